Context: an optimization exercise on an open-source flow, tuned for small area. The choices shown serve that exercise and are no tape-out recipe.
At most, simulation tests tie the RTL to the original design; equivalence was not proved.
The runs stand in the order in which they began. Some may have run side by side, so a run need not build on the results above it, and the first need not be the original design.
Not every run is shown, and edits may drop behaviour that the tests do not exercise.
For runs 3 and 5, only the layout was checked, not whether the RTL still works.
No driver is modelled on the clock port, so clocking that relies on it looks cheaper here than on a real chip.

## flow/constraint.sdc

```tcl
create_clock -name core_clock -period 10.0 [get_ports {clk2}]
set_input_delay 2.0000 -clock core_clock [delete_from_list [all_inputs] [get_ports {clk2}]]
set_output_delay 2.0000 -clock core_clock [all_outputs]
set_load 0.01 [all_outputs]
```

## flow/run.sh

```bash
#!/bin/bash
# synth_recipe.tcl (not shown) runs the flow's synth.tcl, then flattens the netlist and writes it again
# the make line also repeats each setting of config.mk as NAME=value (left out here)
make -C /OpenROAD-flow-scripts/flow DESIGN_CONFIG=/design/flow/config.mk WORK_HOME=/design/flow/orfs CLKGATE_MAP_FILE= SYNTH_SCRIPT=/design/flow/synth_recipe.tcl finish
```

## flow/config.mk

```make
export PLATFORM = sky130hd
export DESIGN_NAME = dot_entry_top
export DESIGN_NICKNAME = dot_entry_top
export VERILOG_FILES = /design/flow/design.v
export SDC_FILE = /design/flow/constraint.sdc
export NUM_CORES = 4
export LEC_CHECK = 0
export CAP_MARGIN = 20
export CORE_MARGIN = 2
export CORE_UTILIZATION = 40
export SLEW_MARGIN = 20
```

## flow/design.v

```verilog
`default_nettype none
package dot_entry_pkg;
	typedef enum logic [2:0] {
		PH_START,
		PH_LOAD_A,
		PH_WAIT_B,
		PH_LOAD_B,
		PH_WAIT_MAC,
		PH_MAC,
		PH_DONE
	} phase_e;
	typedef logic [16-1:0]        word_t;
	typedef logic [4-1:0]         nibble_t;
	typedef logic [$clog2(8)-1:0] elem_idx_t;
	typedef logic [8-1:0]         seg_t;       
endpackage
`default_nettype wire
`timescale 1ns/10ps
`default_nettype none
module entry_sequencer (
	input  logic                  clk2,
	input  logic                  rst,
	input  logic                  next_trigger,
	input  logic                  key_valid,
	input  dot_entry_pkg::nibble_t               key_nibble,
	input  logic                  mac_done,
	input  dot_entry_pkg::word_t                 mac_sum,
	output logic [1:0]            bank_we,
	output dot_entry_pkg::elem_idx_t             wr_addr,
	output dot_entry_pkg::word_t                 wr_data,
	output logic                  mac_start,
	output dot_entry_pkg::word_t                 disp_word,
	output logic [3:0]            phase_code,
	output logic [8-1:0] tracker
);
	typedef logic [$clog2(4)-1:0] nib_cnt_t;
	localparam nib_cnt_t  LAST_NIB  = nib_cnt_t'(4 - 1);
	localparam dot_entry_pkg::elem_idx_t LAST_ELEM = dot_entry_pkg::elem_idx_t'(8 - 1);
	dot_entry_pkg::phase_e    phase;
	dot_entry_pkg::phase_e    phase_nxt;
	nib_cnt_t  nib_cnt;
	nib_cnt_t  nib_nxt;
	dot_entry_pkg::elem_idx_t elem_cnt;
	dot_entry_pkg::elem_idx_t elem_nxt;
	dot_entry_pkg::word_t     word_buf;
	dot_entry_pkg::word_t     buf_nxt;
	dot_entry_pkg::word_t     disp_nxt;
	dot_entry_pkg::word_t     asm_word;
	logic      load_phase;
	logic      word_done;
	function automatic logic [8-1:0] track_of(dot_entry_pkg::phase_e ph, dot_entry_pkg::elem_idx_t idx);
		if (ph == dot_entry_pkg::PH_LOAD_A || ph == dot_entry_pkg::PH_LOAD_B)
			track_of = ~({{(8-1){1'b0}}, 1'b1} << idx);
		else
			track_of = 8'hFF;
	endfunction
	assign load_phase = (phase == dot_entry_pkg::PH_LOAD_A) || (phase == dot_entry_pkg::PH_LOAD_B);
	assign word_done  = load_phase && key_valid && (nib_cnt == LAST_NIB);
	always_comb begin
		asm_word = word_buf;
		asm_word[nib_cnt*4 +: 4] = key_nibble;
	end
	assign bank_we[0] = word_done && (phase == dot_entry_pkg::PH_LOAD_A);
	assign bank_we[1] = word_done && (phase == dot_entry_pkg::PH_LOAD_B);
	assign wr_addr    = elem_cnt;
	assign wr_data    = asm_word;
	always_comb begin
		phase_nxt = phase;
		nib_nxt   = nib_cnt;
		elem_nxt  = elem_cnt;
		buf_nxt   = word_buf;
		disp_nxt  = disp_word;
		case (phase)
			dot_entry_pkg::PH_START, dot_entry_pkg::PH_WAIT_B: begin
				if (next_trigger) begin
					phase_nxt = (phase == dot_entry_pkg::PH_START) ? dot_entry_pkg::PH_LOAD_A : dot_entry_pkg::PH_LOAD_B;
					nib_nxt   = '0;
					elem_nxt  = '0;
					buf_nxt   = '0;
					disp_nxt  = '0;       
				end
			end
			dot_entry_pkg::PH_LOAD_A, dot_entry_pkg::PH_LOAD_B: begin
				if (key_valid) begin
					disp_nxt = asm_word;
					if (word_done) begin
						nib_nxt  = '0;
						buf_nxt  = '0;
						elem_nxt = elem_cnt + 1'b1;
						if (elem_cnt == LAST_ELEM)
							phase_nxt = (phase == dot_entry_pkg::PH_LOAD_A) ? dot_entry_pkg::PH_WAIT_B : dot_entry_pkg::PH_WAIT_MAC;
					end else begin
						nib_nxt = nib_cnt + 1'b1;
						buf_nxt = asm_word;
					end
				end
			end
			dot_entry_pkg::PH_WAIT_MAC: if (next_trigger) phase_nxt = dot_entry_pkg::PH_MAC;
			dot_entry_pkg::PH_MAC: begin
				if (mac_done) begin
					phase_nxt = dot_entry_pkg::PH_DONE;
					disp_nxt  = mac_sum;
				end
			end
			dot_entry_pkg::PH_DONE: phase_nxt = dot_entry_pkg::PH_DONE;     
			default: phase_nxt = dot_entry_pkg::PH_START;
		endcase
	end
	always_ff @(posedge clk2 or posedge rst) begin
		if (rst) begin
			phase     <= dot_entry_pkg::PH_START;
			nib_cnt   <= '0;
			elem_cnt  <= '0;
			word_buf  <= '0;
			disp_word <= 16'h172E;
			tracker   <= 8'hFF;
			mac_start <= 1'b0;
		end else begin
			phase     <= phase_nxt;
			nib_cnt   <= nib_nxt;
			elem_cnt  <= elem_nxt;
			word_buf  <= buf_nxt;
			disp_word <= disp_nxt;
			tracker   <= track_of(phase_nxt, elem_nxt);
			mac_start <= (phase == dot_entry_pkg::PH_WAIT_MAC) && next_trigger;    
		end
	end
	always_comb begin
		case (phase)
			dot_entry_pkg::PH_START:               phase_code = 4'h1;
			dot_entry_pkg::PH_LOAD_A, dot_entry_pkg::PH_WAIT_B:   phase_code = 4'h2;
			dot_entry_pkg::PH_LOAD_B, dot_entry_pkg::PH_WAIT_MAC: phase_code = 4'h4;
			dot_entry_pkg::PH_DONE:                phase_code = 4'h8;
			default:                phase_code = 4'h0;
		endcase
	end
endmodule
`default_nettype wire
`timescale 1ns/10ps
`default_nettype none
module vector_bank (
	input  logic      clk2,
	input  logic      rst,
	input  logic      we,
	input  dot_entry_pkg::elem_idx_t wr_addr,
	input  dot_entry_pkg::word_t     wr_data,
	input  dot_entry_pkg::elem_idx_t rd_addr,
	output dot_entry_pkg::word_t     rd_data
);
	dot_entry_pkg::word_t mem [8];
	always_ff @(posedge clk2 or posedge rst) begin
		if (rst) begin
			for (int i = 0; i < 8; i++) begin
				mem[i] <= '0;
			end
		end else if (we) begin
			mem[wr_addr] <= wr_data;
		end
	end
	assign rd_data = mem[rd_addr];     
endmodule
`default_nettype wire
`timescale 1ns/10ps
`default_nettype none
module mac_engine (
	input  logic      clk2,
	input  logic      rst,
	input  logic      mac_start,
	input  dot_entry_pkg::word_t     a_data,
	input  dot_entry_pkg::word_t     b_data,
	output dot_entry_pkg::elem_idx_t rd_addr,
	output logic      mac_done,
	output dot_entry_pkg::word_t     mac_sum
);
	localparam dot_entry_pkg::elem_idx_t LAST_ELEM = dot_entry_pkg::elem_idx_t'(8 - 1);
	logic  reading;
	dot_entry_pkg::word_t prod_full;
	dot_entry_pkg::word_t prod;
	logic  prod_valid;
	logic  prod_last;
	assign prod_full = a_data * b_data;     
	always_ff @(posedge clk2 or posedge rst) begin
		if (rst) begin
			reading <= 1'b0;
			rd_addr <= '0;
		end else if (mac_start) begin
			reading <= 1'b1;
			rd_addr <= '0;
		end else if (reading) begin
			rd_addr <= rd_addr + 1'b1;
			if (rd_addr == LAST_ELEM)
				reading <= 1'b0;
		end
	end
	always_ff @(posedge clk2 or posedge rst) begin
		if (rst) begin
			prod_valid <= 1'b0;
			prod_last  <= 1'b0;
		end else begin
			prod_valid <= reading;
			prod_last  <= reading && (rd_addr == LAST_ELEM);
		end
	end
	always_ff @(posedge clk2) begin
		prod <= prod_full;
	end
	always_ff @(posedge clk2 or posedge rst) begin
		if (rst) begin
			mac_sum  <= '0;
			mac_done <= 1'b0;
		end else begin
			mac_done <= prod_valid && prod_last;
			if (mac_start)
				mac_sum <= '0;
			else if (prod_valid)
				mac_sum <= mac_sum + prod;     
		end
	end
endmodule
`default_nettype wire
`timescale 1ns/10ps
`default_nettype none
module hex_display (
	input  dot_entry_pkg::word_t disp_word,
	output dot_entry_pkg::seg_t  seg0,
	output dot_entry_pkg::seg_t  seg1,
	output dot_entry_pkg::seg_t  seg2,
	output dot_entry_pkg::seg_t  seg3
);
	function automatic dot_entry_pkg::seg_t seg_of(dot_entry_pkg::nibble_t nib);
		case (nib)
			4'h0: seg_of = 8'hC0;
			4'h1: seg_of = 8'hF9;
			4'h2: seg_of = 8'hA4;
			4'h3: seg_of = 8'hB0;
			4'h4: seg_of = 8'h99;
			4'h5: seg_of = 8'h92;
			4'h6: seg_of = 8'h82;
			4'h7: seg_of = 8'hF8;
			4'h8: seg_of = 8'h80;
			4'h9: seg_of = 8'h98;
			4'hA: seg_of = 8'h88;
			4'hB: seg_of = 8'h83;
			4'hC: seg_of = 8'hC6;
			4'hD: seg_of = 8'hA1;
			4'hE: seg_of = 8'h86;
			4'hF: seg_of = 8'h8E;
			default: seg_of = 8'hC0;
		endcase
	endfunction
	assign seg0 = seg_of(disp_word[3:0]);       
	assign seg1 = seg_of(disp_word[7:4]);
	assign seg2 = seg_of(disp_word[11:8]);
	assign seg3 = seg_of(disp_word[15:12]);
endmodule
`default_nettype wire
`timescale 1ns/10ps
`default_nettype none
module dot_entry_top (
	input  logic       clk2,
	input  logic       rst,
	input  logic       next_trigger,
	input  logic       key_valid,
	input  dot_entry_pkg::nibble_t    key_nibble,
	output logic [3:0] phase_code,
	output logic [7:0] tracker,
	output dot_entry_pkg::seg_t       seg0,
	output dot_entry_pkg::seg_t       seg1,
	output dot_entry_pkg::seg_t       seg2,
	output dot_entry_pkg::seg_t       seg3,
	output dot_entry_pkg::word_t      dot_result
);
	localparam int NBANKS = 2;     
	logic [NBANKS-1:0] bank_we;
	dot_entry_pkg::elem_idx_t         wr_addr;
	dot_entry_pkg::elem_idx_t         rd_addr;
	dot_entry_pkg::word_t             wr_data;
	dot_entry_pkg::word_t             rd_data [NBANKS];
	logic              mac_start;
	logic              mac_done;
	dot_entry_pkg::word_t             disp_word;
	entry_sequencer seq_i (
		.clk2         (clk2),
		.rst          (rst),
		.next_trigger (next_trigger),
		.key_valid    (key_valid),
		.key_nibble   (key_nibble),
		.mac_done     (mac_done),
		.mac_sum      (dot_result),
		.bank_we      (bank_we),
		.wr_addr      (wr_addr),
		.wr_data      (wr_data),
		.mac_start    (mac_start),
		.disp_word    (disp_word),
		.phase_code   (phase_code),
		.tracker      (tracker)
	);
	for (genvar g = 0; g < NBANKS; g++) begin : g_bank
		vector_bank bank_i (
			.clk2    (clk2),
			.rst     (rst),
			.we      (bank_we[g]),
			.wr_addr (wr_addr),
			.wr_data (wr_data),
			.rd_addr (rd_addr),
			.rd_data (rd_data[g])
		);
	end
	mac_engine mac_i (
		.clk2      (clk2),
		.rst       (rst),
		.mac_start (mac_start),
		.a_data    (rd_data[0]),
		.b_data    (rd_data[1]),
		.rd_addr   (rd_addr),
		.mac_done  (mac_done),
		.mac_sum   (dot_result)
	);
	hex_display disp_i (
		.disp_word (disp_word),
		.seg0      (seg0),
		.seg1      (seg1),
		.seg2      (seg2),
		.seg3      (seg3)
	);
endmodule
`default_nettype wire
```

==> key figures, run 1 <==
GRT
  – Largest net degree at the start of global routing: 146
  – Initial antenna violation count: 2
  – Number of global-route vias before repair: 15174
  – First-pass GRT wire length: 87.33 mm
  – Tot GR Track Use: 0.2135
  – Total global routing overflow: 0

CTS
  – Latest clock arrival within the worst-skew pair: 580 ps
  – CTS Buf Count: 41
  – Clock buffer depth: 3
  – H-tree depth: 2
  – Post-CTS Setup Repair Bufs: 0
  – Root buffer cell: clkbuf_16
  – Worst-path clk slew: 60 ps
  – CTS resizes: 0
  – Clock Sinks: 344
  – CTS tree: done
  – Hold_buf cts: 0

Timing
  – Final Max Slew Viols: 0
  – # setup viols final: 0
  – Final min period: 8424 ps
  – Setup tns final: 0 ps
  – RSZ-0062 raised after global routing: no
  – Final Skew: 21.22 ps
  – Worst setup margin: 1576 ps
  – Least-Margin Pin Slew: 1056 ps
  – Rel. slew slack: 0.2944
  – Period Utilization, post-route: 0.8424
  – Final hold viol count: 0
  – F_max: 118.7 MHz

Drt
  – WL per Instance: 19.03 um
  – Iter 0 DRT Violations: 1301
  – Drt total wl: 54.98 mm
  – Via Count: 15474
  – Routed Antenna Nets: 0
  – DRT Pass-1 Iters: 6
  – Drc violations: 0
  – Routed vias/inst: 5.356

Yosys
  – Number of synthesized flops with an enable pin: 0
  – Fraction of registers with async set or reset after synthesis: 0.9535
  – Post-Syn Area: 20110 um^2
  – Flops & latches, synth: 344
  – Register area share after synthesis: 0.4250
  – Synth Flop Type: dfrtp_1
  – Area leader, netlist: dfrtp_1
  – YS warnings: 7
  – Post-synthesis area per instance: 9.223 um^2
  – Ranking of synthesized cells by area: dfrtp_1, fa_1, nand2_1
  – Post-synthesis cell count: 2181
  – Count of different cell masters after synthesis: 70
  – Yosys top cell area share: 0.3882

Finish
  – Non-Filler Instances: 2889
  – Final Core Density: 0.4555
  – Commonest cells after routing, fill and taps aside: nand2_1, dfrtp_1, o21ai_0
  – Commonest non-fill, non-tap cell in the layout: nand2_1
  – Ratio of cells with drive above 1 in the final layout: 0.09653
  – Inserted Diodes: 0
  – Post-layout nets: 2378
  – Synth-to-Final Area Change: 12.91%
  – Fillers: 4824

Floorplan
  – Die height: 228.2 um
  – Initial core utilization: 0.4034
  – Top-level I/O count: 68
  – # rows: 82
  – Die width: 228.2 um
  – Die area: 52100 um^2
  – Core area: 49860 um^2

Min path
  – Hold_sp: mac_i.prod_last
  – Hold Path Depth: 1
  – Hold Path Class: reg -> reg
  – Hold Path End: mac_i.mac_done

Worst setup path
  – Crit-path slowest cell: dfrtp_2
  – Top delay family on crit path: adder cells
  – Flop2flop setup slack: 1580 ps
  – Crit path kind: reg -> reg
  – Crit path max fanout: 56
  – Crit-path max cell delay: 800 ps
  – Buf/Inv on CP: 6
  – Worst path arrival time: 8890 ps
  – Worst r2r path cells: 22
  – Cell mode on critical path: fa_1
  – Worst r2r dst: mac_i.prod[15]
  – Worst endpoint required time: 10460 ps
  – Crit path launch type: flip-flop
  – Setup crit end kind: flip-flop
  – Reg2Reg Launch Point: mac_i.rd_addr[2]
  – CP cell instances: inv_1 > ha_1 > buf_4 > or4_4 > or2_4 > o21ai_0 > nor2_1 > fa_1 > inv_1 > fa_1 > inv_1 > fa_1 > inv_1 > fa_1 > fa_1 > fa_1 > inv_1 > ha_1 > o2111ai_1 > nand3_1 > o41ai_1 > xnor3_1

Placement
  – Setup WS pre-CTS: 1563 ps
  – Placer Congestion: 0.8897
  – Dpl cells: 2816
  – Buffers on Ports: 63
  – Post-DP HPWL: 37.64 mm

Run
  – MaxCap Viol Count: 0

Status
  – Outcome: no timing/DRC/antenna violations
[metal layers]
metal  wire length (um)  part of all wire  track usage
met3               3669             0.067      0.03700
met2              24580              0.45       0.3319
met4               1623             0.030      0.07210
met5                 13           0.00024            0
met1              25090              0.46       0.3019
[kinds of logic after synthesis]
logic type	count (synthesis)	synth area share
AO/OA/AOI/OAI	530	0.1607
XOR/XNOR	53	0.02414
adder cells (fa/ha/maj)	182	0.1434
buffers and inverters	283	0.05673
flip-flops	344	0.4250
multiplexers	64	0.03465
other	1	0.0001864
AND/OR/NAND/NOR	724	0.1552
[layout make-up]
type                       count  area (um^2)  area share
multi-input combinational   1557        10500      0.4621
clock inverter                14        157.7    0.006942
tap                          672        840.8     0.03702
clock buffer                  58         1191     0.05245
inverter                     144        544.3     0.02397
sequential                   344         8549      0.3765
timing repair buffer         100        932.1     0.04104
[how the worst max path moves through the flow]
stage                           to  slack [ps]        startpoint  cells after the start
global placement    mac_i.prod[15]        1780  mac_i.rd_addr[2]                     22
detailed placement  mac_i.prod[15]        1560  mac_i.rd_addr[2]                     22
CTS                 mac_i.prod[15]        1580  mac_i.rd_addr[2]                     22
floorplan           mac_i.prod[15]        2290  mac_i.rd_addr[2]                     29
finish              mac_i.prod[15]        1580  mac_i.rd_addr[2]                     22
global route        mac_i.prod[15]        1140  mac_i.rd_addr[2]                     22
[synth_stat cells (all sizes together) (6+ instances only)]
| cell type | count |
|---|---|
| a21o | 6 |
| a21oi | 99 |
| a221oi | 19 |
| a222oi | 20 |
| a22o | 21 |
| a31o | 8 |
| a31oi | 24 |
| a41oi | 7 |
| and2 | 11 |
| buf | 32 |
| clkbuf | 107 |
| dfrtp | 312 |
| dfstp | 16 |
| dfxtp | 16 |
| fa | 81 |
| ha | 101 |
| inv | 144 |
| mux2 | 45 |
| mux2i | 19 |
| nand2 | 376 |
| nand2b | 23 |
| nand3 | 29 |
| nand4 | 7 |
| nor2 | 178 |
| nor2b | 52 |
| nor3 | 24 |
| o21a | 7 |
| o21ai | 283 |
| xnor2 | 45 |
| xor2 | 7 |
[registers in the layout, indices dropped and copies added, names as in the netlist]
signal             cells
mac_i.prod            16
seq_i.disp_word       16
seq_i.elem_cnt         3
seq_i.word_buf        16
seq_i.mac_start        1
mac_i.reading          1
mac_i.prod_valid       1
seq_i.nib_cnt          2
mac_i.mac_sum         16
g_bank.bank_i.mem    256
mac_i.rd_addr          3
mac_i.prod_last        1
mac_i.mac_done         1
seq_i.phase            3
seq_i.tracker          8
[per-stage QoR]
step | hold WS [ps] | cell area (um^2)
2_1_floorplan | 351.9 | 20130
3_3_place_gp | 437.2 | 21310
3_5_place_dp | 440.1 | 21320
4_1_cts | 457.8 | 22670
5_1_grt | 479.6 | 22710
6_report | 456.3 | 22710
Power of run 1 is left out: the tool's default activity adds up to more than one toggle a clock period on the data nets, which glitch-free logic cannot reach.
==> inputs of run 2 (changes only) <==
==> flow/design.v (replaced) <==
`default_nettype none
package dot_entry_pkg;
	typedef enum logic [2:0] {
		PH_START,
		PH_LOAD_A,
		PH_WAIT_B,
		PH_LOAD_B,
		PH_WAIT_MAC,
		PH_MAC,
		PH_DONE
	} phase_e;
	typedef logic [16-1:0]        word_t;
	typedef logic [4-1:0]         nibble_t;
	typedef logic [$clog2(8)-1:0] elem_idx_t;
	typedef logic [8-1:0]         seg_t;       
endpackage
`default_nettype wire
`timescale 1ns/10ps
`default_nettype none
module hex_display (
	input  dot_entry_pkg::word_t disp_word,
	output dot_entry_pkg::seg_t  seg0,
	output dot_entry_pkg::seg_t  seg1,
	output dot_entry_pkg::seg_t  seg2,
	output dot_entry_pkg::seg_t  seg3
);
	function automatic dot_entry_pkg::seg_t seg_of(dot_entry_pkg::nibble_t nib);
		case (nib)
			4'h0: seg_of = 8'hC0;
			4'h1: seg_of = 8'hF9;
			4'h2: seg_of = 8'hA4;
			4'h3: seg_of = 8'hB0;
			4'h4: seg_of = 8'h99;
			4'h5: seg_of = 8'h92;
			4'h6: seg_of = 8'h82;
			4'h7: seg_of = 8'hF8;
			4'h8: seg_of = 8'h80;
			4'h9: seg_of = 8'h98;
			4'hA: seg_of = 8'h88;
			4'hB: seg_of = 8'h83;
			4'hC: seg_of = 8'hC6;
			4'hD: seg_of = 8'hA1;
			4'hE: seg_of = 8'h86;
			4'hF: seg_of = 8'h8E;
			default: seg_of = 8'hC0;
		endcase
	endfunction
	assign seg0 = seg_of(disp_word[3:0]);       
	assign seg1 = seg_of(disp_word[7:4]);
	assign seg2 = seg_of(disp_word[11:8]);
	assign seg3 = seg_of(disp_word[15:12]);
endmodule
`default_nettype wire
`timescale 1ns/10ps
`default_nettype none
module dot_entry_top (
	input  logic        clk2,
	input  logic        rst,
	input  logic        next_trigger,
	input  logic        key_valid,
	input  logic [3:0]  key_nibble,
	output logic [3:0]  phase_code,
	output logic [7:0]  tracker,
	output logic [7:0]  seg0,
	output logic [7:0]  seg1,
	output logic [7:0]  seg2,
	output logic [7:0]  seg3,
	output logic [15:0] dot_result
);
	logic [1:0]  phase;
	logic [5:0]  cnt;
	logic [15:0] disp;
	logic [15:0] acc;
	logic [15:0] vec [8];      
	logic ph_start, ph_a, ph_b, ph_done;
	logic loading, waiting, keyload, word_done, advance;
	logic [15:0] asm_word;
	logic [15:0] prod;
	assign ph_start = (phase == 2'd0);
	assign ph_a     = (phase == 2'd1);
	assign ph_b     = (phase == 2'd2);
	assign ph_done  = (phase == 2'd3);
	assign loading   = (ph_a & ~cnt[5]) | (ph_b & cnt[5]);
	assign waiting   = (ph_a & cnt[5]) | (ph_b & ~cnt[5]);
	assign keyload   = loading & key_valid;
	assign word_done = keyload & (cnt[1:0] == 2'd3);
	assign advance   = next_trigger & (ph_start | waiting);
	always_comb begin
		for (int j = 0; j < 4; j++) begin
			if (cnt[1:0] == j[1:0])
				asm_word[j*4 +: 4] = key_nibble;
			else if (cnt[1:0] == 2'd0)
				asm_word[j*4 +: 4] = 4'h0;
			else
				asm_word[j*4 +: 4] = disp[j*4 +: 4];
		end
	end
	assign prod = acc
		+ (vec[0]         & {16{key_nibble[0]}})
		+ ((vec[0] << 1)  & {16{key_nibble[1]}})
		+ ((vec[0] << 2)  & {16{key_nibble[2]}})
		+ ((vec[0] << 3)  & {16{key_nibble[3]}});
	always_ff @(posedge clk2 or posedge rst) begin
		if (rst) begin
			phase <= 2'd0;
			cnt   <= '0;
			disp  <= 16'h172E;
			acc   <= '0;
		end else begin
			if (advance)
				phase <= phase + 2'd1;
			if (keyload)
				cnt <= cnt + 6'd1;
			if (keyload)
				disp <= asm_word;
			else if (advance)
				disp <= ph_b ? acc : 16'h0;
			if (keyload & ph_b)
				acc <= prod;
		end
	end
	always_ff @(posedge clk2) begin
		if (word_done) begin
			for (int i = 0; i < 7; i++)
				vec[i] <= vec[i+1];
			vec[7] <= asm_word;
		end else if (keyload) begin
			vec[0] <= vec[0] << 4;
		end
	end
	assign phase_code = {ph_done, ph_b, ph_a, ph_start};
	assign tracker    = loading ? ~(8'h01 << cnt[4:2]) : 8'hFF;
	assign dot_result = acc;
	hex_display disp_i (
		.disp_word (disp),
		.seg0      (seg0),
		.seg1      (seg1),
		.seg2      (seg2),
		.seg3      (seg3)
	);
endmodule
`default_nettype wire
==> key figures, run 2 <==
Status
  – Outcome: no timing/DRC/antenna violations

CTS
  – CTS Buf Count: 17 (-59%)
  – CTS tree: done
  – CTS resizes: 0 (unchanged)
  – Worst-path clk slew: 70 ps (about the same)
  – Latest clock arrival within the worst-skew pair: 430 ps (-150 ps)
  – Clock buffer depth: 2 (-1)
  – Hold_buf cts: 0 (unchanged)
  – Post-CTS Setup Repair Bufs: 0 (unchanged)
  – Root buffer cell: clkbuf_16
  – H-tree depth: 4 (+2)
  – Clock Sinks: 168 (-51%)

Finish
  – Inserted Diodes: 0 (unchanged)
  – Fillers: 1972 (-59%)
  – Largest register FFs: 128 (-50%)
  – Commonest non-fill, non-tap cell in the layout: nand2_1
  – Post-layout nets: 921 (-61%)
  – Largest register by flop count: vec
  – Commonest cells after routing, fill and taps aside: nand2_1, edfxtp_1, inv_1
  – Ratio of cells with drive above 1 in the final layout: 0.07592 (-0.02061)
  – Synth-to-Final Area Change: 15.82%
  – Largest regs: vec x128, acc x16, disp x16

Yosys
  – Count of different cell masters after synthesis: 53 (-24%)
  – Most common cell in the netlist: nand2_1
  – Flops & latches, synth: 168 (-51%)
  – Synth Flop Type: edfxtp_1
  – Post-Syn Area: 9019 um^2 (-55%)
  – Post-synthesis cell count: 785 (-64%)
  – Area leader, netlist: edfxtp_1
  – Fraction of registers with async set or reset after synthesis: 0.2381 (-0.7154)
  – YS warnings: 3 (-4)
  – Register area share after synthesis: 0.5383 (+0.1133)
  – Synth cell count leaders: nand2_1, edfxtp_1, inv_1
  – Post-synthesis area per instance: 11.49 um^2 (+25%)
  – Ranking of synthesized cells by area: edfxtp_1, dfrtp_1, fa_1
  – Yosys top cell area share: 0.4262 (+0.03804)
  – Number of synthesized flops with an enable pin: 128 (+128)

Drt
  – WL per Instance: 16.54 um (-13%)
  – DRT Pass-1 Iters: 5 (-1)
  – Routed Antenna Nets: 0 (unchanged)
  – Iter 0 DRT Violations: 377 (-71%)
  – Via Count: 5617 (-64%)
  – Drc violations: 0 (unchanged)
  – Drt total wl: 18.57 mm (-66%)
  – Routed vias/inst: 5.002 (-6.6%)

Timing
  – Setup tns final: 0 ps (unchanged)
  – # setup viols final: 0 (unchanged)
  – Final Skew: 9.891 ps (-11.33 ps)
  – F_max: 159.5 MHz (+34%)
  – Rel. slew slack: 0.2908 (-0.003611)
  – Least-Margin Pin Slew: 1064 ps (+7.975 ps)
  – Period Utilization, post-route: 0.6268 (-0.2156)
  – Final hold viol count: 0 (unchanged)
  – Final Max Slew Viols: 0 (unchanged)
  – Final min period: 6268 ps (-2156 ps)
  – RSZ-0062 raised after global routing: no

Floorplan
  – # rows: 54 (-34%)
  – Die area: 23760 um^2 (-54%)
  – Top-level I/O count: 68 (unchanged)
  – Die width: 154.2 um (-32%)
  – Core area: 21960 um^2 (-56%)
  – Initial core utilization: 0.4107 (+0.007320)
  – Die height: 154.2 um (-32%)

Worst setup path
  – Crit path launch type: input port
  – Crit path max fanout: 19 (-66%)
  – Worst r2r path cells: 11 (-50%)
  – Flop2flop setup slack: 5630 ps (+4050 ps)
  – Reg2Reg Launch Point: phase[0]
  – Crit path kind: in -> reg
  – Worst path arrival time: 6630 ps (-2260 ps)
  – Setup crit end kind: flip-flop
  – Worst r2r dst: cnt[4]
  – Worst endpoint required time: 10370 ps (-90 ps)

Min path
  – Hold_sp: vec[3][7]
  – Hold Path End: vec[2][7]
  – Hold Path Class: reg -> reg
  – Hold Path Depth: 0 (-1)

Placement
  – Post-DP HPWL: 12.97 mm (-66%)
  – Buffers on Ports: 63 (unchanged)
  – Placer Congestion: 0.8263 (-7.1%)

GRT
  – Largest net degree at the start of global routing: 86 (-41%)
  – First-pass GRT wire length: 30.16 mm (-65%)
  – Initial antenna violation count: 0 (-2)
  – Total global routing overflow: 0 (unchanged)
  – Number of global-route vias before repair: 5548 (-63%)
  – Tot GR Track Use: 0.1640 (-0.04951)

Run
  – MaxCap Viol Count: 0 (unchanged)
==> run 2: cell count changes after synthesis, moves of 61 or more <==
| cell | previous run | this run |
|---|---|---|
| a21oi_1 | 99 | 17 |
| clkbuf_1 | 107 | 27 |
| dfrtp_1 | 312 | 32 |
| edfxtp_1 | 0 | 128 |
| inv_1 | 144 | 83 |
| nand2_1 | 374 | 138 |
| nor2_1 | 177 | 30 |
| o21ai_0 | 278 | 46 |
==> run 2: logic make-up (layout without fill, tap and decap cells) <==
kind of cell	count (synthesis)	after routing	synth area share
fa+ha+maj	83	83	0.1484
mux	20	20	0.02414
compound gates	134	134	0.09656
flops	168	168	0.5383
simple gates	229	229	0.1121
xor+xnor	20	20	0.01942
buf+inv	130	185	0.06063
other cells	1	4	0.0004158
==> run 2: stage by stage <==
stage,util,worst slack (ps),area (um^2),cells,hold slack [ps]
2_1_floorplan,-,4115,9030,788,400.3
3_3_place_gp,0.4476,3349,9829,1091,400.5
3_5_place_dp,0.4476,3280,9829,1091,404.5
4_1_cts,0.4757,3729,10450,1123,421.0
5_1_grt,0.4757,3452,10450,1123,425.0
6_report,0.4757,3732,10450,1123,420.6
==> run 2: layer usage <==
| metal | wire, um | share of wire | vias to the layer above | global-route usage |
|---|---|---|---|---|
| li1 | - | - | 2739 | - |
| met5 | 0 | 0 | - | 0 |
| met1 | 8972 | 0.48 | 2760 | 0.2334 |
| met2 | 8764 | 0.47 | 101 | 0.2567 |
| met4 | 255 | 0.014 | 0 | 0.04673 |
| met3 | 579 | 0.031 | 17 | 0.03213 |
==> run 2: worst max-delay path by stage <==
stage / startpoint / to / slack (ps) / depth (start not counted)
6_report: key_nibble[1] / acc[13] / 3730 / 15
5_1_grt: key_nibble[0] / acc[13] / 3450 / 14
4_1_cts: key_nibble[0] / acc[13] / 3730 / 14
3_5_place_dp: key_nibble[0] / acc[13] / 3280 / 14
3_3_place_gp: key_nibble[0] / acc[13] / 3350 / 14
2_1_floorplan: key_nibble[0] / acc[13] / 4110 / 15
==> run 2: worst max-delay path, stage by stage <==
cell	delay [ps]
clkdlybuf4s50_1	1060
nand2_1	160
fa_1	510
fa_1	520
fa_1	420
inv_1	70
ha_1	170
inv_1	60
fa_1	420
nor2b_2	180
o31ai_2	110
a22oi_2	210
a21oi_1	140
or4_1	490
nand3_1	90
==> run 2: area by class of cell <==
| type | instances | area [um^2] | area share |
|---|---|---|---|
| flip-flops and latches | 168 | 4855 | 0.4648 |
| multi-input cells | 490 | 3632 | 0.3477 |
| repair buffers | 68 | 668.1 | 0.06397 |
| clock buffers | 17 | 425.4 | 0.04073 |
| well taps | 280 | 350.3 | 0.03354 |
| inverters | 85 | 324.1 | 0.03103 |
| clock inverters | 15 | 190.2 | 0.01821 |
Power of run 2 is not shown: the default activity estimate is doubtful for this run.
==> inputs of run 3 (changes only) <==
--- a/flow/design.v
+++ b/flow/design.v
@@ -70,40 +70,188 @@
 	logic [1:0]  phase;
 	logic [5:0]  cnt;
+	logic        hide;         
+	logic [15:0] wr;
+	logic [15:0] acc;
+	logic [15:0] vec [7];
+	logic ph_start, ph_a, ph_b, ph_done;
+	logic loading, waiting, keyload, advance;
+	logic [1:0]  nib;
+	logic [3:0]  shown;        
+	logic [15:0] wr_nxt;
+	logic [15:0] mcand;
+	logic [15:0] prod;
 	logic [15:0] disp;
-	logic [15:0] acc;
-	logic [15:0] vec [8];      
-	logic ph_start, ph_a, ph_b, ph_done;
-	logic loading, waiting, keyload, word_done, advance;
-	logic [15:0] asm_word;
-	logic [15:0] prod;
 	assign ph_start = (phase == 2'd0);
 	assign ph_a     = (phase == 2'd1);
 	assign ph_b     = (phase == 2'd2);
 	assign ph_done  = (phase == 2'd3);
-	assign loading   = (ph_a & ~cnt[5]) | (ph_b & cnt[5]);
-	assign waiting   = (ph_a & cnt[5]) | (ph_b & ~cnt[5]);
-	assign keyload   = loading & key_valid;
-	assign word_done = keyload & (cnt[1:0] == 2'd3);
-	assign advance   = next_trigger & (ph_start | waiting);
+	assign nib      = cnt[1:0];
+	assign loading = (ph_a & ~cnt[5]) | (ph_b & cnt[5]);
+	assign waiting = (ph_a & cnt[5]) | (ph_b & ~cnt[5]);
+	assign keyload = loading & key_valid;
+	assign advance = next_trigger & (ph_start | waiting);
+	always_comb begin
+		for (int j = 0; j < 4; j++)
+			shown[j] = ~hide & ((nib == 2'd0) | (j[1:0] < nib));
+	end
 	always_comb begin
 		for (int j = 0; j < 4; j++) begin
-			if (cnt[1:0] == j[1:0])
-				asm_word[j*4 +: 4] = key_nibble;
-			else if (cnt[1:0] == 2'd0)
-				asm_word[j*4 +: 4] = 4'h0;
+			if (j[1:0] == nib)
+				wr_nxt[j*4 +: 4] = key_nibble;
+			else if (j[1:0] < nib)
+				wr_nxt[j*4 +: 4] = wr[j*4 +: 4];
+			else if (nib == 2'd0)
+				wr_nxt[j*4 +: 4] = vec[0][j*4-4 +: 4];
 			else
-				asm_word[j*4 +: 4] = disp[j*4 +: 4];
-		end
-	end
-	assign prod = acc
-		+ (vec[0]         & {16{key_nibble[0]}})
-		+ ((vec[0] << 1)  & {16{key_nibble[1]}})
-		+ ((vec[0] << 2)  & {16{key_nibble[2]}})
-		+ ((vec[0] << 3)  & {16{key_nibble[3]}});
+				wr_nxt[j*4 +: 4] = wr[j*4-4 +: 4];
+		end
+	end
+	always_comb begin
+		for (int j = 0; j < 4; j++) begin
+			if (nib == 2'd0)
+				mcand[j*4 +: 4] = vec[0][j*4 +: 4];
+			else if (j[1:0] >= nib)
+				mcand[j*4 +: 4] = wr[j*4 +: 4];
+			else
+				mcand[j*4 +: 4] = 4'h0;
+		end
+	end
+	logic [15:0] sum;
+	logic s0, s1, s2, s3, s4, s5, s6, s7, s8, s9, s10, s11, s12, s13, s14, s15, s16, s17, s18, s19, s20, s21, s22, s23, s24, s25, s26, s27, s28, s29, s30, s31, s32, s33, s34, s35, s36, s37, s38, s39, s40, s41, s42, s43, s44, s45, s46, s47, s48, s49, s50, s51, s52, s53, s54, s55, s56, s57, c0, c1, c2, c3, c4, c5, c6, c7, c8, c9, c10, c11, c12, c13, c14, c15, c16, c17, c18, c19, c20, c21, c22, c23, c24, c25, c26, c27, c28, c29, c30, c31, c32, c33, c34, c35, c36, c37, c38, c39, c40, c41, c42, c43, c44, c45, c46, c47, c48, c49, c50, c51, c52, c53, c54, c55, c56, c57;
+	assign s0 = acc[0] ^ (key_nibble[0] & mcand[0]);
+	assign c0 = acc[0] & (key_nibble[0] & mcand[0]);
+	assign s1 = acc[1] ^ (key_nibble[0] & mcand[1]) ^ (key_nibble[1] & mcand[0]);
+	assign c1 = (acc[1] & (key_nibble[0] & mcand[1])) | ((key_nibble[1] & mcand[0]) & (acc[1] ^ (key_nibble[0] & mcand[1])));
+	assign s2 = c0 ^ s1;
+	assign c2 = c0 & s1;
+	assign s3 = acc[2] ^ (key_nibble[0] & mcand[2]) ^ (key_nibble[1] & mcand[1]);
+	assign c3 = (acc[2] & (key_nibble[0] & mcand[2])) | ((key_nibble[1] & mcand[1]) & (acc[2] ^ (key_nibble[0] & mcand[2])));
+	assign s4 = (key_nibble[2] & mcand[0]) ^ c1 ^ s3;
+	assign c4 = ((key_nibble[2] & mcand[0]) & c1) | (s3 & ((key_nibble[2] & mcand[0]) ^ c1));
+	assign s5 = c2 ^ s4;
+	assign c5 = c2 & s4;
+	assign s6 = acc[3] ^ (key_nibble[0] & mcand[3]) ^ (key_nibble[1] & mcand[2]);
+	assign c6 = (acc[3] & (key_nibble[0] & mcand[3])) | ((key_nibble[1] & mcand[2]) & (acc[3] ^ (key_nibble[0] & mcand[3])));
+	assign s7 = (key_nibble[2] & mcand[1]) ^ (key_nibble[3] & mcand[0]) ^ c3;
+	assign c7 = ((key_nibble[2] & mcand[1]) & (key_nibble[3] & mcand[0])) | (c3 & ((key_nibble[2] & mcand[1]) ^ (key_nibble[3] & mcand[0])));
+	assign s8 = s6 ^ c4 ^ s7;
+	assign c8 = (s6 & c4) | (s7 & (s6 ^ c4));
+	assign s9 = c5 ^ s8;
+	assign c9 = c5 & s8;
+	assign s10 = acc[4] ^ (key_nibble[0] & mcand[4]) ^ (key_nibble[1] & mcand[3]);
+	assign c10 = (acc[4] & (key_nibble[0] & mcand[4])) | ((key_nibble[1] & mcand[3]) & (acc[4] ^ (key_nibble[0] & mcand[4])));
+	assign s11 = (key_nibble[2] & mcand[2]) ^ (key_nibble[3] & mcand[1]) ^ c6;
+	assign c11 = ((key_nibble[2] & mcand[2]) & (key_nibble[3] & mcand[1])) | (c6 & ((key_nibble[2] & mcand[2]) ^ (key_nibble[3] & mcand[1])));
+	assign s12 = s10 ^ c7 ^ s11;
+	assign c12 = (s10 & c7) | (s11 & (s10 ^ c7));
+	assign s13 = c8 ^ s12 ^ c9;
+	assign c13 = (c8 & s12) | (c9 & (c8 ^ s12));
+	assign s14 = acc[5] ^ (key_nibble[0] & mcand[5]) ^ (key_nibble[1] & mcand[4]);
+	assign c14 = (acc[5] & (key_nibble[0] & mcand[5])) | ((key_nibble[1] & mcand[4]) & (acc[5] ^ (key_nibble[0] & mcand[5])));
+	assign s15 = (key_nibble[2] & mcand[3]) ^ (key_nibble[3] & mcand[2]) ^ c10;
+	assign c15 = ((key_nibble[2] & mcand[3]) & (key_nibble[3] & mcand[2])) | (c10 & ((key_nibble[2] & mcand[3]) ^ (key_nibble[3] & mcand[2])));
+	assign s16 = s14 ^ c11 ^ s15;
+	assign c16 = (s14 & c11) | (s15 & (s14 ^ c11));
+	assign s17 = c12 ^ s16 ^ c13;
+	assign c17 = (c12 & s16) | (c13 & (c12 ^ s16));
+	assign s18 = acc[6] ^ (key_nibble[0] & mcand[6]) ^ (key_nibble[1] & mcand[5]);
+	assign c18 = (acc[6] & (key_nibble[0] & mcand[6])) | ((key_nibble[1] & mcand[5]) & (acc[6] ^ (key_nibble[0] & mcand[6])));
+	assign s19 = (key_nibble[2] & mcand[4]) ^ (key_nibble[3] & mcand[3]) ^ c14;
+	assign c19 = ((key_nibble[2] & mcand[4]) & (key_nibble[3] & mcand[3])) | (c14 & ((key_nibble[2] & mcand[4]) ^ (key_nibble[3] & mcand[3])));
+	assign s20 = s18 ^ c15 ^ s19;
+	assign c20 = (s18 & c15) | (s19 & (s18 ^ c15));
+	assign s21 = c16 ^ s20 ^ c17;
+	assign c21 = (c16 & s20) | (c17 & (c16 ^ s20));
+	assign s22 = acc[7] ^ (key_nibble[0] & mcand[7]) ^ (key_nibble[1] & mcand[6]);
+	assign c22 = (acc[7] & (key_nibble[0] & mcand[7])) | ((key_nibble[1] & mcand[6]) & (acc[7] ^ (key_nibble[0] & mcand[7])));
+	assign s23 = (key_nibble[2] & mcand[5]) ^ (key_nibble[3] & mcand[4]) ^ c18;
+	assign c23 = ((key_nibble[2] & mcand[5]) & (key_nibble[3] & mcand[4])) | (c18 & ((key_nibble[2] & mcand[5]) ^ (key_nibble[3] & mcand[4])));
+	assign s24 = s22 ^ c19 ^ s23;
+	assign c24 = (s22 & c19) | (s23 & (s22 ^ c19));
+	assign s25 = c20 ^ s24 ^ c21;
+	assign c25 = (c20 & s24) | (c21 & (c20 ^ s24));
+	assign s26 = acc[8] ^ (key_nibble[0] & mcand[8]) ^ (key_nibble[1] & mcand[7]);
+	assign c26 = (acc[8] & (key_nibble[0] & mcand[8])) | ((key_nibble[1] & mcand[7]) & (acc[8] ^ (key_nibble[0] & mcand[8])));
+	assign s27 = (key_nibble[2] & mcand[6]) ^ (key_nibble[3] & mcand[5]) ^ c22;
+	assign c27 = ((key_nibble[2] & mcand[6]) & (key_nibble[3] & mcand[5])) | (c22 & ((key_nibble[2] & mcand[6]) ^ (key_nibble[3] & mcand[5])));
+	assign s28 = s26 ^ c23 ^ s27;
+	assign c28 = (s26 & c23) | (s27 & (s26 ^ c23));
+	assign s29 = c24 ^ s28 ^ c25;
+	assign c29 = (c24 & s28) | (c25 & (c24 ^ s28));
+	assign s30 = acc[9] ^ (key_nibble[0] & mcand[9]) ^ (key_nibble[1] & mcand[8]);
+	assign c30 = (acc[9] & (key_nibble[0] & mcand[9])) | ((key_nibble[1] & mcand[8]) & (acc[9] ^ (key_nibble[0] & mcand[9])));
+	assign s31 = (key_nibble[2] & mcand[7]) ^ (key_nibble[3] & mcand[6]) ^ c26;
+	assign c31 = ((key_nibble[2] & mcand[7]) & (key_nibble[3] & mcand[6])) | (c26 & ((key_nibble[2] & mcand[7]) ^ (key_nibble[3] & mcand[6])));
+	assign s32 = s30 ^ c27 ^ s31;
+	assign c32 = (s30 & c27) | (s31 & (s30 ^ c27));
+	assign s33 = c28 ^ s32 ^ c29;
+	assign c33 = (c28 & s32) | (c29 & (c28 ^ s32));
+	assign s34 = acc[10] ^ (key_nibble[0] & mcand[10]) ^ (key_nibble[1] & mcand[9]);
+	assign c34 = (acc[10] & (key_nibble[0] & mcand[10])) | ((key_nibble[1] & mcand[9]) & (acc[10] ^ (key_nibble[0] & mcand[10])));
+	assign s35 = (key_nibble[2] & mcand[8]) ^ (key_nibble[3] & mcand[7]) ^ c30;
+	assign c35 = ((key_nibble[2] & mcand[8]) & (key_nibble[3] & mcand[7])) | (c30 & ((key_nibble[2] & mcand[8]) ^ (key_nibble[3] & mcand[7])));
+	assign s36 = s34 ^ c31 ^ s35;
+	assign c36 = (s34 & c31) | (s35 & (s34 ^ c31));
+	assign s37 = c32 ^ s36 ^ c33;
+	assign c37 = (c32 & s36) | (c33 & (c32 ^ s36));
+	assign s38 = acc[11] ^ (key_nibble[0] & mcand[11]) ^ (key_nibble[1] & mcand[10]);
+	assign c38 = (acc[11] & (key_nibble[0] & mcand[11])) | ((key_nibble[1] & mcand[10]) & (acc[11] ^ (key_nibble[0] & mcand[11])));
+	assign s39 = (key_nibble[2] & mcand[9]) ^ (key_nibble[3] & mcand[8]) ^ c34;
+	assign c39 = ((key_nibble[2] & mcand[9]) & (key_nibble[3] & mcand[8])) | (c34 & ((key_nibble[2] & mcand[9]) ^ (key_nibble[3] & mcand[8])));
+	assign s40 = s38 ^ c35 ^ s39;
+	assign c40 = (s38 & c35) | (s39 & (s38 ^ c35));
+	assign s41 = c36 ^ s40 ^ c37;
+	assign c41 = (c36 & s40) | (c37 & (c36 ^ s40));
+	assign s42 = acc[12] ^ (key_nibble[0] & mcand[12]) ^ (key_nibble[1] & mcand[11]);
+	assign c42 = (acc[12] & (key_nibble[0] & mcand[12])) | ((key_nibble[1] & mcand[11]) & (acc[12] ^ (key_nibble[0] & mcand[12])));
+	assign s43 = (key_nibble[2] & mcand[10]) ^ (key_nibble[3] & mcand[9]) ^ c38;
+	assign c43 = ((key_nibble[2] & mcand[10]) & (key_nibble[3] & mcand[9])) | (c38 & ((key_nibble[2] & mcand[10]) ^ (key_nibble[3] & mcand[9])));
+	assign s44 = s42 ^ c39 ^ s43;
+	assign c44 = (s42 & c39) | (s43 & (s42 ^ c39));
+	assign s45 = c40 ^ s44 ^ c41;
+	assign c45 = (c40 & s44) | (c41 & (c40 ^ s44));
+	assign s46 = acc[13] ^ (key_nibble[0] & mcand[13]) ^ (key_nibble[1] & mcand[12]);
+	assign c46 = (acc[13] & (key_nibble[0] & mcand[13])) | ((key_nibble[1] & mcand[12]) & (acc[13] ^ (key_nibble[0] & mcand[13])));
+	assign s47 = (key_nibble[2] & mcand[11]) ^ (key_nibble[3] & mcand[10]) ^ c42;
+	assign c47 = ((key_nibble[2] & mcand[11]) & (key_nibble[3] & mcand[10])) | (c42 & ((key_nibble[2] & mcand[11]) ^ (key_nibble[3] & mcand[10])));
+	assign s48 = s46 ^ c43 ^ s47;
+	assign c48 = (s46 & c43) | (s47 & (s46 ^ c43));
+	assign s49 = c44 ^ s48 ^ c45;
+	assign c49 = (c44 & s48) | (c45 & (c44 ^ s48));
+	assign s50 = acc[14] ^ (key_nibble[0] & mcand[14]) ^ (key_nibble[1] & mcand[13]);
+	assign c50 = (acc[14] & (key_nibble[0] & mcand[14])) | ((key_nibble[1] & mcand[13]) & (acc[14] ^ (key_nibble[0] & mcand[14])));
+	assign s51 = (key_nibble[2] & mcand[12]) ^ (key_nibble[3] & mcand[11]) ^ c46;
+	assign c51 = ((key_nibble[2] & mcand[12]) & (key_nibble[3] & mcand[11])) | (c46 & ((key_nibble[2] & mcand[12]) ^ (key_nibble[3] & mcand[11])));
+	assign s52 = s50 ^ c47 ^ s51;
+	assign c52 = (s50 & c47) | (s51 & (s50 ^ c47));
+	assign s53 = c48 ^ s52 ^ c49;
+	assign c53 = (c48 & s52) | (c49 & (c48 ^ s52));
+	assign s54 = acc[15] ^ (key_nibble[0] & mcand[15]) ^ (key_nibble[1] & mcand[14]);
+	assign s55 = (key_nibble[2] & mcand[13]) ^ (key_nibble[3] & mcand[12]) ^ c50;
+	assign s56 = s54 ^ c51 ^ s55;
+	assign s57 = c52 ^ s56 ^ c53;
+	assign sum[0] = s0;
+	assign sum[1] = s2;
+	assign sum[2] = s5;
+	assign sum[3] = s9;
+	assign sum[4] = s13;
+	assign sum[5] = s17;
+	assign sum[6] = s21;
+	assign sum[7] = s25;
+	assign sum[8] = s29;
+	assign sum[9] = s33;
+	assign sum[10] = s37;
+	assign sum[11] = s41;
+	assign sum[12] = s45;
+	assign sum[13] = s49;
+	assign sum[14] = s53;
+	assign sum[15] = s57;
+	assign prod = sum;
 	always_ff @(posedge clk2 or posedge rst) begin
 		if (rst) begin
 			phase <= 2'd0;
 			cnt   <= '0;
-			disp  <= 16'h172E;
+			hide  <= 1'b0;
+			wr    <= 16'h172E;
 			acc   <= '0;
 		end else begin
@@ -113,7 +261,11 @@
 				cnt <= cnt + 6'd1;
 			if (keyload)
-				disp <= asm_word;
-			else if (advance)
-				disp <= ph_b ? acc : 16'h0;
+				hide <= 1'b0;
+			else if (advance & ~ph_b)
+				hide <= 1'b1;
+			if (keyload)
+				wr <= wr_nxt;
+			else if (advance & ph_b)
+				wr <= acc;
 			if (keyload & ph_b)
 				acc <= prod;
@@ -121,15 +273,17 @@
 	end
 	always_ff @(posedge clk2) begin
-		if (word_done) begin
-			for (int i = 0; i < 7; i++)
+		if (keyload & (nib == 2'd0)) begin
+			for (int i = 0; i < 6; i++)
 				vec[i] <= vec[i+1];
-			vec[7] <= asm_word;
-		end else if (keyload) begin
-			vec[0] <= vec[0] << 4;
-		end
+			vec[6] <= wr;
+		end
+	end
+	always_comb begin
+		for (int j = 0; j < 4; j++)
+			disp[j*4 +: 4] = shown[j] ? wr[j*4 +: 4] : 4'h0;
 	end
 	assign phase_code = {ph_done, ph_b, ph_a, ph_start};
 	assign tracker    = loading ? ~(8'h01 << cnt[4:2]) : 8'hFF;
-	assign dot_result = acc;
+	assign dot_result = wr;
 	hex_display disp_i (
 		.disp_word (disp),
==> flow/flow/run.sh (new file) <==
#!/bin/bash
# Standard layout, with each tool's output in a log file of its own
bash standard.sh > standard.log 2>&1
==> flow/standard.sh (new file) <==
#!/bin/bash
# synth_recipe.tcl (not shown) runs the flow's synth.tcl, then flattens the netlist and writes it again
# the make line also repeats each setting of config.mk as NAME=value (left out here)
make -C /OpenROAD-flow-scripts/flow DESIGN_CONFIG=/design/flow/config.mk WORK_HOME=/design/flow/orfs CLKGATE_MAP_FILE= SYNTH_SCRIPT=/design/flow/synth_recipe.tcl "${@:-finish}"
removed: flow/run.sh
==> key figures, run 3 <==
Timing
  – Final Skew: 8.997 ps (-0.8938 ps)
  – Rel. slew slack: 0.2825 (-0.008281)
  – RSZ-0062 raised after global routing: no
  – F_max: 105.6 MHz (-34%)
  – # setup viols final: 0 (unchanged)
  – Setup tns final: 0 ps (unchanged)
  – Period Utilization, post-route: 0.9471 (+0.3203)
  – Final Max Slew Viols: 0 (unchanged)
  – Least-Margin Pin Slew: 1073 ps (+9.258 ps)
  – Final min period: 9471 ps (+3203 ps)
  – Final hold viol count: 0 (unchanged)

Finish
  – Largest register by flop count: vec
  – Commonest cells after routing, fill and taps aside: edfxtp_1, inv_1, clkdlybuf4s50_1
  – Fillers: 1916 (-2.8%)
  – Largest register FFs: 112 (-13%)
  – Inserted Diodes: 0 (unchanged)
  – Post-layout nets: 846 (-8.1%)
  – Largest regs: vec x112, acc x16, wr x16
  – Ratio of cells with drive above 1 in the final layout: 0.09233 (+0.01641)
  – Commonest non-fill, non-tap cell in the layout: edfxtp_1
  – Synth-to-Final Area Change: 16.30%

Worst setup path
  – Flop2flop setup slack: 1460 ps (-4170 ps)
  – Buf/Inv on CP: 2 (-1)
  – Setup crit end kind: flip-flop
  – Critical Path Sink: acc[15]
  – Crit path depth: 23 (+8)
  – Worst path arrival time: 9810 ps (+3180 ps)
  – Cell mode on critical path: fa_1
  – Worst r2r path cells: 26 (+15)
  – Crit-path slowest cell: clkdlybuf4s50_1
  – Crit path launch type: input port
  – Worst endpoint required time: 10340 ps (-30 ps)
  – Crit path launch: key_nibble[0]
  – CP cell instances: clkdlybuf4s50_1 > nand3_1 > fa_1 > fa_1 > fa_1 > inv_1 > ha_1 > fa_1 > fa_1 > fa_1 > fa_1 > fa_1 > fa_1 > fa_1 > fa_1 > fa_1 > fa_1 > fa_1 > xnor2_1 > xnor2_1 > xnor3_1 > mux2i_1 > xnor2_1
  – Crit path kind: in -> reg
  – Crit-path max cell delay: 580 ps (-480 ps)
  – Worst r2r dst: acc[15]
  – Reg2Reg Launch Point: cnt[1]
  – Crit path max fanout: 4 (-15)
  – Top delay family on crit path: adder cells

Floorplan
  – Initial core utilization: 0.4070 (-0.003679)
  – Die width: 150.0 um (-2.7%)
  – Die area: 22510 um^2 (-5.3%)
  – # rows: 53 (-1.9%)
  – Top-level I/O count: 68 (unchanged)
  – Die height: 150.0 um (-2.7%)
  – Core area: 20960 um^2 (-4.6%)

CTS
  – CTS resizes: 0 (unchanged)
  – Root buffer cell: clkbuf_16
  – CTS tree: done
  – Post-CTS Setup Repair Bufs: 0 (unchanged)
  – CTS Buf Count: 17 (unchanged)
  – Worst-path clk slew: 60 ps (about the same)
  – Clock Sinks: 153 (-8.9%)
  – H-tree depth: 4 (unchanged)
  – Latest clock arrival within the worst-skew pair: 420 ps (about the same)
  – Hold_buf cts: 0 (unchanged)
  – Clock buffer depth: 2 (unchanged)

Placement
  – Buffers on Ports: 63 (unchanged)
  – Post-DP HPWL: 11.96 mm (-7.8%)
  – Placer Congestion: 0.8538 (+3.3%)

Drt
  – DRT Pass-1 Iters: 5 (unchanged)
  – WL per Instance: 16.30 um (-1.4%)
  – Routed vias/inst: 5.110 (+2.2%)
  – Via Count: 5335 (-5.0%)
  – Drc violations: 0 (unchanged)
  – Routed Antenna Nets: 0 (unchanged)
  – Drt total wl: 17.02 mm (-8.4%)
  – Iter 0 DRT Violations: 299 (-21%)

Yosys
  – Fraction of registers with async set or reset after synthesis: 0.2680 (+0.02988)
  – Register area share after synthesis: 0.5158 (-0.02252)
  – Ranking of synthesized cells by area: edfxtp_1, fa_1, dfrtp_1
  – Area leader, netlist: edfxtp_1
  – YS warnings: 5 (+2)
  – Synth Flop Type: edfxtp_1
  – Count of different cell masters after synthesis: 49 (-7.5%)
  – Yosys top cell area share: 0.3943 (-0.03188)
  – Synth cell count leaders: edfxtp_1, inv_1, nand2_1
  – Post-Syn Area: 8529 um^2 (-5.4%)
  – Most common cell in the netlist: edfxtp_1
  – Post-synthesis area per instance: 12.03 um^2 (+4.7%)
  – Flops & latches, synth: 153 (-8.9%)
  – Post-synthesis cell count: 709 (-9.7%)
  – Number of synthesized flops with an enable pin: 112 (-13%)

Min path
  – Hold Path Class: reg -> reg

Status
  – Outcome: no timing/DRC/antenna violations

GRT
  – First-pass GRT wire length: 27.62 mm (-8.4%)
  – Number of global-route vias before repair: 5368 (-3.2%)
  – Total global routing overflow: 0 (unchanged)
  – Initial antenna violation count: 0 (unchanged)
  – Tot GR Track Use: 0.1594 (-0.004596)
  – Largest net degree at the start of global routing: 66 (-23%)

Run
  – MaxCap Viol Count: 0 (unchanged)
## run 3: changes by cell type after synthesis, sizes merged, moves of 10 or more
| cell | change |
|---|---|
| a21oi | +11 |
| edfxtp | -16 |
| fa | +10 |
| ha | -11 |
| mux2 | +14 |
| mux2i | +20 |
| nand2 | -78 |
| nor2 | +15 |
| o211ai | -10 |
| o21a | -11 |
| o21ai | -20 |
## run 3: layout make-up
| type | count | area, um^2 | area share |
|---|---|---|---|
| well taps | 275 | 344.1 | 0.03469 |
| clock buffers | 19 | 432.9 | 0.04364 |
| repair buffers | 71 | 690.7 | 0.06963 |
| flip-flops and latches | 153 | 4399 | 0.4435 |
| inverters | 76 | 287.8 | 0.02901 |
| multi-input cells | 437 | 3631 | 0.3660 |
| clock inverters | 13 | 133.9 | 0.01350 |
## run 3: how the worst min path moves through the flow
stage	to	start	depth (start not counted)	slack, ps
after floorplan	vec[0][0]	vec[1][0]	0	400
after global placement	vec[5][6]	vec[6][6]	0	400
after detailed placement	vec[0][3]	vec[1][3]	0	400
after CTS	vec[5][2]	vec[6][2]	0	420
after global routing	vec[5][2]	vec[6][2]	0	420
final	vec[3][5]	vec[4][5]	0	420
## run 3: per-layer routing
layer,vias to the layer above,share of wire,GRT usage
li1,2510,-,-
met2,131,0.48,0.2589
met4,0,0.019,0.05849
met1,2669,0.45,0.2143
met3,25,0.047,0.02927
met5,-,0,0
## run 3: logic make-up after synthesis
kind of cell | Yosys count | synth area share
other | 1 | 0.0004397
AOI/OAI and AO/OA | 113 | 0.08493
adders and majority gates | 82 | 0.1643
buffers and inverters | 122 | 0.06014
DFF | 153 | 0.5158
xor gates and xnor gates | 10 | 0.01188
muxes | 54 | 0.06880
and+or+nand+nor | 174 | 0.09374
## run 3: stage by stage
stage | hold slack [ps] | cells | area, um^2 | worst slack (ps) | utilization
2_1_floorplan | 400.3 | 712 | 8541 | 590.2 | -
6_report | 418.4 | 1044 | 9920 | 529.4 | 0.4734
4_1_cts | 418.2 | 1044 | 9920 | 517.2 | 0.4734
3_3_place_gp | 401.1 | 1012 | 9353 | 254.5 | 0.4463
5_1_grt | 421.5 | 1044 | 9920 | 222.8 | 0.4734
3_5_place_dp | 404.5 | 1012 | 9353 | 82.06 | 0.4463
Power of run 3 is not shown: the default activity estimate is doubtful for this run.
==> inputs of run 4 (changes only) <==
==> flow/design.v (replaced) <==
`default_nettype none
package dot_entry_pkg;
	typedef enum logic [2:0] {
		PH_START,
		PH_LOAD_A,
		PH_WAIT_B,
		PH_LOAD_B,
		PH_WAIT_MAC,
		PH_MAC,
		PH_DONE
	} phase_e;
	typedef logic [16-1:0]        word_t;
	typedef logic [4-1:0]         nibble_t;
	typedef logic [$clog2(8)-1:0] elem_idx_t;
	typedef logic [8-1:0]         seg_t;       
endpackage
`default_nettype wire
`timescale 1ns/10ps
`default_nettype none
module hex_display (
	input  dot_entry_pkg::word_t disp_word,
	output dot_entry_pkg::seg_t  seg0,
	output dot_entry_pkg::seg_t  seg1,
	output dot_entry_pkg::seg_t  seg2,
	output dot_entry_pkg::seg_t  seg3
);
	function automatic dot_entry_pkg::seg_t seg_of(dot_entry_pkg::nibble_t nib);
		case (nib)
			4'h0: seg_of = 8'hC0;
			4'h1: seg_of = 8'hF9;
			4'h2: seg_of = 8'hA4;
			4'h3: seg_of = 8'hB0;
			4'h4: seg_of = 8'h99;
			4'h5: seg_of = 8'h92;
			4'h6: seg_of = 8'h82;
			4'h7: seg_of = 8'hF8;
			4'h8: seg_of = 8'h80;
			4'h9: seg_of = 8'h98;
			4'hA: seg_of = 8'h88;
			4'hB: seg_of = 8'h83;
			4'hC: seg_of = 8'hC6;
			4'hD: seg_of = 8'hA1;
			4'hE: seg_of = 8'h86;
			4'hF: seg_of = 8'h8E;
			default: seg_of = 8'hC0;
		endcase
	endfunction
	assign seg0 = seg_of(disp_word[3:0]);       
	assign seg1 = seg_of(disp_word[7:4]);
	assign seg2 = seg_of(disp_word[11:8]);
	assign seg3 = seg_of(disp_word[15:12]);
endmodule
`default_nettype wire
`timescale 1ns/10ps
`default_nettype none
module dot_entry_top (
	input  logic        clk2,
	input  logic        rst,
	input  logic        next_trigger,
	input  logic        key_valid,
	input  logic [3:0]  key_nibble,
	output logic [3:0]  phase_code,
	output logic [7:0]  tracker,
	output logic [7:0]  seg0,
	output logic [7:0]  seg1,
	output logic [7:0]  seg2,
	output logic [7:0]  seg3,
	output logic [15:0] dot_result
);
	logic [1:0]  phase;
	logic [5:0]  cnt;
	logic        hide;         
	logic [15:0] wr;
	logic [15:0] acc;
	logic [15:0] vec [7];
	logic ph_start, ph_a, ph_b, ph_done;
	logic loading, waiting, keyload, advance;
	logic [1:0]  nib;
	logic [3:0]  shown;        
	logic [15:0] wr_nxt;
	logic [15:0] mcand;
	logic [15:0] prod;
	logic [15:0] disp;
	assign ph_start = (phase == 2'd0);
	assign ph_a     = (phase == 2'd1);
	assign ph_b     = (phase == 2'd2);
	assign ph_done  = (phase == 2'd3);
	assign nib      = cnt[1:0];
	assign loading = (ph_a & ~cnt[5]) | (ph_b & cnt[5]);
	assign waiting = (ph_a & cnt[5]) | (ph_b & ~cnt[5]);
	assign keyload = loading & key_valid;
	assign advance = next_trigger & (ph_start | waiting);
	always_comb begin
		for (int j = 0; j < 4; j++)
			shown[j] = ~hide & ((nib == 2'd0) | (j[1:0] < nib));
	end
	always_comb begin
		for (int j = 0; j < 4; j++) begin
			if (j[1:0] == nib)
				wr_nxt[j*4 +: 4] = key_nibble;
			else if (j[1:0] < nib)
				wr_nxt[j*4 +: 4] = wr[j*4 +: 4];
			else if (nib == 2'd0)
				wr_nxt[j*4 +: 4] = vec[0][j*4-4 +: 4];
			else
				wr_nxt[j*4 +: 4] = wr[j*4-4 +: 4];
		end
	end
	always_comb begin
		for (int j = 0; j < 4; j++) begin
			if (nib == 2'd0)
				mcand[j*4 +: 4] = vec[0][j*4 +: 4];
			else if (j[1:0] >= nib)
				mcand[j*4 +: 4] = wr[j*4 +: 4];
			else
				mcand[j*4 +: 4] = 4'h0;
		end
	end
	logic [3:0] mnib;
	assign mnib = key_nibble & {4{keyload & ph_b}};
	logic [15:0] sum;
	logic s0, s1, s2, s3, s4, s5, s6, s7, s8, s9, s10, s11, s12, s13, s14, s15, s16, s17, s18, s19, s20, s21, s22, s23, s24, s25, s26, s27, s28, s29, s30, s31, s32, s33, s34, s35, s36, s37, s38, s39, s40, s41, s42, s43, s44, s45, s46, s47, s48, s49, s50, s51, s52, s53, s54, s55, s56, s57, c0, c1, c2, c3, c4, c5, c6, c7, c8, c9, c10, c11, c12, c13, c14, c15, c16, c17, c18, c19, c20, c21, c22, c23, c24, c25, c26, c27, c28, c29, c30, c31, c32, c33, c34, c35, c36, c37, c38, c39, c40, c41, c42, c43, c44, c45, c46, c47, c48, c49, c50, c51, c52, c53, c54, c55, c56, c57;
	assign s0 = acc[0] ^ (mnib[0] & mcand[0]);
	assign c0 = acc[0] & (mnib[0] & mcand[0]);
	assign s1 = acc[1] ^ (mnib[0] & mcand[1]) ^ (mnib[1] & mcand[0]);
	assign c1 = (acc[1] & (mnib[0] & mcand[1])) | ((mnib[1] & mcand[0]) & (acc[1] ^ (mnib[0] & mcand[1])));
	assign s2 = c0 ^ s1;
	assign c2 = c0 & s1;
	assign s3 = acc[2] ^ (mnib[0] & mcand[2]) ^ (mnib[1] & mcand[1]);
	assign c3 = (acc[2] & (mnib[0] & mcand[2])) | ((mnib[1] & mcand[1]) & (acc[2] ^ (mnib[0] & mcand[2])));
	assign s4 = (mnib[2] & mcand[0]) ^ c1 ^ s3;
	assign c4 = ((mnib[2] & mcand[0]) & c1) | (s3 & ((mnib[2] & mcand[0]) ^ c1));
	assign s5 = c2 ^ s4;
	assign c5 = c2 & s4;
	assign s6 = acc[3] ^ (mnib[0] & mcand[3]) ^ (mnib[1] & mcand[2]);
	assign c6 = (acc[3] & (mnib[0] & mcand[3])) | ((mnib[1] & mcand[2]) & (acc[3] ^ (mnib[0] & mcand[3])));
	assign s7 = (mnib[2] & mcand[1]) ^ (mnib[3] & mcand[0]) ^ c3;
	assign c7 = ((mnib[2] & mcand[1]) & (mnib[3] & mcand[0])) | (c3 & ((mnib[2] & mcand[1]) ^ (mnib[3] & mcand[0])));
	assign s8 = s6 ^ c4 ^ s7;
	assign c8 = (s6 & c4) | (s7 & (s6 ^ c4));
	assign s9 = c5 ^ s8;
	assign c9 = c5 & s8;
	assign s10 = acc[4] ^ (mnib[0] & mcand[4]) ^ (mnib[1] & mcand[3]);
	assign c10 = (acc[4] & (mnib[0] & mcand[4])) | ((mnib[1] & mcand[3]) & (acc[4] ^ (mnib[0] & mcand[4])));
	assign s11 = (mnib[2] & mcand[2]) ^ (mnib[3] & mcand[1]) ^ c6;
	assign c11 = ((mnib[2] & mcand[2]) & (mnib[3] & mcand[1])) | (c6 & ((mnib[2] & mcand[2]) ^ (mnib[3] & mcand[1])));
	assign s12 = s10 ^ c7 ^ s11;
	assign c12 = (s10 & c7) | (s11 & (s10 ^ c7));
	assign s13 = c8 ^ s12 ^ c9;
	assign c13 = (c8 & s12) | (c9 & (c8 ^ s12));
	assign s14 = acc[5] ^ (mnib[0] & mcand[5]) ^ (mnib[1] & mcand[4]);
	assign c14 = (acc[5] & (mnib[0] & mcand[5])) | ((mnib[1] & mcand[4]) & (acc[5] ^ (mnib[0] & mcand[5])));
	assign s15 = (mnib[2] & mcand[3]) ^ (mnib[3] & mcand[2]) ^ c10;
	assign c15 = ((mnib[2] & mcand[3]) & (mnib[3] & mcand[2])) | (c10 & ((mnib[2] & mcand[3]) ^ (mnib[3] & mcand[2])));
	assign s16 = s14 ^ c11 ^ s15;
	assign c16 = (s14 & c11) | (s15 & (s14 ^ c11));
	assign s17 = c12 ^ s16 ^ c13;
	assign c17 = (c12 & s16) | (c13 & (c12 ^ s16));
	assign s18 = acc[6] ^ (mnib[0] & mcand[6]) ^ (mnib[1] & mcand[5]);
	assign c18 = (acc[6] & (mnib[0] & mcand[6])) | ((mnib[1] & mcand[5]) & (acc[6] ^ (mnib[0] & mcand[6])));
	assign s19 = (mnib[2] & mcand[4]) ^ (mnib[3] & mcand[3]) ^ c14;
	assign c19 = ((mnib[2] & mcand[4]) & (mnib[3] & mcand[3])) | (c14 & ((mnib[2] & mcand[4]) ^ (mnib[3] & mcand[3])));
	assign s20 = s18 ^ c15 ^ s19;
	assign c20 = (s18 & c15) | (s19 & (s18 ^ c15));
	assign s21 = c16 ^ s20 ^ c17;
	assign c21 = (c16 & s20) | (c17 & (c16 ^ s20));
	assign s22 = acc[7] ^ (mnib[0] & mcand[7]) ^ (mnib[1] & mcand[6]);
	assign c22 = (acc[7] & (mnib[0] & mcand[7])) | ((mnib[1] & mcand[6]) & (acc[7] ^ (mnib[0] & mcand[7])));
	assign s23 = (mnib[2] & mcand[5]) ^ (mnib[3] & mcand[4]) ^ c18;
	assign c23 = ((mnib[2] & mcand[5]) & (mnib[3] & mcand[4])) | (c18 & ((mnib[2] & mcand[5]) ^ (mnib[3] & mcand[4])));
	assign s24 = s22 ^ c19 ^ s23;
	assign c24 = (s22 & c19) | (s23 & (s22 ^ c19));
	assign s25 = c20 ^ s24 ^ c21;
	assign c25 = (c20 & s24) | (c21 & (c20 ^ s24));
	assign s26 = acc[8] ^ (mnib[0] & mcand[8]) ^ (mnib[1] & mcand[7]);
	assign c26 = (acc[8] & (mnib[0] & mcand[8])) | ((mnib[1] & mcand[7]) & (acc[8] ^ (mnib[0] & mcand[8])));
	assign s27 = (mnib[2] & mcand[6]) ^ (mnib[3] & mcand[5]) ^ c22;
	assign c27 = ((mnib[2] & mcand[6]) & (mnib[3] & mcand[5])) | (c22 & ((mnib[2] & mcand[6]) ^ (mnib[3] & mcand[5])));
	assign s28 = s26 ^ c23 ^ s27;
	assign c28 = (s26 & c23) | (s27 & (s26 ^ c23));
	assign s29 = c24 ^ s28 ^ c25;
	assign c29 = (c24 & s28) | (c25 & (c24 ^ s28));
	assign s30 = acc[9] ^ (mnib[0] & mcand[9]) ^ (mnib[1] & mcand[8]);
	assign c30 = (acc[9] & (mnib[0] & mcand[9])) | ((mnib[1] & mcand[8]) & (acc[9] ^ (mnib[0] & mcand[9])));
	assign s31 = (mnib[2] & mcand[7]) ^ (mnib[3] & mcand[6]) ^ c26;
	assign c31 = ((mnib[2] & mcand[7]) & (mnib[3] & mcand[6])) | (c26 & ((mnib[2] & mcand[7]) ^ (mnib[3] & mcand[6])));
	assign s32 = s30 ^ c27 ^ s31;
	assign c32 = (s30 & c27) | (s31 & (s30 ^ c27));
	assign s33 = c28 ^ s32 ^ c29;
	assign c33 = (c28 & s32) | (c29 & (c28 ^ s32));
	assign s34 = acc[10] ^ (mnib[0] & mcand[10]) ^ (mnib[1] & mcand[9]);
	assign c34 = (acc[10] & (mnib[0] & mcand[10])) | ((mnib[1] & mcand[9]) & (acc[10] ^ (mnib[0] & mcand[10])));
	assign s35 = (mnib[2] & mcand[8]) ^ (mnib[3] & mcand[7]) ^ c30;
	assign c35 = ((mnib[2] & mcand[8]) & (mnib[3] & mcand[7])) | (c30 & ((mnib[2] & mcand[8]) ^ (mnib[3] & mcand[7])));
	assign s36 = s34 ^ c31 ^ s35;
	assign c36 = (s34 & c31) | (s35 & (s34 ^ c31));
	assign s37 = c32 ^ s36 ^ c33;
	assign c37 = (c32 & s36) | (c33 & (c32 ^ s36));
	assign s38 = acc[11] ^ (mnib[0] & mcand[11]) ^ (mnib[1] & mcand[10]);
	assign c38 = (acc[11] & (mnib[0] & mcand[11])) | ((mnib[1] & mcand[10]) & (acc[11] ^ (mnib[0] & mcand[11])));
	assign s39 = (mnib[2] & mcand[9]) ^ (mnib[3] & mcand[8]) ^ c34;
	assign c39 = ((mnib[2] & mcand[9]) & (mnib[3] & mcand[8])) | (c34 & ((mnib[2] & mcand[9]) ^ (mnib[3] & mcand[8])));
	assign s40 = s38 ^ c35 ^ s39;
	assign c40 = (s38 & c35) | (s39 & (s38 ^ c35));
	assign s41 = c36 ^ s40 ^ c37;
	assign c41 = (c36 & s40) | (c37 & (c36 ^ s40));
	assign s42 = acc[12] ^ (mnib[0] & mcand[12]) ^ (mnib[1] & mcand[11]);
	assign c42 = (acc[12] & (mnib[0] & mcand[12])) | ((mnib[1] & mcand[11]) & (acc[12] ^ (mnib[0] & mcand[12])));
	assign s43 = (mnib[2] & mcand[10]) ^ (mnib[3] & mcand[9]) ^ c38;
	assign c43 = ((mnib[2] & mcand[10]) & (mnib[3] & mcand[9])) | (c38 & ((mnib[2] & mcand[10]) ^ (mnib[3] & mcand[9])));
	assign s44 = s42 ^ c39 ^ s43;
	assign c44 = (s42 & c39) | (s43 & (s42 ^ c39));
	assign s45 = c40 ^ s44 ^ c41;
	assign c45 = (c40 & s44) | (c41 & (c40 ^ s44));
	assign s46 = acc[13] ^ (mnib[0] & mcand[13]) ^ (mnib[1] & mcand[12]);
	assign c46 = (acc[13] & (mnib[0] & mcand[13])) | ((mnib[1] & mcand[12]) & (acc[13] ^ (mnib[0] & mcand[13])));
	assign s47 = (mnib[2] & mcand[11]) ^ (mnib[3] & mcand[10]) ^ c42;
	assign c47 = ((mnib[2] & mcand[11]) & (mnib[3] & mcand[10])) | (c42 & ((mnib[2] & mcand[11]) ^ (mnib[3] & mcand[10])));
	assign s48 = s46 ^ c43 ^ s47;
	assign c48 = (s46 & c43) | (s47 & (s46 ^ c43));
	assign s49 = c44 ^ s48 ^ c45;
	assign c49 = (c44 & s48) | (c45 & (c44 ^ s48));
	assign s50 = acc[14] ^ (mnib[0] & mcand[14]) ^ (mnib[1] & mcand[13]);
	assign c50 = (acc[14] & (mnib[0] & mcand[14])) | ((mnib[1] & mcand[13]) & (acc[14] ^ (mnib[0] & mcand[14])));
	assign s51 = (mnib[2] & mcand[12]) ^ (mnib[3] & mcand[11]) ^ c46;
	assign c51 = ((mnib[2] & mcand[12]) & (mnib[3] & mcand[11])) | (c46 & ((mnib[2] & mcand[12]) ^ (mnib[3] & mcand[11])));
	assign s52 = s50 ^ c47 ^ s51;
	assign c52 = (s50 & c47) | (s51 & (s50 ^ c47));
	assign s53 = c48 ^ s52 ^ c49;
	assign c53 = (c48 & s52) | (c49 & (c48 ^ s52));
	assign s54 = acc[15] ^ (mnib[0] & mcand[15]) ^ (mnib[1] & mcand[14]);
	assign s55 = (mnib[2] & mcand[13]) ^ (mnib[3] & mcand[12]) ^ c50;
	assign s56 = s54 ^ c51 ^ s55;
	assign s57 = c52 ^ s56 ^ c53;
	assign sum[0] = s0;
	assign sum[1] = s2;
	assign sum[2] = s5;
	assign sum[3] = s9;
	assign sum[4] = s13;
	assign sum[5] = s17;
	assign sum[6] = s21;
	assign sum[7] = s25;
	assign sum[8] = s29;
	assign sum[9] = s33;
	assign sum[10] = s37;
	assign sum[11] = s41;
	assign sum[12] = s45;
	assign sum[13] = s49;
	assign sum[14] = s53;
	assign sum[15] = s57;
	assign prod = sum;
	always_ff @(posedge clk2 or posedge rst) begin
		if (rst) begin
			phase <= 2'd0;
			cnt   <= '0;
			hide  <= 1'b0;
			wr    <= 16'h172E;
			acc   <= '0;
		end else begin
			if (advance)
				phase <= phase + 2'd1;
			if (keyload)
				cnt <= cnt + 6'd1;
			if (keyload)
				hide <= 1'b0;
			else if (advance & ~ph_b)
				hide <= 1'b1;
			if (keyload)
				wr <= wr_nxt;
			else if (advance & ph_b)
				wr <= acc;
			acc <= prod;
		end
	end
	always_ff @(posedge clk2) begin
		if (keyload & (nib == 2'd0)) begin
			for (int i = 0; i < 6; i++)
				vec[i] <= vec[i+1];
			vec[6] <= wr;
		end
	end
	always_comb begin
		for (int j = 0; j < 4; j++)
			disp[j*4 +: 4] = shown[j] ? wr[j*4 +: 4] : 4'h0;
	end
	assign phase_code = {ph_done, ph_b, ph_a, ph_start};
	assign tracker    = loading ? ~(8'h01 << cnt[4:2]) : 8'hFF;
	assign dot_result = wr;
	hex_display disp_i (
		.disp_word (disp),
		.seg0      (seg0),
		.seg1      (seg1),
		.seg2      (seg2),
		.seg3      (seg3)
	);
endmodule
`default_nettype wire
==> flow/flow/run.sh (replaced) <==
#!/bin/bash
# Layout flow: the standard synthesis, then the combinational logic
# between the registers and full adders is remapped for area (registers,
# their names and cell types are kept), then the standard layout with
# small port buffers and a clock tree of small buffers.
# Each tool writes its full output to a log file of its own here.
set -euo pipefail
HERE=$(pwd)
FL=$HERE/flow
R=$HERE/orfs/results/sky130hd/dot_entry_top/base
LIB=$FLOW_HOME/platforms/sky130hd/lib/sky130_fd_sc_hd__tt_025C_1v80.lib
ABC_SCRIPT=${ABC_SCRIPT:-"strash;dch -f;map -a"}

# 1. standard synthesis
bash standard.sh synth > synth.log 2>&1
cp $R/1_2_yosys.v $HERE/std_synth.v

# 2. remap the combinational logic
KEEP="sky130_fd_sc_hd__df* sky130_fd_sc_hd__edf* sky130_fd_sc_hd__fa_* sky130_fd_sc_hd__conb_1"
cat > resyn_a.ys <<EOS
read_liberty -ignore_miss_func $LIB
read_verilog $HERE/std_synth.v
hierarchy -top $FLOW_TOP
setattr -mod -set keep_hierarchy 1 $KEEP
flatten
opt_clean -purge
write_json $HERE/flat.json
EOS
yosys -s resyn_a.ys > resyn_a.log 2>&1
# full adders to flip (inputs and outputs inverted) so no inverter sits between two adders
python3 $FL/faflip.py flat.json $FLOW_TOP flip0.txt flip1.txt 2> faflip.log
echo "$ABC_SCRIPT" | tr ';' '\n' > resyn.abc
for k in 0 1; do
SEL=""
for c in $(cat flip$k.txt); do SEL="$SEL $FLOW_TOP/$c"; done
cat > resyn_b$k.ys <<EOS
read_liberty -ignore_miss_func $LIB
read_verilog $HERE/std_synth.v
hierarchy -top $FLOW_TOP
setattr -mod -set keep_hierarchy 1 $KEEP
flatten
# internal wire names go, so the ports keep their drivers without aliases
rename -hide w:* i:* o:* %u %d
opt_clean -purge
$( [ -n "$SEL" ] && echo "techmap -map $FL/faflip.v $SEL" )
chtype -map \$__FAFLIP sky130_fd_sc_hd__fa_1
techmap
opt_expr
opt_clean -purge
abc -liberty $LIB -script $HERE/resyn.abc $(cat $FL/dontuse.txt)
opt_clean -purge
# the cell types abc used lost their modules in flatten: read them back as black boxes
read_liberty -lib -overwrite $LIB
setundef -zero
hilomap -singleton -hicell sky130_fd_sc_hd__conb_1 HI -locell sky130_fd_sc_hd__conb_1 LO
splitnets
opt_clean -purge
insbuf -buf sky130_fd_sc_hd__buf_4 A X
select $FLOW_TOP
tee -o $HERE/resyn_stat$k.txt stat -liberty $LIB
check -assert
write_verilog -noattr -nohex -nodec -selected $HERE/resyn$k.v
EOS
yosys -s resyn_b$k.ys > resyn_b$k.log 2>&1
done
a0=$(grep -m1 "Chip area for module" resyn_stat0.txt | awk '{print $NF}')
a1=$(grep -m1 "Chip area for module" resyn_stat1.txt | awk '{print $NF}')
if python3 -c "import sys; sys.exit(0 if $a0 <= $a1 else 1)"; then k=0; else k=1; fi
echo "remapped areas: $a0 $a1, keeping $k" > resyn_choice.log
cp resyn$k.v $R/1_2_yosys.v
rm -f $R/1_synth.odb $R/1_synth.sdc

# 3. standard layout
bash standard.sh \
  BUFFER_PORTS_ARGS="-buffer_cell sky130_fd_sc_hd__buf_1" \
  CTS_ARGS="-sink_clustering_enable -repair_clock_nets -dont_use_dummy_load -buf_list sky130_fd_sc_hd__clkbuf_4" \
  POST_CTS_TCL=$FL/post_cts.tcl \
  finish > layout.log 2>&1
==> flow/flow/dontuse.txt (new file) <==
-dont_use sky130_fd_sc_hd__lpflow_bleeder_1 -dont_use sky130_fd_sc_hd__lpflow_clkbufkapwr_1 -dont_use sky130_fd_sc_hd__lpflow_clkbufkapwr_16 -dont_use sky130_fd_sc_hd__lpflow_clkbufkapwr_2 -dont_use sky130_fd_sc_hd__lpflow_clkbufkapwr_4 -dont_use sky130_fd_sc_hd__lpflow_clkbufkapwr_8 -dont_use sky130_fd_sc_hd__lpflow_clkinvkapwr_1 -dont_use sky130_fd_sc_hd__lpflow_clkinvkapwr_16 -dont_use sky130_fd_sc_hd__lpflow_clkinvkapwr_2 -dont_use sky130_fd_sc_hd__lpflow_clkinvkapwr_4 -dont_use sky130_fd_sc_hd__lpflow_clkinvkapwr_8 -dont_use sky130_fd_sc_hd__lpflow_decapkapwr_12 -dont_use sky130_fd_sc_hd__lpflow_decapkapwr_3 -dont_use sky130_fd_sc_hd__lpflow_decapkapwr_4 -dont_use sky130_fd_sc_hd__lpflow_decapkapwr_6 -dont_use sky130_fd_sc_hd__lpflow_decapkapwr_8 -dont_use sky130_fd_sc_hd__lpflow_inputiso0n_1 -dont_use sky130_fd_sc_hd__lpflow_inputiso0p_1 -dont_use sky130_fd_sc_hd__lpflow_inputiso1n_1 -dont_use sky130_fd_sc_hd__lpflow_inputiso1p_1 -dont_use sky130_fd_sc_hd__lpflow_inputisolatch_1 -dont_use sky130_fd_sc_hd__lpflow_isobufsrc_1 -dont_use sky130_fd_sc_hd__lpflow_isobufsrc_16 -dont_use sky130_fd_sc_hd__lpflow_isobufsrc_2 -dont_use sky130_fd_sc_hd__lpflow_isobufsrc_4 -dont_use sky130_fd_sc_hd__lpflow_isobufsrc_8 -dont_use sky130_fd_sc_hd__lpflow_isobufsrckapwr_16 -dont_use sky130_fd_sc_hd__lpflow_lsbuf_lh_hl_isowell_tap_1 -dont_use sky130_fd_sc_hd__lpflow_lsbuf_lh_hl_isowell_tap_2 -dont_use sky130_fd_sc_hd__lpflow_lsbuf_lh_hl_isowell_tap_4 -dont_use sky130_fd_sc_hd__lpflow_lsbuf_lh_isowell_4 -dont_use sky130_fd_sc_hd__lpflow_lsbuf_lh_isowell_tap_1 -dont_use sky130_fd_sc_hd__lpflow_lsbuf_lh_isowell_tap_2 -dont_use sky130_fd_sc_hd__lpflow_lsbuf_lh_isowell_tap_4 -dont_use sky130_fd_sc_hd__probe_p_8 -dont_use sky130_fd_sc_hd__probec_p_8 
==> flow/flow/faflip.py (new file) <==
#!/usr/bin/env python3
"""Choose which full-adder cells to flip (all inputs and outputs inverted,
which leaves the function unchanged) so that fewest inverters sit between
adders. Reads a yosys JSON netlist of the flattened design, writes two lists
of cells to flip (a set and its complement).
Usage: faflip.py flat.json TOP out1 out2"""
import json, sys
d = json.load(open(sys.argv[1]))
mod = d["modules"][sys.argv[2] if len(sys.argv) > 2 else "dot_entry_top"]
cells = mod['cells']
fa = {n: c for n, c in cells.items() if c['type'] == 'sky130_fd_sc_hd__fa_1'}
nots = {}   # output bit -> input bit
for n, c in cells.items():
    if c['type'] == '$_NOT_':
        nots[c['connections']['Y'][0]] = c['connections']['A'][0]
drv = {}    # bit -> (fa name)
for n, c in fa.items():
    for p in ('COUT', 'SUM'):
        drv[c['connections'][p][0]] = n
# edges: (fa_src, fa_dst, parity)
edges = []
for n, c in fa.items():
    for p in ('A', 'B', 'CIN'):
        b = c['connections'][p][0]
        par = 0
        while b in nots:
            b = nots[b]; par ^= 1
        if b in drv:
            edges.append((drv[b], n, par))
flip = {n: 0 for n in fa}
def cost():
    return sum((par ^ flip[s] ^ flip[t]) for s, t, par in edges)
best = cost()
print('edges', len(edges), 'inverted before', best, file=sys.stderr)
improved = True
while improved:
    improved = False
    for n in fa:
        flip[n] ^= 1
        c = cost()
        if c < best:
            best = c; improved = True
        else:
            flip[n] ^= 1
print('inverted after', best, 'flipped', sum(flip.values()), file=sys.stderr)
# the flip set and its complement both leave no inverter between adders;
# write both, the flow keeps whichever maps smaller
open(sys.argv[3], 'w').write(' '.join(n for n in fa if flip[n]) + '\n')
open(sys.argv[4], 'w').write(' '.join(n for n in fa if not flip[n]) + '\n')
==> flow/flow/faflip.v (new file) <==
module \sky130_fd_sc_hd__fa_1 (A, B, CIN, COUT, SUM);
	input A, B, CIN;
	output COUT, SUM;
	wire cn, sn;
	\$__FAFLIP _TECHMAP_REPLACE_ (.A(~A), .B(~B), .CIN(~CIN), .COUT(cn), .SUM(sn));
	assign COUT = ~cn;
	assign SUM = ~sn;
endmodule
==> flow/flow/post_cts.tcl (new file) <==
set n_up 0
foreach inst [get_cells clkbuf_*] {
  if { [get_property $inst ref_name] != "sky130_fd_sc_hd__clkbuf_4" } { continue }
  set out [get_pins -of_objects $inst -filter "direction == output"]
  set net [get_nets -of_objects $out]
  set loads [llength [get_pins -of_objects $net -filter "direction == input"]]
  if { $loads >= 11 } {
    replace_cell $inst sky130_fd_sc_hd__clkbuf_8
    incr n_up
  }
}
puts "post_cts.tcl: upsized $n_up clock buffers"
detailed_placement
check_placement -verbose
--- a/flow/config.mk
+++ b/flow/config.mk
@@ -8,4 +8,4 @@
 export CAP_MARGIN = 20
 export CORE_MARGIN = 2
-export CORE_UTILIZATION = 40
+export CORE_UTILIZATION = 65
 export SLEW_MARGIN = 20
==> key figures, run 4 <==
Status
  – Outcome: no timing/DRC/antenna violations

Worst setup path
  – Worst path arrival time: 9460 ps (-350 ps)
  – Crit path kind: in -> reg
  – Reg2Reg Launch Point: phase[0]
  – Setup crit end kind: flip-flop
  – Worst r2r path cells: 27 (+3.8%)
  – Flop2flop setup slack: 1700 ps (+240 ps)
  – Worst r2r dst: acc[15]
  – Worst endpoint required time: 10380 ps (+40 ps)
  – Crit path launch type: input port
  – Crit path max fanout: 9 (+5)
  – Crit path launch: key_valid

Floorplan
  – Core area: 10940 um^2 (-48%)
  – Top-level I/O count: 68 (unchanged)
  – Die height: 110.4 um (-26%)
  – Die width: 110.4 um (-26%)
  – Initial core utilization: 0.6732 (+0.2662)
  – # rows: 38 (-28%)
  – Die area: 12190 um^2 (-46%)

Drt
  – Via Count: 5155 (-3.4%)
  – DRT Pass-1 Iters: 8 (+3)
  – Iter 0 DRT Violations: 797 (+170%)
  – Routed Antenna Nets: 0 (unchanged)
  – Drc violations: 0 (unchanged)
  – Routed vias/inst: 6.086 (+19%)
  – Drt total wl: 16.47 mm (-3.2%)
  – WL per Instance: 19.44 um (+19%)

CTS
  – Worst-path clk slew: 90 ps (+30 ps)
  – Latest clock arrival within the worst-skew pair: 460 ps (+40 ps)
  – CTS tree: done
  – Clock Sinks: 153 (unchanged)

Placement
  – Post-Place Cell Area: 7838 um^2 (-16%)
  – Post-DP HPWL: 11.57 mm (-3.2%)
  – Dpl cells: 830 (-18%)
  – Placer Congestion: 0.9324 (+9.2%)
  – Buffers on Ports: 63 (unchanged)

Timing
  – Period Utilization, post-route: 0.9084 (-0.03867)
  – Final min period: 9084 ps (-386.7 ps)
  – Final Skew: 35.77 ps (+26.78 ps)
  – Setup tns final: 0 ps (unchanged)
  – F_max: 110.1 MHz (+4.3%)
  – Final hold viol count: 0 (unchanged)
  – Least-Margin Pin Slew: 807.7 ps (-265.4 ps)
  – Final Max Slew Viols: 0 (unchanged)
  – # setup viols final: 0 (unchanged)
  – Rel. slew slack: 0.4615 (+0.1790)
  – RSZ-0062 raised after global routing: no

Min path
  – Hold Path Class: reg -> reg
  – Hold Path Depth: 0 (unchanged)
  – Hold Path End: vec[1][6]
  – Hold_sp: vec[2][6]

GRT
  – Total global routing overflow: 0 (unchanged)
  – Largest net degree at the start of global routing: 67 (+1.5%)
  – Tot GR Track Use: 0.2846 (+0.1252)
  – Number of global-route vias before repair: 4986 (-7.1%)
  – Initial antenna violation count: 0 (unchanged)
  – First-pass GRT wire length: 26.54 mm (-3.9%)

Finish
  – Fillers: 747 (-61%)
  – Largest register by flop count: vec
  – Post-layout nets: 767 (-9.3%)
  – Largest register FFs: 112 (unchanged)
  – Commonest cells after routing, fill and taps aside: nor2_1, edfxtp_1, clkinv_1
  – Commonest non-fill, non-tap cell in the layout: nor2_1
  – Ratio of cells with drive above 1 in the final layout: 0.05375 (-0.03858)
  – Register Area: 4399 um^2 (unchanged)
  – Final instance area: 8009 um^2 (-19%)
  – Multi-input gate area: 2715 um^2 (-25%)
  – Largest regs: vec x112, acc x16, wr x16
  – Synth-to-Final Area Change: 8.787%
  – Inserted Diodes: 0 (unchanged)
  – Non-Filler Instances: 847 (-19%)

Yosys
  – Post-synthesis cell count: 618 (-13%)
  – Post-synthesis area per instance: 11.91 um^2 (-0.98%)
  – YS warnings: 5 (unchanged)
  – Post-Syn Area: 7362 um^2 (-14%)

Run
  – MaxCap Viol Count: 0 (unchanged)
-- run 4: cell count changes in the layout (fill, tap and decap cells not counted), sizes merged, moves of 13 or more --
| cell | before | now |
|---|---|---|
| clkinv | 2 | 65 |
| clkdlybuf4s50 | 63 | 0 |
| mux2i | 26 | 0 |
| mux2 | 28 | 0 |
| buf | 8 | 72 |
| a22oi | 0 | 13 |
| ha | 32 | 0 |
| inv | 83 | 0 |
| nor2 | 45 | 131 |
| and2 | 17 | 0 |
-- run 4: through the flow --
step           hold slack [ps]  setup slack [ps]  utilization
6_report                 399.8             916.1       0.7324
5_1_grt                  405.0             621.6       0.7324
3_5_place_dp             404.5             484.9       0.7167
3_3_place_gp             401.5             693.0       0.7167
2_1_floorplan            400.3             735.7            -
-- run 4: cell type report --
cell class              count  share of cell area
clock buffers              17             0.02140
inverters                  65             0.03046
multi-input cells         400              0.3390
flip-flops and latches    153              0.5493
well taps                 140             0.02187
repair buffers             72             0.03796
-- run 4: metal layers --
layer / up-vias / routed length, um / GRT usage
met1: 2527 / 6807 / 0.3947
li1: 2327 / - / -
met5: - / 0 / 0
met3: 32 / 1095 / 0.07355
met2: 269 / 8193 / 0.4421
met4: 0 / 370 / 0.1075
-- run 4: critical path: stages --
cell and delay (ps):
buf_1 110, nand2_1 70, clkinv_1 50, nand3_1 260, nor2_1 220, fa_1 470, fa_1 410, fa_1 480
and3_2 230, fa_1 380, fa_1 420, fa_1 390, fa_1 420, fa_1 400, fa_1 430, fa_1 410
fa_1 410, fa_1 400, fa_1 400, fa_1 390, xor2_1 180, xnor2_1 190, xor2_1 180, xor2_1 150
-- run 4: how the worst max path moves through the flow --
stage               slack [ps]      end
floorplan                  740    wr[8]
global placement           690  acc[15]
detailed placement         480  acc[15]
global route               620  acc[15]
finish                     920  acc[15]
Power of run 4 is not shown: the default activity estimate is doubtful for this run.
==> inputs of run 5 (changes only) <==
==> flow/design.v (replaced) <==
`default_nettype none
package dot_entry_pkg;
	typedef enum logic [2:0] {
		PH_START,
		PH_LOAD_A,
		PH_WAIT_B,
		PH_LOAD_B,
		PH_WAIT_MAC,
		PH_MAC,
		PH_DONE
	} phase_e;
	typedef logic [16-1:0]        word_t;
	typedef logic [4-1:0]         nibble_t;
	typedef logic [$clog2(8)-1:0] elem_idx_t;
	typedef logic [8-1:0]         seg_t;       
endpackage
`default_nettype wire
`timescale 1ns/10ps
`default_nettype none
module hex_display (
	input  dot_entry_pkg::word_t disp_word,
	output dot_entry_pkg::seg_t  seg0,
	output dot_entry_pkg::seg_t  seg1,
	output dot_entry_pkg::seg_t  seg2,
	output dot_entry_pkg::seg_t  seg3
);
	function automatic dot_entry_pkg::seg_t seg_of(dot_entry_pkg::nibble_t nib);
		case (nib)
			4'h0: seg_of = 8'hC0;
			4'h1: seg_of = 8'hF9;
			4'h2: seg_of = 8'hA4;
			4'h3: seg_of = 8'hB0;
			4'h4: seg_of = 8'h99;
			4'h5: seg_of = 8'h92;
			4'h6: seg_of = 8'h82;
			4'h7: seg_of = 8'hF8;
			4'h8: seg_of = 8'h80;
			4'h9: seg_of = 8'h98;
			4'hA: seg_of = 8'h88;
			4'hB: seg_of = 8'h83;
			4'hC: seg_of = 8'hC6;
			4'hD: seg_of = 8'hA1;
			4'hE: seg_of = 8'h86;
			4'hF: seg_of = 8'h8E;
			default: seg_of = 8'hC0;
		endcase
	endfunction
	assign seg0 = seg_of(disp_word[3:0]);       
	assign seg1 = seg_of(disp_word[7:4]);
	assign seg2 = seg_of(disp_word[11:8]);
	assign seg3 = seg_of(disp_word[15:12]);
endmodule
`default_nettype wire
`timescale 1ns/10ps
`default_nettype none
module dot_entry_top (
	input  logic        clk2,
	input  logic        rst,
	input  logic        next_trigger,
	input  logic        key_valid,
	input  logic [3:0]  key_nibble,
	output logic [3:0]  phase_code,
	output logic [7:0]  tracker,
	output logic [7:0]  seg0,
	output logic [7:0]  seg1,
	output logic [7:0]  seg2,
	output logic [7:0]  seg3,
	output logic [15:0] dot_result
);
	logic [1:0]  phase;
	logic [5:0]  cnt;
	logic        hide;         
	logic [15:0] wr;
	logic [15:0] acc;
	logic [15:0] vec [7];
	logic ph_start, ph_a, ph_b, ph_done;
	logic loading, waiting, keyload, advance;
	logic [1:0]  nib;
	logic [3:0]  shown;        
	logic [15:0] wr_nxt;
	logic [15:0] mcand;
	logic [15:0] prod;
	logic [15:0] disp;
	assign ph_start = (phase == 2'd0);
	assign ph_a     = (phase == 2'd1);
	assign ph_b     = (phase == 2'd2);
	assign ph_done  = (phase == 2'd3);
	assign nib      = cnt[1:0];
	assign loading = (ph_a & ~cnt[5]) | (ph_b & cnt[5]);
	assign waiting = (ph_a & cnt[5]) | (ph_b & ~cnt[5]);
	assign keyload = loading & key_valid;
	assign advance = next_trigger & (ph_start | waiting);
	always_comb begin
		for (int j = 0; j < 4; j++)
			shown[j] = ~hide & ((nib == 2'd0) | (j[1:0] < nib));
	end
	always_comb begin
		for (int j = 0; j < 4; j++) begin
			if (j[1:0] == nib)
				wr_nxt[j*4 +: 4] = key_nibble;
			else if (j[1:0] < nib)
				wr_nxt[j*4 +: 4] = wr[j*4 +: 4];
			else if (nib == 2'd0)
				wr_nxt[j*4 +: 4] = vec[0][j*4-4 +: 4];
			else
				wr_nxt[j*4 +: 4] = wr[j*4-4 +: 4];
		end
	end
	always_comb begin
		for (int j = 0; j < 4; j++) begin
			if (nib == 2'd0)
				mcand[j*4 +: 4] = vec[0][j*4 +: 4];
			else if (j[1:0] >= nib)
				mcand[j*4 +: 4] = wr[j*4 +: 4];
			else
				mcand[j*4 +: 4] = 4'h0;
		end
	end
	logic       mac_en;
	logic       p;
	logic       one0, two0, neg0, one1, two1, neg1;
	logic [15:0] r0, r1;
	assign mac_en = keyload & ph_b;
	assign p      = ((nib == 2'd1) & wr[3]) | ((nib == 2'd2) & wr[7]) | ((nib == 2'd3) & wr[11]);
	assign one0 = mac_en & (key_nibble[0] ^ p);
	assign two0 = mac_en & ((key_nibble[1] & ~key_nibble[0] & ~p) | (~key_nibble[1] & key_nibble[0] & p));
	assign neg0 = mac_en & key_nibble[1] & ~(key_nibble[0] & p);
	assign one1 = mac_en & (key_nibble[2] ^ key_nibble[1]);
	assign two1 = mac_en & ((key_nibble[3] & ~key_nibble[2] & ~key_nibble[1]) | (~key_nibble[3] & key_nibble[2] & key_nibble[1]));
	assign neg1 = mac_en & key_nibble[3] & ~(key_nibble[2] & key_nibble[1]);
	assign r0 = ((mcand & {16{one0}}) | ({mcand[14:0], 1'b0} & {16{two0}})) ^ {16{neg0}};
	assign r1 = ((mcand & {16{one1}}) | ({mcand[14:0], 1'b0} & {16{two1}})) ^ {16{neg1}};
	logic [15:0] sum;
	logic s0, s1, s2, s3, s4, s5, s6, s7, s8, s9, s10, s11, s12, s13, s14, s15, s16, s17, s18, s19, s20, s21, s22, s23, s24, s25, s26, s27, s28, s29, c0, c1, c2, c3, c4, c5, c6, c7, c8, c9, c10, c11, c12, c13, c14, c15, c16, c17, c18, c19, c20, c21, c22, c23, c24, c25, c26, c27, c28, c29;
	assign s0 = acc[0] ^ neg0 ^ r0[0];
	assign c0 = (acc[0] & neg0) | (r0[0] & (acc[0] ^ neg0));
	assign s1 = acc[1] ^ r0[1] ^ c0;
	assign c1 = (acc[1] & r0[1]) | (c0 & (acc[1] ^ r0[1]));
	assign s2 = acc[2] ^ neg1 ^ r0[2];
	assign c2 = (acc[2] & neg1) | (r0[2] & (acc[2] ^ neg1));
	assign s3 = r1[0] ^ s2 ^ c1;
	assign c3 = (r1[0] & s2) | (c1 & (r1[0] ^ s2));
	assign s4 = acc[3] ^ r0[3] ^ r1[1];
	assign c4 = (acc[3] & r0[3]) | (r1[1] & (acc[3] ^ r0[3]));
	assign s5 = c2 ^ s4 ^ c3;
	assign c5 = (c2 & s4) | (c3 & (c2 ^ s4));
	assign s6 = acc[4] ^ r0[4] ^ r1[2];
	assign c6 = (acc[4] & r0[4]) | (r1[2] & (acc[4] ^ r0[4]));
	assign s7 = c4 ^ s6 ^ c5;
	assign c7 = (c4 & s6) | (c5 & (c4 ^ s6));
	assign s8 = acc[5] ^ r0[5] ^ r1[3];
	assign c8 = (acc[5] & r0[5]) | (r1[3] & (acc[5] ^ r0[5]));
	assign s9 = c6 ^ s8 ^ c7;
	assign c9 = (c6 & s8) | (c7 & (c6 ^ s8));
	assign s10 = acc[6] ^ r0[6] ^ r1[4];
	assign c10 = (acc[6] & r0[6]) | (r1[4] & (acc[6] ^ r0[6]));
	assign s11 = c8 ^ s10 ^ c9;
	assign c11 = (c8 & s10) | (c9 & (c8 ^ s10));
	assign s12 = acc[7] ^ r0[7] ^ r1[5];
	assign c12 = (acc[7] & r0[7]) | (r1[5] & (acc[7] ^ r0[7]));
	assign s13 = c10 ^ s12 ^ c11;
	assign c13 = (c10 & s12) | (c11 & (c10 ^ s12));
	assign s14 = acc[8] ^ r0[8] ^ r1[6];
	assign c14 = (acc[8] & r0[8]) | (r1[6] & (acc[8] ^ r0[8]));
	assign s15 = c12 ^ s14 ^ c13;
	assign c15 = (c12 & s14) | (c13 & (c12 ^ s14));
	assign s16 = acc[9] ^ r0[9] ^ r1[7];
	assign c16 = (acc[9] & r0[9]) | (r1[7] & (acc[9] ^ r0[9]));
	assign s17 = c14 ^ s16 ^ c15;
	assign c17 = (c14 & s16) | (c15 & (c14 ^ s16));
	assign s18 = acc[10] ^ r0[10] ^ r1[8];
	assign c18 = (acc[10] & r0[10]) | (r1[8] & (acc[10] ^ r0[10]));
	assign s19 = c16 ^ s18 ^ c17;
	assign c19 = (c16 & s18) | (c17 & (c16 ^ s18));
	assign s20 = acc[11] ^ r0[11] ^ r1[9];
	assign c20 = (acc[11] & r0[11]) | (r1[9] & (acc[11] ^ r0[11]));
	assign s21 = c18 ^ s20 ^ c19;
	assign c21 = (c18 & s20) | (c19 & (c18 ^ s20));
	assign s22 = acc[12] ^ r0[12] ^ r1[10];
	assign c22 = (acc[12] & r0[12]) | (r1[10] & (acc[12] ^ r0[12]));
	assign s23 = c20 ^ s22 ^ c21;
	assign c23 = (c20 & s22) | (c21 & (c20 ^ s22));
	assign s24 = acc[13] ^ r0[13] ^ r1[11];
	assign c24 = (acc[13] & r0[13]) | (r1[11] & (acc[13] ^ r0[13]));
	assign s25 = c22 ^ s24 ^ c23;
	assign c25 = (c22 & s24) | (c23 & (c22 ^ s24));
	assign s26 = acc[14] ^ r0[14] ^ r1[12];
	assign c26 = (acc[14] & r0[14]) | (r1[12] & (acc[14] ^ r0[14]));
	assign s27 = c24 ^ s26 ^ c25;
	assign c27 = (c24 & s26) | (c25 & (c24 ^ s26));
	assign s28 = acc[15] ^ r0[15] ^ r1[13];
	assign s29 = c26 ^ s28 ^ c27;
	assign sum[0] = s0;
	assign sum[1] = s1;
	assign sum[2] = s3;
	assign sum[3] = s5;
	assign sum[4] = s7;
	assign sum[5] = s9;
	assign sum[6] = s11;
	assign sum[7] = s13;
	assign sum[8] = s15;
	assign sum[9] = s17;
	assign sum[10] = s19;
	assign sum[11] = s21;
	assign sum[12] = s23;
	assign sum[13] = s25;
	assign sum[14] = s27;
	assign sum[15] = s29;
	assign prod = sum;
	always_ff @(posedge clk2 or posedge rst) begin
		if (rst) begin
			phase <= 2'd0;
			cnt   <= '0;
			hide  <= 1'b0;
			wr    <= 16'h172E;
			acc   <= '0;
		end else begin
			if (advance)
				phase <= phase + 2'd1;
			if (keyload)
				cnt <= cnt + 6'd1;
			if (keyload)
				hide <= 1'b0;
			else if (advance & ~ph_b)
				hide <= 1'b1;
			if (keyload)
				wr <= wr_nxt;
			else if (advance & ph_b)
				wr <= acc;
			acc <= prod;
		end
	end
	always_ff @(posedge clk2) begin
		if (keyload & (nib == 2'd0)) begin
			for (int i = 0; i < 6; i++)
				vec[i] <= vec[i+1];
			vec[6] <= wr;
		end
	end
	always_comb begin
		for (int j = 0; j < 4; j++)
			disp[j*4 +: 4] = shown[j] ? wr[j*4 +: 4] : 4'h0;
	end
	assign phase_code = {ph_done, ph_b, ph_a, ph_start};
	assign tracker    = loading ? ~(8'h01 << cnt[4:2]) : 8'hFF;
	assign dot_result = wr;
	hex_display disp_i (
		.disp_word (disp),
		.seg0      (seg0),
		.seg1      (seg1),
		.seg2      (seg2),
		.seg3      (seg3)
	);
endmodule
`default_nettype wire
--- a/flow/flow/run.sh
+++ b/flow/flow/run.sh
@@ -10,5 +10,5 @@
 R=$HERE/orfs/results/sky130hd/dot_entry_top/base
 LIB=$FLOW_HOME/platforms/sky130hd/lib/sky130_fd_sc_hd__tt_025C_1v80.lib
-ABC_SCRIPT=${ABC_SCRIPT:-"strash;dch -f;map -a"}
+ABC_SCRIPT=${ABC_SCRIPT:-"strash;&get -n;&deepsyn -T 60;&put;dch -f;amap"}
 
 # 1. standard synthesis
@@ -62,6 +62,7 @@
 write_verilog -noattr -nohex -nodec -selected $HERE/resyn$k.v
 EOS
-yosys -s resyn_b$k.ys > resyn_b$k.log 2>&1
+yosys -s resyn_b$k.ys > resyn_b$k.log 2>&1 &
 done
+wait
 a0=$(grep -m1 "Chip area for module" resyn_stat0.txt | awk '{print $NF}')
 a1=$(grep -m1 "Chip area for module" resyn_stat1.txt | awk '{print $NF}')
==> key figures, run 5 <==
Floorplan
  – Die height: 107.1 um (-3.0%)
  – Die area: 11480 um^2 (-5.9%)
  – # rows: 37 (-2.6%)
  – Top-level I/O count: 68 (unchanged)
  – Core area: 10320 um^2 (-5.6%)
  – Die width: 107.1 um (-3.0%)
  – Initial core utilization: 0.6697 (-0.003490)

Timing
  – Least-Margin Pin Slew: 839.3 ps (+31.57 ps)
  – Final Skew: 35.85 ps (+0.07450 ps)
  – Final Max Slew Viols: 0 (unchanged)
  – Final hold viol count: 0 (unchanged)
  – Final min period: 9226 ps (+142.5 ps)
  – Setup tns final: 0 ps (unchanged)
  – Rel. slew slack: 0.4405 (-0.02105)
  – F_max: 108.4 MHz (-1.5%)
  – # setup viols final: 0 (unchanged)
  – RSZ-0062 raised after global routing: no
  – Period Utilization, post-route: 0.9226 (+0.01425)

Finish
  – Largest register by flop count: vec
  – Post-layout nets: 685 (-11%)
  – Non-Filler Instances: 784 (-7.4%)
  – Multi-input gate area: 2301 um^2 (-15%)
  – Largest register FFs: 112 (unchanged)
  – Synth-to-Final Area Change: 9.844%
  – Fillers: 697 (-6.7%)
  – Commonest non-fill, non-tap cell in the layout: edfxtp_1
  – Commonest cells after routing, fill and taps aside: edfxtp_1, nor2_1, buf_1
  – Largest regs: vec x112, acc x16, wr x16
  – Register Area: 4399 um^2 (unchanged)
  – Inserted Diodes: 0 (unchanged)
  – Ratio of cells with drive above 1 in the final layout: 0.06327 (+0.009523)

Drt
  – Iter 0 DRT Violations: 561 (-30%)
  – Drt total wl: 16.83 mm (+2.2%)
  – Drc violations: 0 (unchanged)
  – WL per Instance: 21.47 um (+10%)
  – DRT Pass-1 Iters: 6 (-2)
  – Routed vias/inst: 6.541 (+7.5%)
  – Via Count: 5128 (-0.52%)
  – Routed Antenna Nets: 0 (unchanged)

Min path
  – Hold_sp: vec[6][13]
  – Hold Path End: vec[5][13]
  – Hold Path Class: reg -> reg
  – Hold Path Depth: 0 (unchanged)

Yosys
  – YS warnings: 5 (unchanged)
  – Post-synthesis cell count: 553 (-11%)
  – Post-Syn Area: 6914 um^2 (-6.1%)
  – Post-synthesis area per instance: 12.50 um^2 (+5.0%)

Status
  – Outcome: no timing/DRC/antenna violations

Run
  – MaxCap Viol Count: 0 (unchanged)

GRT
  – Met2 Resource Use GR: 0.4937 (+0.05154)
  – Global routing usage on met3: 0.07477 (+0.001226)
  – GR peak layer: met2
  – Total global routing overflow: 0 (unchanged)
  – First-pass GRT wire length: 26.84 mm (+1.1%)
  – Largest net degree at the start of global routing: 61 (-9.0%)
  – Tot GR Track Use: 0.3218 (+0.03725)
  – GR Layer Usage met1: 0.4512 (+0.05648)
  – Number of global-route vias before repair: 4912 (-1.5%)
  – Initial antenna violation count: 0 (unchanged)

Worst setup path
  – Buf/Inv on CP: 2 (unchanged)
  – Crit path launch type: input port
  – Setup crit end kind: flip-flop
  – Top delay family on crit path: adder cells
  – Crit-path slowest cell: fa_1
  – Reg2Reg Launch Point: cnt[0]
  – Crit-path max cell delay: 490 ps (about the same)
  – CP cell instances: buf_1 > clkinv_1 > nand2_1 > o21ai_0 > or3_1 > o221ai_1 > fa_1 > fa_1 > fa_1 > fa_1 > fa_1 > fa_1 > fa_1 > fa_1 > fa_1 > fa_1 > fa_1 > fa_1 > fa_1 > fa_1 > a21oi_1 > nor2_1 > a21oi_1
  – Cell mode on critical path: fa_1
  – Worst endpoint required time: 10360 ps (-20 ps)
  – Worst r2r dst: acc[15]
  – Crit path kind: in -> reg
  – Crit path max fanout: 6 (-3)
  – Worst path arrival time: 9590 ps (+130 ps)
  – Worst r2r path cells: 24 (-11%)
  – Flop2flop setup slack: 1070 ps (-630 ps)

Placement
  – Dpl cells: 767 (-7.6%)
  – Post-DP HPWL: 11.87 mm (+2.6%)
  – Buffers on Ports: 63 (unchanged)
  – Placer Congestion: 0.9708 (+4.1%)

CTS
  – Latest clock arrival within the worst-skew pair: 450 ps (about the same)
  – Worst-path clk slew: 100 ps (about the same)
  – Clock Sinks: 153 (unchanged)
  – CTS tree: done
[run 5: cell count changes in the layout (fill, tap and decap cells not counted), sizes merged, moves of 9 or more]
cell    delta
nand3     -14
nor2      -52
o221ai    +14
xor2      -12
o22ai     +26
or3       +12
clkinv     -9
nand2     -23
fa        -23
[run 5: per-stage QoR]
stage	utilization	setup slack, ps	hold slack (ps)	instance area (um^2)
detailed placement	0.7197	434.9	404.5	7430
floorplan	-	954.5	400.3	6925
global route	0.7357	397.8	408.2	7595
global placement	0.7197	582.6	400.6	7430
finish	0.7357	773.7	406.9	7595
[run 5: layout make-up]
class,count,share of cell area
clock buffers,17,0.02175
multi-input cells,344,0.3030
flip-flops and latches,153,0.5792
inverters,56,0.02768
well taps,136,0.02241
repair buffers,78,0.04596
[run 5: worst max-delay path by stage]
stage,from,endpoint,slack (ps),cells past startpoint
after floorplan,key_nibble[0],acc[15],950,23
after global placement,key_nibble[0],acc[15],580,24
after detailed placement,key_nibble[0],acc[15],430,24
after global routing,key_nibble[0],acc[15],400,23
final,key_nibble[0],acc[15],770,23
[run 5: per-layer routing]
layer  wire [um]  vias up
met5           0        -
met4         439        0
met3        1831       43
met2        8084      366
met1        6477     2450
li1            -     2269
Power of run 5 is not shown: the default activity estimate is doubtful for this run.
==> inputs of run 6 (changes only) <==
--- a/flow/design.v
+++ b/flow/design.v
@@ -70,5 +70,4 @@
 	logic [1:0]  phase;
 	logic [5:0]  cnt;
-	logic        hide;         
 	logic [15:0] wr;
 	logic [15:0] acc;
@@ -76,4 +75,5 @@
 	logic ph_start, ph_a, ph_b, ph_done;
 	logic loading, waiting, keyload, advance;
+	logic hide;               
 	logic [1:0]  nib;
 	logic [3:0]  shown;        
@@ -91,4 +91,5 @@
 	assign keyload = loading & key_valid;
 	assign advance = next_trigger & (ph_start | waiting);
+	assign hide    = loading & (cnt[4:0] == 5'd0);
 	always_comb begin
 		for (int j = 0; j < 4; j++)
@@ -212,5 +213,4 @@
 			phase <= 2'd0;
 			cnt   <= '0;
-			hide  <= 1'b0;
 			wr    <= 16'h172E;
 			acc   <= '0;
@@ -220,8 +220,4 @@
 			if (keyload)
 				cnt <= cnt + 6'd1;
-			if (keyload)
-				hide <= 1'b0;
-			else if (advance & ~ph_b)
-				hide <= 1'b1;
 			if (keyload)
 				wr <= wr_nxt;
==> key figures, run 6 <==
Status
  – Outcome: no timing/DRC/antenna violations

Timing
  – RSZ-0062 raised after global routing: no
  – Least-Margin Pin Slew: 930.2 ps (+90.96 ps)
  – Setup tns final: 0 ps (unchanged)
  – # setup viols final: 0 (unchanged)
  – Final Max Slew Viols: 0 (unchanged)
  – F_max: 107.5 MHz (-0.80%)
  – Final Skew: 32.47 ps (-3.382 ps)
  – Final min period: 9300 ps (+73.94 ps)
  – Rel. slew slack: 0.3776 (-0.06293)
  – Period Utilization, post-route: 0.9300 (+0.007394)
  – Final hold viol count: 0 (unchanged)

Yosys
  – YS warnings: 5 (unchanged)
  – Post-Syn Area: 6843 um^2 (-1.0%)
  – Post-synthesis cell count: 541 (-2.2%)
  – Post-synthesis area per instance: 12.65 um^2 (+1.2%)

CTS
  – Clock Sinks: 152 (-0.65%)
  – Latest clock arrival within the worst-skew pair: 420 ps (-30 ps)
  – CTS tree: done
  – Worst-path clk slew: 110 ps (about the same)

Finish
  – Commonest non-fill, non-tap cell in the layout: edfxtp_1
  – Inserted Diodes: 0 (unchanged)
  – Largest register FFs: 112 (unchanged)
  – Final instance area: 7487 um^2 (-1.4%)
  – Ratio of cells with drive above 1 in the final layout: 0.05854 (-0.004727)
  – Post-layout nets: 669 (-2.3%)
  – Synth-to-Final Area Change: 9.417%
  – Largest regs: vec x112, acc x16, wr x16
  – Final Core Density: 0.7285 (-0.007156)
  – Non-Filler Instances: 768 (-2.0%)
  – Largest register by flop count: vec
  – Commonest cells after routing, fill and taps aside: edfxtp_1, nor2_1, clkinv_1
  – Fillers: 720 (+3.3%)

Worst setup path
  – Worst endpoint required time: 10350 ps (about the same)
  – Worst path arrival time: 9650 ps (+60 ps)
  – Crit path launch type: input port
  – Crit path max fanout: 8 (+2)
  – Crit path kind: in -> reg
  – Top delay family on crit path: adder cells
  – Cell mode on critical path: fa_1
  – Crit path depth: 26 (+13%)
  – Crit-path max cell delay: 480 ps (about the same)
  – Crit-path slowest cell: fa_1
  – Setup crit end kind: flip-flop
  – Worst r2r path cells: 28 (+17%)
  – Buf/Inv on CP: 4 (+2)

Floorplan
  – Die height: 106.6 um (-0.49%)
  – Core area: 10280 um^2 (-0.45%)
  – # rows: 37 (unchanged)
  – Die area: 11360 um^2 (-0.99%)
  – Die width: 106.6 um (-0.49%)
  – Top-level I/O count: 68 (unchanged)
  – Initial core utilization: 0.6658 (-0.003923)

Drt
  – Routed vias/inst: 6.473 (-1.0%)
  – Via Count: 4971 (-3.1%)
  – Iter 0 DRT Violations: 466 (-17%)
  – Drc violations: 0 (unchanged)
  – Routed Antenna Nets: 0 (unchanged)
  – Drt total wl: 15.17 mm (-9.9%)
  – DRT Pass-1 Iters: 6 (unchanged)
  – WL per Instance: 19.75 um (-8.0%)

GRT
  – Number of global-route vias before repair: 4783 (-2.6%)
  – Tot GR Track Use: 0.2851 (-0.03669)
  – First-pass GRT wire length: 24.09 mm (-10%)
  – Largest net degree at the start of global routing: 61 (unchanged)
  – Initial antenna violation count: 0 (unchanged)
  – Total global routing overflow: 0 (unchanged)

Placement
  – Post-DP HPWL: 10.73 mm (-9.6%)
  – Buffers on Ports: 63 (unchanged)
  – Post-Place Cell Area: 7328 um^2 (-1.4%)
  – Placer Congestion: 0.9678 (-0.31%)
  – Dpl cells: 751 (-2.1%)

Min path
  – Hold Path Depth: 0 (unchanged)
  – Hold Path Class: reg -> reg

Run
  – MaxCap Viol Count: 0 (unchanged)
## run 6: final timing paths
check	from	to	slack (ps)
max	key_nibble[1]	acc[15]	700
min	vec[1][8]	vec[0][8]	400
max reg2reg	cnt[1]	acc[15]	1220
min reg2reg	vec[1][8]	vec[0][8]	400
max in group asynchronous	rst	acc[9]	7940
min in group asynchronous	rst	acc[6]	1670
## run 6: area by class of cell
| type | count | area (um^2) | share of cell area |
|---|---|---|---|
| inverters | 65 | 244.0 | 0.03259 |
| repair buffers | 74 | 319.1 | 0.04261 |
| clock buffers | 17 | 158.9 | 0.02122 |
| multi-input cells | 324 | 2221 | 0.2966 |
| flip-flops and latches | 152 | 4374 | 0.5842 |
| well taps | 136 | 170.2 | 0.02273 |
## run 6: metal layers
metal  GRT usage  vias to the layer above  part of all wire
li1            -                     2239                 -
met1      0.4024                     2402              0.41
met2      0.4240                      293              0.47
met3     0.08693                       37             0.091
met4      0.1104                        0             0.024
met5           0                        -                 0
## run 6: worst reg2reg max path: cells and delay by family (launching register included)
family,cells,cell delay (ps)
and+or+nand+nor,6,810
adders and majority gates,14,5690
DFF,1,510
AOI/OAI and AO/OA,5,1340
buffers and inverters,3,380
## run 6: metrics by stage
step | hold slack [ps] | worst slack [ps]
after floorplan | 400.3 | 798.2
after global placement | 400.9 | 615.3
after detailed placement | 404.5 | 293.8
after global routing | 402.4 | 400.9
final | 395.2 | 699.7
Power of run 6 is not shown: the default activity estimate is doubtful for this run.
==> inputs of run 7 (changes only) <==
--- a/flow/config.mk
+++ b/flow/config.mk
@@ -6,6 +6,7 @@
 export NUM_CORES = 4
 export LEC_CHECK = 0
-export CAP_MARGIN = 20
+export CAP_MARGIN = 10
 export CORE_MARGIN = 2
 export CORE_UTILIZATION = 65
-export SLEW_MARGIN = 20
+export GPL_TIMING_DRIVEN = 0
+export SLEW_MARGIN = 10
==> key figures, run 7 <==
Worst setup path
  – Crit-path max cell delay: 820 ps (+340 ps)
  – Worst r2r path cells: 24 (-14%)
  – Crit path kind: in -> reg
  – Reg2Reg Launch Point: cnt[0]
  – Flop2flop setup slack: 850 ps (-370 ps)
  – Crit path launch: key_valid
  – Worst endpoint required time: 10370 ps (+20 ps)
  – Crit-path slowest cell: nor3_2
  – Crit path max fanout: 12 (+4)
  – Critical Path Sink: acc[15]
  – Worst path arrival time: 10050 ps (+400 ps)
  – CP cell instances: buf_1 > nand3_1 > nor3_2 > clkinv_1 > o21ai_0 > fa_1 > fa_1 > fa_1 > fa_1 > fa_1 > fa_1 > fa_1 > fa_1 > fa_1 > fa_1 > fa_1 > fa_1 > fa_1 > fa_1 > a21oi_1 > nor2_1 > a21oi_1
  – Cell mode on critical path: fa_1
  – Worst r2r dst: acc[15]
  – Setup crit end kind: flip-flop
  – Crit path launch type: input port

Timing
  – F_max: 103.2 MHz (-4.0%)
  – Worst hold slack: 385.6 ps (-9.594 ps)
  – RSZ-0062 raised after global routing: no
  – # setup viols final: 0 (unchanged)
  – Final hold viol count: 0 (unchanged)
  – Period Utilization, post-route: 0.9688 (+0.03875)
  – Final Max Slew Viols: 0 (unchanged)
  – Final Skew: 31.50 ps (-0.9618 ps)
  – Final min period: 9688 ps (+387.5 ps)
  – Rel. slew slack: 0.2635 (-0.1141)
  – Least-Margin Pin Slew: 1101 ps (+170.5 ps)

Floorplan
  – Die width: 106.6 um (unchanged)
  – Top-level I/O count: 68 (unchanged)
  – Core area: 10280 um^2 (unchanged)
  – # rows: 37 (unchanged)
  – Die area: 11360 um^2 (unchanged)
  – Die height: 106.6 um (unchanged)
  – Initial core utilization: 0.6658 (unchanged)

CTS
  – Clock Sinks: 152 (unchanged)
  – Worst-path clk slew: 100 ps (about the same)
  – CTS tree: done
  – Latest clock arrival within the worst-skew pair: 440 ps (+20 ps)

Finish
  – Largest register by flop count: vec
  – Largest register FFs: 112 (unchanged)
  – Synth-to-Final Area Change: 9.673%
  – Final Core Density: 0.7302 (+0.001705)
  – Fillers: 700 (-2.8%)
  – Ratio of cells with drive above 1 in the final layout: 0.05901 (+0.0004669)
  – Largest regs: vec x112, acc x16, wr x16
  – Commonest cells after routing, fill and taps aside: edfxtp_1, nor2_1, clkinv_1, buf_1, o22ai_1
  – Multi-input gate area: 2231 um^2 (+0.45%)
  – Inserted Diodes: 0 (unchanged)
  – Post-layout nets: 664 (-0.75%)
  – Register Area: 4374 um^2 (unchanged)
  – Commonest non-fill, non-tap cell in the layout: edfxtp_1

Drt
  – Routed vias/inst: 6.582 (+1.7%)
  – WL per Instance: 19.94 um (+0.97%)
  – Drc violations: 0 (unchanged)
  – Iter 0 DRT Violations: 466 (unchanged)
  – DRT Pass-1 Iters: 6 (unchanged)
  – Drt total wl: 15.21 mm (+0.31%)
  – Via Count: 5022 (+1.0%)
  – Routed Antenna Nets: 0 (unchanged)

GRT
  – First-pass GRT wire length: 23.72 mm (-1.5%)
  – Largest net degree at the start of global routing: 41 (-33%)
  – Initial antenna violation count: 0 (unchanged)
  – Tot GR Track Use: 0.2799 (-0.005177)
  – Total global routing overflow: 0 (unchanged)
  – Number of global-route vias before repair: 4706 (-1.6%)

Yosys
  – Post-synthesis area per instance: 12.65 um^2 (unchanged)
  – Post-Syn Area: 6843 um^2 (unchanged)
  – YS warnings: 5 (unchanged)
  – Post-synthesis cell count: 541 (unchanged)

Run
  – MaxCap Viol Count: 0 (unchanged)

Placement
  – Placer Congestion: 0.9127 (-5.7%)
  – Post-DP HPWL: 10.30 mm (-4.1%)
  – Buffers on Ports: 63 (unchanged)

Min path
  – Hold Path Class: reg -> reg

Status
  – Outcome: no timing/DRC/antenna violations
run 7: final cells by class:
type                            instances  share of cell area
Buffer                                  3            0.003001
Inverter                               65             0.03268
Sequential cell                       152              0.5829
Clock buffer                           17             0.02201
Multi-Input combinational cell        324              0.2973
Timing Repair Buffer                   66             0.03951
Tap cell                              136             0.02267
run 7: worst min path at each step:
stage	to	from	cells past startpoint	slack, ps
after global routing	vec[1][8]	vec[2][8]	0	390
final	vec[1][14]	vec[2][14]	0	390
after global placement	vec[5][2]	vec[6][2]	0	400
after detailed placement	vec[1][14]	vec[2][14]	0	400
after floorplan	vec[0][0]	vec[1][0]	0	400
run 7: metal layers:
layer  up-vias  global-route usage  wire (um)  part of all wire
met1      2403              0.3909       6261              0.41
met4         0              0.1150        306             0.020
met5         -                   0          0                 0
met3        39             0.08085       1442             0.095
li1       2216                   -          -                 -
met2       364              0.4208       7201              0.47
run 7: per-stage QoR:
stage	cells	cell area (um^2)	TNS, ps	setup slack (ps)
2_1_floorplan	544	6854	0	798.2
3_3_place_gp	743	7261	-20310	-659.7
3_5_place_dp	746	7335	-227.2	-227.2
5_1_grt	763	7505	0	18.31
6_report	763	7505	0	312.3
run 7: worst max-delay path: cells and delay by family:
family / cells / cell delay, ps
fa+ha+maj: 14 / 5720
compound gates: 3 / 640
simple gates: 3 / 1280
buf+inv: 2 / 410
Power of run 7 is not shown: the default activity estimate is doubtful for this run.
==> inputs of run 8 (changes only) <==
--- a/flow/flow/run.sh
+++ b/flow/flow/run.sh
@@ -10,5 +10,6 @@
 R=$HERE/orfs/results/sky130hd/dot_entry_top/base
 LIB=$FLOW_HOME/platforms/sky130hd/lib/sky130_fd_sc_hd__tt_025C_1v80.lib
-ABC_SCRIPT=${ABC_SCRIPT:-"strash;&get -n;&deepsyn -T 60;&put;dch -f;amap"}
+ABC_SCRIPT=${ABC_SCRIPT:-"strash;&get -n;&deepsyn -T 60 -S SEED;&put;dch -f;amap"}
+SEEDS=${SEEDS:-"0 1 2"}
 
 # 1. standard synthesis
@@ -30,9 +31,13 @@
 # full adders to flip (inputs and outputs inverted) so no inverter sits between two adders
 python3 $FL/faflip.py flat.json $FLOW_TOP flip0.txt flip1.txt 2> faflip.log
-echo "$ABC_SCRIPT" | tr ';' '\n' > resyn.abc
+# several abc runs (both flip sets, a few random seeds for deepsyn); the
+# smallest netlist is kept
 for k in 0 1; do
 SEL=""
 for c in $(cat flip$k.txt); do SEL="$SEL $FLOW_TOP/$c"; done
-cat > resyn_b$k.ys <<EOS
+for seed in $SEEDS; do
+t=${k}_$seed
+echo "$ABC_SCRIPT" | sed "s/SEED/$seed/" | tr ';' '\n' > resyn_$t.abc
+cat > resyn_b$t.ys <<EOS
 read_liberty -ignore_miss_func $LIB
 read_verilog $HERE/std_synth.v
@@ -48,5 +53,5 @@
 opt_expr
 opt_clean -purge
-abc -liberty $LIB -script $HERE/resyn.abc $(cat $FL/dontuse.txt)
+abc -liberty $LIB -script $HERE/resyn_$t.abc $(cat $FL/dontuse.txt) $FLOW_TOP
 opt_clean -purge
 # the cell types abc used lost their modules in flatten: read them back as black boxes
@@ -58,16 +63,22 @@
 insbuf -buf sky130_fd_sc_hd__buf_4 A X
 select $FLOW_TOP
-tee -o $HERE/resyn_stat$k.txt stat -liberty $LIB
+tee -o $HERE/resyn_stat$t.txt stat -liberty $LIB
 check -assert
-write_verilog -noattr -nohex -nodec -selected $HERE/resyn$k.v
+write_verilog -noattr -nohex -nodec -selected $HERE/resyn$t.v
 EOS
-yosys -s resyn_b$k.ys > resyn_b$k.log 2>&1 &
+yosys -s resyn_b$t.ys > resyn_b$t.log 2>&1 &
+done
 done
 wait
-a0=$(grep -m1 "Chip area for module" resyn_stat0.txt | awk '{print $NF}')
-a1=$(grep -m1 "Chip area for module" resyn_stat1.txt | awk '{print $NF}')
-if python3 -c "import sys; sys.exit(0 if $a0 <= $a1 else 1)"; then k=0; else k=1; fi
-echo "remapped areas: $a0 $a1, keeping $k" > resyn_choice.log
-cp resyn$k.v $R/1_2_yosys.v
+best=""; besta=""
+for f in resyn_stat*.txt; do
+  t=${f#resyn_stat}; t=${t%.txt}
+  [ -f resyn$t.v ] || continue
+  a=$(grep -m1 "Chip area for module" $f | awk '{print $NF}')
+  echo "remapped area $t: $a" >> resyn_choice.log
+  if [ -z "$best" ] || python3 -c "import sys; sys.exit(0 if $a < $besta else 1)"; then best=$t; besta=$a; fi
+done
+echo "keeping $best" >> resyn_choice.log
+cp resyn$best.v $R/1_2_yosys.v
 rm -f $R/1_synth.odb $R/1_synth.sdc
 
--- a/flow/config.mk
+++ b/flow/config.mk
@@ -6,7 +6,6 @@
 export NUM_CORES = 4
 export LEC_CHECK = 0
-export CAP_MARGIN = 10
+export CAP_MARGIN = 20
 export CORE_MARGIN = 2
 export CORE_UTILIZATION = 65
-export GPL_TIMING_DRIVEN = 0
-export SLEW_MARGIN = 10
+export SLEW_MARGIN = 20
==> key figures, run 8 <==
Worst setup path
  – Flop2flop setup slack: 1220 ps (+370 ps)
  – Critical Path Sink: acc[15]
  – Reg2Reg Launch Point: cnt[1]
  – Worst r2r path cells: 28 (+17%)
  – Crit path launch type: input port
  – Cell mode on critical path: fa_1
  – Worst endpoint required time: 10350 ps (-20 ps)
  – Worst r2r dst: acc[15]
  – Setup crit end kind: flip-flop
  – Crit path max fanout: 8 (-4)
  – Crit-path max cell delay: 480 ps (-340 ps)
  – Crit-path slowest cell: fa_1
  – Worst path arrival time: 9650 ps (-400 ps)
  – Crit path kind: in -> reg
  – Crit path launch: key_nibble[1]

Floorplan
  – Die width: 106.6 um (unchanged)
  – Initial core utilization: 0.6658 (unchanged)
  – # rows: 37 (unchanged)
  – Core area: 10280 um^2 (unchanged)
  – Die area: 11360 um^2 (unchanged)
  – Top-level I/O count: 68 (unchanged)
  – Die height: 106.6 um (unchanged)

Timing
  – Least-Margin Pin Slew: 930.2 ps (-170.5 ps)
  – Final min period: 9300 ps (-387.5 ps)
  – Setup tns final: 0 ps (unchanged)
  – Rel. slew slack: 0.3776 (+0.1141)
  – F_max: 107.5 MHz (+4.2%)
  – Final Skew: 32.47 ps (+0.9618 ps)
  – Final hold viol count: 0 (unchanged)
  – Final Max Slew Viols: 0 (unchanged)
  – # setup viols final: 0 (unchanged)
  – RSZ-0062 raised after global routing: no
  – Period Utilization, post-route: 0.9300 (-0.03875)

Finish
  – Register Area: 4374 um^2 (unchanged)
  – Final instance area: 7487 um^2 (-0.23%)
  – Ratio of cells with drive above 1 in the final layout: 0.05854 (-0.0004669)
  – Commonest non-fill, non-tap cell in the layout: edfxtp_1
  – Multi-input gate area: 2221 um^2 (-0.45%)
  – Largest register by flop count: vec
  – Non-Filler Instances: 768 (+0.66%)
  – Inserted Diodes: 0 (unchanged)
  – Largest regs: vec x112, acc x16, wr x16
  – Post-layout nets: 669 (+0.75%)
  – Commonest cells after routing, fill and taps aside: edfxtp_1, nor2_1, clkinv_1
  – Largest register FFs: 112 (unchanged)
  – Fillers: 720 (+2.9%)
  – Synth-to-Final Area Change: 9.417%

CTS
  – Worst-path clk slew: 110 ps (about the same)
  – Clock Sinks: 152 (unchanged)
  – CTS tree: done
  – Latest clock arrival within the worst-skew pair: 420 ps (-20 ps)

Placement
  – Placer Congestion: 0.9678 (+6.0%)
  – Dpl cells: 751 (+0.67%)
  – Buffers on Ports: 63 (unchanged)
  – Post-Place Cell Area: 7328 um^2 (about the same)
  – Post-DP HPWL: 10.73 mm (+4.2%)

Drt
  – Drc violations: 0 (unchanged)
  – WL per Instance: 19.75 um (-0.96%)
  – Routed Antenna Nets: 0 (unchanged)
  – DRT Pass-1 Iters: 6 (unchanged)
  – Iter 0 DRT Violations: 466 (unchanged)
  – Drt total wl: 15.17 mm (-0.31%)
  – Via Count: 4971 (-1.0%)
  – Routed vias/inst: 6.473 (-1.7%)

GRT
  – Number of global-route vias before repair: 4783 (+1.6%)
  – Initial antenna violation count: 0 (unchanged)
  – Largest net degree at the start of global routing: 61 (+49%)
  – Total global routing overflow: 0 (unchanged)
  – Tot GR Track Use: 0.2851 (+0.005177)
  – First-pass GRT wire length: 24.09 mm (+1.6%)

Yosys
  – Post-synthesis area per instance: 12.65 um^2 (unchanged)
  – Post-synthesis cell count: 541 (unchanged)
  – Post-Syn Area: 6843 um^2 (unchanged)
  – YS warnings: 5 (unchanged)

Status
  – Outcome: no timing/DRC/antenna violations

Run
  – MaxCap Viol Count: 0 (unchanged)

Min path
  – Hold Path Class: reg -> reg
==> run 8: metrics by stage <==
stage,util,hold slack (ps),worst slack [ps]
2_1_floorplan,-,400.3,798.2
3_3_place_gp,0.7131,400.9,615.3
3_5_place_dp,0.7131,404.5,293.8
5_1_grt,0.7285,402.4,400.9
6_report,0.7285,395.2,699.7
==> run 8: layer usage <==
| metal | GRT usage | wire length, um | up-vias |
|---|---|---|---|
| li1 | - | - | 2239 |
| met1 | 0.4024 | 6258 | 2402 |
| met2 | 0.4240 | 7155 | 293 |
| met3 | 0.08693 | 1379 | 37 |
| met4 | 0.1104 | 371 | 0 |
| met5 | 0 | 0 | - |
==> run 8: layout make-up <==
type | count | area share
sequential | 152 | 0.5842
tap | 136 | 0.02273
timing repair buffer | 74 | 0.04261
multi-input combinational | 324 | 0.2966
clock buffer | 17 | 0.02122
inverter | 65 | 0.03259
==> run 8: worst max-delay path: cells and delay by family <==
family          cells  cell delay [ps]
compound gates      4              550
fa+ha+maj          14             5680
buf+inv             4              790
simple gates        4              640
==> run 8: worst min-delay path by stage <==
stage                            end  cells past startpoint        from  slack [ps]
final                      vec[0][8]                      0   vec[1][8]         400
after global routing      vec[3][14]                      0  vec[4][14]         400
after detailed placement   vec[2][3]                      0   vec[3][3]         400
after global placement     vec[5][7]                      0   vec[6][7]         400
after floorplan            vec[0][0]                      0   vec[1][0]         400
Power of run 8 is not shown: the default activity estimate is doubtful for this run.
==> inputs of run 9 (changes only) <==
--- a/flow/design.v
+++ b/flow/design.v
@@ -222,6 +222,4 @@
 			if (keyload)
 				wr <= wr_nxt;
-			else if (advance & ph_b)
-				wr <= acc;
 			acc <= prod;
 		end
@@ -236,9 +234,9 @@
 	always_comb begin
 		for (int j = 0; j < 4; j++)
-			disp[j*4 +: 4] = shown[j] ? wr[j*4 +: 4] : 4'h0;
+			disp[j*4 +: 4] = ph_done ? acc[j*4 +: 4] : shown[j] ? wr[j*4 +: 4] : 4'h0;
 	end
 	assign phase_code = {ph_done, ph_b, ph_a, ph_start};
 	assign tracker    = loading ? ~(8'h01 << cnt[4:2]) : 8'hFF;
-	assign dot_result = wr;
+	assign dot_result = acc;
 	hex_display disp_i (
 		.disp_word (disp),
==> key figures, run 9 <==
Status
  – Outcome: no timing/DRC/antenna violations

Drt
  – WL per Instance: 20.16 um (+2.1%)
  – Routed vias/inst: 6.339 (-2.1%)
  – Iter 0 DRT Violations: 402 (-14%)
  – Top sig layer: met4
  – Routed Antenna Nets: 0 (unchanged)
  – Via Count: 4792 (-3.6%)
  – Drt total wl: 15.24 mm (+0.50%)
  – Drc violations: 0 (unchanged)
  – Met2 WL: 7.492 mm (+4.7%)
  – WL met3: 1.286 mm (-6.7%)
  – Routed length on met1: 6.075 mm (-2.9%)
  – DRT Pass-1 Iters: 5 (-1)

Timing
  – Least-Margin Pin Slew: 821.6 ps (-108.6 ps)
  – F_max: 107.7 MHz (+0.16%)
  – Final Max Slew Viols: 0 (unchanged)
  – Final hold viol count: 0 (unchanged)
  – Final Skew: 35.72 ps (+3.258 ps)
  – RSZ-0062 raised after global routing: no
  – # setup viols final: 0 (unchanged)
  – Period Utilization, post-route: 0.9286 (-0.001463)
  – Setup tns final: 0 ps (unchanged)
  – Rel. slew slack: 0.4502 (+0.07266)
  – Final min period: 9286 ps (-14.63 ps)

Placement
  – Post-Place Cell Area: 7242 um^2 (-1.2%)
  – Post-DP HPWL: 10.90 mm (+1.5%)
  – Placer Congestion: 0.8928 (-7.7%)
  – Buffers on Ports: 63 (unchanged)

Worst setup path
  – Worst endpoint required time: 10350 ps (about the same)
  – Crit path launch type: input port
  – CP cell instances: buf_1 > clkinv_1 > o21ai_0 > or3_1 > o221ai_1 > fa_1 > fa_1 > fa_1 > fa_1 > fa_1 > fa_1 > fa_1 > fa_1 > fa_1 > fa_1 > fa_1 > fa_1 > fa_1 > a21oi_1 > nor2_1 > a21oi_1 > nor2_1 > a21oi_1
  – Crit path kind: in -> reg
  – Crit-path slowest cell: fa_1
  – Buf/Inv on CP: 2 (-2)
  – Worst path arrival time: 9640 ps (about the same)
  – Cell mode on critical path: fa_1
  – Crit path max fanout: 13 (+5)
  – Top delay family on crit path: adder cells
  – Setup crit end kind: flip-flop
  – Crit-path max cell delay: 490 ps (about the same)

CTS
  – Clock Sinks: 152 (unchanged)
  – Worst-path clk slew: 90 ps (-20 ps)
  – Latest clock arrival within the worst-skew pair: 450 ps (+30 ps)
  – CTS tree: done

GRT
  – Largest net degree at the start of global routing: 65 (+6.6%)
  – First-pass GRT wire length: 23.85 mm (-0.97%)
  – Tot GR Track Use: 0.2900 (+0.004836)
  – Initial antenna violation count: 0 (unchanged)
  – Total global routing overflow: 0 (unchanged)
  – Number of global-route vias before repair: 4552 (-4.8%)

Yosys
  – YS warnings: 5 (unchanged)
  – Post-synthesis cell count: 529 (-2.2%)
  – Post-synthesis area per instance: 12.77 um^2 (+0.98%)
  – Post-Syn Area: 6756 um^2 (-1.3%)

Finish
  – Inserted Diodes: 0 (unchanged)
  – Multi-input gate area: 2183 um^2 (-1.7%)
  – Final instance area: 7407 um^2 (-1.1%)
  – Register Area: 4374 um^2 (unchanged)
  – Largest register by flop count: vec
  – Largest regs: vec x112, acc x16, wr x16
  – Fillers: 684 (-5.0%)
  – Commonest non-fill, non-tap cell in the layout: edfxtp_1
  – Largest register FFs: 112 (unchanged)
  – Commonest cells after routing, fill and taps aside: edfxtp_1, nor2_1, buf_1
  – Post-layout nets: 657 (-1.8%)
  – Final Core Density: 0.7273 (-0.001239)
  – Synth-to-Final Area Change: 9.630%
  – Ratio of cells with drive above 1 in the final layout: 0.05968 (+0.001133)

Floorplan
  – Die height: 106.0 um (-0.61%)
  – # rows: 37 (unchanged)
  – Die area: 11230 um^2 (-1.2%)
  – Core area: 10180 um^2 (-0.90%)
  – Top-level I/O count: 68 (unchanged)
  – Die width: 106.0 um (-0.61%)
  – Initial core utilization: 0.6634 (-0.002424)

Min path
  – Hold Path Class: reg -> reg

Run
  – MaxCap Viol Count: 0 (unchanged)
[run 9: worst reg2reg max path: stages (launching register included)]
cell	delay, ps
dfrtp_1	410
clkinv_1	140
nor2_1	470
a222oi_1	240
nor2b_1	220
or3_1	400
or2_0	230
o221ai_1	230
fa_1	470
fa_1	430
fa_1	420
fa_1	410
fa_1	450
fa_1	440
fa_1	390
fa_1	400
fa_1	410
fa_1	390
fa_1	380
fa_1	390
fa_1	400
fa_1	410
a21oi_1	190
nor2_1	60
a21oi_1	150
nor2_1	60
a21oi_1	140
[run 9: area by class of cell]
cell class	count	area share
multi-input cells	325	0.2948
clock buffers	17	0.02230
well taps	136	0.02297
inverters	52	0.02635
repair buffers	74	0.04307
flip-flops and latches	152	0.5905
[run 9: metrics by stage]
stage / hold slack [ps] / cells / worst slack (ps)
finish: 397.4 / 756 / 714.4
global placement: 400.3 / 739 / 481.1
detailed placement: 404.5 / 739 / 314.9
global route: 392.2 / 756 / 309.6
floorplan: 400.3 / 532 / 796.3
[run 9: routing by layer]
metal,up-vias,track usage
li1,2167,-
met1,2305,0.3857
met2,269,0.4682
met3,51,0.08093
met4,0,0.09962
met5,-,0
[run 9: final timing paths]
kind | cells past startpoint | slack, ps | end | startpoint
worst max register to register | 26 | 1220 | acc[15] | cnt[0]
min in group asynchronous | 3 | 1650 | wr[6] | rst
worst min register to register | 0 | 400 | vec[3][6] | vec[4][6]
worst min-delay path | 0 | 400 | vec[3][6] | vec[4][6]
worst max-delay path | 23 | 710 | acc[15] | key_nibble[1]
max in group asynchronous | 3 | 7940 | phase[1] | rst
Power of run 9 is not shown: the default activity estimate is doubtful for this run.
==> inputs of run 10 (changes only) <==
--- a/flow/design.v
+++ b/flow/design.v
@@ -212,16 +212,20 @@
 		if (rst) begin
 			phase <= 2'd0;
-			cnt   <= '0;
-			wr    <= 16'h172E;
 			acc   <= '0;
 		end else begin
 			if (advance)
 				phase <= phase + 2'd1;
-			if (keyload)
-				cnt <= cnt + 6'd1;
-			if (keyload)
-				wr <= wr_nxt;
 			acc <= prod;
 		end
+	end
+	always_ff @(posedge clk2) begin
+		if (keyload)
+			wr <= wr_nxt;
+	end
+	always_ff @(posedge clk2) begin
+		if (ph_start)
+			cnt <= '0;
+		else if (keyload)
+			cnt <= cnt + 6'd1;
 	end
 	always_ff @(posedge clk2) begin
@@ -234,5 +238,5 @@
 	always_comb begin
 		for (int j = 0; j < 4; j++)
-			disp[j*4 +: 4] = ph_done ? acc[j*4 +: 4] : shown[j] ? wr[j*4 +: 4] : 4'h0;
+			disp[j*4 +: 4] = ph_done ? acc[j*4 +: 4] : ph_start ? 4'(16'h172E >> (j*4)) : shown[j] ? wr[j*4 +: 4] : 4'h0;
 	end
 	assign phase_code = {ph_done, ph_b, ph_a, ph_start};
--- a/flow/flow/run.sh
+++ b/flow/flow/run.sh
@@ -1,7 +1,8 @@
 #!/bin/bash
 # Layout flow: the standard synthesis, then the combinational logic
-# between the registers and full adders is remapped for area (registers,
-# their names and cell types are kept), then the standard layout with
-# small port buffers and a clock tree of small buffers.
+# between the registers and full adders is remapped for area with abc
+# (registers, their names and cell types are kept; the smallest of a few
+# runs is used), then the standard layout with small port buffers and a
+# clock tree of small buffers (see post_cts.tcl).
 # Each tool writes its full output to a log file of its own here.
 set -euo pipefail
@@ -11,5 +12,6 @@
 LIB=$FLOW_HOME/platforms/sky130hd/lib/sky130_fd_sc_hd__tt_025C_1v80.lib
 ABC_SCRIPT=${ABC_SCRIPT:-"strash;&get -n;&deepsyn -T 60 -S SEED;&put;dch -f;amap"}
-SEEDS=${SEEDS:-"0 1 2"}
+SEEDS0=${SEEDS0:-"0 1 2 3 4"}   # deepsyn seeds for flip set 0
+SEEDS1=${SEEDS1:-"0"}           # and for flip set 1
 
 # 1. standard synthesis
@@ -36,4 +38,5 @@
 SEL=""
 for c in $(cat flip$k.txt); do SEL="$SEL $FLOW_TOP/$c"; done
+if [ $k = 0 ]; then SEEDS=$SEEDS0; else SEEDS=$SEEDS1; fi
 for seed in $SEEDS; do
 t=${k}_$seed
==> flow/flow/post_cts.tcl (replaced) <==
set_propagated_clock [all_clocks]
estimate_parasitics -placement
set n_up 0
foreach inst [get_cells clkbuf_*] {
  if { [get_property $inst ref_name] != "sky130_fd_sc_hd__clkbuf_4" } { continue }
  set out [get_pins -of_objects $inst -filter "direction == output"]
  set net [get_nets -of_objects $out]
  set worst 0.0
  set flops 0
  foreach pin [get_pins -of_objects $net -filter "direction == input"] {
    if { [get_property $pin name] != "CLK" } { continue }
    incr flops
    set s [get_property $pin slew_max]
    if { $s > $worst } { set worst $s }
  }
  if { $flops > 0 && $worst > 0.100 } {
    puts "post_cts.tcl: [get_property $inst name] drives $flops clock pins, slew $worst ns: upsized"
    replace_cell $inst sky130_fd_sc_hd__clkbuf_8
    incr n_up
  }
}
puts "post_cts.tcl: upsized $n_up clock buffers"
detailed_placement
check_placement -verbose
estimate_parasitics -placement
==> key figures, run 10 <==
Drt
  – WL per Instance: 22.04 um (+9.3%)
  – Drt total wl: 16.53 mm (+8.5%)
  – Routed Antenna Nets: 0 (unchanged)
  – Via Count: 4972 (+3.8%)
  – Drc violations: 0 (unchanged)
  – Iter 0 DRT Violations: 745 (+85%)
  – DRT Pass-1 Iters: 6 (+1)
  – Routed vias/inst: 6.629 (+4.6%)

Worst setup path
  – Worst path arrival time: 9800 ps (+160 ps)
  – Crit-path slowest cell: fa_1
  – Crit path kind: in -> reg
  – Crit-path max cell delay: 510 ps (+20 ps)
  – Cell mode on critical path: fa_1
  – Worst r2r path cells: 26 (unchanged)
  – Buf/Inv on CP: 3 (+1)
  – Worst endpoint required time: 10460 ps (+110 ps)
  – Crit path launch: key_nibble[0]
  – Crit path launch type: input port
  – Setup crit end kind: flip-flop
  – Worst r2r dst: acc[15]
  – Flop2flop setup slack: 970 ps (-250 ps)
  – Crit path max fanout: 4 (-9)
  – Top delay family on crit path: adder cells
  – Reg2Reg Launch Point: cnt[1]

Finish
  – Commonest non-fill, non-tap cell in the layout: edfxtp_1
  – Post-layout nets: 651 (-0.91%)
  – Synth-to-Final Area Change: 10.19%
  – Largest regs: vec x112, acc x16, wr x16
  – Largest register FFs: 112 (unchanged)
  – Fillers: 646 (-5.6%)
  – Largest register by flop count: vec
  – Non-Filler Instances: 750 (-0.79%)
  – Inserted Diodes: 0 (unchanged)
  – Ratio of cells with drive above 1 in the final layout: 0.05049 (-0.009189)
  – Commonest cells after routing, fill and taps aside: edfxtp_1, clkinv_1, nor2_1

Timing
  – Worst setup margin: 659.8 ps (-54.57 ps)
  – Period Utilization, post-route: 0.9340 (+0.005457)
  – Worst hold slack: 404.8 ps (+7.458 ps)
  – Final Max Slew Viols: 0 (unchanged)
  – F_max: 107.1 MHz (-0.58%)
  – Final min period: 9340 ps (+54.57 ps)
  – Final hold viol count: 0 (unchanged)
  – # setup viols final: 0 (unchanged)
  – RSZ-0062 raised after global routing: no
  – Final Skew: 32.14 ps (-3.585 ps)
  – Rel. slew slack: 0.3898 (-0.06045)
  – Setup tns final: 0 ps (unchanged)
  – Least-Margin Pin Slew: 915.3 ps (+93.71 ps)

Yosys
  – Post-Syn Area: 6775 um^2 (+0.28%)
  – Post-synthesis cell count: 521 (-1.5%)
  – YS warnings: 5 (unchanged)
  – Post-synthesis area per instance: 13.00 um^2 (+1.8%)

Floorplan
  – Die width: 106.1 um (+0.13%)
  – Top-level I/O count: 68 (unchanged)
  – # rows: 37 (unchanged)
  – Core area: 10230 um^2 (+0.45%)
  – Initial core utilization: 0.6622 (-0.001167)
  – Die area: 11260 um^2 (+0.26%)
  – Die height: 106.1 um (+0.13%)

CTS
  – Clock Sinks: 152 (unchanged)
  – CTS tree: done
  – Worst-path clk slew: 90 ps (about the same)
  – Latest clock arrival within the worst-skew pair: 580 ps (+130 ps)

Min path
  – Hold Path End: vec[3][0]
  – Hold_sp: vec[4][0]
  – Hold Path Depth: 0 (unchanged)
  – Hold Path Class: reg -> reg

GRT
  – Number of global-route vias before repair: 4736 (+4.0%)
  – Initial antenna violation count: 0 (unchanged)
  – First-pass GRT wire length: 25.85 mm (+8.4%)
  – Largest net degree at the start of global routing: 77 (+18%)
  – Tot GR Track Use: 0.3161 (+0.02618)
  – Total global routing overflow: 0 (unchanged)

Placement
  – Setup WS pre-CTS: 96.22 ps (-218.6 ps)
  – Buffers on Ports: 63 (unchanged)
  – Placer Congestion: 0.9597 (+7.5%)
  – Post-DP HPWL: 11.86 mm (+8.8%)
  – Dpl cells: 732 (-0.95%)

Status
  – Outcome: no timing/DRC/antenna violations

Run
  – MaxCap Viol Count: 0 (unchanged)
==> run 10: stage by stage <==
stage,area (um^2),utilization
floorplan,6787,-
global placement,7268,0.7104
finish,7466,0.7297
detailed placement,7268,0.7104
global route,7466,0.7297
==> run 10: how the worst max path moves through the flow <==
| stage | endpoint | slack (ps) | cells after the start |
|---|---|---|---|
| finish | acc[15] | 660 | 26 |
| global route | acc[15] | 380 | 27 |
| global placement | acc[15] | 270 | 26 |
| floorplan | acc[15] | 670 | 25 |
| detailed placement | acc[15] | 100 | 26 |
==> run 10: area by class of cell <==
type / count / area, um^2 / area share
flip-flops and latches: 152 / 4414 / 0.5913
well taps: 136 / 170.2 / 0.02279
clock buffers: 17 / 177.7 / 0.02380
inverters: 67 / 251.5 / 0.03369
multi-input cells: 302 / 2106 / 0.2821
repair buffers: 76 / 346.6 / 0.04642
==> run 10: routing by layer <==
layer  up-vias  GRT usage  share of wire
met5         -          0              0
met4         0     0.1551          0.041
met3        64    0.06254          0.096
met2       340     0.4982           0.48
met1      2399     0.4281           0.38
li1       2169          -              -
Power of run 10 is not shown: the default activity estimate is doubtful for this run.
==> inputs of run 11 (changes only) <==
--- a/flow/design.v
+++ b/flow/design.v
@@ -212,20 +212,16 @@
 		if (rst) begin
 			phase <= 2'd0;
+			cnt   <= '0;
+			wr    <= 16'h172E;
 			acc   <= '0;
 		end else begin
 			if (advance)
 				phase <= phase + 2'd1;
+			if (keyload)
+				cnt <= cnt + 6'd1;
+			if (keyload)
+				wr <= wr_nxt;
 			acc <= prod;
 		end
-	end
-	always_ff @(posedge clk2) begin
-		if (keyload)
-			wr <= wr_nxt;
-	end
-	always_ff @(posedge clk2) begin
-		if (ph_start)
-			cnt <= '0;
-		else if (keyload)
-			cnt <= cnt + 6'd1;
 	end
 	always_ff @(posedge clk2) begin
@@ -238,5 +234,5 @@
 	always_comb begin
 		for (int j = 0; j < 4; j++)
-			disp[j*4 +: 4] = ph_done ? acc[j*4 +: 4] : ph_start ? 4'(16'h172E >> (j*4)) : shown[j] ? wr[j*4 +: 4] : 4'h0;
+			disp[j*4 +: 4] = ph_done ? acc[j*4 +: 4] : shown[j] ? wr[j*4 +: 4] : 4'h0;
 	end
 	assign phase_code = {ph_done, ph_b, ph_a, ph_start};
--- a/flow/flow/post_cts.tcl
+++ b/flow/flow/post_cts.tcl
@@ -14,5 +14,5 @@
     if { $s > $worst } { set worst $s }
   }
-  if { $flops > 0 && $worst > 0.100 } {
+  if { $flops > 0 && $worst > 0.110 } {
     puts "post_cts.tcl: [get_property $inst name] drives $flops clock pins, slew $worst ns: upsized"
     replace_cell $inst sky130_fd_sc_hd__clkbuf_8
==> key figures, run 11 <==
Drt
  – DRT Pass-1 Iters: 7 (+1)
  – Via Count: 4746 (-4.5%)
  – Routed Antenna Nets: 0 (unchanged)
  – Drt total wl: 15.14 mm (-8.4%)
  – Iter 0 DRT Violations: 440 (-41%)
  – Drc violations: 0 (unchanged)
  – Routed vias/inst: 6.278 (-5.3%)
  – WL per Instance: 20.03 um (-9.1%)

Finish
  – Post-layout nets: 657 (+0.92%)
  – Largest register FFs: 112 (unchanged)
  – Commonest cells after routing, fill and taps aside: edfxtp_1, nor2_1, buf_1
  – Final instance area: 7388 um^2 (-1.0%)
  – Synth-to-Final Area Change: 9.352%
  – Largest register by flop count: vec
  – Largest regs: vec x112, acc x16, wr x16
  – Ratio of cells with drive above 1 in the final layout: 0.05968 (+0.009189)
  – Commonest non-fill, non-tap cell in the layout: edfxtp_1
  – Inserted Diodes: 0 (unchanged)

Status
  – Outcome: no timing/DRC/antenna violations

Min path
  – Hold Path Class: reg -> reg
  – Hold Path Depth: 0 (unchanged)
  – Hold_sp: vec[4][3]

Timing
  – Final Skew: 32.26 ps (+0.1213 ps)
  – Rel. slew slack: 0.4446 (+0.05486)
  – Worst hold slack: 395.0 ps (-9.863 ps)
  – Final min period: 9167 ps (-173.1 ps)
  – F_max: 109.1 MHz (+1.9%)
  – Period Utilization, post-route: 0.9167 (-0.01731)
  – # setup viols final: 0 (unchanged)
  – Final Max Slew Viols: 0 (unchanged)
  – Final hold viol count: 0 (unchanged)
  – Setup tns final: 0 ps (unchanged)
  – Least-Margin Pin Slew: 830.0 ps (-85.35 ps)
  – RSZ-0062 raised after global routing: no

Floorplan
  – Core area: 10180 um^2 (-0.45%)
  – # rows: 37 (unchanged)
  – Die area: 11230 um^2 (-0.26%)
  – Initial core utilization: 0.6634 (+0.001167)
  – Die width: 106.0 um (-0.13%)
  – Top-level I/O count: 68 (unchanged)
  – Die height: 106.0 um (-0.13%)

Worst setup path
  – Crit path launch type: input port
  – Crit path launch: key_nibble[1]
  – Worst r2r path cells: 27 (+3.8%)
  – Worst endpoint required time: 10470 ps (about the same)
  – Reg2Reg Launch Point: cnt[0]
  – Crit path max fanout: 13 (+9)
  – Crit path kind: in -> reg
  – Setup crit end kind: flip-flop
  – Worst path arrival time: 9640 ps (-160 ps)

Run
  – MaxCap Viol Count: 0 (unchanged)

Yosys
  – Post-Syn Area: 6756 um^2 (-0.28%)
  – Post-synthesis cell count: 529 (+1.5%)
  – Post-synthesis area per instance: 12.77 um^2 (-1.8%)
  – YS warnings: 5 (unchanged)

GRT
  – Number of global-route vias before repair: 4574 (-3.4%)
  – GR peak layer: met2
  – Tot GR Track Use: 0.2913 (-0.02482)
  – Met2 Resource Use GR: 0.4654 (-0.03272)
  – Largest net degree at the start of global routing: 65 (-16%)
  – Global routing usage on met3: 0.08461 (+0.02207)
  – Total global routing overflow: 0 (unchanged)
  – First-pass GRT wire length: 23.95 mm (-7.3%)
  – Initial antenna violation count: 0 (unchanged)
  – GR Layer Usage met1: 0.3840 (-0.04416)

CTS
  – CTS tree: done
  – Worst-path clk slew: 100 ps (about the same)
  – Latest clock arrival within the worst-skew pair: 560 ps (-20 ps)
  – Clock Sinks: 152 (unchanged)

Placement
  – Post-Place Cell Area: 7242 um^2 (-0.36%)
  – Buffers on Ports: 63 (unchanged)
  – Post-DP HPWL: 10.90 mm (-8.1%)
  – Placer Congestion: 0.8928 (-7.0%)
[run 11: path summary, 6_finish.rpt]
| path | end | slack [ps] |
|---|---|---|
| hold reg to reg | vec[3][3] | 390 |
| setup reg to reg | acc[15] | 1230 |
| min in group asynchronous | wr[6] | 1540 |
| hold / removal | vec[3][3] | 390 |
| setup / recovery | acc[15] | 830 |
| max in group asynchronous | acc[8] | 8060 |
[run 11: final cells by class]
type	instances	area (um^2)
flip-flops and latches	152	4374
fillers	686	2796
multi-input cells	325	2183
repair buffers	74	319.1
inverters	52	195.2
well taps	136	170.2
clock buffers	17	146.4
[run 11: per-stage QoR]
stage	utilization	instances	setup slack, ps
after floorplan	-	532	796.3
after global placement	0.7111	739	481.1
after detailed placement	0.7111	739	314.9
after global routing	0.7254	756	450.3
final	0.7254	756	832.9
[run 11: worst max-delay path, cell delays in order]
cell and delay (ps):
buf_1 300, clkinv_1 300, o21ai_0 360, or3_1 440, o221ai_1 250, fa_1 490, fa_1 440, fa_1 410
fa_1 450, fa_1 440, fa_1 390, fa_1 390, fa_1 410, fa_1 390, fa_1 390, fa_1 390
fa_1 400, fa_1 400, a21oi_1 190, nor2_1 60, a21oi_1 150, nor2_1 60, a21oi_1 140
[run 11: metal layers]
metal  up-vias  routed length (um)
met5         -                   0
met4         0                 362
met3        36                1110
met2       247                7450
met1      2300                6219
li1       2163                   -
Power of run 11 is not shown: the default activity estimate is doubtful for this run.
==> inputs of run 12 (changes only) <==
--- a/flow/config.mk
+++ b/flow/config.mk
@@ -9,3 +9,4 @@
 export CORE_MARGIN = 2
 export CORE_UTILIZATION = 65
+export GPL_TIMING_DRIVEN = 0
 export SLEW_MARGIN = 20
==> key figures, run 12 <==
Min path
  – Hold_sp: vec[3][2]
  – Hold Path End: vec[2][2]
  – Hold Path Depth: 0 (unchanged)
  – Hold Path Class: reg -> reg

Finish
  – Largest regs: vec x112, acc x16, wr x16
  – Largest register FFs: 112 (unchanged)
  – Ratio of cells with drive above 1 in the final layout: 0.06311 (+0.003429)
  – Commonest non-fill, non-tap cell in the layout: edfxtp_1
  – Commonest cells after routing, fill and taps aside: edfxtp_1, nor2_1, buf_1
  – Post-layout nets: 655 (-0.30%)
  – Non-Filler Instances: 755 (-0.13%)
  – Synth-to-Final Area Change: 10.41%
  – Largest register by flop count: vec

Floorplan
  – Initial core utilization: 0.6634 (unchanged)
  – Die height: 106.0 um (unchanged)
  – Die width: 106.0 um (unchanged)
  – # rows: 37 (unchanged)
  – Core area: 10180 um^2 (unchanged)
  – Top-level I/O count: 68 (unchanged)
  – Die area: 11230 um^2 (unchanged)

Worst setup path
  – Crit path kind: in -> reg
  – Worst path arrival time: 10180 ps (+540 ps)
  – Worst endpoint required time: 10480 ps (about the same)
  – Crit path max fanout: 14 (+1)
  – Worst r2r dst: acc[15]
  – Worst r2r path cells: 26 (-3.7%)
  – Reg2Reg Launch Point: cnt[0]
  – Setup crit end kind: flip-flop
  – Flop2flop setup slack: 930 ps (-300 ps)
  – Crit path launch type: input port

Timing
  – Final min period: 9694 ps (+526.6 ps)
  – Period Utilization, post-route: 0.9694 (+0.05266)
  – Final hold viol count: 0 (unchanged)
  – Final Max Slew Viols: 0 (unchanged)
  – Rel. slew slack: 0.2714 (-0.1732)
  – RSZ-0062 raised after global routing: no
  – F_max: 103.2 MHz (-5.4%)
  – Least-Margin Pin Slew: 1089 ps (+258.9 ps)
  – # setup viols final: 0 (unchanged)
  – Final Skew: 39.12 ps (+6.855 ps)
  – Worst hold slack: 383.4 ps (-11.62 ps)

CTS
  – Clock Sinks: 152 (unchanged)
  – Worst-path clk slew: 100 ps (about the same)
  – Latest clock arrival within the worst-skew pair: 560 ps (about the same)
  – CTS tree: done

Run
  – MaxCap Viol Count: 0 (unchanged)

GRT
  – Tot GR Track Use: 0.2664 (-0.02491)
  – Initial antenna violation count: 1 (+1)
  – Number of global-route vias before repair: 4347 (-5.0%)
  – Total global routing overflow: 0 (unchanged)
  – First-pass GRT wire length: 22.20 mm (-7.3%)
  – Largest net degree at the start of global routing: 41 (-37%)

Yosys
  – YS warnings: 5 (unchanged)
  – Post-Syn Area: 6756 um^2 (unchanged)
  – Post-synthesis area per instance: 12.77 um^2 (unchanged)
  – Post-synthesis cell count: 529 (unchanged)

Status
  – Outcome: no timing/DRC/antenna violations

Drt
  – Routed vias/inst: 6.158 (-1.9%)
  – Via Count: 4649 (-2.0%)
  – WL per Instance: 18.35 um (-8.4%)
  – Routed Antenna Nets: 0 (unchanged)
  – Drt total wl: 13.86 mm (-8.5%)
  – Drc violations: 0 (unchanged)
  – DRT Pass-1 Iters: 8 (+1)
  – Iter 0 DRT Violations: 526 (+20%)

Placement
  – Buffers on Ports: 63 (unchanged)
  – Post-DP HPWL: 9.700 mm (-11%)
  – Placer Congestion: 0.8989 (+0.68%)
  – Dpl cells: 737 (-0.27%)
## run 12: metrics by stage
stage               TNS, ps    util  setup WS [ps]  instance area (um^2)
floorplan                 0       -          796.3                  6768
global placement     -35590  0.7044          -1581                  7174
detailed placement   -157.9  0.7172         -157.9                  7305
global route              0  0.7324          11.10                  7460
finish                    0  0.7324          306.3                  7460
## run 12: cell type report
| type | instances | area, um^2 |
|---|---|---|
| Buffer | 3 | 22.52 |
| Antenna cell | 1 | 2.502 |
| Sequential cell | 152 | 4374 |
| Multi-Input combinational cell | 325 | 2195 |
| Fill cell | 696 | 2725 |
| Timing Repair Buffer | 69 | 346.6 |
| Clock buffer | 17 | 152.6 |
| Inverter | 52 | 196.4 |
| Tap cell | 136 | 170.2 |
## run 12: how the worst max path moves through the flow
| stage | cells past startpoint | slack, ps | from | end |
|---|---|---|---|---|
| 2_1_floorplan | 24 | 800 | key_nibble[0] | acc[15] |
| 3_3_place_gp | 7 | -1580 | key_valid | wr[7] |
| 3_5_place_dp | 25 | -160 | key_nibble[0] | acc[15] |
| 5_1_grt | 25 | 10 | key_nibble[0] | acc[15] |
| 6_report | 25 | 310 | key_nibble[0] | acc[15] |
## run 12: layer usage
metal / routed length (um) / vias to the layer above / GRT usage
met5: 0 / - / 0
met3: 1136 / 27 / 0.07664
met4: 209 / 0 / 0.09117
met1: 5888 / 2222 / 0.3746
met2: 6623 / 238 / 0.4083
li1: - / 2162 / -
## run 12: critical path: stages
cell,delay [ps]
buf_1,200
clkinv_1,240
nor2_1,240
or3_1,150
or2_0,690
o221ai_1,320
fa_1,520
fa_1,420
fa_1,430
fa_1,420
fa_1,410
fa_1,400
fa_1,400
fa_1,390
fa_1,400
fa_1,390
fa_1,380
fa_1,380
fa_1,380
fa_1,390
a21oi_1,210
nor2_1,60
a21oi_1,150
nor2_1,70
a21oi_1,130
Power of run 12 is not shown: the default activity estimate is doubtful for this run.
==> inputs of run 13 (changes only) <==
--- a/flow/design.v
+++ b/flow/design.v
@@ -212,5 +212,4 @@
 		if (rst) begin
 			phase <= 2'd0;
-			cnt   <= '0;
 			wr    <= 16'h172E;
 			acc   <= '0;
@@ -219,9 +218,13 @@
 				phase <= phase + 2'd1;
 			if (keyload)
-				cnt <= cnt + 6'd1;
-			if (keyload)
 				wr <= wr_nxt;
 			acc <= prod;
 		end
+	end
+	always_ff @(posedge clk2) begin
+		if (ph_start)
+			cnt <= '0;
+		else if (keyload)
+			cnt <= cnt + 6'd1;
 	end
 	always_ff @(posedge clk2) begin
--- a/flow/config.mk
+++ b/flow/config.mk
@@ -9,4 +9,3 @@
 export CORE_MARGIN = 2
 export CORE_UTILIZATION = 65
-export GPL_TIMING_DRIVEN = 0
 export SLEW_MARGIN = 20
==> key figures, run 13 <==
Placement
  – Post-DP HPWL: 11.44 mm (+18%)
  – Buffers on Ports: 63 (unchanged)
  – Placer Congestion: 0.9981 (+11%)
  – Post-Place Cell Area: 7305 um^2 (unchanged)
  – Dpl cells: 774 (+5.0%)

Timing
  – # setup viols final: 0 (unchanged)
  – Rel. slew slack: 0.4102 (+0.1388)
  – F_max: 112.2 MHz (+8.8%)
  – Final hold viol count: 0 (unchanged)
  – Final Skew: 44.95 ps (+5.833 ps)
  – Least-Margin Pin Slew: 884.8 ps (-204.1 ps)
  – Final min period: 8911 ps (-783.0 ps)
  – RSZ-0062 raised after global routing: no
  – Setup tns final: 0 ps (unchanged)
  – Period Utilization, post-route: 0.8911 (-0.07830)
  – Final Max Slew Viols: 0 (unchanged)

Drt
  – Routed vias/inst: 6.386 (+3.7%)
  – Routed Antenna Nets: 0 (unchanged)
  – Iter 0 DRT Violations: 561 (+6.7%)
  – Drc violations: 0 (unchanged)
  – Via Count: 5051 (+8.6%)
  – DRT Pass-1 Iters: 5 (-3)
  – Drt total wl: 16.30 mm (+18%)
  – WL per Instance: 20.60 um (+12%)

GRT
  – Number of global-route vias before repair: 4816 (+11%)
  – Initial antenna violation count: 0 (-1)
  – Largest net degree at the start of global routing: 74 (+80%)
  – Total global routing overflow: 0 (unchanged)
  – Tot GR Track Use: 0.3091 (+0.04269)
  – First-pass GRT wire length: 25.61 mm (+15%)

Floorplan
  – Initial core utilization: 0.6650 (+0.001645)
  – Die width: 106.3 um (+0.34%)
  – # rows: 37 (unchanged)
  – Die area: 11300 um^2 (+0.67%)
  – Die height: 106.3 um (+0.34%)
  – Top-level I/O count: 68 (unchanged)
  – Core area: 10230 um^2 (+0.45%)

Worst setup path
  – Crit path launch type: input port
  – Top delay family on crit path: adder cells
  – Cell mode on critical path: fa_1
  – Crit path max fanout: 7 (-7)
  – Setup crit end kind: flip-flop
  – Worst path arrival time: 9400 ps (-780 ps)
  – Crit path kind: in -> reg
  – Buf/Inv on CP: 2 (unchanged)
  – Worst endpoint required time: 10490 ps (about the same)
  – Crit-path slowest cell: fa_1
  – Crit-path max cell delay: 460 ps (-230 ps)
  – CP cell instances: buf_1 > clkinv_1 > or2_0 > nand3_1 > o22ai_1 > fa_1 > fa_1 > fa_1 > fa_1 > fa_1 > fa_1 > fa_1 > fa_1 > fa_1 > fa_1 > fa_1 > fa_1 > fa_1 > fa_1 > a21oi_1 > nor2_1 > a21oi_1 > nor2_1 > a21oi_1

Finish
  – Largest regs: vec x112, acc x16, wr x16
  – Largest register by flop count: vec
  – Non-Filler Instances: 791 (+4.8%)
  – Synth-to-Final Area Change: 9.691%
  – Post-layout nets: 692 (+5.6%)
  – Final instance area: 7463 um^2 (about the same)
  – Ratio of cells with drive above 1 in the final layout: 0.05954 (-0.003565)
  – Fillers: 686 (-1.4%)
  – Commonest cells after routing, fill and taps aside: edfxtp_1, nor2_1, o22ai_1
  – Commonest non-fill, non-tap cell in the layout: edfxtp_1
  – Inserted Diodes: 0 (-1)
  – Largest register FFs: 112 (unchanged)

Yosys
  – Post-synthesis cell count: 562 (+6.2%)
  – Post-synthesis area per instance: 12.11 um^2 (-5.2%)
  – Post-Syn Area: 6804 um^2 (+0.70%)
  – YS warnings: 5 (unchanged)

CTS
  – Worst-path clk slew: 120 ps (+20 ps)
  – Latest clock arrival within the worst-skew pair: 580 ps (+20 ps)
  – CTS tree: done
  – Clock Sinks: 152 (unchanged)

Min path
  – Hold Path Class: reg -> reg

Run
  – MaxCap Viol Count: 0 (unchanged)

Status
  – Outcome: no timing/DRC/antenna violations
run 13: worst paths after layout:
check                         startpoint         to  slack, ps  cells after the start
max                        key_nibble[0]    acc[15]       1090                     24
min                            vec[2][3]  vec[1][3]        390                      0
max reg2reg                       cnt[0]    acc[15]       1530                     25
min reg2reg                    vec[2][3]  vec[1][3]        390                      0
max in group asynchronous            rst      wr[5]       8140                      3
min in group asynchronous            rst     acc[0]       1470                      3
run 13: layout make-up:
type | instances | area, um^2 | share of cell area
clock buffers | 17 | 158.9 | 0.02129
inverters | 61 | 229.0 | 0.03068
repair buffers | 76 | 334.1 | 0.04476
flip-flops and latches | 152 | 4344 | 0.5821
well taps | 136 | 170.2 | 0.02280
multi-input cells | 349 | 2227 | 0.2984
run 13: stage by stage:
step,hold slack [ps],utilization,setup WS [ps]
final,389.7,0.7295,1089
after global routing,395.7,0.7295,761.9
after detailed placement,404.5,0.7140,579.1
after global placement,401.9,0.7140,737.3
after floorplan,400.3,-,1130
run 13: worst register-to-register path: cells and delay by family, from the launching register on:
| family | cells | cell delay [ps] |
|---|---|---|
| buffers and inverters | 1 | 220 |
| DFF | 1 | 500 |
| adders and majority gates | 14 | 5770 |
| AOI/OAI and AO/OA | 5 | 830 |
| and+or+nand+nor | 5 | 1080 |
run 13: per-layer routing:
| metal | wire length, um | track usage |
|---|---|---|
| met5 | 0 | 0 |
| met2 | 7874 | 0.4693 |
| met4 | 524 | 0.1363 |
| met1 | 6391 | 0.4323 |
| met3 | 1507 | 0.07480 |
Power of run 13 is not shown: the default activity estimate is doubtful for this run.

==> afterwards: timing with drivers on the ports <==
How much do the figures lean on ideal ports? The routed layouts below were timed once more, with nothing changed but the port constraints. Step 1, drivers: a clkbuf_16 drives clk2 and a buf_2 each remaining input, both assumed. Step 2, shift: input delay + t, output delay - t, t = (earliest + latest rising clock arrival at the registers) / 2. This alone moves slack from input paths to output paths. a / b / c = ideal / step 1 / step 2; a / b = the first two.
run	t, ns	setup slack, ns	cell pins on the clock port's net
run 1	0.623	1.576 / 1.576 / 1.576	1
run 2	0.467	3.732 / 3.742 / 3.275	1
run 3	0.458	0.529 / 0.517 / 0.059	1
run 4	0.477	0.916 / 0.929 / 0.452	1
run 5	0.463	0.774 / 0.786 / 0.324	1
run 6	0.443	0.700 / 0.715 / 0.272	1
run 7	0.456	0.312 / 0.326 / -0.130	1
run 8	0.443	0.700 / 0.715 / 0.272	1
run 9	0.465	0.714 / 0.718 / 0.253	1
run 10	0.596	0.660 / 0.667 / 0.071	1
run 11	0.579	0.833 / 0.835 / 0.257	1
run 12	0.580	0.306 / 0.317 / -0.263	1
run 13	0.595	1.089 / 1.087 / 0.493	1
With both steps, setup timing fails in run 7 and run 12, where it was met with ideal ports. For run 13, which loses most, drivers alone change the setup slack by -0.002 ns; drivers and shift together by -0.596 ns.
